Source: an optimization exercise on an open RTL-to-GDS flow (aim: small area and a short achievable clock period). Production flows keep margins and buffers that such runs may drop.
RTL that was checked went through simulation tests only; none was proved equivalent to the original.
The runs stand in the order in which they began. Some may have run side by side, so a run need not build on the results above it, and the first need not be the original design.
Not every run is shown, and edits may drop behaviour that the tests do not exercise.
For runs 5, 9, 19, 24 and 25, only the layout was checked, not whether the RTL still works.
The clock port is modelled as an ideal driver; clocking choices that lean on that would not hold on a real chip.

<file path="flow/run.sh">
#!/bin/bash
# synth_recipe.tcl (not shown) runs the flow's synth.tcl, then flattens the netlist and writes it again
# the make line also repeats each setting of config.mk as NAME=value (left out here)
make -C /OpenROAD-flow-scripts/flow DESIGN_CONFIG=/design/flow/config.mk WORK_HOME=/design/flow/orfs CLKGATE_MAP_FILE= SYNTH_SCRIPT=/design/flow/synth_recipe.tcl finish
</file>
<file path="flow/config.mk">
export PLATFORM = sky130hd
export DESIGN_NAME = adc_mul
export DESIGN_NICKNAME = adc_mul
export VERILOG_FILES = /design/flow/design.v
export SDC_FILE = /design/flow/constraint.sdc
export NUM_CORES = 4
export LEC_CHECK = 0
export CAP_MARGIN = 20
export CORE_MARGIN = 2
export CORE_UTILIZATION = 40
export SLEW_MARGIN = 20
</file>
<file path="flow/constraint.sdc">
create_clock -name core_clock -period 110.0 [get_ports {clk_i}]
set_input_delay 22.0000 -clock core_clock [delete_from_list [all_inputs] [get_ports {clk_i}]]
set_output_delay 22.0000 -clock core_clock [all_outputs]
set_load 0.01 [all_outputs]
</file>
<file path="flow/design.v">
package fp_pkg;
    localparam int EXP_W  = 8;                   
    localparam int MANT_W = 23;                  
    localparam logic [EXP_W-1:0] EXP_BIAS = 8'd127;    
    localparam logic [EXP_W-1:0] EXP_MAX  = '1;        
    typedef struct packed {
        logic              sign;                 
        logic [EXP_W-1:0]  exp;                  
        logic [MANT_W-1:0] mant;                 
    } float_t;
    localparam float_t FLOAT_ZERO = {1'b0, {EXP_W{1'b0}}, {MANT_W{1'b0}}};   
    localparam float_t FLOAT_INF = {1'b0, EXP_MAX, {MANT_W{1'b0}}};   
    localparam float_t FLOAT_QNAN = {1'b0, EXP_MAX, 1'b1, {(MANT_W-1){1'b0}}};
endpackage
package adc_pkg;
    localparam int X_W   = 12;                   
    localparam int YZ_W  = 10;                   
    localparam int OUT_W = 12;                   
    typedef logic [X_W-1:0]   x_fixed_t;         
    typedef logic [YZ_W-1:0]  yz_fixed_t;        
    typedef logic [OUT_W-1:0] out_fixed_t;       
    localparam int DIV_LAT = 2;                  
    localparam int PIPE_LAT = 1 + DIV_LAT + 1 + 1;
endpackage
`timescale 1ns/1ps
module fixed_to_float #(
    parameter int FIX_W = 12                     
) (
    input  logic           clk_i,
    input  logic           rst_i,
    input  logic [FIX_W-1:0] fixed_i,              
    output fp_pkg::float_t float_o               
);
    localparam int IDX_W = $clog2(FIX_W);        
    localparam int EW    = fp_pkg::EXP_W;
    localparam int MW    = fp_pkg::MANT_W;
    logic [IDX_W-1:0] lead_idx;                  
    logic [FIX_W-1:0] norm;                      
    fp_pkg::float_t   conv;
    always_comb begin
        lead_idx = '0;
        for (int i = 0; i < FIX_W; i++) begin
            if (fixed_i[i]) begin
                lead_idx = IDX_W'(i);
            end
        end
        norm = fixed_i << (IDX_W'(FIX_W - 1) - lead_idx);
        if (fixed_i == '0) begin
            conv = fp_pkg::FLOAT_ZERO;           
        end else begin
            conv.sign = 1'b0;                    
            conv.exp  = fp_pkg::EXP_BIAS + {{(EW-IDX_W){1'b0}}, lead_idx};
            conv.mant = {norm[FIX_W-2:0], {(MW-FIX_W+1){1'b0}}};
        end
    end
    always_ff @(posedge clk_i or posedge rst_i) begin
        if (rst_i) begin
            float_o <= '0;
        end else begin
            float_o <= conv;
        end
    end
endmodule
`timescale 1ns/1ps
module fp_div (
    input  logic           clk_i,
    input  logic           rst_i,
    input  fp_pkg::float_t dividend_i,
    input  fp_pkg::float_t divisor_i,
    output fp_pkg::float_t quotient_o
);
    localparam int EW = fp_pkg::EXP_W;
    localparam int MW = fp_pkg::MANT_W;
    localparam int SW = MW + 1;                  
    localparam int QW = SW + 1;                  
    localparam logic signed [EW+1:0] EXP_ONE = {{(EW+1){1'b0}}, 1'b1};
    typedef struct packed {
        logic                 a_zero;            
        logic                 b_zero;            
        logic                 sign;
        logic signed [EW+1:0] exp_diff;          
        logic [QW-1:0]        quot;              
    } div_stage_t;
    logic            a_zero;
    logic            b_zero;
    logic [SW-1:0]   a_sig;
    logic [SW-1:0]   b_sig;
    logic [2*SW-1:0] quot_full;
    div_stage_t      stage_d;
    div_stage_t      stage_q;
    assign a_zero = (dividend_i.exp == '0) && (dividend_i.mant == '0);
    assign b_zero = (divisor_i.exp == '0) && (divisor_i.mant == '0);
    assign a_sig  = {|dividend_i.exp, dividend_i.mant};    
    assign b_sig  = {|divisor_i.exp, divisor_i.mant};
    always_comb begin
        quot_full = '0;
        if (!b_zero) begin                       
            quot_full = {a_sig, {SW{1'b0}}} / {{SW{1'b0}}, b_sig};
        end
        stage_d.a_zero   = a_zero;
        stage_d.b_zero   = b_zero;
        stage_d.sign     = dividend_i.sign ^ divisor_i.sign;
        stage_d.exp_diff = $signed({2'b00, dividend_i.exp}) - $signed({2'b00, divisor_i.exp})
                           + $signed({2'b00, fp_pkg::EXP_BIAS});
        stage_d.quot     = quot_full[QW-1:0];    
    end
    always_ff @(posedge clk_i or posedge rst_i) begin
        if (rst_i) begin
            stage_q <= '0;
        end else begin
            stage_q <= stage_d;                  
        end
    end
    logic signed [EW+1:0] res_exp;
    logic [MW-1:0]        res_mant;
    fp_pkg::float_t       result;
    always_comb begin
        if (stage_q.quot[QW-1]) begin            
            res_mant = stage_q.quot[QW-2:1];
            res_exp  = stage_q.exp_diff;
        end else begin                           
            res_mant = stage_q.quot[QW-3:0];
            res_exp  = stage_q.exp_diff - EXP_ONE;
        end
        if (stage_q.a_zero && stage_q.b_zero) begin
            result = fp_pkg::FLOAT_QNAN;         
        end else if (stage_q.a_zero) begin
            result = fp_pkg::FLOAT_ZERO;
        end else if (stage_q.b_zero || (res_exp >= $signed({2'b00, fp_pkg::EXP_MAX}))) begin
            result = fp_pkg::FLOAT_INF;          
        end else begin
            result.sign = stage_q.sign;
            result.exp  = res_exp[EW-1:0];
            result.mant = res_mant;              
        end
    end
    always_ff @(posedge clk_i or posedge rst_i) begin
        if (rst_i) begin
            quotient_o <= '0;
        end else begin
            quotient_o <= result;
        end
    end
endmodule
`timescale 1ns/1ps
module fp_mul (
    input  logic           clk_i,
    input  logic           rst_i,
    input  fp_pkg::float_t a_i,
    input  fp_pkg::float_t b_i,
    output fp_pkg::float_t product_o
);
    localparam int EW = fp_pkg::EXP_W;
    localparam int MW = fp_pkg::MANT_W;
    localparam int SW = MW + 1;                  
    localparam int PW = 2 * SW;                  
    localparam logic signed [EW+1:0] EXP_ONE = {{(EW+1){1'b0}}, 1'b1};
    logic a_zero;
    logic b_zero;
    logic any_nan;
    logic any_inf;
    assign a_zero  = (a_i.exp == '0) && (a_i.mant == '0);
    assign b_zero  = (b_i.exp == '0) && (b_i.mant == '0);
    assign any_nan = ((a_i.exp == fp_pkg::EXP_MAX) && (a_i.mant != '0))
                  || ((b_i.exp == fp_pkg::EXP_MAX) && (b_i.mant != '0));
    assign any_inf = ((a_i.exp == fp_pkg::EXP_MAX) && (a_i.mant == '0))
                  || ((b_i.exp == fp_pkg::EXP_MAX) && (b_i.mant == '0));
    logic [PW-1:0]        sig_prod;
    logic signed [EW+1:0] exp_sum;               
    logic signed [EW+1:0] res_exp;
    logic [MW-1:0]        res_mant;
    fp_pkg::float_t       result;
    always_comb begin
        sig_prod = {{SW{1'b0}}, |a_i.exp, a_i.mant} * {{SW{1'b0}}, |b_i.exp, b_i.mant};
        exp_sum  = $signed({2'b00, a_i.exp}) + $signed({2'b00, b_i.exp})
                   - $signed({2'b00, fp_pkg::EXP_BIAS});
        if (sig_prod[PW-1]) begin
            res_mant = sig_prod[PW-2:PW-1-MW];
            res_exp  = exp_sum + EXP_ONE;
        end else begin
            res_mant = sig_prod[PW-3:PW-2-MW];
            res_exp  = exp_sum;
        end
        if (a_zero || b_zero) begin
            result = fp_pkg::FLOAT_ZERO;         
        end else if (any_nan) begin
            result = fp_pkg::FLOAT_QNAN;
        end else if (any_inf || (res_exp >= $signed({2'b00, fp_pkg::EXP_MAX}))) begin
            result = fp_pkg::FLOAT_INF;          
        end else begin
            result.sign = a_i.sign ^ b_i.sign;
            result.exp  = res_exp[EW-1:0];
            result.mant = res_mant;              
        end
    end
    always_ff @(posedge clk_i or posedge rst_i) begin
        if (rst_i) begin
            product_o <= '0;
        end else begin
            product_o <= result;
        end
    end
endmodule
`timescale 1ns/1ps
module float_to_fixed #(
    parameter int OUT_W = 12                     
) (
    input  logic             clk_i,
    input  logic             rst_i,
    input  fp_pkg::float_t   float_i,
    output logic [OUT_W-1:0] fixed_o
);
    localparam int EW   = fp_pkg::EXP_W;
    localparam int MW   = fp_pkg::MANT_W;
    localparam int SW   = MW + 1;                
    localparam int SH_W = $clog2(SW);            
    logic [SW-1:0]    sig;
    logic [EW-1:0]    unb_exp;                   
    logic [SW-1:0]    int_part;
    logic [OUT_W-1:0] fixed_d;
    assign sig     = {1'b1, float_i.mant};
    assign unb_exp = float_i.exp - fp_pkg::EXP_BIAS;
    always_comb begin
        int_part = '0;
        if (float_i.exp == fp_pkg::EXP_MAX) begin
            fixed_d = (float_i.mant == '0) ? '1 : '0;
        end else if (float_i.exp < fp_pkg::EXP_BIAS) begin
            fixed_d = '0;                        
        end else if (unb_exp >= EW'(OUT_W)) begin
            fixed_d = '1;                        
        end else begin
            int_part = sig >> (SH_W'(MW) - unb_exp[SH_W-1:0]);
            fixed_d  = int_part[OUT_W-1:0];
        end
    end
    always_ff @(posedge clk_i or posedge rst_i) begin
        if (rst_i) begin
            fixed_o <= '0;
        end else begin
            fixed_o <= fixed_d;
        end
    end
endmodule
`timescale 1ns/1ps
module adc_mul (
    input  logic                clk_i,
    input  logic                rst_i,
    input  adc_pkg::x_fixed_t   x_i,
    input  adc_pkg::yz_fixed_t  y_i,
    input  adc_pkg::yz_fixed_t  z_i,
    output adc_pkg::out_fixed_t fp_o             
);
    localparam int DLY = adc_pkg::DIV_LAT;       
    fp_pkg::float_t           x_flt;
    fp_pkg::float_t           y_flt;
    fp_pkg::float_t           z_flt;
    fp_pkg::float_t           ratio_flt;         
    logic [DLY-1:0][31:0]     x_dly_q;           
    fp_pkg::float_t           x_alg;             
    fp_pkg::float_t           prod_flt;
    fixed_to_float #(.FIX_W(adc_pkg::YZ_W)) i_y_to_float (
        .clk_i   (clk_i),
        .rst_i   (rst_i),
        .fixed_i (y_i),
        .float_o (y_flt)
    );
    fixed_to_float #(.FIX_W(adc_pkg::YZ_W)) i_z_to_float (
        .clk_i   (clk_i),
        .rst_i   (rst_i),
        .fixed_i (z_i),
        .float_o (z_flt)
    );
    fp_div i_fp_div (
        .clk_i      (clk_i),
        .rst_i      (rst_i),
        .dividend_i (y_flt),
        .divisor_i  (z_flt),
        .quotient_o (ratio_flt)
    );
    fixed_to_float #(.FIX_W(adc_pkg::X_W)) i_x_to_float (
        .clk_i   (clk_i),
        .rst_i   (rst_i),
        .fixed_i (x_i),
        .float_o (x_flt)
    );
    always_ff @(posedge clk_i or posedge rst_i) begin
        if (rst_i) begin
            for (int i = 0; i < DLY; i++) begin
                x_dly_q[i] <= '0;
            end
        end else begin
            x_dly_q[0] <= x_flt;
            for (int i = 1; i < DLY; i++) begin
                x_dly_q[i] <= x_dly_q[i-1];      
            end
        end
    end
    assign x_alg = x_dly_q[DLY-1];
    fp_mul i_fp_mul (
        .clk_i     (clk_i),
        .rst_i     (rst_i),
        .a_i       (x_alg),
        .b_i       (ratio_flt),
        .product_o (prod_flt)
    );
    float_to_fixed #(.OUT_W(adc_pkg::OUT_W)) i_float_to_fixed (
        .clk_i   (clk_i),
        .rst_i   (rst_i),
        .float_i (prod_flt),
        .fixed_o (fp_o)
    );
endmodule
</file>
==> run summary, run 1 <==
- Summing all multi-input logic gate instances after layout gives between 30000 and 40000 sq um.
- Post-route cell area: 48600 sq um
- Number of antenna violations at the first check in global routing: 0
- Iter 0 DRT Violations: 3606
* Maximum number of pins on one net before global-route repair: a little over 80
- Setup repair after global routing left no endpoint under its margin.
- After the last flow step, the layout net total stands at ~6600.
- For this run, design rule violations remaining after detail routing come to 0.
- The count of nets left with antenna violations once routing finished came out at 0.
- After detailed routing, the average wire length per cell comes to between 15 and 20 um.
* Fill cell count: 11693
* Core outline area: 114000 sq um
- The smallest clock period supported by the final layout is computed as between 100 and 150 ns.
- The die is 344 um wide.
- In this run the core area contains 124 standard-cell rows.
* Category of the most critical setup path: reg2reg
* Post-route fraction of the period consumed by the critical path: 91.3%
- Hpwl dp: around 110 mm
* Post-Route Setup TNS: 0 ns
- The root buffer cell chosen for the clock tree is sky130_fd_sc_hd__clkbuf_16.
- In this run the critical register-to-register path is launched from i_z_to_float.float_o[14].
- The die covers about 120000 sq um.
* Max-Slew Margin vs Limit: 29.3%
* Capturing element type of the critical path: flop
- CP dominant cell by count: sky130_fd_sc_hd__o21a_1
- Arrival time at the worst endpoint: 100.85 ns
- Number of sinks on the clock net: 197
- Synth Net Count: 6763
- Counting flops with a built-in enable in the synthesized netlist gives 0.
* First-pass iteration count of the detailed router: 5
- The worst hold path was traced through 0 stages.
* Post-synthesis mux area share: between 4 and 5%
- Number of instances in the synthesized netlist: 6045
- Adder-Cell Fraction of Synth Area: 22.1%
- Ratio of cells with drive above 1 in the final layout: under 10%
- Final setup violation count: 0
- The clock passes through at most 2 buffers.
- For the worst setup path, the data required time is 110.42 ns.
* Starting density of the core: 40.4%
- The Yosys step of the flow raised 6 warnings.
- GPL Wtd Cong: 0.941
- Post-synthesis cell type count: between 100 and 150
- In this run the number of H-tree levels came out at 4.
* Type of the most critical hold path: reg2reg
- TritonCTS built the clock tree.
* Per-cell via count in the routed design: between 6 and 7
- Summed over all layers, the global routing overflow is 0.
- Async set-reset flop share out of synthesis: 100%
- Tracing the worst setup path back leads to its startpoint at i_z_to_float.float_o[14].
- On the worst path, the slowest cell contributes a delay of 0.92 ns.
- Antenna diodes: 0
- TritonCTS created 17 clock buffers.
* Num ports: between 40 and 50
- Largest family of logic cells by synthesized area: simple AND/OR/NAND/NOR gates
- The area growth from synthesis to layout is 5.39%.
* Complex-gate fraction of the synthesized area: 24.5%
- The first global-routing pass estimated 226 mm of wire.
- Part of the Yosys area used for sequential elements: 10.7%
- STA classifies the critical path startpoint as a flop.
- Number of standard cells in the final layout excluding fillers: 7452
* Total of buffers placed on input and output ports: 45
* Clock-pin slew on the worst setup and hold paths: 0.10 ns
- Number of max-slew violations in the final report: 0
- The largest total area in the synthesized netlist belongs to sky130_fd_sc_hd__ha_1.
- Die height: 344 um
* Clock skew: 0.0229 ns
- In the global route stage, overall resource usage came out at 23.1%.
- Average footprint of a synthesized cell: 7.64 sq um
- Max-cap violations in this run came to 0.
* Smallest setup slack after layout: 9.56 ns
- Fmax: 9.96 MHz
- FF-to-FF path depth: ~430
- The final count of hold timing violations came to 0.
- At the later pin of the worst-skew pair, clock insertion delay measures between 0.5 and 0.6 ns.
- Slowest-stage cell, CP: sky130_fd_sc_hd__or4_1
* Routed wire length: 138 mm
- Destination of the critical timing path: i_fp_div.stage_q[0]
- In this run the worst path has a maximum fanout of 54.
* Flop2flop setup slack: ~9.6 ns
* Ranking of synthesized cells by area: sky130_fd_sc_hd__ha_1 (13%), sky130_fd_sc_hd__dfrtp_1 (11%), sky130_fd_sc_hd__fa_1 (9.5%)
- Summing all placed instances gives a cell area of 48000 sq um.
- Summing the areas of all and, or, nand and nor instances in the mapped netlist gives 27.2% of the synthesized area.
* Hold-fix buffers, CTS: 0
- Post-CTS timing repair inserted 0 buffers for setup.
* Commonest register cell after synthesis: sky130_fd_sc_hd__dfrtp_1
- The run finished with no timing, DRC or antenna violations.
- Area taken by flip-flops and latches: 4930 sq um
- Including well taps, the total number of placed cells is 7420.
* End of the worst register-to-register path: i_fp_div.stage_q[0]
- Measured slew at the worst slew-check pin: between 1 and 1.5 ns
* Vias in the first global route: 42343
* Place WS: 9.79 ns
- Xor and xnor fraction of the mapped netlist area: roughly 6%
- The synthesized netlist occupies a cell area of 46200 sq um.
* Share of the synthesized area in the top cell type: around 13%
- Via count: 44755
* Synth Register Bits: 197
[critical path: cells and delay by family (launching register included)]
| family | cells | cell delay [ns] |
|---|---|---|
| adder cells (fa/ha/maj) | 35 | 11.07 |
| buffers and inverters | 14 | 3.16 |
| AO/OA/AOI/OAI | 246 | 53.13 |
| flip-flops | 1 | 0.34 |
| multiplexers | 2 | 0.56 |
| AND/OR/NAND/NOR | 136 | 31.92 |
[Yosys cell counts, types with 55 or more instances]
| master | number |
|---|---|
| sky130_fd_sc_hd__a21o_1 | 152 |
| sky130_fd_sc_hd__inv_1 | 378 |
| sky130_fd_sc_hd__nand4_1 | 92 |
| sky130_fd_sc_hd__nand2b_1 | 112 |
| sky130_fd_sc_hd__ha_1 | 464 |
| sky130_fd_sc_hd__nor4_1 | 71 |
| sky130_fd_sc_hd__a21oi_1 | 353 |
| sky130_fd_sc_hd__o21a_1 | 165 |
| sky130_fd_sc_hd__a31oi_1 | 72 |
| sky130_fd_sc_hd__mux2i_1 | 113 |
| sky130_fd_sc_hd__nor3_1 | 232 |
| sky130_fd_sc_hd__dfrtp_1 | 197 |
| sky130_fd_sc_hd__nor2_1 | 585 |
| sky130_fd_sc_hd__nand2_1 | 585 |
| sky130_fd_sc_hd__xor2_1 | 117 |
| sky130_fd_sc_hd__clkbuf_1 | 158 |
| sky130_fd_sc_hd__o31ai_1 | 80 |
| sky130_fd_sc_hd__xnor2_1 | 190 |
| sky130_fd_sc_hd__fa_1 | 220 |
| sky130_fd_sc_hd__nand3_1 | 143 |
| sky130_fd_sc_hd__and2_1 | 193 |
| sky130_fd_sc_hd__o21ai_0 | 238 |
| sky130_fd_sc_hd__or2_2 | 56 |
| sky130_fd_sc_hd__or3_1 | 55 |
[cells in the final DEF (no fill, tap or decap), drive strengths merged, types with 45 or more instances in the layout]
| cell type | synthesis | final |
|---|---|---|
| nand2 | 589 | 589 |
| mux2i | 115 | 115 |
| nor3 | 237 | 237 |
| or3 | 56 | 56 |
| nand4 | 96 | 96 |
| buf | 70 | 48 |
| nor4 | 85 | 85 |
| fa | 220 | 220 |
| ha | 464 | 464 |
| and2 | 193 | 193 |
| inv | 381 | 387 |
| nor2b | 46 | 46 |
| xor2 | 117 | 117 |
| xnor2 | 191 | 191 |
| o31ai | 84 | 84 |
| mux2 | 56 | 56 |
| o21ai | 276 | 276 |
| dfrtp | 197 | 197 |
| o21a | 166 | 166 |
| a21oi | 361 | 361 |
| a211oi | 51 | 51 |
| and3 | 54 | 54 |
| clkdlybuf4s50 | 0 | 45 |
| a21o | 152 | 152 |
| nand3 | 145 | 145 |
| a31oi | 76 | 76 |
| o211ai | 50 | 50 |
| nand2b | 112 | 112 |
| nor2 | 590 | 590 |
| or2 | 75 | 75 |
[stage by stage]
stage	utilization, %	hold slack [ns]
2_1_floorplan	-	0.331
3_3_place_gp	41.9	0.332
3_5_place_dp	41.9	0.335
4_1_cts	42.5	0.351
5_1_grt	42.5	0.357
6_report	42.5	0.347
[state kept, by name, summed over array words and instances, names as in the netlist]
| signal | cells |
|---|---|
| i_fp_div.stage_q | 37 |
| i_fp_div.quotient_o | 31 |
| i_fp_mul.product_o | 31 |
| i_fp_mul.a_i | 18 |
| i_x_to_float.float_o | 18 |
| x_dly_q | 18 |
| i_y_to_float.float_o | 16 |
| i_z_to_float.float_o | 16 |
| i_float_to_fixed.fixed_o | 12 |
[logic make-up (layout without fill, tap and decap cells)]
| kind of cell | count (synthesis) | count (layout) |
|---|---|---|
| AND/OR/NAND/NOR | 2441 | 2441 |
| adder cells (fa/ha/maj) | 684 | 684 |
| AO/OA/AOI/OAI | 1618 | 1618 |
| flip-flops | 197 | 197 |
| multiplexers | 182 | 182 |
| XOR/XNOR | 308 | 308 |
| buffers and inverters | 615 | 510 |
[per-layer routing]
| metal | part of all wire, % | vias up | track usage, % |
|---|---|---|---|
| met5 | 0 | - | 0 |
| met4 | 1.9 | 0 | 4.87 |
| met3 | 5.3 | 180 | 2.14 |
| met2 | 45 | 1326 | 37.7 |
| met1 | 47 | 21459 | 33.0 |
| li1 | - | 21790 | - |
[layout make-up]
cell class / count / area share, %
multi-input combinational: 5233 / 80.0
sequential: 197 / 10.1
tap: 1512 / 3.89
clock buffer: 17 / 0.875
clock inverter: 15 / 0.486
inverter: 385 / 2.99
timing repair buffer: 93 / 1.67
[worst min path at each step]
| stage | to | startpoint | slack, ns |
|---|---|---|---|
| 2_1_floorplan | i_fp_mul.a_i[12] | x_dly_q[12] | 0.33 |
| 3_3_place_gp | i_fp_mul.a_i[18] | x_dly_q[18] | 0.33 |
| 3_5_place_dp | x_dly_q[29] | i_x_to_float.float_o[29] | 0.33 |
| 4_1_cts | x_dly_q[21] | i_x_to_float.float_o[21] | 0.35 |
| 5_1_grt | x_dly_q[25] | i_x_to_float.float_o[25] | 0.36 |
| 6_report | x_dly_q[21] | i_x_to_float.float_o[21] | 0.35 |
[timing repair]
item / in CTS / in global routing
endpoints found under the setup margin: 0 / 1
hold endpoints to repair: 0 / 0
gates resized for setup: 0 / 6
Power of run 1 is left out: the tool's default activity adds up to more than one toggle a clock period on the data nets, which glitch-free logic cannot reach.
==> run 2, diff against run 1 <==
==> flow/design.v (replaced) <==
`timescale 1ns/1ps
module adc_rca #(
    parameter int W = 8
) (
    input  logic [W-1:0] a_i,
    input  logic [W-1:0] b_i,
    input  logic         c_i,
    output logic [W-1:0] s_o,
    output logic         c_o
);
    for (genvar i = 0; i < W; i++) begin : g_bit
        logic ci;
        logic co;
        if (i == 0) begin : g_first
            assign ci = c_i;
        end else begin : g_next
            assign ci = g_bit[i-1].co;
        end
        assign s_o[i] = a_i[i] ^ b_i[i] ^ ci;
        assign co     = (a_i[i] & b_i[i]) | (ci & (a_i[i] ^ b_i[i]));
    end
    assign c_o = g_bit[W-1].co;
endmodule
module adc_div_step #(
    parameter int W = 10
) (
    input  logic [W-1:0] rem_i,
    input  logic         bit_i,
    input  logic [W-1:0] divn_i,         
    output logic         q_o,
    output logic [W-1:0] rem_o
);
    logic [W:0]   t;
    logic [W-1:0] diff;
    logic         c;
    assign t = {rem_i, bit_i};
    adc_rca #(.W(W)) i_sub (.a_i(t[W-1:0]), .b_i(divn_i), .c_i(1'b1), .s_o(diff), .c_o(c));
    assign q_o   = c | t[W];
    assign rem_o = q_o ? diff : t[W-1:0];
endmodule
module adc_mul (
    input  logic        clk_i,
    input  logic        rst_i,
    input  logic [11:0] x_i,
    input  logic [9:0]  y_i,
    input  logic [9:0]  z_i,
    output logic [11:0] fp_o             
);
    localparam int KA = 2;
    localparam int KB = 5;
    localparam int KC = 12 - KA - KB;
    logic [11:0] x_q;
    logic [9:0]  y_q;
    logic [9:0]  z_q;
    logic [3:0]  vld_q;                  
    always_ff @(posedge clk_i) begin
        x_q <= x_i;
        y_q <= y_i;
        z_q <= z_i;
    end
    always_ff @(posedge clk_i or posedge rst_i) begin
        if (rst_i) begin
            vld_q <= '0;
        end else begin
            vld_q <= {vld_q[2:0], 1'b1};
        end
    end
    logic [21:0] prod;
    for (genvar r = 0; r < 10; r++) begin : g_row
        logic [12:0] acc;                
        if (r == 0) begin : g_first
            assign acc = {1'b0, x_q & {12{y_q[0]}}};
        end else begin : g_next
            adc_rca #(.W(12)) i_add (
                .a_i (g_row[r-1].acc[12:1]),
                .b_i (x_q & {12{y_q[r]}}),
                .c_i (1'b0),
                .s_o (acc[11:0]),
                .c_o (acc[12])
            );
        end
        assign prod[r] = acc[0];
    end
    assign prod[21:10] = g_row[9].acc[12:1];
    logic [9:0] ge_diff;                 
    logic       ge;
    adc_rca #(.W(10)) i_ge (.a_i(prod[21:12]), .b_i(~z_q), .c_i(1'b1), .s_o(ge_diff), .c_o(ge));
    logic [9:0] z_n8, z_n4, z_n2, z_odd;
    assign z_n8  = (z_q[7:0]  == '0) ? (z_q  >> 8) : z_q;
    assign z_n4  = (z_n8[3:0] == '0) ? (z_n8 >> 4) : z_n8;
    assign z_n2  = (z_n4[1:0] == '0) ? (z_n4 >> 2) : z_n4;
    assign z_odd = (z_n2[0]   == '0) ? (z_n2 >> 1) : z_n2;
    for (genvar k = 0; k < 9; k++) begin : g_ymod
        logic [k:0] t;
        logic [k:0] diff;
        logic [k:0] rem;
        logic       c;
        if (k == 0) begin : g_first
            assign t = y_q[9];
        end else begin : g_next
            assign t = {g_ymod[k-1].rem, y_q[9-k]};
        end
        adc_rca #(.W(k+1)) i_sub (.a_i(t), .b_i(~z_odd[k:0]), .c_i(1'b1), .s_o(diff), .c_o(c));
        assign rem = (c && (z_odd[9:k+1] == '0)) ? diff : t;
    end
    logic [9:0] y_last;
    logic       y_div;                   
    assign y_last = {g_ymod[8].rem, y_q[0]};
    assign y_div  = (y_last == '0) || (y_last == z_odd);
    logic       x_nz;
    logic [9:0] zn;                      
    assign x_nz = (x_q != '0);
    assign zn   = ~{z_q[9:1], z_q[0] | (z_q == '0)};
    logic [9:0]  rem_a [0:KA];
    logic [11:0] lq_a  [0:KA];           
    assign rem_a[0] = prod[21:12];
    assign lq_a[0]  = prod[11:0];
    for (genvar k = 0; k < KA; k++) begin : g_stp_a
        logic q;
        adc_div_step i_step (.rem_i(rem_a[k]), .bit_i(lq_a[k][11]), .divn_i(zn),
                             .q_o(q), .rem_o(rem_a[k+1]));
        assign lq_a[k+1] = {lq_a[k][10:0], q};
    end
    logic [9:0]  rem_a_q;
    logic [11:0] lq_a_q;
    logic [9:0]  zn_a_q;
    logic        sat_a_q;                
    logic        d_a_q;                  
    always_ff @(posedge clk_i) begin
        rem_a_q <= rem_a[KA];
        lq_a_q  <= lq_a[KA];
        zn_a_q  <= zn;
        sat_a_q <= ge && x_nz && (y_q != '0);
        d_a_q   <= !y_div && x_nz;
    end
    logic [9:0]  rem_b [0:KB];
    logic [11:0] lq_b  [0:KB];
    assign rem_b[0] = rem_a_q;
    assign lq_b[0]  = lq_a_q;
    for (genvar k = 0; k < KB; k++) begin : g_stp_b
        logic q;
        adc_div_step i_step (.rem_i(rem_b[k]), .bit_i(lq_b[k][11]), .divn_i(zn_a_q),
                             .q_o(q), .rem_o(rem_b[k+1]));
        assign lq_b[k+1] = {lq_b[k][10:0], q};
    end
    logic [9:0]  rem_b_q;
    logic [11:0] lq_b_q;
    logic [9:0]  zn_b_q;
    logic        sat_b_q;
    logic        d_b_q;
    always_ff @(posedge clk_i) begin
        rem_b_q <= rem_b[KB];
        lq_b_q  <= lq_b[KB];
        zn_b_q  <= zn_a_q;
        sat_b_q <= sat_a_q;
        d_b_q   <= d_a_q;
    end
    logic [9:0]  rem_c [0:KC];
    logic [11:0] lq_c  [0:KC];
    assign rem_c[0] = rem_b_q;
    assign lq_c[0]  = lq_b_q;
    for (genvar k = 0; k < KC; k++) begin : g_stp_c
        logic q;
        adc_div_step i_step (.rem_i(rem_c[k]), .bit_i(lq_c[k][11]), .divn_i(zn_b_q),
                             .q_o(q), .rem_o(rem_c[k+1]));
        assign lq_c[k+1] = {lq_c[k][10:0], q};
    end
    logic [11:0] quot_q;
    logic        sat_q;
    logic        dec_q;                  
    always_ff @(posedge clk_i) begin
        quot_q <= lq_c[KC];
        sat_q  <= sat_b_q;
        dec_q  <= d_b_q && (rem_c[KC] == '0);
    end
    logic [11:0] res;
    for (genvar i = 0; i < 12; i++) begin : g_dec
        if (i == 0) begin : g_first
            assign res[i] = vld_q[3] && (sat_q || (quot_q[i] ^ dec_q));
        end else begin : g_next
            assign res[i] = vld_q[3] && (sat_q || (quot_q[i] ^ (dec_q && (quot_q[i-1:0] == '0))));
        end
    end
    always_ff @(posedge clk_i or posedge rst_i) begin
        if (rst_i) begin
            fp_o <= '0;
        end else begin
            fp_o <= res;
        end
    end
endmodule
==> run 2 against run 1 <==
  * Via count shrank 80%
  * Largest cell class unchanged
  * Critical path depth shrank 348
  * Synthesized cell count shrank 79%
  * Non-clock buffer count shrank 39
  * Final cell count shrank 77%
  * Critical path type unchanged
  * Register-to-register slack gained 77 ns
==> run summary, run 2 <==
- Status: complete, no violations
- GPL Wtd Cong: 0.896
- Wire length of the first global-routing pass: 48.0 mm
- Clk buf depth: 2
- Clock-pin slew was measured on the worst setup and hold paths at 0.07 ns.
- Max-Slew Margin vs Limit: 38.6%
* Destination of the worst hold path: lq_b_q[5]
- Category of the most critical setup path: reg2reg
- First-pass iteration count of the detailed router: 5
- In this run the remaining antenna-violating nets after routing total 0.
- At the pin with the least slew margin, the transition time is 0.918 ns.
- Crit path time final: 23.88 ns
* Maximum number of pins on one net before global-route repair: 21
* Kind of start point of the critical path: flop
- In this design, the largest share of critical-path delay is due to adder cells.
* Ratio of cells with drive above 1 in the final layout: about 8.7%
- Commonest non-fill, non-tap cells in the layout: sky130_fd_sc_hd__fa_1 (242), sky130_fd_sc_hd__inv_1 (162), sky130_fd_sc_hd__dfxtp_1 (114), sky130_fd_sc_hd__and2_1 (107), sky130_fd_sc_hd__nand2_1 (76)
- Final setup violation count: 0
- Number of enable flip-flop cells after synthesis: 0
- The core region is 32300 sq um.
- Yosys printed 13 warnings.
- Crit path required time: 110.31 ns
- For this configuration, the core starts out at a cell density of 40.3%.
- Post-Route Setup TNS: 0 ns
- Leading cell type by number of instances after synthesis: sky130_fd_sc_hd__fa_1
- In this run, CTS created clock tree buffers numbering 17.
* All-Layer GR Usage: about 18%
- Arrival time at the worst endpoint: 24.18 ns
- Measured in cells, the most critical reg-to-reg path has a length of 85.
- In this run the critical register-to-register path is launched from z_q[3].
- The number of different library cells used by synthesis comes to 84.
- Averaged over all synthesized cells, the footprint is 10.4 sq um.
* Area of the mapped netlist: 13000 sq um
* Most instantiated cells after synthesis: sky130_fd_sc_hd__fa_1 (242), sky130_fd_sc_hd__inv_1 (162), sky130_fd_sc_hd__dfxtp_1 (114)
- Cell count of the worst hold path: 0
- Fmax: 41.9 MHz
* Sum of buffers and inverters on the critical path: 12
- Via count: roughly 8700
* Area growth from synthesis to final layout: 10.9%
* CTS tree: done
* Vias in the first global route: 9276
* Routed wire length: 28.3 mm
- Highest cell delay on the worst timing path: approximately 0.64 ns
- between 40 and 50 I/O pins were placed.
- Clk latency of the worst-skew pair: 0.43 ns
- Using the TritonRoute via totals, the vias-per-cell ratio works out to 5.07.
- The repair_antennas step left the layout with diodes totalling 0.
- CP dominant cell by count: sky130_fd_sc_hd__fa_1
- The final number of max-transition violations is 0.
- Ranking of synthesized cells by area: sky130_fd_sc_hd__fa_1 (37%), sky130_fd_sc_hd__dfxtp_1 (18%), sky130_fd_sc_hd__and2_1 (5.1%)
- Die height: between 150 and 200 um
* Async set-reset flop share out of synthesis: 12.3%
- H-tree Lvls: 4
- The library cell used most frequently in the layout, excluding fill and tap cells, is sky130_fd_sc_hd__fa_1.
- Total of buffers placed on input and output ports: 45
- Share of the synthesized area in the top cell type: 37.3%
- The number of antenna violations at the first check in global routing is 1.
* Beginning of the worst hold path: lq_a_q[0]
* Post-route fraction of the period consumed by the critical path: a little over a fifth
- Synth Register Bits: 130
- The tree built by TritonCTS fans out to 130 sinks.
- In this run the core area contains 66 standard-cell rows.
- For this run, the register share of the synthesized area comes to around a fifth.
- # Max-Cap Violations: 0
- The tightest min-delay check is of the reg2reg type.
* End of the worst register-to-register path: d_a_q
* Flop2flop setup slack: 86.12 ns
* Most area-hungry cell type in the Yosys netlist: sky130_fd_sc_hd__fa_1
- The HPWL after detailed placement is 23.5 mm.
- At the end of the flow, the number of nets in the layout was 1586.
- Iter 0 DRT Violations: between 400 and 500
* Die area: 34000 sq um
* Slowest-stage cell, CP: sky130_fd_sc_hd__dfxtp_1
- Clock skew: 0.0159 ns
- For this run, design rule violations remaining after detail routing come to 0.
* Endpoints failing hold: 0
* Post-cts repair resize count: 0
- In this run the post-CTS setup repair buffer count came out at 0.
- Hold-fix buffers, CTS: 0
* Root Driver: sky130_fd_sc_hd__clkbuf_16
- STA classifies the critical path endpoint as a flop.
- Chip width: 184 um
- The number of nets in the synthesized netlist is approximately 1600.
* Highest net fanout along the worst path: 14
- Summed over all layers, the global routing overflow is 0.
- Number of instances in the synthesized netlist: ~1300
* Average wire per standard cell: 16.4 um
* Commonest register cell after synthesis: sky130_fd_sc_hd__dfxtp_1
* Setup repair after global routing missed its margin: no
==> run 2: worst max-delay path by stage <==
stage | from | to | cells past startpoint
2_1_floorplan | fp_o[0] | fp_o[0] | 0
3_3_place_gp | z_q[3] | d_a_q | 83
3_5_place_dp | z_q[3] | d_a_q | 82
4_1_cts | z_q[3] | d_a_q | 82
5_1_grt | z_q[3] | d_a_q | 82
6_report | z_q[3] | d_a_q | 85
==> run 2: worst reg2reg max path: cells and delay by family (launching register included) <==
family | cells | cell delay (ns)
xor gates and xnor gates | 1 | 0.09
buffers and inverters | 12 | 0.92
and+or+nand+nor | 18 | 4.77
DFF | 1 | 0.64
adders and majority gates | 35 | 12.67
muxes | 2 | 0.83
AOI/OAI and AO/OA | 17 | 3.80
==> run 2: routing by layer <==
metal,track usage (%),vias up,part of all wire (%)
met4,6.30,0,2.3
li1,-,4114,-
met1,22.9,4450,43
met2,31.9,147,52
met3,2.29,38,2.3
met5,0,-,0
==> run 2: cell families (layout without fill, tap and decap cells) <==
kind of cell | after synthesis | after routing | synth area share (%)
DFF | 130 | 130 | 20.6
adders and majority gates | 283 | 283 | 41.2
muxes | 86 | 86 | 7.13
AOI/OAI and AO/OA | 180 | 180 | 9.57
and+or+nand+nor | 334 | 334 | 13.5
buffers and inverters | 222 | 249 | 6.62
xor gates and xnor gates | 19 | 19 | 1.28
other | 1 | 1 | 0.0288
==> run 2: area by class of cell <==
cell class / instances / area, sq um
inverters: 163 / 612
multi-input cells: 903 / 9460
flip-flops and latches: 130 / 2680
repair buffers: 54 / 518
fillers: 3130 / 17900
well taps: 442 / 553
clock buffers: 17 / 425
clock inverters: 15 / 164
==> run 2: stage by stage <==
stage	cells	hold WS, ns	utilization (%)	setup WS (ns)	area (sq um)
detailed placement	1692	0.312	42.8	86.17	13800
global route	1724	0.325	44.6	84.77	14400
finish	1724	0.328	44.6	86.12	14400
CTS	1724	0.327	44.6	86.13	14400
floorplan	1255	0.310	-	87.62	13000
global placement	1692	0.310	42.8	86.65	13800
Power of run 2 is left out for the same reason.
==> run 3, diff against run 2 <==
--- a/flow/config.mk
+++ b/flow/config.mk
@@ -8,4 +8,6 @@
 export CAP_MARGIN = 20
 export CORE_MARGIN = 2
-export CORE_UTILIZATION = 40
+export CORE_UTILIZATION = 60
+export CTS_BUF_LIST = sky130_fd_sc_hd__clkbuf_8
+export CTS_CLUSTER_SIZE = 30
 export SLEW_MARGIN = 20
==> run 3 against run 2 <==
  * Still clean on timing, DRC and antenna
  * Critical path depth fell by 3
  * Sequential cell count did not move
  * Setup slack improved by 0.011 ns
  * Clock skew barely moved
  * Final cell count fell by 9.7%
  * Fmax barely moved
  * Largest cell class unchanged
==> run summary, run 3 <==
- Share of the synthesized area in the top cell type: roughly 37%
- Post-synthesis cell type count: 84
- Fill cell count: about 1700
* Async set-reset flop share out of synthesis: about an eighth
- Type of the most critical hold path: reg2reg
- On the critical path, the stage with the largest delay is an instance of sky130_fd_sc_hd__o21ai_0.
* Endpoints failing hold: 0
* Hpwl dp: 23.0 mm
- Buffers added to address setup during post-CTS repair amount to 0.
- DRC violations left: 0
* CTS tree: done
- Measured slew at the worst slew-check pin: 0.962 ns
- The H-tree generated during clock tree synthesis spans 4 levels.
- Number of buffers created by CTS: 17
- By instance count, the cell type seen most on the critical path is sky130_fd_sc_hd__fa_1.
* Most area-hungry cell type in the Yosys netlist: sky130_fd_sc_hd__fa_1
- All-Layer GR Usage: 26.6%
- The congestion estimate from routability-driven global placement came to 0.938.
- Highest cell delay on the worst timing path: 0.69 ns
- Multiplexer cells account for 7.13% of the synthesized area.
* Clk buf depth: 2
* Post-Route Setup TNS: 0 ns
- Worst r2r src: z_q[3]
- Post-route fraction of the period consumed by the critical path: 21.7%
* Die area: 22900 sq um
- Among all cell types in the netlist, the one instantiated most often is sky130_fd_sc_hd__fa_1.
- Counting every sink on the clock net gives 130.
* Root Driver: sky130_fd_sc_hd__clkbuf_8
- Maximum number of pins on one net before global-route repair: 21
- The number of antenna violations at the first check in global routing was 0.
- Total of buffers placed on input and output ports: 45
- Core outline area: 21200 sq um
- Number of max-slew violations in the final report: 0
- Summing the areas of all compound-gate instances in the mapped netlist gives 9.57% of the synthesized area.
- Max-Slew Margin vs Limit: 35.6%
* Number of instances in the synthesized netlist: between 1000 and 1500
- The library cell used most frequently in the layout, excluding fill and tap cells, is sky130_fd_sc_hd__fa_1.
- The synthesized design contains 0 enable-type register cells.
- Clock-pin slew on the worst setup and hold paths: 0.09 ns
- Summed over all layers, the routed wires come to 28.0 mm.
* Total overflow reported by the global router: 0
- The worst hold path begins at lq_b_q[2].
* Starting density of the core: 61.5%
* FF-to-FF path depth: 82
- For this run, the top clock speed supported by timing is 41.9 MHz.
* Syn. warnings: 13
- Across the run, the number of max-cap violations was 0.
- Ranking of synthesized cells by area: sky130_fd_sc_hd__fa_1 (37%), sky130_fd_sc_hd__dfxtp_1 (18%), sky130_fd_sc_hd__and2_1 (5.1%)
* Crit path time final: about 24 ns
- By count the netlist is led by sky130_fd_sc_hd__fa_1 (242), sky130_fd_sc_hd__inv_1 (162), sky130_fd_sc_hd__dfxtp_1 (114).
- Chip width: 151 um
* Final setup violation count: 0
- Hold timing on the final database bottoms out at a slack of 0.327 ns.
- The flow ran to the end and the layout has no timing, DRC or antenna violations.
* Antenna-violating nets left: 0
- Area taken by flip-flops and latches: 2680 sq um
- Via count: 8852
- For hold timing, the worst endpoint is quot_q[7].
- A synthesized cell averages 10.4 sq um.
- Clk latency of the worst-skew pair: between 0.4 and 0.5 ns
- Setup repair after global routing missed its margin: no
- In the final layout, the share of cells above drive strength 1 is a little under 9%.
- The worst hold path was traced through 0 stages.
- Area growth from synthesis to final layout: 7.80%
* First-pass iteration count of the detailed router: 5
* Average wire per standard cell: 18.0 um
- Using the TritonRoute via totals, the vias-per-cell ratio works out to roughly 5.7.
* Nets@finish: 1586
* Num ports: 46
* Category of the most critical setup path: reg2reg
- Simple-Gate Fraction of Synth Area: a little over an eighth
* Vias in the first global route: between 9000 and 10000
* Area of the mapped netlist: approximately 13000 sq um
- After floorplanning, the core was divided into 53 placement rows.
* Xor and xnor fraction of the mapped netlist area: 1.28%
- Total area of multi-input combinational cells: 9460 sq um
- Wire length of the first global-routing pass: 46.8 mm
- Crit path required time: between 100 and 150 ns
* Kind of start point of the critical path: flop
- The synthesized design contains 130 register bits.
- Part of the Yosys area used for sequential elements: 20.6%
- In this run the worst path has a maximum fanout of 14.
- 0 antenna diodes ended up in the layout.
* Synth Net Count: 1572
- Gates resized during post-CTS repair numbered 0.
- In this run, post-CTS hold repair placed 0 buffers.
- Arrival time at the worst endpoint: 24.19 ns
* Flop2flop setup slack: 86.13 ns
- Largest family of logic cells by synthesized area: adder cells
- Commonest non-fill, non-tap cells in the layout: sky130_fd_sc_hd__fa_1 (242), sky130_fd_sc_hd__inv_1 (162), sky130_fd_sc_hd__dfxtp_1 (114), sky130_fd_sc_hd__and2_1 (107), sky130_fd_sc_hd__nand2_1 (76)
* End of the worst register-to-register path: d_a_q
- Clock skew: 0.0163 ns
- Die height: 151 um
- Iter 0 DRT Violations: roughly 610
- For this run, the leading register cell type out of synthesis is sky130_fd_sc_hd__dfxtp_1.
* Adder-Cell Fraction of Synth Area: 41.2%
* Capturing element type of the critical path: flop
-- run 3: cell counts after synthesis --
No cell type changed its count.
-- run 3: metrics by stage --
| step | std cells | setup WS, ns | utilization [%] | cell area (sq um) |
|---|---|---|---|---|
| after global routing | 1557 | 84.83 | 66.3 | 14000 |
| after detailed placement | 1525 | 86.36 | 64.4 | 13600 |
| after floorplan | 1255 | 87.62 | - | 13000 |
| after global placement | 1525 | 86.85 | 64.4 | 13600 |
| final | 1557 | 86.13 | 66.3 | 14000 |
| after CTS | 1557 | 86.27 | 66.3 | 14000 |
-- run 3: area by class of cell --
cell class / instances / area share [%]
clock buffer: 17 / 1.67
clock inverter: 15 / 1.20
inverter: 163 / 4.36
multi-input combinational: 903 / 67.5
sequential: 130 / 19.1
tap: 275 / 2.45
timing repair buffer: 54 / 3.70
-- run 3: kinds of logic (layout without fill, tap and decap cells) --
| group | count (synthesis) | count (layout) |
|---|---|---|
| buffers and inverters | 222 | 249 |
| AOI/OAI and AO/OA | 180 | 180 |
| adders and majority gates | 283 | 283 |
| DFF | 130 | 130 |
| other | 1 | 1 |
| and+or+nand+nor | 334 | 334 |
| xor gates and xnor gates | 19 | 19 |
| muxes | 86 | 86 |
-- run 3: routing by layer --
metal | share of wire [%] | vias up | global-route usage (%)
met2 | 49 | 215 | 43.8
met4 | 2.8 | 0 | 8.50
met5 | 0 | - | 0
met3 | 4.1 | 46 | 4.04
li1 | - | 4116 | -
met1 | 44 | 4475 | 36.4
-- run 3: how the worst max path moves through the flow --
stage | slack, ns | from | endpoint
floorplan | 87.62 | fp_o[0] | fp_o[0]
global placement | 86.85 | z_q[3] | d_a_q
detailed placement | 86.36 | z_q[3] | d_a_q
CTS | 86.27 | z_q[3] | d_a_q
global route | 84.83 | z_q[3] | d_a_q
finish | 86.13 | z_q[3] | d_a_q
-- run 3: worst max-delay path, delay by kind of cell, from the launching register on --
family / cells / cell delay, ns
mux: 2 / 0.83
simple gates: 16 / 4.26
buf+inv: 13 / 1.43
flops: 1 / 0.65
fa+ha+maj: 35 / 12.82
xor+xnor: 1 / 0.08
compound gates: 15 / 3.64
Power of run 3 is left out for the same reason.
==> run 4, diff against run 3 <==
--- a/flow/design.v
+++ b/flow/design.v
@@ -50,4 +50,5 @@
     localparam int KB = 5;
     localparam int KC = 12 - KA - KB;
+    localparam int YK = 6;
     logic [11:0] x_q;
     logic [9:0]  y_q;
@@ -91,5 +92,5 @@
     assign z_n2  = (z_n4[1:0] == '0) ? (z_n4 >> 2) : z_n4;
     assign z_odd = (z_n2[0]   == '0) ? (z_n2 >> 1) : z_n2;
-    for (genvar k = 0; k < 9; k++) begin : g_ymod
+    for (genvar k = 0; k < YK; k++) begin : g_ymod_a
         logic [k:0] t;
         logic [k:0] diff;
@@ -99,13 +100,9 @@
             assign t = y_q[9];
         end else begin : g_next
-            assign t = {g_ymod[k-1].rem, y_q[9-k]};
+            assign t = {g_ymod_a[k-1].rem, y_q[9-k]};
         end
         adc_rca #(.W(k+1)) i_sub (.a_i(t), .b_i(~z_odd[k:0]), .c_i(1'b1), .s_o(diff), .c_o(c));
         assign rem = (c && (z_odd[9:k+1] == '0)) ? diff : t;
     end
-    logic [9:0] y_last;
-    logic       y_div;                   
-    assign y_last = {g_ymod[8].rem, y_q[0]};
-    assign y_div  = (y_last == '0) || (y_last == z_odd);
     logic       x_nz;
     logic [9:0] zn;                      
@@ -126,5 +123,7 @@
     logic [9:0]  zn_a_q;
     logic        sat_a_q;                
-    logic        d_a_q;                  
+    logic [9:0]  ym_a_q;                 
+    logic [9:0]  zo_a_q;                 
+    logic        xnz_a_q;                
     always_ff @(posedge clk_i) begin
         rem_a_q <= rem_a[KA];
@@ -132,5 +131,7 @@
         zn_a_q  <= zn;
         sat_a_q <= ge && x_nz && (y_q != '0);
-        d_a_q   <= !y_div && x_nz;
+        ym_a_q  <= {g_ymod_a[YK-1].rem, y_q[9-YK:0]};
+        zo_a_q  <= z_odd;
+        xnz_a_q <= x_nz;
     end
     logic [9:0]  rem_b [0:KB];
@@ -144,4 +145,21 @@
         assign lq_b[k+1] = {lq_b[k][10:0], q};
     end
+    for (genvar k = YK; k < 9; k++) begin : g_ymod_b
+        logic [k:0] t;
+        logic [k:0] diff;
+        logic [k:0] rem;
+        logic       c;
+        if (k == YK) begin : g_first
+            assign t = ym_a_q[9:9-k];
+        end else begin : g_next
+            assign t = {g_ymod_b[k-1].rem, ym_a_q[9-k]};
+        end
+        adc_rca #(.W(k+1)) i_sub (.a_i(t), .b_i(~zo_a_q[k:0]), .c_i(1'b1), .s_o(diff), .c_o(c));
+        assign rem = (c && (zo_a_q[9:k+1] == '0)) ? diff : t;
+    end
+    logic [9:0] y_last;
+    logic       y_div;                   
+    assign y_last = {g_ymod_b[8].rem, ym_a_q[0]};
+    assign y_div  = (y_last == '0) || (y_last == zo_a_q);
     logic [9:0]  rem_b_q;
     logic [11:0] lq_b_q;
@@ -154,11 +172,11 @@
         zn_b_q  <= zn_a_q;
         sat_b_q <= sat_a_q;
-        d_b_q   <= d_a_q;
-    end
-    logic [9:0]  rem_c [0:KC];
-    logic [11:0] lq_c  [0:KC];
+        d_b_q   <= !y_div && xnz_a_q;    
+    end
+    logic [9:0]  rem_c [0:KC-1];
+    logic [11:0] lq_c  [0:KC-1];
     assign rem_c[0] = rem_b_q;
     assign lq_c[0]  = lq_b_q;
-    for (genvar k = 0; k < KC; k++) begin : g_stp_c
+    for (genvar k = 0; k < KC - 1; k++) begin : g_stp_c
         logic q;
         adc_div_step i_step (.rem_i(rem_c[k]), .bit_i(lq_c[k][11]), .divn_i(zn_b_q),
@@ -166,11 +184,16 @@
         assign lq_c[k+1] = {lq_c[k][10:0], q};
     end
+    logic [10:0] t_last;
+    logic [9:0]  diff_last;
+    logic        c_last;
+    assign t_last = {rem_c[KC-1], lq_c[KC-1][11]};
+    adc_rca #(.W(10)) i_last (.a_i(t_last[9:0]), .b_i(zn_b_q), .c_i(1'b1), .s_o(diff_last), .c_o(c_last));
     logic [11:0] quot_q;
     logic        sat_q;
     logic        dec_q;                  
     always_ff @(posedge clk_i) begin
-        quot_q <= lq_c[KC];
+        quot_q <= {lq_c[KC-1][10:0], c_last | t_last[10]};
         sat_q  <= sat_b_q;
-        dec_q  <= d_b_q && (rem_c[KC] == '0);
+        dec_q  <= d_b_q && ((diff_last == '0) || (t_last == '0));
     end
     logic [11:0] res;
==> flow/flow/run.sh (new file) <==
#!/bin/bash
# The standard layout, with the smallest buffer on the ports instead of a delay
# buffer, and larger clock sink clusters without dummy loads.
set -euo pipefail
export BUFFER_PORTS_ARGS="-buffer_cell sky130_fd_sc_hd__buf_1"
export CTS_ARGS="-sink_clustering_enable -repair_clock_nets -buf_list sky130_fd_sc_hd__clkbuf_8 -dont_use_dummy_load -sink_clustering_size 25 -sink_clustering_max_diameter 80 -sink_clustering_levels 1"
bash standard.sh > standard.log 2>&1
==> flow/standard.sh (new file) <==
#!/bin/bash
# synth_recipe.tcl (not shown) runs the flow's synth.tcl, then flattens the netlist and writes it again
# the make line also repeats each setting of config.mk as NAME=value (left out here)
make -C /OpenROAD-flow-scripts/flow DESIGN_CONFIG=/design/flow/config.mk WORK_HOME=/design/flow/orfs CLKGATE_MAP_FILE= SYNTH_SCRIPT=/design/flow/synth_recipe.tcl "${@:-finish}"
--- a/flow/config.mk
+++ b/flow/config.mk
@@ -8,6 +8,5 @@
 export CAP_MARGIN = 20
 export CORE_MARGIN = 2
-export CORE_UTILIZATION = 60
+export CORE_UTILIZATION = 70
 export CTS_BUF_LIST = sky130_fd_sc_hd__clkbuf_8
-export CTS_CLUSTER_SIZE = 30
 export SLEW_MARGIN = 20
removed: flow/run.sh
==> run 4 against run 3 <==
  * Highest routed layer unchanged
  * Register-to-register slack improved by 1.2 ns
  * Non-clock buffer count unchanged
  * Die area decreased by 15%
  * Clock skew increased by 0.020 ns
  * Still clean on timing, DRC and antenna
  * Sequential share of layout area increased by 3.8 points
  * Worst hold slack got worse by 0.031 ns
  * Critical path type is now reg2out
==> run summary, run 4 <==
* Clock-pin slew on the worst setup and hold paths: 0.11 ns
* Kind of start point of the critical path: flop
- Status: complete, no violations
- Area growth from synthesis to final layout: 4.53%
- Post-cts repair resize count: 0
- Hold-fix buffers, CTS: 0
- Total of buffers placed on input and output ports: 45
- Number of max-slew violations in the final report: 0
* Category of the most critical setup path: reg2out
- Iter 0 DRT Violations: approximately 450
* Fmax: 43.5 MHz
- In the synthesized netlist the dominant register cell turns out to be sky130_fd_sc_hd__dfxtp_1.
* GPL Wtd Cong: just under 0.9
- For this run, design rule violations remaining after detail routing come to 0.
* All-Layer GR Usage: 29.2%
- Hpwl dp: between 20 and 25 mm
- Cells along the critical path: buf_1
- The number of antenna violations at the first check in global routing came to 0.
* Measured slew at the worst slew-check pin: 0.960 ns
* Post-synthesis cell type count: 73
- Ratio of cells with drive above 1 in the final layout: 7.99%
* Std cell rows: 49
- By count the netlist is led by sky130_fd_sc_hd__fa_1 (241), sky130_fd_sc_hd__inv_1 (164), sky130_fd_sc_hd__dfxtp_1 (134).
- Antenna-violating nets left: 0
- Data on the critical path is required at its endpoint by 88.00 ns.
- Worst hold slack after final layout: 0.296 ns
* H-tree Lvls: 4
- Place WS: 87.19 ns
- First-pass iteration count of the detailed router: 5
* Die height: 140 um
- In the post-route analysis, the smallest setup slack over all paths is 87.02 ns.
* Nets@finish: between 1500 and 2000
- Leading cell type by number of instances after synthesis: sky130_fd_sc_hd__fa_1
- Number of buffers created by CTS: 17
- Root Driver: sky130_fd_sc_hd__clkbuf_8
- The routed layout has 8231 vias.
* Average footprint of a synthesized cell: 10.9 sq um
* Wire length of the first global-routing pass: 44.7 mm
- Post-route fraction of the period consumed by the critical path: 20.9%
- Highest cell delay on the worst timing path: 0.38 ns
- Most frequent standard cell in the layout excluding fill and tap cells: sky130_fd_sc_hd__fa_1
- Number of instances in the synthesized netlist: 1185
- Highest net fanout along the worst path: 1
- Routed wire length: approximately 25 mm
- In the synthesized netlist the async set-or-reset flop fraction comes to 10.7%.
* Buffers inserted by post-CTS timing repair: 0
- Synth Register Bits: 150
- Across the run, the number of max-cap violations was 0.
- When the netlist entered floorplanning its net count stood at 1502.
* Maximum number of pins on one net before global-route repair: 21
- Max-Slew Margin vs Limit: approximately 36%
- The synthesized design contains 0 enable-type register cells.
* Starting density of the core: a little under three quarters
- Clk latency of the worst-skew pair: 0.47 ns
* Post-Route Setup TNS: 0 ns
- Crit path time final: 22.98 ns
- The final count of hold timing violations was 0.
- Data arrives at the worst endpoint at 0.98 ns.
- Part of the Yosys area used for sequential elements: 23.9%
- The via count of the first global-routing pass was approximately 9100.
- CTS tree: done
- Commonest non-fill, non-tap cells in the layout: sky130_fd_sc_hd__fa_1 (241), sky130_fd_sc_hd__inv_1 (164), sky130_fd_sc_hd__dfxtp_1 (134), sky130_fd_sc_hd__and2_1 (102), sky130_fd_sc_hd__nor2_1 (70)
- Clk buf depth: 2
- Num ports: 46
- Chip width: roughly 140 um
- Per-cell via count in the routed design: 5.70
- The total area inside the core boundary comes to between 15000 and 20000 sq um.
* Syn. warnings: 13
- Die area: between 15000 and 20000 sq um
* Number of sinks on the clock net: 150
- The tightest min-delay check is of the reg2reg type.
- Top delay family on crit path: flip-flops
* Capturing element type of the critical path: output port
- Antenna diodes: 0
- Average wire per standard cell: about 18 um
- Ranking of synthesized cells by area: sky130_fd_sc_hd__fa_1 (37%), sky130_fd_sc_hd__dfxtp_1 (21%), sky130_fd_sc_hd__and2_1 (5.0%)
* Area of the mapped netlist: between 10000 and 15000 sq um
* Most area-hungry cell type in the Yosys netlist: sky130_fd_sc_hd__fa_1
- For the final database, setup skew stands at 0.0364 ns.
* Setup repair after global routing missed its margin: no
- Final setup violation count: 0
- The synthesized design devotes to its leading area cell type ~37% of total area.
- Slowest-stage cell, CP: sky130_fd_sc_hd__dfrtp_1
- Total overflow reported by the global router: 0
* Sum of buffers and inverters on the critical path: 1
-- run 4: changes by cell type after synthesis, moves of 6 or more --
cell | before | now
sky130_fd_sc_hd__dfxtp_1 | 114 | 134
sky130_fd_sc_hd__o21ai_0 | 33 | 17
sky130_fd_sc_hd__nand2_1 | 76 | 61
sky130_fd_sc_hd__clkbuf_1 | 43 | 33
sky130_fd_sc_hd__mux2i_1 | 35 | 43
sky130_fd_sc_hd__o211ai_1 | 8 | 0
sky130_fd_sc_hd__a21boi_0 | 10 | 3
sky130_fd_sc_hd__nand3_1 | 9 | 2
sky130_fd_sc_hd__nor4_1 | 13 | 7
sky130_fd_sc_hd__o31ai_1 | 3 | 9
-- run 4: worst paths after layout --
check,start,to,slack (ns),cells past startpoint
worst min-delay path,lq_b_q[5],quot_q[10],0.30,0
worst max-delay path,fp_o[10],fp_o[10],87.02,1
max in group asynchronous,rst_i,fp_o[1],88.08,2
worst max register to register,zn_b_q[0],dec_q,87.37,72
min in group asynchronous,rst_i,fp_o[8],21.52,2
worst min register to register,lq_b_q[5],quot_q[10],0.30,0
-- run 4: cell families (layout without fill, tap and decap cells) --
| kind of cell | Yosys count | after routing | share of synthesized area, % |
|---|---|---|---|
| compound gates | 143 | 143 | 7.67 |
| xor+xnor | 15 | 15 | 1.02 |
| fa+ha+maj | 283 | 283 | 41.5 |
| buf+inv | 208 | 237 | 6.19 |
| flops | 150 | 150 | 23.9 |
| mux | 95 | 95 | 7.89 |
| other cells | 1 | 1 | 0.0291 |
| simple gates | 290 | 290 | 11.7 |
-- run 4: through the flow --
stage          instances  utilization [%]  instance area [sq um]
5_1_grt             1443             74.7                  13500
2_1_floorplan       1185                -                  12900
6_report            1443             74.7                  13500
3_3_place_gp        1426             73.4                  13200
4_1_cts             1443             74.7                  13500
3_5_place_dp        1426             73.4                  13200
-- run 4: layout make-up --
type	instances	area, sq um
Fill cell	1295	4560
Clock buffer	17	234
Sequential cell	150	3080
Multi-Input combinational cell	827	9000
Tap cell	229	287
Timing Repair Buffer	54	236
Inverter	166	623
-- run 4: per-layer routing --
| metal | global-route usage [%] | up-vias | share of wire [%] |
|---|---|---|---|
| met5 | 0 | - | 0 |
| li1 | - | 3856 | - |
| met3 | 5.85 | 50 | 4.0 |
| met2 | 50.5 | 173 | 51 |
| met4 | 10.7 | 0 | 3.5 |
| met1 | 36.8 | 4152 | 41 |
-- run 4: worst reg2reg max path: cells and delay by family (launching register included) --
family	cells	cell delay, ns
buf+inv	13	1.55
fa+ha+maj	46	17.41
flops	1	0.31
simple gates	6	1.58
compound gates	7	1.69
Power of run 4 is left out for the same reason.
==> run 5, diff against run 4 <==
==> flow/design.v (replaced) <==
`timescale 1ns/1ps
module adc_fa (
    input  logic a_i,
    input  logic b_i,
    input  logic c_i,
    output logic s_o,
    output logic c_o
);
    assign s_o = a_i ^ b_i ^ c_i;
    assign c_o = (a_i & b_i) | (c_i & (a_i ^ b_i));
endmodule
module adc_mul (
    input  logic        clk_i,
    input  logic        rst_i,
    input  logic [11:0] x_i,
    input  logic [9:0]  y_i,
    input  logic [9:0]  z_i,
    output logic [11:0] fp_o             
);
    localparam int KA = 2;
    localparam int KB = 5;
    localparam int KC = 12 - KA - KB;
    localparam int YK = 6;
    logic [11:0] x_q;
    logic [9:0]  y_q;
    logic [9:0]  z_q;
    logic [3:0]  vld_q;                  
    always_ff @(posedge clk_i) begin
        x_q <= x_i;
        y_q <= y_i;
        z_q <= z_i;
    end
    always_ff @(posedge clk_i or posedge rst_i) begin
        if (rst_i) begin
            vld_q <= '0;
        end else begin
            vld_q <= {vld_q[2:0], 1'b1};
        end
    end
    logic [12:0] acc [0:9];
    logic [21:0] prod;
    assign acc[0] = {1'b0, x_q & {12{y_q[0]}}};
    for (genvar r = 1; r < 10; r++) begin : g_row
        logic [11:0] a;
        logic [11:0] b;
        assign a = acc[r-1][12:1];
        assign b = x_q & {12{y_q[r]}};
        for (genvar i = 0; i < 12; i++) begin : g_bit
            logic c;                     
            if (i == 0) begin : g_half
                assign acc[r][0] = a[0] ^ b[0];
                assign c         = a[0] & b[0];
            end else if (r == 1 && i == 11) begin : g_top
                assign acc[r][i] = b[i] ^ g_bit[i-1].c;
                assign c         = b[i] & g_bit[i-1].c;
            end else begin : g_full
                adc_fa i_fa (.a_i(a[i]), .b_i(b[i]), .c_i(g_bit[i-1].c), .s_o(acc[r][i]), .c_o(c));
            end
        end
        assign acc[r][12] = g_bit[11].c;
    end
    for (genvar r = 0; r < 10; r++) begin : g_prod
        assign prod[r] = acc[r][0];
    end
    assign prod[21:10] = acc[9][12:1];
    logic [9:0] zn;
    assign zn = ~{z_q[9:1], z_q[0] | (z_q == '0)};
    for (genvar i = 0; i < 10; i++) begin : g_ge
        logic c;                         
        if (i == 0) begin : g_first
            assign c = prod[12] | ~z_q[0];
        end else begin : g_next
            assign c = (prod[12+i] & ~z_q[i]) | (g_ge[i-1].c & (prod[12+i] | ~z_q[i]));
        end
    end
    logic [9:0] z_n8, z_n4, z_n2, z_odd, zon;
    assign z_n8  = (z_q[7:0]  == '0) ? (z_q  >> 8) : z_q;
    assign z_n4  = (z_n8[3:0] == '0) ? (z_n8 >> 4) : z_n8;
    assign z_n2  = (z_n4[1:0] == '0) ? (z_n4 >> 2) : z_n4;
    assign z_odd = (z_n2[0]   == '0) ? (z_n2 >> 1) : z_n2;
    assign zon   = ~z_odd;
    logic [9:0] ymod_a [0:YK-1];         
    for (genvar k = 0; k < YK; k++) begin : g_ymod_a
        logic [k:0] t;
        logic [k:0] diff;
        if (k == 0) begin : g_first
            assign t = y_q[9];
        end else begin : g_next
            assign t = {ymod_a[k-1][k-1:0], y_q[9-k]};
        end
        for (genvar i = 0; i <= k; i++) begin : g_bit
            logic c;                     
            if (i == 0) begin : g_first
                assign diff[0] = ~(t[0] ^ zon[0]);
                assign c       = t[0] | zon[0];
            end else begin : g_next
                adc_fa i_fa (.a_i(t[i]), .b_i(zon[i]), .c_i(g_bit[i-1].c), .s_o(diff[i]), .c_o(c));
            end
        end
        assign ymod_a[k] = {{(9-k){1'b0}}, (g_bit[k].c && (z_odd[9:k+1] == '0)) ? diff : t};
    end
    logic [9:0]  rem_a [0:KA];
    logic [11:0] lq_a  [0:KA];           
    assign rem_a[0] = prod[21:12];
    assign lq_a[0]  = prod[11:0];
    for (genvar k = 0; k < KA; k++) begin : g_stp_a
        logic [10:0] t;
        logic [9:0]  diff;
        logic        q;
        assign t = {rem_a[k], lq_a[k][11]};
        for (genvar i = 0; i < 10; i++) begin : g_bit
            logic c;                     
            if (i == 0) begin : g_first
                assign diff[0] = ~(t[0] ^ zn[0]);
                assign c       = t[0] | zn[0];
            end else begin : g_next
                adc_fa i_fa (.a_i(t[i]), .b_i(zn[i]), .c_i(g_bit[i-1].c), .s_o(diff[i]), .c_o(c));
            end
        end
        assign q          = g_bit[9].c | t[10];
        assign rem_a[k+1] = q ? diff : t[9:0];
        assign lq_a[k+1]  = {lq_a[k][10:0], q};
    end
    logic       x_nz;
    assign x_nz = (x_q != '0);
    logic [9:0]  rem_a_q;
    logic [11:0] lq_a_q;
    logic [9:0]  zn_a_q;
    logic        sat_a_q;                
    logic [9:0]  ym_a_q;                 
    logic [9:0]  zon_a_q;                
    logic        xnz_a_q;                
    always_ff @(posedge clk_i) begin
        rem_a_q <= rem_a[KA];
        lq_a_q  <= lq_a[KA];
        zn_a_q  <= zn;
        sat_a_q <= g_ge[9].c && x_nz && (y_q != '0);
        ym_a_q  <= {ymod_a[YK-1][YK-1:0], y_q[9-YK:0]};
        zon_a_q <= zon;
        xnz_a_q <= x_nz;
    end
    logic [9:0] ymod_b [YK:8];
    for (genvar k = YK; k < 9; k++) begin : g_ymod_b
        logic [k:0] t;
        logic [k:0] diff;
        if (k == YK) begin : g_first
            assign t = ym_a_q[9:9-k];
        end else begin : g_next
            assign t = {ymod_b[k-1][k-1:0], ym_a_q[9-k]};
        end
        for (genvar i = 0; i <= k; i++) begin : g_bit
            logic c;
            if (i == 0) begin : g_first
                assign diff[0] = ~(t[0] ^ zon_a_q[0]);
                assign c       = t[0] | zon_a_q[0];
            end else begin : g_next
                adc_fa i_fa (.a_i(t[i]), .b_i(zon_a_q[i]), .c_i(g_bit[i-1].c), .s_o(diff[i]), .c_o(c));
            end
        end
        assign ymod_b[k] = {{(9-k){1'b0}}, (g_bit[k].c && (zon_a_q[9:k+1] == '1)) ? diff : t};
    end
    logic [9:0] y_last;
    logic       y_div;                   
    assign y_last = {ymod_b[8][8:0], ym_a_q[0]};
    assign y_div  = (y_last == '0) || (y_last == ~zon_a_q);
    logic [9:0]  rem_b [0:KB];
    logic [11:0] lq_b  [0:KB];
    assign rem_b[0] = rem_a_q;
    assign lq_b[0]  = lq_a_q;
    for (genvar k = 0; k < KB; k++) begin : g_stp_b
        logic [10:0] t;
        logic [9:0]  diff;
        logic        q;
        assign t = {rem_b[k], lq_b[k][11]};
        for (genvar i = 0; i < 10; i++) begin : g_bit
            logic c;
            if (i == 0) begin : g_first
                assign diff[0] = ~(t[0] ^ zn_a_q[0]);
                assign c       = t[0] | zn_a_q[0];
            end else begin : g_next
                adc_fa i_fa (.a_i(t[i]), .b_i(zn_a_q[i]), .c_i(g_bit[i-1].c), .s_o(diff[i]), .c_o(c));
            end
        end
        assign q          = g_bit[9].c | t[10];
        assign rem_b[k+1] = q ? diff : t[9:0];
        assign lq_b[k+1]  = {lq_b[k][10:0], q};
    end
    logic [9:0]  rem_b_q;
    logic [11:0] lq_b_q;
    logic [9:0]  zn_b_q;
    logic        sat_b_q;
    logic        d_b_q;                  
    always_ff @(posedge clk_i) begin
        rem_b_q <= rem_b[KB];
        lq_b_q  <= lq_b[KB];
        zn_b_q  <= zn_a_q;
        sat_b_q <= sat_a_q;
        d_b_q   <= !y_div && xnz_a_q;
    end
    logic [9:0]  rem_c [0:KC-1];
    logic [11:0] lq_c  [0:KC-1];
    assign rem_c[0] = rem_b_q;
    assign lq_c[0]  = lq_b_q;
    for (genvar k = 0; k < KC; k++) begin : g_stp_c
        logic [10:0] t;
        logic [9:0]  diff;
        logic        q;
        assign t = {rem_c[k], lq_c[k][11]};
        for (genvar i = 0; i < 10; i++) begin : g_bit
            logic c;
            if (i == 0) begin : g_first
                assign diff[0] = ~(t[0] ^ zn_b_q[0]);
                assign c       = t[0] | zn_b_q[0];
            end else begin : g_next
                adc_fa i_fa (.a_i(t[i]), .b_i(zn_b_q[i]), .c_i(g_bit[i-1].c), .s_o(diff[i]), .c_o(c));
            end
        end
        assign q = g_bit[9].c | t[10];
        if (k < KC - 1) begin : g_next
            assign rem_c[k+1] = q ? diff : t[9:0];
            assign lq_c[k+1]  = {lq_c[k][10:0], q};
        end
    end
    logic [11:0] quot_q;
    logic        sat_q;
    logic        dec_q;                  
    always_ff @(posedge clk_i) begin
        quot_q <= {lq_c[KC-1][10:0], g_stp_c[KC-1].q};
        sat_q  <= sat_b_q;
        dec_q  <= d_b_q && ((g_stp_c[KC-1].diff == '0) || (g_stp_c[KC-1].t == '0));
    end
    logic [11:0] res;
    for (genvar i = 0; i < 12; i++) begin : g_dec
        if (i == 0) begin : g_first
            assign res[i] = vld_q[3] && (sat_q || (quot_q[i] ^ dec_q));
        end else begin : g_next
            assign res[i] = vld_q[3] && (sat_q || (quot_q[i] ^ (dec_q && (quot_q[i-1:0] == '0))));
        end
    end
    always_ff @(posedge clk_i or posedge rst_i) begin
        if (rst_i) begin
            fp_o <= '0;
        end else begin
            fp_o <= res;
        end
    end
endmodule
==> flow/flow/run.sh (replaced) <==
#!/bin/bash
# The standard layout, with the smallest buffer on the ports instead of a delay
# buffer, and no dummy loads on the clock tree.
set -euo pipefail
export BUFFER_PORTS_ARGS="-buffer_cell sky130_fd_sc_hd__buf_1"
export CTS_ARGS="-sink_clustering_enable -repair_clock_nets -buf_list sky130_fd_sc_hd__clkbuf_8 -dont_use_dummy_load"
bash standard.sh > standard.log 2>&1
--- a/flow/config.mk
+++ b/flow/config.mk
@@ -11,2 +11,4 @@
 export CTS_BUF_LIST = sky130_fd_sc_hd__clkbuf_8
 export SLEW_MARGIN = 20
+export SYNTH_HIERARCHICAL = 1
+export SYNTH_MINIMUM_KEEP_SIZE = 0
==> run 5 against run 4 <==
  * Register-to-register slack gained 0.34 ns
  * Wire length shrank 10%
  * Core utilization shrank 0.63 points
  * Largest cell class unchanged
==> run summary, run 5 <==
- Status: complete, no violations
- Post-cts repair resize count: 0
- Clk buf depth: 2
- Synth Register Bits: 150
- At the end of routability-driven placement, the weighted congestion stood at 0.914.
- At the pin with the least slew margin, the transition time is just under 1 ns.
* Most frequent standard cell in the layout excluding fill and tap cells: sky130_fd_sc_hd__fa_1
* Post-synthesis cell type count: 74
- Ranking of synthesized cells by area: sky130_fd_sc_hd__fa_1 (38%), sky130_fd_sc_hd__dfxtp_1 (21%), sky130_fd_sc_hd__mux2_2 (8.6%)
- Number of instances in the synthesized netlist: 1084
- Number of enable flip-flop cells after synthesis: 0
- CP Depth: 1
- The number of clock buffers added by TritonCTS is 17.
- Hold-fix buffers, CTS: 0
- Top delay family on crit path: flip-flops
* Starting density of the core: 71.3%
- In this design, the stage delay of the slowest critical-path cell is 0.37 ns.
- The worst setup path is launched from a flop.
- The total overflow left after global routing is 0.
* Destination of the critical timing path: fp_o[5]
- The number of nets in the synthesized netlist is 1392.
- Most instantiated cells after synthesis: sky130_fd_sc_hd__fa_1 (242), sky130_fd_sc_hd__dfxtp_1 (134), sky130_fd_sc_hd__and2_1 (125)
- Clock-pin slew on the worst setup and hold paths: ~0.10 ns
* Number of antenna violations at the first check in global routing: 0
* Arrival time at the worst endpoint: 0.94 ns
- In this run, the number of DRC markers left after iteration 0 of detailed routing was ~430.
- Setup violations remaining at the end of the flow were counted as 0.
- Port buffering added 45 buffers.
- After detailed routing, the number of vias per cell comes to 5.84.
- Num ports: 46
- Clock tree synthesis found a total of 150 sinks.
* Number of max-slew violations in the final report: 0
- TritonCTS built the clock tree.
- The tree is rooted in a sky130_fd_sc_hd__clkbuf_8.
- Leading cell type by number of instances after synthesis: sky130_fd_sc_hd__fa_1
* Flop2flop setup slack: 87.71 ns
- Syn. warnings: 25
* FF-to-FF path depth: 64
- Entering global routing, the biggest net connects 20 pins.
- Category of the most critical setup path: reg2out
- Antenna-violating nets left: 0
* Area of the mapped netlist: 12800 sq um
* Die height: 139 um
* Antenna diodes: 0
- In this run the horizontal extent of the chip is ~140 um.
* Crit path required time: 88.00 ns
- Along the worst path, the maximum fanout reaches 1.
* Die area: 19300 sq um
* Average footprint of a synthesized cell: 11.8 sq um
- Clk latency of the worst-skew pair: 0.45 ns
- For this block, the via count after detailed routing is 7813.
- Max-Slew Margin vs Limit: 33.8%
* Async set-reset flop share out of synthesis: 10.7%
- The first global-routing pass estimated about 40 mm of wire.
- In the final layout, the share of cells above drive strength 1 is about an eighth.
- Post-Route Setup TNS: 0 ns
- Core outline area: 17900 sq um
- Derived from the worst setup path, the maximum achievable clock frequency is 43.6 MHz.
* End of the worst register-to-register path: dec_q
* Worst r2r src: zn_b_q[0]
* Clock skew: between 0.03 and 0.04 ns
- Slowest-stage cell, CP: sky130_fd_sc_hd__dfrtp_1
- The initialized floorplan defines 49 standard-cell rows.
* Vias in the first global route: between 8000 and 9000
* Most area-hungry cell type in the Yosys netlist: sky130_fd_sc_hd__fa_1
- The worst path uses 20.9% of the clock period.
* Hpwl dp: 19.0 mm
- Across the run, the number of max-cap violations was 0.
* Buffers inserted by post-CTS timing repair: 0
* H-tree Lvls: 4
* Crit. Startpoint: fp_o[5]
* Share of the synthesized area in the top cell type: 38.0%
- Type of the most critical hold path: reg2reg
- Setup repair after global routing missed its margin: no
* Commonest register cell after synthesis: sky130_fd_sc_hd__dfxtp_1
- Commonest non-fill, non-tap cells in the layout: sky130_fd_sc_hd__fa_1 (242), sky130_fd_sc_hd__dfxtp_1 (134), sky130_fd_sc_hd__and2_1 (125), sky130_fd_sc_hd__mux2_2 (97), sky130_fd_sc_hd__inv_1 (71)
- The net count of the finished layout is around 1400.
* Part of the Yosys area used for sequential elements: 24.2%
* Crit path time final: 22.94 ns
- Sum of buffers and inverters on the critical path: 1
- Area growth from synthesis to final layout: 3.89%
* Endpoints failing hold: 0
- Cells along the critical path: buf_1
- All-Layer GR Usage: about a quarter
* DRC violations left: 0
- The final layout contains routed wiring with a total length of 22.8 mm.
- Capturing element type of the critical path: output port
- Dividing the detail-routed wire length by the instance count gives roughly 17 um.
* First-pass iteration count of the detailed router: 5
## run 5: worst min path at each step
| stage | from | to | slack [ns] | cells past startpoint |
|---|---|---|---|---|
| global route | lq_b_q[5] | quot_q[10] | 0.31 | 0 |
| detailed placement | lq_b_q[4] | quot_q[9] | 0.31 | 0 |
| global placement | lq_b_q[6] | quot_q[11] | 0.31 | 0 |
| floorplan | lq_a_q[5] | lq_b_q[10] | 0.31 | 0 |
| finish | lq_b_q[5] | quot_q[10] | 0.30 | 0 |
| CTS | lq_b_q[5] | quot_q[10] | 0.30 | 0 |
## run 5: cells by family (layout without fill, tap and decap cells)
kind of cell             after synthesis  in the layout  synth area share, %
multiplexers                         119            119                 10.4
XOR/XNOR                              15             15                 1.03
buffers and inverters                118            143                 4.09
flip-flops                           150            150                 24.2
AO/OA/AOI/OAI                        117            117                 6.34
adder cells (fa/ha/maj)              279            279                 41.5
other                                  1              1               0.0294
AND/OR/NAND/NOR                      285            285                 12.4
## run 5: metal layers
layer	global-route usage, %	part of all wire (%)	routed length [um]	vias up
li1	-	-	-	3625
met1	32.7	41	9360	4000
met2	47.2	53	12000	150
met3	4.49	3.4	765	38
met4	9.30	2.9	669	0
met5	0	0	0	-
## run 5: modules after synthesis (local to each module, per instance)
module   area, sq um  flip-flops and latches  cells inside  times used
adc_mul         7920                     150           842           1
adc_fa          20.0                       0             1         242
## run 5: final cells by class
| type | count | area, sq um |
|---|---|---|
| well taps | 229 | 287 |
| repair buffers | 51 | 214 |
| inverters | 75 | 284 |
| flip-flops and latches | 150 | 3080 |
| clock buffers | 17 | 234 |
| fillers | 1292 | 4640 |
| multi-input cells | 816 | 9160 |
## run 5: through the flow
step / area, sq um / hold WS [ns] / cells / utilization, % / setup WS [ns]
after global placement: 13000 / 0.310 / 1321 / 72.7 / 87.55
after detailed placement: 13000 / 0.312 / 1321 / 72.7 / 87.54
after global routing: 13300 / 0.309 / 1338 / 74.1 / 86.74
after floorplan: 12800 / 0.310 / 1084 / - / 87.62
after CTS: 13300 / 0.302 / 1338 / 74.1 / 87.02
final: 13300 / 0.300 / 1338 / 74.1 / 87.06
Power of run 5 is left out for the same reason.
==> run 6, diff against run 5 <==
==> flow/design.v: back to that of run 4 <==
--- a/flow/config.mk
+++ b/flow/config.mk
@@ -11,4 +11,2 @@
 export CTS_BUF_LIST = sky130_fd_sc_hd__clkbuf_8
 export SLEW_MARGIN = 20
-export SYNTH_HIERARCHICAL = 1
-export SYNTH_MINIMUM_KEEP_SIZE = 0
==> run 6 against run 5 <==
  * Core utilization up 0.63 points
  * Fmax down 0.18%
  * Non-clock buffer count rose by 3
  * Synthesized area is 0.92% higher
  * Largest cell class unchanged
  * Synthesized cell count rose by 9.3%
  * Count of clock-buffer cells in the layout stayed put
  * Critical path depth did not move
  * Register-to-register slack got worse by 0.34 ns
  * Via count up 5.4%
  * Final cell count is 7.8% higher
  * First-iteration DRC count rose by 4.2%
  * Critical path type unchanged
  * Sequential cell count unchanged
==> run summary, run 6 <==
- Global routing consumed, on the met3 layer, 5.85% of the routing resources.
* Fill cell count: 1295
- The slowest stage of the critical path belongs to the cell sky130_fd_sc_hd__dfrtp_1.
- Category of the most critical setup path: reg2out
- Met2 usage in global routing: between 50 and 60%
* Chip width: 140 um
* Share of the synthesized area in the top cell type: 37.5%
* Vias in the first global route: 9096
- Wire length of the first global-routing pass: 44.7 mm
- Most Used Layer, Global Route: met2
- The HPWL after detailed placement is 20.7 mm.
- Across the run, the number of max-cap violations was 0.
- The final count of hold timing violations was 0.
- Std cell rows: between 40 and 50
* Total overflow reported by the global router: 0
- Average wire per standard cell: ~18 um
- STA classifies the critical path endpoint as an output port.
- H-tree Lvls: 4
* Highest cell delay on the worst timing path: 0.38 ns
* Ranking of synthesized cells by area: sky130_fd_sc_hd__fa_1 (37%), sky130_fd_sc_hd__dfxtp_1 (21%), sky130_fd_sc_hd__and2_1 (5.0%)
- The detail route stage leaves a number of antenna-violating nets equal to 0.
- Entering global routing, the biggest net connects 21 pins.
- The count of buffers added on input and output ports is 45.
- Number of buffers created by CTS: 17
* Average footprint of a synthesized cell: roughly 11 sq um
* Number of enable flip-flop cells after synthesis: 0
- After clock tree synthesis, the clock-pin slew on the worst setup and hold paths is 0.11 ns.
* Clk buf depth: 2
* Hold-fix buffers, CTS: 0
* Core outline area: around 18000 sq um
* Num ports: 46
- Setup repair after global routing left no endpoint under its margin.
* Sum of buffers and inverters on the critical path: 1
- The number of antenna violations at the first check in global routing is 0.
- The first TritonRoute pass finished after 5 iterations.
* Highest net fanout along the worst path: 1
- Grouping stages by cell kind, the critical path spends the most delay in flip-flops.
* Commonest non-fill, non-tap cells in the layout: sky130_fd_sc_hd__fa_1 (241), sky130_fd_sc_hd__inv_1 (164), sky130_fd_sc_hd__dfxtp_1 (134), sky130_fd_sc_hd__and2_1 (102), sky130_fd_sc_hd__nor2_1 (70)
- For the worst setup path, the data arrival time is roughly 0.98 ns.
- Clock skew: 0.0364 ns
- Crit path time final: 22.98 ns
- From bottom edge to top edge, the die measures 140 um.
- Global routing consumed, on the met1 layer, 36.8% of the routing resources.
- Number of max-slew violations in the final report: 0
- Syn. warnings: 13
- Post-route fraction of the period consumed by the critical path: 20.9%
- All-Layer GR Usage: 29.2%
* Nets@finish: 1533
* Final setup violation count: 0
* Root Driver: sky130_fd_sc_hd__clkbuf_8
- The critical path goes through buf_1.
- Counting flops and latches in the post-synthesis netlist gives 150.
* DRC violations left: 0
- CTS saw 150 sinks.
* Measured slew at the worst slew-check pin: around 0.96 ns
* Post-cts repair resize count: 0
- Derived from the worst setup path, the maximum achievable clock frequency is approximately 44 MHz.
- Commonest register cell after synthesis: sky130_fd_sc_hd__dfxtp_1
- Antenna diodes: 0
- Area growth from synthesis to final layout: 4.53%
* Max-Slew Margin vs Limit: between 30% and 40%
- Async set-reset flop share out of synthesis: between 10% and 20%
- CTS tree: done
- In this run the cell area of the synthesized design comes to 12900 sq um.
- In the routed layout, each cell is associated on average with a via count of 5.70.
- For this configuration, the core starts out at a cell density of 71.4%.
* Routed wire length: 25.4 mm
* Post-Route Setup TNS: 0 ns
* Type of the most critical hold path: reg2reg
* Crit path required time: 88.00 ns
- The most common cell in the synthesized netlist is sky130_fd_sc_hd__fa_1.
- The number of nets handed over by synthesis was 1502.
* Die area: 19500 sq um
- Number of instances in the synthesized netlist: 1185
- Cells with a size suffix above 1 make up 7.99% of the layout.
* Via count: 8231
- Part of the Yosys area used for sequential elements: 23.9%
* Buffers inserted by post-CTS timing repair: 0
* Most instantiated cells after synthesis: sky130_fd_sc_hd__fa_1 (241), sky130_fd_sc_hd__inv_1 (164), sky130_fd_sc_hd__dfxtp_1 (134)
* GPL Wtd Cong: 0.882
- Iter 0 DRT Violations: 447
- Kind of start point of the critical path: flop
- Measured on the finished design, the core utilization comes to 74.7%.
- The library cell used most frequently in the layout, excluding fill and tap cells, is sky130_fd_sc_hd__fa_1.
- Post-synthesis cell type count: 73
- sky130_fd_sc_hd__fa_1 takes more of the synthesized area than any other cell.
- The clock reaches the later pin of the worst-skew pair after 0.47 ns.
* Status: complete, no violations
## run 6: cell types whose count changed after synthesis, moves of 9 or more
cell                      before  now
sky130_fd_sc_hd__nand3_1      11    2
sky130_fd_sc_hd__a21oi_1      34   49
sky130_fd_sc_hd__nor2_1       55   70
sky130_fd_sc_hd__mux2_2       97   52
sky130_fd_sc_hd__and2_1      125  102
sky130_fd_sc_hd__mux2i_1      18   43
sky130_fd_sc_hd__ha_1         32   42
sky130_fd_sc_hd__nand2_1      30   61
sky130_fd_sc_hd__inv_1        71  164
## run 6: per-stage QoR
step	setup slack, ns	std cells	area, sq um	hold slack, ns
after floorplan	87.62	1185	12900	0.310
after global placement	87.43	1426	13200	0.311
after detailed placement	87.19	1426	13200	0.312
after CTS	86.98	1443	13500	0.297
after global routing	85.97	1443	13500	0.298
final	87.02	1443	13500	0.296
## run 6: path summary, 6_finish.rpt
kind	depth (start not counted)	startpoint	slack (ns)	endpoint
min in group asynchronous	2	rst_i	21.52	fp_o[8]
worst min register to register	0	lq_b_q[5]	0.30	quot_q[10]
max in group asynchronous	2	rst_i	88.08	fp_o[1]
worst max-delay path	1	fp_o[10]	87.02	fp_o[10]
worst min-delay path	0	lq_b_q[5]	0.30	quot_q[10]
worst max register to register	72	zn_b_q[0]	87.37	dec_q
## run 6: cell type report
cell class / count / area [sq um] / share of cell area [%]
multi-input combinational: 827 / 9000 / 66.8
sequential: 150 / 3080 / 22.9
inverter: 166 / 623 / 4.63
tap: 229 / 287 / 2.13
timing repair buffer: 54 / 236 / 1.76
clock buffer: 17 / 234 / 1.74
## run 6: cells by family (layout without fill, tap and decap cells)
| logic type | Yosys count | after routing | share of synthesized area, % |
|---|---|---|---|
| and+or+nand+nor | 290 | 290 | 11.7 |
| adders and majority gates | 283 | 283 | 41.5 |
| buffers and inverters | 208 | 237 | 6.19 |
| DFF | 150 | 150 | 23.9 |
| AOI/OAI and AO/OA | 143 | 143 | 7.67 |
| muxes | 95 | 95 | 7.89 |
| xor gates and xnor gates | 15 | 15 | 1.02 |
| other | 1 | 1 | 0.0291 |
## run 6: worst register-to-register path: cells and delay by family (launching register included)
| kind | cells | cell delay, ns |
|---|---|---|
| buf+inv | 13 | 1.55 |
| flops | 1 | 0.31 |
| simple gates | 6 | 1.58 |
| compound gates | 7 | 1.69 |
| fa+ha+maj | 46 | 17.41 |
## run 6: per-layer routing
layer | up-vias | wire length, um
met5 | - | 0
met4 | 0 | 891
met3 | 50 | 1010
met2 | 173 | 13000
met1 | 4152 | 10500
li1 | 3856 | -
Power of run 6 is left out for the same reason.
==> run 7, diff against run 6 <==
==> flow/design.v (replaced) <==
`timescale 1ns/1ps
module adc_fa (
    input  logic a_i,
    input  logic b_i,
    input  logic c_i,
    output logic s_o,
    output logic c_o
);
    assign s_o = a_i ^ b_i ^ c_i;
    assign c_o = (a_i & b_i) | (c_i & (a_i ^ b_i));
endmodule
module adc_mul (
    input  logic        clk_i,
    input  logic        rst_i,
    input  logic [11:0] x_i,
    input  logic [9:0]  y_i,
    input  logic [9:0]  z_i,
    output logic [11:0] fp_o             
);
    localparam int KA = 2;
    localparam int KB = 5;
    localparam int KC = 12 - KA - KB;
    localparam int YK = 6;
    logic [11:0] x_q;
    logic [9:0]  y_q;
    logic [9:0]  z_q;
    logic [3:0]  vld_q;                  
    always_ff @(posedge clk_i) begin
        x_q <= x_i;
        y_q <= y_i;
        z_q <= z_i;
    end
    always_ff @(posedge clk_i or posedge rst_i) begin
        if (rst_i) begin
            vld_q <= '0;
        end else begin
            vld_q <= {vld_q[2:0], 1'b1};
        end
    end
    logic [12:0] nacc [0:9];             
    logic [21:0] nprod;                  
    assign nacc[0] = {1'b1, ~(x_q & {12{y_q[0]}})};
    for (genvar r = 1; r < 10; r++) begin : g_row
        logic [11:0] na;
        logic [11:0] nb;
        assign na = nacc[r-1][12:1];
        assign nb = ~(x_q & {12{y_q[r]}});
        for (genvar i = 0; i < 12; i++) begin : g_bit
            logic nc;                    
            if (i == 0) begin : g_half
                assign nacc[r][0] = ~(na[0] ^ nb[0]);
                assign nc         = na[0] | nb[0];
            end else if (r == 1 && i == 11) begin : g_top
                assign nacc[r][i] = ~(nb[i] ^ g_bit[i-1].nc);
                assign nc         = nb[i] | g_bit[i-1].nc;
            end else begin : g_full
                adc_fa i_fa (.a_i(na[i]), .b_i(nb[i]), .c_i(g_bit[i-1].nc), .s_o(nacc[r][i]), .c_o(nc));
            end
        end
        assign nacc[r][12] = g_bit[11].nc;
    end
    for (genvar r = 0; r < 10; r++) begin : g_prod
        assign nprod[r] = nacc[r][0];
    end
    assign nprod[21:10] = nacc[9][12:1];
    logic [9:0] zd;
    assign zd = {z_q[9:1], z_q[0] | (z_q == '0)};
    for (genvar i = 0; i < 10; i++) begin : g_ge
        logic c;                         
        if (i == 0) begin : g_first
            assign c = ~nprod[12] | ~z_q[0];
        end else begin : g_next
            assign c = (~nprod[12+i] & ~z_q[i]) | (g_ge[i-1].c & (~nprod[12+i] | ~z_q[i]));
        end
    end
    logic [9:0] z_n8, z_n4, z_n2, z_odd, zon;
    assign z_n8  = (z_q[7:0]  == '0) ? (z_q  >> 8) : z_q;
    assign z_n4  = (z_n8[3:0] == '0) ? (z_n8 >> 4) : z_n8;
    assign z_n2  = (z_n4[1:0] == '0) ? (z_n4 >> 2) : z_n4;
    assign z_odd = (z_n2[0]   == '0) ? (z_n2 >> 1) : z_n2;
    assign zon   = ~z_odd;
    logic [9:0] ymod_a [0:YK-1];         
    for (genvar k = 0; k < YK; k++) begin : g_ymod_a
        logic [k:0] t;
        logic [k:0] diff;
        if (k == 0) begin : g_first
            assign t = y_q[9];
        end else begin : g_next
            assign t = {ymod_a[k-1][k-1:0], y_q[9-k]};
        end
        for (genvar i = 0; i <= k; i++) begin : g_bit
            logic c;                     
            if (i == 0) begin : g_first
                assign diff[0] = ~(t[0] ^ zon[0]);
                assign c       = t[0] | zon[0];
            end else begin : g_next
                adc_fa i_fa (.a_i(t[i]), .b_i(zon[i]), .c_i(g_bit[i-1].c), .s_o(diff[i]), .c_o(c));
            end
        end
        assign ymod_a[k] = {{(9-k){1'b0}}, (g_bit[k].c && (z_odd[9:k+1] == '0)) ? diff : t};
    end
    logic [9:0]  nrem_a [0:KA];
    logic [11:0] nlq_a  [0:KA];          
    assign nrem_a[0] = nprod[21:12];
    assign nlq_a[0]  = nprod[11:0];
    for (genvar k = 0; k < KA; k++) begin : g_stp_a
        logic [10:0] nt;
        logic [9:0]  ndiff;
        logic        nq;
        assign nt = {nrem_a[k], nlq_a[k][11]};
        for (genvar i = 0; i < 10; i++) begin : g_bit
            logic nc;                    
            if (i == 0) begin : g_first
                assign ndiff[0] = nt[0] ^ zd[0];
                assign nc       = nt[0] & zd[0];
            end else begin : g_next
                adc_fa i_fa (.a_i(nt[i]), .b_i(zd[i]), .c_i(g_bit[i-1].nc), .s_o(ndiff[i]), .c_o(nc));
            end
        end
        assign nq          = g_bit[9].nc & nt[10];
        assign nrem_a[k+1] = nq ? nt[9:0] : ndiff;
        assign nlq_a[k+1]  = {nlq_a[k][10:0], nq};
    end
    logic       x_nz;
    assign x_nz = (x_q != '0);
    logic [9:0]  nrem_a_q;
    logic [11:0] nlq_a_q;
    logic [9:0]  zd_a_q;
    logic        sat_a_q;                
    logic [9:0]  ym_a_q;                 
    logic [9:0]  zon_a_q;                
    logic        xnz_a_q;                
    always_ff @(posedge clk_i) begin
        nrem_a_q <= nrem_a[KA];
        nlq_a_q  <= nlq_a[KA];
        zd_a_q   <= zd;
        sat_a_q <= g_ge[9].c && x_nz && (y_q != '0);
        ym_a_q  <= {ymod_a[YK-1][YK-1:0], y_q[9-YK:0]};
        zon_a_q <= zon;
        xnz_a_q <= x_nz;
    end
    logic [9:0] ymod_b [YK:8];
    for (genvar k = YK; k < 9; k++) begin : g_ymod_b
        logic [k:0] t;
        logic [k:0] diff;
        if (k == YK) begin : g_first
            assign t = ym_a_q[9:9-k];
        end else begin : g_next
            assign t = {ymod_b[k-1][k-1:0], ym_a_q[9-k]};
        end
        for (genvar i = 0; i <= k; i++) begin : g_bit
            logic c;
            if (i == 0) begin : g_first
                assign diff[0] = ~(t[0] ^ zon_a_q[0]);
                assign c       = t[0] | zon_a_q[0];
            end else begin : g_next
                adc_fa i_fa (.a_i(t[i]), .b_i(zon_a_q[i]), .c_i(g_bit[i-1].c), .s_o(diff[i]), .c_o(c));
            end
        end
        assign ymod_b[k] = {{(9-k){1'b0}}, (g_bit[k].c && (zon_a_q[9:k+1] == '1)) ? diff : t};
    end
    logic [9:0] y_last;
    logic       y_div;                   
    assign y_last = {ymod_b[8][8:0], ym_a_q[0]};
    assign y_div  = (y_last == '0) || (y_last == ~zon_a_q);
    logic [9:0]  nrem_b [0:KB];
    logic [11:0] nlq_b  [0:KB];
    assign nrem_b[0] = nrem_a_q;
    assign nlq_b[0]  = nlq_a_q;
    for (genvar k = 0; k < KB; k++) begin : g_stp_b
        logic [10:0] nt;
        logic [9:0]  ndiff;
        logic        nq;
        assign nt = {nrem_b[k], nlq_b[k][11]};
        for (genvar i = 0; i < 10; i++) begin : g_bit
            logic nc;
            if (i == 0) begin : g_first
                assign ndiff[0] = nt[0] ^ zd_a_q[0];
                assign nc       = nt[0] & zd_a_q[0];
            end else begin : g_next
                adc_fa i_fa (.a_i(nt[i]), .b_i(zd_a_q[i]), .c_i(g_bit[i-1].nc), .s_o(ndiff[i]), .c_o(nc));
            end
        end
        assign nq          = g_bit[9].nc & nt[10];
        assign nrem_b[k+1] = nq ? nt[9:0] : ndiff;
        assign nlq_b[k+1]  = {nlq_b[k][10:0], nq};
    end
    logic [9:0]  nrem_b_q;
    logic [11:0] nlq_b_q;
    logic [9:0]  zd_b_q;
    logic        sat_b_q;
    logic        d_b_q;                  
    always_ff @(posedge clk_i) begin
        nrem_b_q <= nrem_b[KB];
        nlq_b_q  <= nlq_b[KB];
        zd_b_q   <= zd_a_q;
        sat_b_q <= sat_a_q;
        d_b_q   <= !y_div && xnz_a_q;
    end
    logic [9:0]  nrem_c [0:KC-1];
    logic [11:0] nlq_c  [0:KC-1];
    assign nrem_c[0] = nrem_b_q;
    assign nlq_c[0]  = nlq_b_q;
    for (genvar k = 0; k < KC; k++) begin : g_stp_c
        logic [10:0] nt;
        logic [9:0]  ndiff;
        logic        nq;
        assign nt = {nrem_c[k], nlq_c[k][11]};
        for (genvar i = 0; i < 10; i++) begin : g_bit
            logic nc;
            if (i == 0) begin : g_first
                assign ndiff[0] = nt[0] ^ zd_b_q[0];
                assign nc       = nt[0] & zd_b_q[0];
            end else begin : g_next
                adc_fa i_fa (.a_i(nt[i]), .b_i(zd_b_q[i]), .c_i(g_bit[i-1].nc), .s_o(ndiff[i]), .c_o(nc));
            end
        end
        assign nq = g_bit[9].nc & nt[10];
        if (k < KC - 1) begin : g_next
            assign nrem_c[k+1] = nq ? nt[9:0] : ndiff;
            assign nlq_c[k+1]  = {nlq_c[k][10:0], nq};
        end
    end
    logic [11:0] quot_q;
    logic        sat_q;
    logic        dec_q;                  
    always_ff @(posedge clk_i) begin
        quot_q <= ~{nlq_c[KC-1][10:0], g_stp_c[KC-1].nq};
        sat_q  <= sat_b_q;
        dec_q  <= d_b_q && ((g_stp_c[KC-1].ndiff == '1) || (g_stp_c[KC-1].nt == '1));
    end
    logic [11:0] res;
    for (genvar i = 0; i < 12; i++) begin : g_dec
        if (i == 0) begin : g_first
            assign res[i] = vld_q[3] && (sat_q || (quot_q[i] ^ dec_q));
        end else begin : g_next
            assign res[i] = vld_q[3] && (sat_q || (quot_q[i] ^ (dec_q && (quot_q[i-1:0] == '0))));
        end
    end
    always_ff @(posedge clk_i or posedge rst_i) begin
        if (rst_i) begin
            fp_o <= '0;
        end else begin
            fp_o <= res;
        end
    end
endmodule
--- a/flow/config.mk
+++ b/flow/config.mk
@@ -11,2 +11,4 @@
 export CTS_BUF_LIST = sky130_fd_sc_hd__clkbuf_8
 export SLEW_MARGIN = 20
+export SYNTH_HIERARCHICAL = 1
+export SYNTH_MINIMUM_KEEP_SIZE = 0
==> run 7 against run 6 <==
  * Highest routed layer unchanged
  * Clock skew up 0.0085 ns
  * Critical endpoint is now fp_o[11]
  * Synthesized area down 3.4%
  * Still clean on timing, DRC and antenna
  * First-iteration DRC count up 13%
  * Wire length down 7.2%
  * Sequential cell count unchanged
  * Final cell count down 6.9%
  * Sequential share of layout area up 0.88 points
  * Via count down 2.9%
  * Die area down 3.3%
  * Fmax about the same
  * Critical path depth unchanged
==> run summary, run 7 <==
- Dividing the detail-routed wire length by the instance count gives 17.6 um.
- GPL Wtd Cong: just under 0.9
* Clock-pin slew on the worst setup and hold paths: around 0.11 ns
- Maximum number of pins on one net before global-route repair: 20
- Vias in the first global route: between 8000 and 9000
- The region available for standard cell placement spans ~17000 sq um.
* Status: complete, no violations
* Simple-Gate Fraction of Synth Area: 11.5%
* Arrival time at the worst endpoint: 0.96 ns
- Summing over every cut layer, the via total after detailed routing is roughly 8000.
- The die covers between 15000 and 20000 sq um.
* Highest cell delay on the worst timing path: 0.37 ns
- The number of antenna violations at the first check in global routing was 0.
* Fmax: 43.5 MHz
- Commonest register cell after synthesis: sky130_fd_sc_hd__dfxtp_1
* Num ports: 46
- After clock tree synthesis, the flow added hold-fix buffers numbering 0.
* Antenna-violating nets left: 0
- Post-placement cell area: between 10000 and 15000 sq um
- Starting density of the core: 71.6%
- During synthesis, Yosys emitted a total of 25 warnings.
- Nets@finish: 1429
- Number of standard cells in the final layout excluding fillers: 1344
* Post-synthesis cell type count: 73
- Most instantiated cells after synthesis: sky130_fd_sc_hd__fa_1 (242), sky130_fd_sc_hd__nand2_1 (189), sky130_fd_sc_hd__dfxtp_1 (134)
* Ratio of cells with drive above 1 in the final layout: 11.2%
* Routed wire length: 23.6 mm
- Part of the Yosys area used for sequential elements: 24.8%
- Async set-reset flop share out of synthesis: 10.7%
- By area the synthesized netlist is led by sky130_fd_sc_hd__fa_1 (39%), sky130_fd_sc_hd__dfxtp_1 (22%), sky130_fd_sc_hd__mux2_2 (7.9%).
- In this run the most critical hold path is launched from nlq_a_q[6].
- Cells along the critical path: buf_1
- Clk buf depth: 2
- Placed Instances: 1327
* Number of sinks on the clock net: 150
- Share of the synthesized area in the top cell type: 39.0%
- Measured along the x axis, the die boundary spans 137 um.
- Worst r2r src: zd_a_q[0]
- In this run the critical register-to-register path is captured at nrem_b_q[3].
- After global routing the overflow that remains totals 0.
* Die height: 137 um
- Setup repair after global routing missed its margin: no
- Post-route cell area: roughly 13000 sq um
- Area growth from synthesis to final layout: 4.23%
- Antenna diodes: 0
* Post-synthesis mux area share: 9.93%
- Measured slew at the worst slew-check pin: 1.01 ns
* Post-route fraction of the period consumed by the critical path: 20.9%
- The critical path is of the reg2out type.
- Buffers inserted by post-CTS timing repair: 0
- Cell count of the worst hold path: 0
- Kind of start point of the critical path: flop
- Setup violations remaining at the end of the flow were counted as 0.
- The synthesized netlist devotes 42.3% of its cell area to adder and majority cells.
- Complex-gate fraction of the synthesized area: 6.50%
* Area of the mapped netlist: 12400 sq um
* CTS tree: done
- Post-CTS repair changed the size of 0 cells.
- The first global-routing pass estimated 40.9 mm of wire.
* Std cell rows: 48
* Number of enable flip-flop cells after synthesis: 0
- Detailed placement finished with a half-perimeter wire length of 19.3 mm.
* Capturing element type of the critical path: output port
- The tool flagged a number of max-cap violations equal to 0.
- Flop2flop setup slack: 87.51 ns
* Slowest-stage cell, CP: sky130_fd_sc_hd__dfrtp_1
* First-pass iteration count of the detailed router: 8
- Largest family of logic cells by synthesized area: adder cells
- When the netlist entered floorplanning its net count stood at 1405.
- Headroom to the max-slew limit came out at 32.1%.
- Highest net fanout along the worst path: 1
* Crit path time final: approximately 23 ns
- Endpoints failing hold: 0
- Most frequent standard cell in the layout excluding fill and tap cells: sky130_fd_sc_hd__fa_1
* Top delay family on crit path: flip-flops
- Among all cell types in the netlist, the one instantiated most often is sky130_fd_sc_hd__fa_1.
- For the worst-skew pair, the clock arrives at the later sink with an insertion delay of 0.47 ns.
- Number of buffers created by CTS: 17
* Root Driver: sky130_fd_sc_hd__clkbuf_8
* Per-cell via count in the routed design: 5.95
- Average footprint of a synthesized cell: 11.3 sq um
* Most area-hungry cell type in the Yosys netlist: sky130_fd_sc_hd__fa_1
* Crit path required time: between 80 and 90 ns
- For this block, the initial DRC count from the detailed router was ~500.
* Commonest non-fill, non-tap cells in the layout: sky130_fd_sc_hd__fa_1 (242), sky130_fd_sc_hd__nand2_1 (189), sky130_fd_sc_hd__dfxtp_1 (134), sky130_fd_sc_hd__mux2_2 (87), sky130_fd_sc_hd__inv_1 (74)
- Clock skew: 0.0449 ns
- Xor and xnor fraction of the mapped netlist area: about 1.1%
- Sum of buffers and inverters on the critical path: 1
- CTS built an H-tree with a depth of 4.
* Synth Register Bits: 150
- Number of instances in the synthesized netlist: 1097
* Destination of the worst hold path: nlq_b_q[11]
* DRC violations left: 0
- Fill cell count: 1235
* Type of the most critical hold path: reg2reg
- FF-to-FF path depth: 60
* Number of max-slew violations in the final report: 0
* Post-Route Setup TNS: 0 ns
- All-Layer GR Usage: 28.1%
- Total of buffers placed on input and output ports: between 40 and 50
## run 7: cells by family after synthesis
family | Yosys count
compound gates | 113
xor+xnor | 15
fa+ha+maj | 275
buf+inv | 123
flops | 150
mux | 111
other cells | 1
simple gates | 309
## run 7: worst max-delay path by stage
stage | cells after the start | end | slack (ns) | startpoint
after detailed placement | 2 | fp_o[1] | 87.50 | rst_i
after global routing | 60 | nrem_b_q[3] | 86.64 | zd_a_q[0]
after global placement | 2 | fp_o[0] | 87.55 | rst_i
after floorplan | 0 | fp_o[0] | 87.62 | fp_o[0]
after CTS | 1 | fp_o[11] | 87.01 | fp_o[11]
final | 1 | fp_o[11] | 87.04 | fp_o[11]
## run 7: layout make-up
cell class	count	area, sq um	share of cell area, %
sequential	150	3080	23.8
timing repair buffer	49	199	1.53
tap	225	282	2.17
multi-input combinational	824	8870	68.4
clock buffer	17	234	1.81
inverter	79	297	2.29
## run 7: Yosys stat by module, one instance, submodules excluded
| module | cells inside | copies in the design |
|---|---|---|
| adc_fa | 1 | 242 |
| adc_mul | 855 | 1 |
## run 7: stage by stage
step           util (%)  hold WS [ns]  setup slack (ns)
2_1_floorplan         -         0.310             87.62
3_3_place_gp       73.3         0.310             87.55
3_5_place_dp       73.3         0.312             87.50
4_1_cts            74.7         0.329             87.01
5_1_grt            74.7         0.336             86.64
6_report           74.7         0.328             87.04
## run 7: metal layers
layer / routed length [um] / track usage, % / vias up
met5: 0 / 0 / -
met4: 552 / 9.16 / 0
met3: 888 / 4.23 / 48
met2: 12000 / 48.8 / 204
met1: 10100 / 36.5 / 4085
li1: - / - / 3654
Power of run 7 is left out for the same reason.
==> run 8, diff against run 7 <==
--- a/flow/config.mk
+++ b/flow/config.mk
@@ -6,4 +6,5 @@
 export NUM_CORES = 4
 export LEC_CHECK = 0
+export ABC_AREA = 1
 export CAP_MARGIN = 20
 export CORE_MARGIN = 2
==> run 8 against run 7 <==
  * Sequential share of layout area grew 0.14 points
  * Highest routed layer unchanged
  * Final cell count rose by 18%
  * Core utilization fell by 0.17 points
  * Synthesized area is 0.54% lower
  * Critical path depth is the same
  * Die area down 0.52%
  * Largest cell class unchanged
  * Synthesized cell count increased by 22%
  * Via count increased by 7.1%
  * Global-route usage fell by 0.23 points
==> run summary, run 8 <==
- The flow ran to the end and the layout has no timing, DRC or antenna violations.
* Endpoints failing hold: 0
- Sorting the synthesized cells by area gives the leading types as sky130_fd_sc_hd__fa_1 (39%), sky130_fd_sc_hd__dfxtp_1 (22%), sky130_fd_sc_hd__nand2_1 (15%).
* Per-cell via count in the routed design: 5.40
- The startpoint identified for the worst register-to-register timing path is zd_a_q[0].
- The netlist uses 51 different library cells.
- Clock-pin slew on the worst setup and hold paths: 0.10 ns
- Destination of the worst hold path: nlq_b_q[11]
- After synthesis, flip-flops and latches occupy 24.9% of the total area.
- For the pin with the worst max-slew slack, the measured transition is 0.624 ns.
- Async set-reset flop share out of synthesis: 10.7%
- Highest routed layer: met4
- Fmax: ~44 MHz
- The first global-routing pass estimated 40.6 mm of wire.
* Nets@finish: 1671
- Number of sinks on the clock net: 150
* Syn. warnings: 25
* Share of the synthesized area in the top cell type: 39.2%
- Relative to the synthesized area, the layout overhead comes to 4.19%.
* Fill cell count: 1300
- For this block, the initial DRC count from the detailed router was slightly below 400.
- Sum of buffers and inverters on the critical path: 1
- Most instantiated cells after synthesis: sky130_fd_sc_hd__nand2_1 (488), sky130_fd_sc_hd__fa_1 (242), sky130_fd_sc_hd__dfxtp_1 (134)
- At the worst endpoint, the required time is between 80 and 90 ns.
* Highest net fanout along the worst path: 1
- The synthesized design spends more area on one cell type than any other, namely sky130_fd_sc_hd__fa_1.
- Setup repair after global routing missed its margin: no
- Highest cell delay on the worst timing path: between 0.3 and 0.4 ns
- The worst register-to-register path ends at nrem_b_q[9].
- The H-tree was split into 4 levels.
- The final number of max-transition violations is 0.
- On the critical path the largest part of the delay comes from flip-flops.
* Area of the mapped netlist: 12400 sq um
* Commonest non-fill, non-tap cells in the layout: sky130_fd_sc_hd__nand2_1 (488), sky130_fd_sc_hd__fa_1 (242), sky130_fd_sc_hd__dfxtp_1 (134), sky130_fd_sc_hd__inv_1 (130), sky130_fd_sc_hd__nor2_1 (50)
* Number of enable flip-flop cells after synthesis: 0
- The detail route stage leaves a number of antenna-violating nets equal to 0.
* Crit path time final: 22.97 ns
- Capturing element type of the critical path: output port
- The number of nets handed over by synthesis was 1648.
* Final setup violation count: 0
- Commonest register cell after synthesis: sky130_fd_sc_hd__dfxtp_1
- Core outline area: 17300 sq um
- Total of buffers placed on input and output ports: 45
- Number of buffers created by CTS: 17
- After detailed routing, the wire length on met1 is 9.91 mm.
- Max-Slew Margin vs Limit: 58.3%
* Number of instances in the synthesized netlist: 1340
- Buffers inserted by post-CTS timing repair: 0
- Number of antenna violations at the first check in global routing: 0
* Maximum number of pins on one net before global-route repair: 20
* Arrival time at the worst endpoint: 0.97 ns
- Each instance of the synthesized netlist takes up on average 9.23 sq um.
- In this run, synthesis produced a sequential element count of 150.
- # Max-Cap Violations: 0
* Starting density of the core: 71.5%
- Post-Route Setup TNS: 0 ns
- Leading cell type by number of instances after synthesis: sky130_fd_sc_hd__nand2_1
* Root Driver: sky130_fd_sc_hd__clkbuf_8
- For this run the aggregate overflow at the end of global routing stands at 0.
* All-Layer GR Usage: 27.9%
- Area taken by flip-flops and latches: 3080 sq um
* Clk buf depth: 2
- The floorplan has 48 rows.
- DRC violations left: 0
- First-pass iteration count of the detailed router: 5
* Vias in the first global route: 8836
* Antenna diodes: 0
- The die is 137 um wide.
- Num ports: between 40 and 50
* Most frequent standard cell in the layout excluding fill and tap cells: sky130_fd_sc_hd__nand2_1
* Clk latency of the worst-skew pair: 0.47 ns
* Cell count of the worst hold path: 0
* Length of routed met3 wiring: 640 um
* Type of the most critical hold path: reg2reg
* Total length of routed met2 wires: 12.1 mm
- In this run the number of cells on the critical path is 1.
* Ratio of cells with drive above 1 in the final layout: 4.63%
* Flop2flop setup slack: slightly below 90 ns
- In this run, post-CTS repair resized a total of 0 instances.
- Post-route fraction of the period consumed by the critical path: a little over a fifth
- Category of the most critical setup path: reg2out
- For the final database, setup skew stands at between 0.03 and 0.04 ns.
- The die covers 18700 sq um.
* Beginning of the worst hold path: nlq_a_q[6]
- TritonCTS built the clock tree.
* Die height: 137 um
* Hpwl dp: 19.5 mm
- The multi-input combinational cells in the finished layout cover a total of 8580 sq um.
- Via count: 8558
* Hold-fix buffers, CTS: 0
- Kind of start point of the critical path: flop
- Walking the worst path, the cells encountered are buf_1.
- GPL Wtd Cong: 0.882
- Slowest-stage cell, CP: sky130_fd_sc_hd__dfrtp_1
- Average wire per standard cell: roughly 15 um
- Routed wire length: 23.2 mm
- Measured in cells, the most critical reg-to-reg path has a length of 66.
[run 8: cell count changes in the layout (fill, tap and decap cells not counted), moves of 8 or more]
| cell | delta |
|---|---|
| sky130_fd_sc_hd__a31oi_1 | +21 |
| sky130_fd_sc_hd__mux2_1 | -12 |
| sky130_fd_sc_hd__and2_1 | -11 |
| sky130_fd_sc_hd__inv_1 | +56 |
| sky130_fd_sc_hd__a21oi_1 | -14 |
| sky130_fd_sc_hd__nor3_1 | -8 |
| sky130_fd_sc_hd__mux2_2 | -84 |
| sky130_fd_sc_hd__nand3_1 | +19 |
| sky130_fd_sc_hd__nand2_2 | +10 |
| sky130_fd_sc_hd__nor2_1 | +24 |
| sky130_fd_sc_hd__o21ai_0 | +19 |
| sky130_fd_sc_hd__nand2_1 | +299 |
[run 8: metal layers]
| metal | up-vias | global-route usage, % |
|---|---|---|
| li1 | 4137 | - |
| met1 | 4208 | 34.5 |
| met2 | 171 | 49.9 |
| met3 | 42 | 4.19 |
| met4 | 0 | 9.62 |
| met5 | - | 0 |
[run 8: how the worst max path moves through the flow]
| stage | startpoint | endpoint | slack, ns |
|---|---|---|---|
| after floorplan | fp_o[0] | fp_o[0] | 87.62 |
| after global placement | fp_o[8] | fp_o[8] | 87.55 |
| after detailed placement | fp_o[10] | fp_o[10] | 87.52 |
| after CTS | fp_o[10] | fp_o[10] | 86.99 |
| after global routing | zd_a_q[0] | nrem_b_q[2] | 86.41 |
| final | fp_o[10] | fp_o[10] | 87.03 |
[run 8: cell families after synthesis]
family | synth area share, %
AND/OR/NAND/NOR | 20.7
multiplexers | 0.921
adder cells (fa/ha/maj) | 42.4
buffers and inverters | 5.68
other | 0.0303
flip-flops | 24.9
AO/OA/AOI/OAI | 4.73
XOR/XNOR | 0.567
[run 8: layout make-up]
| type | instances | area share, % |
|---|---|---|
| Timing Repair Buffer | 45 | 1.31 |
| Tap cell | 225 | 2.18 |
| Multi-Input combinational cell | 1007 | 66.6 |
| Clock buffer | 17 | 1.82 |
| Inverter | 142 | 4.16 |
| Sequential cell | 150 | 23.9 |
[run 8: through the flow]
stage | cells | util, % | hold WS, ns | worst slack, ns | cell area [sq um]
final | 1586 | 74.5 | 0.311 | 87.03 | 12900
after global routing | 1586 | 74.5 | 0.313 | 86.41 | 12900
after detailed placement | 1569 | 73.1 | 0.312 | 87.52 | 12700
after global placement | 1569 | 73.1 | 0.310 | 87.55 | 12700
after CTS | 1586 | 74.5 | 0.311 | 86.99 | 12900
after floorplan | 1340 | - | 0.310 | 87.62 | 12400
[run 8: modules after synthesis, one instance, submodules excluded]
| module | times used | area (sq um) | cells | flip-flops and latches |
|---|---|---|---|---|
| adc_mul | 1 | 7520 | 1098 | 150 |
| adc_fa | 242 | 20.0 | 1 | 0 |
Power of run 8 is left out for the same reason.
==> run 9, diff against run 8 <==
--- a/flow/design.v
+++ b/flow/design.v
@@ -21,5 +21,6 @@
     localparam int KB = 5;
     localparam int KC = 12 - KA - KB;
-    localparam int YK = 6;
+    localparam int YK = 9;
+    localparam int YF = 6;
     logic [11:0] x_q;
     logic [9:0]  y_q;
@@ -89,4 +90,5 @@
             assign t = {ymod_a[k-1][k-1:0], y_q[9-k]};
         end
+        logic fits;
         for (genvar i = 0; i <= k; i++) begin : g_bit
             logic c;                     
@@ -94,9 +96,17 @@
                 assign diff[0] = ~(t[0] ^ zon[0]);
                 assign c       = t[0] | zon[0];
-            end else begin : g_next
+            end else if (k < YF) begin : g_fa
                 adc_fa i_fa (.a_i(t[i]), .b_i(zon[i]), .c_i(g_bit[i-1].c), .s_o(diff[i]), .c_o(c));
-            end
-        end
-        assign ymod_a[k] = {{(9-k){1'b0}}, (g_bit[k].c && (z_odd[9:k+1] == '0)) ? diff : t};
+            end else begin : g_fast
+                assign c       = (t[i] & zon[i]) | (g_bit[i-1].c & (t[i] | zon[i]));
+                assign diff[i] = t[i] ^ (fits & (zon[i] ^ g_bit[i-1].c));
+            end
+        end
+        assign fits = g_bit[k].c && (z_odd[9:k+1] == '0);
+        if (k < YF) begin : g_sel
+            assign ymod_a[k] = {{(9-k){1'b0}}, fits ? diff : t};
+        end else begin : g_flip
+            assign ymod_a[k] = {{(9-k){1'b0}}, diff[k:1], fits ? diff[0] : t[0]};
+        end
     end
     logic [9:0]  nrem_a [0:KA];
@@ -122,4 +132,8 @@
         assign nlq_a[k+1]  = {nlq_a[k][10:0], nq};
     end
+    logic [9:0] y_last;
+    logic       y_div;                   
+    assign y_last = {ymod_a[8][8:0], y_q[0]};
+    assign y_div  = (y_last == '0) || (y_last == z_odd);
     logic       x_nz;
     assign x_nz = (x_q != '0);
@@ -128,7 +142,5 @@
     logic [9:0]  zd_a_q;
     logic        sat_a_q;                
-    logic [9:0]  ym_a_q;                 
-    logic [9:0]  zon_a_q;                
-    logic        xnz_a_q;                
+    logic        d_a_q;                  
     always_ff @(posedge clk_i) begin
         nrem_a_q <= nrem_a[KA];
@@ -136,32 +148,6 @@
         zd_a_q   <= zd;
         sat_a_q <= g_ge[9].c && x_nz && (y_q != '0);
-        ym_a_q  <= {ymod_a[YK-1][YK-1:0], y_q[9-YK:0]};
-        zon_a_q <= zon;
-        xnz_a_q <= x_nz;
-    end
-    logic [9:0] ymod_b [YK:8];
-    for (genvar k = YK; k < 9; k++) begin : g_ymod_b
-        logic [k:0] t;
-        logic [k:0] diff;
-        if (k == YK) begin : g_first
-            assign t = ym_a_q[9:9-k];
-        end else begin : g_next
-            assign t = {ymod_b[k-1][k-1:0], ym_a_q[9-k]};
-        end
-        for (genvar i = 0; i <= k; i++) begin : g_bit
-            logic c;
-            if (i == 0) begin : g_first
-                assign diff[0] = ~(t[0] ^ zon_a_q[0]);
-                assign c       = t[0] | zon_a_q[0];
-            end else begin : g_next
-                adc_fa i_fa (.a_i(t[i]), .b_i(zon_a_q[i]), .c_i(g_bit[i-1].c), .s_o(diff[i]), .c_o(c));
-            end
-        end
-        assign ymod_b[k] = {{(9-k){1'b0}}, (g_bit[k].c && (zon_a_q[9:k+1] == '1)) ? diff : t};
-    end
-    logic [9:0] y_last;
-    logic       y_div;                   
-    assign y_last = {ymod_b[8][8:0], ym_a_q[0]};
-    assign y_div  = (y_last == '0) || (y_last == ~zon_a_q);
+        d_a_q    <= !y_div && x_nz;
+    end
     logic [9:0]  nrem_b [0:KB];
     logic [11:0] nlq_b  [0:KB];
@@ -196,5 +182,5 @@
         zd_b_q   <= zd_a_q;
         sat_b_q <= sat_a_q;
-        d_b_q   <= !y_div && xnz_a_q;
+        d_b_q    <= d_a_q;
     end
     logic [9:0]  nrem_c [0:KC-1];
==> run 9 against run 8 <==
  * Via count increased by 15%
  * Final cell count increased by 12%
  * Clock skew increased by 0.0085 ns
  * Sequential cell count decreased by 20
  * Die area increased by 3.0%
  * Global-route usage increased by 1.6 points
  * Largest cell class unchanged
  * Synthesized cell count increased by 14%
  * Count of clock-buffer cells in the layout unchanged
  * Critical endpoint is now fp_o[0]
  * Sequential share of layout area decreased by 3.7 points
  * Synthesized area increased by 3.1%
==> run summary, run 9 <==
- Status: complete, no violations
- The die covers 19300 sq um.
* Number of instances in the synthesized netlist: 1528
- Iter 0 DRT Violations: about 500
* Number of max-slew violations in the final report: 0
* Arrival time at the worst endpoint: 0.94 ns
* Slowest-stage cell, CP: sky130_fd_sc_hd__dfrtp_1
- Maximum number of pins on one net before global-route repair: 20
- After detailed routing, the number of remaining DRC violations is 0.
- The final layout contains 1833 nets.
- Final setup violation count: 0
* Commonest register cell after synthesis: sky130_fd_sc_hd__dfxtp_1
* Clk latency of the worst-skew pair: 0.45 ns
- Number of enable flip-flop cells after synthesis: 0
- Most frequent standard cell in the layout excluding fill and tap cells: sky130_fd_sc_hd__nand2_1
- In the final timing run, aggregate negative setup slack is 0 ns.
* Async set-reset flop share out of synthesis: about 12%
* Synth Register Bits: 130
- Num ports: 46
* First-pass iteration count of the detailed router: 5
- The number of antenna violations at the first check in global routing came to 0.
- The final count of hold timing violations is 0.
* Average wire per standard cell: 15.0 um
- Wire length of the first global-routing pass: 45.9 mm
* Area growth from synthesis to final layout: 3.83%
* Clock-pin slew on the worst setup and hold paths: 0.10 ns
* Post-route fraction of the period consumed by the critical path: approximately a fifth
- H-tree Lvls: 4
- Leading cell type by number of instances after synthesis: sky130_fd_sc_hd__nand2_1
- The number of setup buffers added after CTS is 0.
* Setup repair after global routing missed its margin: no
- Yosys printed 23 warnings.
- Post-cts repair resize count: 0
- Highest cell delay on the worst timing path: 0.37 ns
- Number of sinks on the clock net: 130
* Clk buf depth: 2
- The worst setup path is captured at an output port.
- Once detail routing completed, the nets flagged for antenna violations numbered 0.
* Number of buffers created by CTS: 17
- Placed Instances: between 1500 and 2000
* Via count: 9846
- Per-cell via count in the routed design: 5.55
- Static timing analysis puts the maximum clock frequency at 43.6 MHz.
- The worst path in the final design needs a cycle of 22.94 ns, including I/O delays and setup.
- The congestion estimate from routability-driven global placement came to 0.924.
* Clock skew: 0.0479 ns
- Average footprint of a synthesized cell: 8.34 sq um
* Total area of multi-input combinational cells: 9240 sq um
- The routed design has 26.5 mm of wire.
- After synthesis, flip-flops and latches occupy 21.0% of the total area.
- Across the run, the number of max-cap violations was 0.
* Measured slew at the worst slew-check pin: 0.761 ns
- The count of cells in the finished layout, fillers not included, comes to 1773.
- The floorplan has 49 rows.
- Die height: 139 um
* Highest net fanout along the worst path: 1
- Antenna diodes: 0
* Most area-hungry cell type in the Yosys netlist: sky130_fd_sc_hd__fa_1
- The via count of the first global-routing pass came to between 9000 and 10000.
- Data on the critical path is required at its endpoint by approximately 90 ns.
- The worst hold path belongs to the class reg2reg.
* Synth Net Count: 1815
- Area of the mapped netlist: 12800 sq um
- Area taken by flip-flops and latches: 2680 sq um
* Total of buffers placed on input and output ports: 45
* Ranking of synthesized cells by area: sky130_fd_sc_hd__fa_1 (35%), sky130_fd_sc_hd__dfxtp_1 (18%), sky130_fd_sc_hd__nand2_1 (18%)
- Cells along the critical path: buf_1
- Most instantiated cells after synthesis: sky130_fd_sc_hd__nand2_1 (595), sky130_fd_sc_hd__fa_1 (221), sky130_fd_sc_hd__inv_1 (152)
- Starting density of the core: 71.2%
- Root Driver: sky130_fd_sc_hd__clkbuf_8
- Max-Slew Margin vs Limit: 48.9%
- The share of synthesized area in the top cell type comes to 34.7%.
- In this run the horizontal extent of the chip is 139 um.
- After floorplanning, the core was sized to cover approximately 18000 sq um.
- Total overflow reported by the global router: 0
* Hpwl dp: roughly 22 mm
* Fill cell count: 1393
* CTS tree: done
- Core Util, Final: 74.0%
- Commonest non-fill, non-tap cells in the layout: sky130_fd_sc_hd__nand2_1 (595), sky130_fd_sc_hd__fa_1 (221), sky130_fd_sc_hd__inv_1 (152), sky130_fd_sc_hd__dfxtp_1 (114), sky130_fd_sc_hd__nand3_1 (88)
- The kind of cell with the highest combined delay along the critical path is flip-flops.
- Sum of buffers and inverters on the critical path: 1
- Global routing used 29.4% of the available tracks across all layers.
- Of the cells placed in the final design, the portion with a size suffix greater than 1 is between 6 and 7%.
- Category of the most critical setup path: reg2out
* Hold-fix buffers, CTS: 0
* Kind of start point of the critical path: flop
* Post-synthesis cell type count: between 50 and 60
==> run 9: cell type report <==
class                           instances  area share (%)
Timing Repair Buffer                   45            1.28
Clock buffer                           17            1.77
Multi-Input combinational cell       1185            69.8
Inverter                              167            4.77
Tap cell                              229            2.16
Sequential cell                       130            20.3
==> run 9: cells by family (layout without fill, tap and decap cells) <==
| family | count (synthesis) | in the layout | share of synthesized area [%] |
|---|---|---|---|
| other | 1 | 1 | 0.0294 |
| AND/OR/NAND/NOR | 847 | 847 | 29.8 |
| buffers and inverters | 213 | 229 | 6.55 |
| multiplexers | 3 | 3 | 0.255 |
| AO/OA/AOI/OAI | 64 | 64 | 3.23 |
| flip-flops | 130 | 130 | 21.0 |
| adder cells (fa/ha/maj) | 253 | 253 | 37.8 |
| XOR/XNOR | 17 | 17 | 1.23 |
==> run 9: path summary, 6_finish.rpt <==
check,from,depth (start not counted),end,slack [ns]
setup / recovery,fp_o[0],1,fp_o[0],87.06
hold / removal,nlq_a_q[0],0,nlq_b_q[5],0.31
setup reg to reg,zd_b_q[0],63,dec_q,87.10
hold reg to reg,nlq_a_q[0],0,nlq_b_q[5],0.31
max in group asynchronous,rst_i,2,fp_o[2],88.00
min in group asynchronous,rst_i,2,vld_q[1],21.56
==> run 9: Yosys stat by module (local to each module, per instance) <==
| module | area [sq um] | flip-flops and latches | copies in the design |
|---|---|---|---|
| adc_mul | 8330 | 130 | 1 |
| adc_fa | 20.0 | 0 | 221 |
==> run 9: per-stage QoR <==
stage	setup slack, ns	hold slack (ns)	cell area, sq um
after floorplan	87.62	0.310	12800
after global placement	87.55	0.310	13000
after detailed placement	87.47	0.314	13000
after CTS	87.03	0.315	13200
after global routing	86.09	0.321	13200
final	87.06	0.309	13200
==> run 9: layer usage <==
metal / part of all wire (%) / routed length [um] / global-route usage, %
met5: 0 / 0 / 0
met4: 2.4 / 638 / 9.46
met3: 4.5 / 1200 / 5.39
met2: 51 / 13500 / 51.7
met1: 42 / 11200 / 37.3
Power of run 9 is left out for the same reason.
==> run 10, diff against run 9 <==
==> flow/design.v: back to that of run 7 <==
==> flow/flow/run.sh (replaced) <==
#!/bin/bash
# The standard layout, with the smallest buffer on the ports instead of a delay
# buffer, and a clock tree of small leaf buffers under a strong root, without
# dummy loads.
set -euo pipefail
export BUFFER_PORTS_ARGS="-buffer_cell sky130_fd_sc_hd__buf_1"
export CTS_ARGS="-sink_clustering_enable -repair_clock_nets -root_buf sky130_fd_sc_hd__clkbuf_16 -buf_list {sky130_fd_sc_hd__clkbuf_4 sky130_fd_sc_hd__clkbuf_8} -dont_use_dummy_load"
bash standard.sh > standard.log 2>&1
==> run 10 against run 9 <==
  * Still clean on timing, DRC and antenna
  * Critical path depth unchanged
  * Via count shrank 13%
  * Register-to-register slack better by 0.42 ns
  * Setup slack better by 0.047 ns
  * Synthesized cell count shrank 12%
  * First-iteration DRC count decreased by 15%
  * Worst hold slack about the same
  * Count of clock-buffer cells in the layout stayed put
  * Final cell count shrank 11%
  * Critical path type unchanged
==> run summary, run 10 <==
- Counting flops with a built-in enable in the synthesized netlist gives 0.
* Fmax: ~44 MHz
- In the global route stage, met3 resource usage came out at between 4 and 5%.
- At the pin with the least slew margin, the transition time is 0.615 ns.
- The most used flip-flop cell after synthesis is sky130_fd_sc_hd__dfxtp_1.
* Total of buffers placed on input and output ports: 45
* Root Driver: sky130_fd_sc_hd__clkbuf_16
* Endpoints failing hold: 0
- STA classifies the critical path endpoint as an output port.
- Final setup violation count: 0
- In this run the tightest slew margin relative to its limit is between 50% and 60%.
- Most area-hungry cell type in the Yosys netlist: sky130_fd_sc_hd__fa_1
- Per-cell via count in the routed design: 5.39
- 46 I/O pins were placed.
* Clk latency of the worst-skew pair: 0.39 ns
- After clock tree synthesis, the flow added hold-fix buffers numbering 0.
- Share of the synthesized area in the top cell type: 39.2%
* Number of buffers created by CTS: 17
- Wire length of the first global-routing pass: 40.6 mm
- Post-Route Setup TNS: 0 ns
- All-Layer GR Usage: 27.9%
- Setup repair after global routing left no endpoint under its margin.
* Number of max-slew violations in the final report: 0
* Antenna-violating nets left: 0
- The via count of the first global-routing pass is 8840.
* Worst hold slack after final layout: 0.310 ns
- Most frequent standard cell in the layout excluding fill and tap cells: sky130_fd_sc_hd__nand2_1
- Most instantiated cells after synthesis: sky130_fd_sc_hd__nand2_1 (488), sky130_fd_sc_hd__fa_1 (242), sky130_fd_sc_hd__dfxtp_1 (134)
- Core outline area: between 15000 and 20000 sq um
- Type of the most critical hold path: reg2reg
- Fill cell count: ~1300
- Status: complete, no violations
- Commonest non-fill, non-tap cells in the layout: sky130_fd_sc_hd__nand2_1 (488), sky130_fd_sc_hd__fa_1 (242), sky130_fd_sc_hd__dfxtp_1 (134), sky130_fd_sc_hd__inv_1 (130), sky130_fd_sc_hd__nor2_1 (50)
* Category of the most critical setup path: reg2out
- Die height: 137 um
- Routability-driven placement finished with a final weighted congestion of 0.882.
* Syn. warnings: 25
- In this run the worst path has a maximum fanout of 1.
- Crit path required time: 88.00 ns
- Global-route track usage on met1: 34.5%
- CTS tree: done
- Number of sinks on the clock net: 150
- Ranking of synthesized cells by area: sky130_fd_sc_hd__fa_1 (39%), sky130_fd_sc_hd__dfxtp_1 (22%), sky130_fd_sc_hd__nand2_1 (15%)
- Summed over all nets, the half-perimeter wirelength after detailed placement is 19.5 mm.
* Std cell rows: 48
- Summed over all layers, the global routing overflow is 0.
* Kind of start point of the critical path: flop
* Post-route fraction of the period consumed by the critical path: a little over a fifth
- The number of nets in the synthesized netlist is 1648.
* Maximum number of pins on one net before global-route repair: 20
- Average footprint of a synthesized cell: around 9 sq um
- The netlist uses a little over 50 different library cells.
- DRC violations left: 0
* H-tree Lvls: 4
- First-pass iteration count of the detailed router: 5
* Top delay family on crit path: flip-flops
- Dividing the detail-routed wire length by the instance count gives about 15 um.
* Core Util, Final: 74.6%
- Async set-reset flop share out of synthesis: about a tenth
- The slowest stage of the critical path is the sky130_fd_sc_hd__dfrtp_1 cell.
* Area taken by flip-flops and latches: 3080 sq um
- At the worst endpoint, the arrival time is 0.89 ns.
* Buffers inserted by post-CTS timing repair: 0
- The die covers 18700 sq um.
- Cells along the critical path: buf_1
- Number of instances in the synthesized netlist: 1340
- Cells with a size suffix above 1 make up 4.63% of the layout.
- Leading cell type by number of instances after synthesis: sky130_fd_sc_hd__nand2_1
- Nets@finish: 1671
- Gates resized during post-CTS repair numbered 0.
* # Max-Cap Violations: 0
* Clk buf depth: 2
* Via count: 8545
* Clock skew: approximately 0.038 ns
- Routed wire length: 23.2 mm
* Iter 0 DRT Violations: 426
* Starting density of the core: a little under three quarters
- The number of antenna violations at the first check in global routing was 0.
* Met2 usage in global routing: roughly 50%
- Sum of buffers and inverters on the critical path: 1
- The largest single stage delay on the critical path is 0.38 ns.
- Counting I/O delays and the setup requirement, the final critical path takes 22.89 ns.
- Of the synthesized area, sequential elements account for 24.9%.
* Area of the mapped netlist: 12400 sq um
* Synth Register Bits: 150
- Most Used Layer, Global Route: met2
- Relative to the synthesized area, the layout overhead comes to 4.28%.
- Antenna diodes: 0
- Clock-pin slew was measured on the worst setup and hold paths at 0.10 ns.
* Total area of multi-input combinational cells: 8580 sq um
- Chip width: 137 um
run 10: logic make-up (layout without fill, tap and decap cells):
group / after synthesis / after routing / share of synthesized area [%]
buf+inv: 183 / 204 / 5.68
compound gates: 93 / 93 / 4.73
simple gates: 620 / 620 / 20.7
flops: 150 / 150 / 24.9
mux: 11 / 11 / 0.921
fa+ha+maj: 274 / 274 / 42.4
xor+xnor: 8 / 8 / 0.567
other cells: 1 / 1 / 0.0303
run 10: final timing paths:
check	start	cells past startpoint	slack [ns]	endpoint
max	fp_o[10]	1	87.11	fp_o[10]
min	nlq_a_q[6]	0	0.31	nlq_b_q[11]
max reg2reg	zd_a_q[0]	66	87.52	nrem_b_q[9]
min reg2reg	nlq_a_q[6]	0	0.31	nlq_b_q[11]
max in group asynchronous	rst_i	2	87.96	fp_o[3]
min in group asynchronous	rst_i	2	21.63	vld_q[0]
run 10: per-layer routing:
layer | vias up | part of all wire [%]
li1 | 4137 | -
met1 | 4218 | 42
met2 | 151 | 53
met3 | 39 | 2.7
met4 | 0 | 2.1
met5 | - | 0
run 10: layout make-up:
class | count | share of cell area (%)
multi-input combinational | 1007 | 66.6
clock buffer | 17 | 1.90
sequential | 150 | 23.9
timing repair buffer | 45 | 1.31
inverter | 142 | 4.15
tap | 225 | 2.18
run 10: modules after synthesis (local to each module, per instance):
module   cell area [sq um]  copies in the design  cells  flops+latches
adc_fa                20.0                   242      1              0
adc_mul               7520                     1   1098            150
run 10: stage by stage:
step	cell area [sq um]	setup slack, ns	std cells
2_1_floorplan	12400	87.62	1340
5_1_grt	12900	86.41	1586
3_3_place_gp	12700	87.55	1569
6_report	12900	87.11	1586
3_5_place_dp	12700	87.52	1569
4_1_cts	12900	87.08	1586
Power of run 10 is left out for the same reason.
==> run 11, diff against run 10 <==
==> flow/flow/run.sh (replaced) <==
#!/bin/bash
# The standard layout with three changes:
#  - the smallest buffer on the ports instead of a delay buffer;
#  - a clock tree under a strong root buffer, without dummy loads;
#  - half adder cells left out, so that synthesis maps half adders to gates
#    (the design's half adders mostly need inverted inputs or outputs).
set -euo pipefail
export BUFFER_PORTS_ARGS="-buffer_cell sky130_fd_sc_hd__buf_1"
export CTS_ARGS="-sink_clustering_enable -repair_clock_nets -root_buf sky130_fd_sc_hd__clkbuf_16 -buf_list sky130_fd_sc_hd__clkbuf_8 -dont_use_dummy_load"
# The platform's own don't-use list, plus the half adders
plat_du=$(sed -n '/^export DONT_USE_CELLS += \\/,/^#/p' "$FLOW_HOME/platforms/$FLOW_PLATFORM/config.mk" \
          | grep -v '^#' | grep -v 'export' | tr -d '\\' | tr -s ' \n' ' ')
du="$plat_du sky130_fd_sc_hd__ha_1 sky130_fd_sc_hd__ha_2 sky130_fd_sc_hd__ha_4"
echo "DONT_USE_CELLS=$du" > dont_use.log
bash standard.sh "DONT_USE_CELLS=$du" finish > standard.log 2>&1
==> run 11 against run 10 <==
  * Sequential share of layout area up 0.22 points
  * Highest routed layer unchanged
  * Core utilization down 0.42 points
  * Still clean
  * Die area down 0.59%
  * First-iteration DRC count up 23%
==> run summary, run 11 <==
* Highest cell delay on the worst timing path: around 0.38 ns
- After floorplanning, the core was sized to cover about 17000 sq um.
- The critical path is of the reg2out type.
- The finished cells cover approximately 13000 sq um.
- The final count of hold timing violations came to 0.
* DRC violations left: 0
- Total of buffers placed on input and output ports: 45
- The clock passes through at most 2 buffers.
- Area taken by flip-flops and latches: slightly above 3000 sq um
- In this run the count of I/O pins placed on the die edge is 46.
- Number of sinks on the clock net: 150
- The critical path goes through buf_1.
- Via count: 8644
- Based on the critical path, the design can be clocked at up to 43.7 MHz.
- The worst setup path is captured at an output port.
- The count of nets left with antenna violations once routing finished came out at 0.
* Slowest-stage cell, CP: sky130_fd_sc_hd__dfrtp_1
* Commonest non-fill, non-tap cells in the layout: sky130_fd_sc_hd__nand2_1 (523), sky130_fd_sc_hd__fa_1 (242), sky130_fd_sc_hd__dfxtp_1 (134), sky130_fd_sc_hd__inv_1 (92), sky130_fd_sc_hd__nor2_1 (58)
- Clock-pin slew on the worst setup and hold paths: 0.09 ns
* Arrival time at the worst endpoint: 0.88 ns
* First-pass iteration count of the detailed router: 5
- Final setup violation count: 0
* Wire length of the first global-routing pass: about 40 mm
* Die height: 137 um
- In this design, the largest share of critical-path delay is due to flip-flops.
- After synthesis, the share of flip-flops with an asynchronous set or reset is 10.7%.
- Of the synthesized area, sequential elements account for 25.1%.
- Synthesis produced a netlist with a net count of approximately 1600.
* Die area: between 15000 and 20000 sq um
- The library cell used most frequently in the layout, excluding fill and tap cells, is sky130_fd_sc_hd__nand2_1.
- Antenna diodes: 0
- The commonest cells after synthesis are sky130_fd_sc_hd__nand2_1 (523), sky130_fd_sc_hd__fa_1 (242), sky130_fd_sc_hd__dfxtp_1 (134).
- In the post-synthesis netlist, the biggest area contributors are sky130_fd_sc_hd__fa_1 (39%), sky130_fd_sc_hd__dfxtp_1 (22%), sky130_fd_sc_hd__nand2_1 (16%).
- Core Util, Final: roughly three quarters
- Measured along the x axis, the die boundary spans 137 um.
- Root Driver: sky130_fd_sc_hd__clkbuf_16
* Area growth from synthesis to final layout: 3.96%
- Summed over all instances, the cell type with the most area after synthesis is sky130_fd_sc_hd__fa_1.
- After synthesis the netlist holds a flip-flop and latch count of 150.
- In this run the cell area measured after placement is approximately 13000 sq um.
* Crit path time final: 22.88 ns
- The final number of max-transition violations came to 0.
* Routed wire length: 22.9 mm
- After the last flow step, the layout net total stands at 1654.
- Ratio of cells with drive above 1 in the final layout: under 10%
* Max-Slew Margin vs Limit: 56.0%
* Average wire per standard cell: around 14 um
- Clock skew: 0.0302 ns
* Total overflow reported by the global router: 0
- Status: complete, no violations
- Total area of multi-input combinational cells: between 8000 and 9000 sq um
- Number of enable flip-flop cells after synthesis: 0
- Std cell rows: 48
- Per-cell via count in the routed design: 5.40
- Clock latency on the worst-skew pair, taken at its later pin, is 0.38 ns.
* Hold-fix buffers, CTS: 0
* Share of the synthesized area in the top cell type: 39.4%
- Maximum number of pins on one net before global-route repair: 18
- The wire-length estimate of the detail-placed layout is 19.2 mm.
- After synthesis, the netlist uses 47 different library cells.
- Setup repair after global routing missed its margin: no
- Number of antenna violations at the first check in global routing: 0
- Average footprint of a synthesized cell: 9.05 sq um
* Measured slew at the worst slew-check pin: 0.659 ns
- Kind of start point of the critical path: flop
* Fill cell count: 1347
* Number of instances in the synthesized netlist: 1358
* Commonest register cell after synthesis: sky130_fd_sc_hd__dfxtp_1
* Vias in the first global route: around 8500
* Post-Route Setup TNS: 0 ns
* Sum of buffers and inverters on the critical path: 1
- Buffers inserted by post-CTS timing repair: 0
- Post-cts repair resize count: 0
- Routability-driven placement finished with a final weighted congestion of around 0.88.
- Starting density of the core: 71.3%
* Smallest setup slack after layout: 87.12 ns
- The most common cell in the synthesized netlist is sky130_fd_sc_hd__nand2_1.
- All-Layer GR Usage: between 20% and 30%
- The final critical path takes up 20.8% of the cycle.
- Buffers inserted during clock tree synthesis total 17.
* Place WS: 87.52 ns
- Highest net fanout along the worst path: 1
- The min-delay analysis places its worst path in the category reg2reg.
- Area of the mapped netlist: 12300 sq um
* CTS tree: done
- For this run, the number of Yosys warnings is 25.
- # Max-Cap Violations: 0
* Iter 0 DRT Violations: 522
* H-tree Lvls: 4
- Crit path required time: 88.00 ns
[run 11: changes by cell type after synthesis, moves of 5 or more]
| cell | delta |
|---|---|
| sky130_fd_sc_hd__o21ai_0 | +10 |
| sky130_fd_sc_hd__xor2_1 | +7 |
| sky130_fd_sc_hd__inv_1 | -38 |
| sky130_fd_sc_hd__or2_2 | +17 |
| sky130_fd_sc_hd__xnor2_1 | +9 |
| sky130_fd_sc_hd__nand3_2 | +5 |
| sky130_fd_sc_hd__nor2_1 | +8 |
| sky130_fd_sc_hd__ha_1 | -32 |
| sky130_fd_sc_hd__nor3_1 | +5 |
| sky130_fd_sc_hd__nand2_2 | +6 |
| sky130_fd_sc_hd__nand2_1 | +35 |
[run 11: through the flow]
stage	hold slack, ns	std cells
after detailed placement	0.312	1584
after global placement	0.310	1584
final	0.309	1601
after floorplan	0.310	1358
after CTS	0.315	1601
after global routing	0.323	1601
[run 11: layer usage]
metal	wire length [um]	share of wire (%)	vias to the layer above	global-route usage, %
met3	987	4.3	39	5.63
li1	-	-	4192	-
met2	11700	51	189	47.9
met4	543	2.4	0	8.56
met5	0	0	-	0
met1	9630	42	4224	34.4
[run 11: per-module statistics from Yosys, one instance, submodules excluded]
module   cells inside  area [sq um]  copies in the design  flops+latches
adc_fa              1          20.0                   242              0
adc_mul          1116          7450                     1            150
[run 11: layout make-up]
type / instances / area share (%)
flip-flops and latches: 150 / 24.1
clock buffers: 17 / 1.92
inverters: 103 / 3.03
repair buffers: 46 / 1.38
well taps: 225 / 2.20
multi-input cells: 1060 / 67.3
[run 11: cell families (layout without fill, tap and decap cells)]
group | Yosys count | after routing | share of synthesized area (%)
flip-flops | 150 | 150 | 25.1
buffers and inverters | 148 | 166 | 4.91
other | 1 | 1 | 0.0305
adder cells (fa/ha/maj) | 242 | 242 | 39.4
XOR/XNOR | 25 | 25 | 1.84
AND/OR/NAND/NOR | 695 | 695 | 23.7
multiplexers | 8 | 8 | 0.672
AO/OA/AOI/OAI | 89 | 89 | 4.34
[run 11: worst paths after layout]
path / slack (ns) / start / cells past startpoint / to
min in group asynchronous: 21.63 / rst_i / 2 / vld_q[2]
hold / removal: 0.31 / sat_b_q / 0 / sat_q
max in group asynchronous: 87.97 / rst_i / 2 / fp_o[5]
setup reg to reg: 87.89 / zd_b_q[0] / 62 / dec_q
hold reg to reg: 0.31 / sat_b_q / 0 / sat_q
setup / recovery: 87.12 / fp_o[10] / 1 / fp_o[10]
Power of run 11 is left out for the same reason.
==> run 12, diff against run 11 <==
--- a/flow/design.v
+++ b/flow/design.v
@@ -21,5 +21,5 @@
     localparam int KB = 5;
     localparam int KC = 12 - KA - KB;
-    localparam int YK = 6;
+    localparam int YK = 9;
     logic [11:0] x_q;
     logic [9:0]  y_q;
@@ -122,4 +122,8 @@
         assign nlq_a[k+1]  = {nlq_a[k][10:0], nq};
     end
+    logic [9:0] y_last;
+    logic       y_div;                   
+    assign y_last = {ymod_a[8][8:0], y_q[0]};
+    assign y_div  = (y_last == '0) || (y_last == z_odd);
     logic       x_nz;
     assign x_nz = (x_q != '0);
@@ -128,7 +132,5 @@
     logic [9:0]  zd_a_q;
     logic        sat_a_q;                
-    logic [9:0]  ym_a_q;                 
-    logic [9:0]  zon_a_q;                
-    logic        xnz_a_q;                
+    logic        d_a_q;                  
     always_ff @(posedge clk_i) begin
         nrem_a_q <= nrem_a[KA];
@@ -136,32 +138,6 @@
         zd_a_q   <= zd;
         sat_a_q <= g_ge[9].c && x_nz && (y_q != '0);
-        ym_a_q  <= {ymod_a[YK-1][YK-1:0], y_q[9-YK:0]};
-        zon_a_q <= zon;
-        xnz_a_q <= x_nz;
-    end
-    logic [9:0] ymod_b [YK:8];
-    for (genvar k = YK; k < 9; k++) begin : g_ymod_b
-        logic [k:0] t;
-        logic [k:0] diff;
-        if (k == YK) begin : g_first
-            assign t = ym_a_q[9:9-k];
-        end else begin : g_next
-            assign t = {ymod_b[k-1][k-1:0], ym_a_q[9-k]};
-        end
-        for (genvar i = 0; i <= k; i++) begin : g_bit
-            logic c;
-            if (i == 0) begin : g_first
-                assign diff[0] = ~(t[0] ^ zon_a_q[0]);
-                assign c       = t[0] | zon_a_q[0];
-            end else begin : g_next
-                adc_fa i_fa (.a_i(t[i]), .b_i(zon_a_q[i]), .c_i(g_bit[i-1].c), .s_o(diff[i]), .c_o(c));
-            end
-        end
-        assign ymod_b[k] = {{(9-k){1'b0}}, (g_bit[k].c && (zon_a_q[9:k+1] == '1)) ? diff : t};
-    end
-    logic [9:0] y_last;
-    logic       y_div;                   
-    assign y_last = {ymod_b[8][8:0], ym_a_q[0]};
-    assign y_div  = (y_last == '0) || (y_last == ~zon_a_q);
+        d_a_q    <= !y_div && x_nz;
+    end
     logic [9:0]  nrem_b [0:KB];
     logic [11:0] nlq_b  [0:KB];
@@ -196,5 +172,5 @@
         zd_b_q   <= zd_a_q;
         sat_b_q <= sat_a_q;
-        d_b_q   <= !y_div && xnz_a_q;
+        d_b_q    <= d_a_q;
     end
     logic [9:0]  nrem_c [0:KC-1];
==> run 12 against run 11 <==
  * Synthesized cell count rose by 2.8%
  * Fmax rose by 0.11%
  * Core utilization fell by 0.12 points
  * Non-clock buffer count fell by 1
  * Critical path depth did not move
  * Sequential share of layout area fell by 3.0 points
  * Via count rose by 2.8%
  * Synthesized area fell by 1.1%
  * Critical endpoint is now fp_o[11]
  * First-iteration DRC count rose by 13%
  * Register-to-register slack improved by 0.04 ns
  * Sequential cell count fell by 20
  * Count of clock-buffer cells in the layout did not move
==> run summary, run 12 <==
- Synth Register Bits: 130
- The worst hold path was traced through 0 stages.
* Highest cell delay on the worst timing path: 0.37 ns
- In this run, post-CTS hold repair placed 0 buffers.
- The library cell used most frequently in the layout, excluding fill and tap cells, is sky130_fd_sc_hd__nand2_1.
- Highest net fanout along the worst path: 1
- # Max-Cap Violations: 0
- Total overflow reported by the global router: 0
- The detail route stage leaves a number of antenna-violating nets equal to 0.
* Post-synthesis cell type count: 50
- The worst setup path is launched from a flop.
- Most area-hungry cell type in the Yosys netlist: sky130_fd_sc_hd__fa_1
* Largest family of logic cells by synthesized area: adder cells
* GPL Wtd Cong: 0.838
* Commonest non-fill, non-tap cells in the layout: sky130_fd_sc_hd__nand2_1 (564), sky130_fd_sc_hd__fa_1 (242), sky130_fd_sc_hd__dfxtp_1 (114), sky130_fd_sc_hd__inv_1 (104), sky130_fd_sc_hd__nand3_1 (70)
- The synthesized netlist devotes 3.48% of its cell area to compound gates.
- The final number of max-transition violations was 0.
- Number of instances in the synthesized netlist: ~1400
- The flow ran to the end and the layout has no timing, DRC or antenna violations.
- The finished cells cover 12700 sq um.
* Measured slew at the worst slew-check pin: 0.909 ns
- The synthesized netlist devotes 28.2% of its cell area to simple gates.
* Share of the synthesized area in the top cell type: 39.9%
* Num ports: between 40 and 50
* CTS tree: done
- Number of buffers created by CTS: 17
- In the routed layout, each cell is associated on average with a via count of roughly 5.4.
* Maximum number of pins on one net before global-route repair: 19
- After detailed routing, the number of remaining DRC violations is 0.
* Leading cell type by number of instances after synthesis: sky130_fd_sc_hd__nand2_1
* Top delay family on crit path: flip-flops
- Placed Instances: 1622
- Once the floorplan was initialized, standard cells occupied between 70 and 80% of the core.
* Number of antenna violations at the first check in global routing: 0
* Part of the Yosys area used for sequential elements: roughly 22%
- Clk buf depth: 2
* Post-Route Setup TNS: 0 ns
- Destination of the worst hold path: nlq_b_q[6]
- Slowest-stage cell, CP: sky130_fd_sc_hd__dfrtp_1
- The final count of hold timing violations was 0.
* Chip width: 136 um
- Category of the most critical setup path: reg2out
- The final critical path takes up 20.8% of the cycle.
* FF-to-FF path depth: 62
* First-pass iteration count of the detailed router: 5
- Counting flops with a built-in enable in the synthesized netlist gives 0.
- The filler cells instantiated in the layout total roughly 1400.
* Total of buffers placed on input and output ports: 45
- Worst r2r src: zd_b_q[0]
* H-tree Lvls: 4
* Number of sinks on the clock net: 130
- The tree is rooted in a sky130_fd_sc_hd__clkbuf_16.
- Average wire per standard cell: 14.5 um
- The via count of the first global-routing pass came to between 9000 and 10000.
* Clock skew: 0.0245 ns
- At the later pin of the worst-skew pair, clock insertion delay measures around 0.37 ns.
* Final setup violation count: 0
- The first routing iteration left 590 violations.
- Buffers inserted by post-CTS timing repair: 0
- Area of the mapped netlist: 12200 sq um
* Beginning of the worst hold path: nlq_a_q[1]
* Hpwl dp: 19.5 mm
- Yosys attributes the largest share of cell area to sky130_fd_sc_hd__fa_1 (40%), sky130_fd_sc_hd__dfxtp_1 (19%), sky130_fd_sc_hd__nand2_1 (17%).
- End of the worst register-to-register path: dec_q
- The floorplan has 48 rows.
* Average footprint of a synthesized cell: 8.71 sq um
- The Yosys step of the flow raised 23 warnings.
* Post-placement cell area: 12400 sq um
- Most instantiated cells after synthesis: sky130_fd_sc_hd__nand2_1 (564), sky130_fd_sc_hd__fa_1 (242), sky130_fd_sc_hd__dfxtp_1 (114)
- Fmax: 43.8 MHz
- Measured along the y axis, the die boundary spans 136 um.
* Post-synthesis mux area share: less than 1%
* Area growth from synthesis to final layout: 4.25%
- The worst register-to-register path has a setup slack of 87.93 ns.
- Among all flip-flop cells after synthesis, the most frequent one is sky130_fd_sc_hd__dfxtp_1.
- Crit path required time: 88.00 ns
* Adder-Cell Fraction of Synth Area: 39.9%
- The post-route netlist has under 10% of its cells at a drive strength greater than 1.
- Crit path time final: 22.86 ns
- Max-Slew Margin vs Limit: 38.9%
- Setup repair after global routing left no endpoint under its margin.
- Smallest setup slack after layout: 87.14 ns
- The worst hold path belongs to the class reg2reg.
- The worst setup path is captured at an output port.
- Number of standard cells in the final layout excluding fillers: 1639
* Cells along the critical path: buf_1
- Core outline area: about 17000 sq um
* Synth Net Count: 1672
* Via count: 8884
- All-Layer GR Usage: around 29%
- Arrival time at the worst endpoint: roughly 0.86 ns
- Clock-pin slew on the worst setup and hold paths: 0.07 ns
* Post-cts repair resize count: 0
- The number of antenna diodes in the final layout is 0.
- After the last flow step, the layout net total stands at 1692.
* Wire length of the first global-routing pass: 41.2 mm
- Counting flops with an async set or reset pin after synthesis yields a share of 12.3%.
- Sum of buffers and inverters on the critical path: 1
- Summing the areas of all xor and xnor instances in the mapped netlist gives 1.01% of the synthesized area.
- Timing analysis after detailed placement gives a worst setup slack of approximately 87 ns.
- Die area: 18400 sq um
- Routed wire length: around 24 mm
-- run 12: worst max-delay path by stage --
stage              start           to  cells past startpoint
6_report        fp_o[11]     fp_o[11]                      1
5_1_grt        zd_a_q[0]  nrem_b_q[1]                     63
4_1_cts         fp_o[11]     fp_o[11]                      1
3_5_place_dp       rst_i      fp_o[0]                      2
3_3_place_gp       rst_i      fp_o[0]                      2
2_1_floorplan    fp_o[0]      fp_o[0]                      0
-- run 12: logic make-up after synthesis --
logic type,after synthesis
other,1
flip-flops,130
multiplexers,3
XOR/XNOR,14
AO/OA/AOI/OAI,65
adder cells (fa/ha/maj),242
AND/OR/NAND/NOR,781
buffers and inverters,160
-- run 12: Yosys stat by module (local to each module, per instance) --
module / flops+latches / cell area (sq um)
adc_mul: 130 / 7310
adc_fa: 0 / 20.0
-- run 12: stage by stage --
step           util [%]  hold WS, ns
2_1_floorplan         -        0.310
3_5_place_dp       72.6        0.314
3_3_place_gp       72.6        0.310
4_1_cts            74.0        0.314
5_1_grt            74.0        0.317
6_report           74.0        0.313
-- run 12: cell type report --
class | instances | area [sq um] | share of cell area [%]
repair buffers | 45 | 169 | 1.33
flip-flops and latches | 130 | 2680 | 21.2
clock buffers | 17 | 245 | 1.94
inverters | 116 | 437 | 3.45
multi-input cells | 1106 | 8850 | 69.9
well taps | 225 | 282 | 2.22
-- run 12: routing by layer --
| layer | global-route usage, % | up-vias | wire (um) |
|---|---|---|---|
| met5 | 0 | - | 0 |
| met3 | 5.01 | 39 | 814 |
| met1 | 36.3 | 4370 | 10200 |
| met4 | 7.12 | 0 | 361 |
| li1 | - | 4303 | - |
| met2 | 51.3 | 172 | 12400 |
Power of run 12 is left out for the same reason.
==> run 13, diff against run 12 <==
--- a/flow/flow/run.sh
+++ b/flow/flow/run.sh
@@ -7,5 +7,5 @@
 set -euo pipefail
 export BUFFER_PORTS_ARGS="-buffer_cell sky130_fd_sc_hd__buf_1"
-export CTS_ARGS="-sink_clustering_enable -repair_clock_nets -root_buf sky130_fd_sc_hd__clkbuf_16 -buf_list sky130_fd_sc_hd__clkbuf_8 -dont_use_dummy_load"
+export CTS_ARGS="-sink_clustering_enable -repair_clock_nets -root_buf sky130_fd_sc_hd__clkbuf_16 -buf_list sky130_fd_sc_hd__clkbuf_16 -dont_use_dummy_load"
 # The platform's own don't-use list, plus the half adders
 plat_du=$(sed -n '/^export DONT_USE_CELLS += \\/,/^#/p' "$FLOW_HOME/platforms/$FLOW_PLATFORM/config.mk" \
==> run 13 against run 12 <==
  * Critical path depth did not move
  * Non-clock buffer count unchanged
  * Synthesized area did not move
  * Sequential cell count is the same
  * Final cell count unchanged
  * Largest cell class unchanged
  * Core utilization rose by 1.1 points
  * Global-route usage grew 0.38 points
  * Worst hold slack better by 0.0052 ns
  * Sequential share of layout area is 0.30 points lower
  * Count of clock-buffer cells in the layout is the same
  * Setup slack got worse by 0.043 ns
  * Synthesized cell count unchanged
==> run summary, run 13 <==
* Iter 0 DRT Violations: 549
* Final setup violation count: 0
- The signal on the critical path passes through buf_1.
- Vias in the first global route: 9111
* Ranking of synthesized cells by area: sky130_fd_sc_hd__fa_1 (40%), sky130_fd_sc_hd__dfxtp_1 (19%), sky130_fd_sc_hd__nand2_1 (17%)
* Ratio of cells with drive above 1 in the final layout: under 10%
- Fmax: 43.7 MHz
- Area of the mapped netlist: 12200 sq um
* Die height: 136 um
- The H-tree was split into 4 levels.
* Synth Net Count: approximately 1700
- STA classifies the critical path startpoint as a flop.
- Post-Route Setup TNS: 0 ns
* Most area-hungry cell type in the Yosys netlist: sky130_fd_sc_hd__fa_1
* All-Layer GR Usage: 29.0%
* Number of buffers created by CTS: 17
* GPL Wtd Cong: between 0.8 and 0.9
- Syn. warnings: 23
- After detailed routing, the average wire length per cell comes to 14.6 um.
- Post-cts repair resize count: 0
* Antenna-violating nets left: 0
* Leading cell type by number of instances after synthesis: sky130_fd_sc_hd__nand2_1
- Entering global routing, the biggest net connects 19 pins.
* Area growth from synthesis to final layout: 5.73%
- The initialized floorplan defines 48 standard-cell rows.
* Fill cell count: roughly 1300
- Clk latency of the worst-skew pair: 0.42 ns
- Worst r2r src: zd_a_q[0]
* Setup repair after global routing missed its margin: no
- Post-route fraction of the period consumed by the critical path: 20.8%
- The number of setup buffers added after CTS is 0.
* Die area: 18400 sq um
* Number of sinks on the clock net: 130
- Detailed placement finished with a half-perimeter wire length of roughly 19 mm.
- The library cells used most frequently in the layout, excluding fill and tap cells, are sky130_fd_sc_hd__nand2_1 (564), sky130_fd_sc_hd__fa_1 (242), sky130_fd_sc_hd__dfxtp_1 (114), sky130_fd_sc_hd__inv_1 (104), sky130_fd_sc_hd__nand3_1 (70).
- After the last flow step, the layout net total stands at ~1700.
- Crit path required time: 88.00 ns
- Synth Register Bits: 130
- Arrival time at the worst endpoint: roughly 0.90 ns
* Measured slew at the worst slew-check pin: 0.906 ns
* # Max-Cap Violations: 0
- Core Util, Final: 75.1%
- Excluding fillers, the count of instances in the completed layout stands at 1639.
- Total of buffers placed on input and output ports: 45
- The share of synthesized area in the top cell type comes to 39.9%.
- By startpoint and endpoint, the worst setup path is classified as reg2out.
- Starting density of the core: 71.0%
- Routed wire length: 24.0 mm
* Worst hold slack after final layout: between 0.3 and 0.4 ns
- Highest cell delay on the worst timing path: about 0.36 ns
- The worst hold path begins at nlq_a_q[1].
* Wire length of the first global-routing pass: 41.7 mm
- During I/O placement, the number of pins put on the boundary was 46.
- Placed Instances: 1622
- On the final layout, the worst clock skew is 0.0171 ns.
- Crit path time final: 22.90 ns
- Most frequent standard cell in the layout excluding fill and tap cells: sky130_fd_sc_hd__nand2_1
- Crit. Startpoint: fp_o[11]
* Number of max-slew violations in the final report: 0
* First-pass iteration count of the detailed router: 5
- The final count of hold timing violations was 0.
* Clk buf depth: 2
- The cell family contributing the most delay on the critical path is flip-flops.
- Chip width: 136 um
- STA classifies the critical path endpoint as an output port.
* Per-cell via count in the routed design: 5.45
- Root Driver: sky130_fd_sc_hd__clkbuf_16
* Highest net fanout along the worst path: 1
* Number of antenna violations at the first check in global routing: 0
- Among all stages on the critical path, the largest delay is contributed by sky130_fd_sc_hd__dfrtp_1.
- Ranked by instance count, the synthesized netlist is headed by sky130_fd_sc_hd__nand2_1 (564), sky130_fd_sc_hd__fa_1 (242), sky130_fd_sc_hd__dfxtp_1 (114).
* Via count: 8926
- Total overflow reported by the global router: 0
* Status: complete, no violations
* Type of the most critical hold path: reg2reg
- Average footprint of a synthesized cell: 8.71 sq um
- Async set-reset flop share out of synthesis: 12.3%
- TritonCTS built the clock tree.
- Max-Slew Margin vs Limit: 39.0%
- Clock-pin slew was measured on the worst setup and hold paths at around 0.050 ns.
- Sum of buffers and inverters on the critical path: 1
- Number of enable flip-flop cells after synthesis: 0
- After synthesis, the netlist uses 50 different library cells.
- DRC violations left: 0
- Among all flip-flop cells after synthesis, the most frequent one is sky130_fd_sc_hd__dfxtp_1.
* Part of the Yosys area used for sequential elements: roughly 22%
* Number of instances in the synthesized netlist: 1396
- Core outline area: 17100 sq um
* Hold-fix buffers, CTS: 0
- Antenna diodes: 0
[run 13: area by class of cell]
type	count	area, sq um	share of cell area, %
Clock buffer	17	425	3.31
Inverter	116	437	3.40
Multi-Input combinational cell	1106	8850	68.9
Sequential cell	130	2680	20.9
Tap cell	225	282	2.19
Timing Repair Buffer	45	169	1.31
[run 13: through the flow]
| step | setup slack [ns] | cell area (sq um) |
|---|---|---|
| 2_1_floorplan | 87.62 | 12200 |
| 3_3_place_gp | 87.53 | 12400 |
| 3_5_place_dp | 87.49 | 12400 |
| 4_1_cts | 87.09 | 12800 |
| 5_1_grt | 86.83 | 12800 |
| 6_report | 87.10 | 12800 |
[run 13: logic make-up (layout without fill, tap and decap cells)]
| logic type | Yosys count | in the layout | share of synthesized area, % |
|---|---|---|---|
| mux | 3 | 3 | 0.268 |
| simple gates | 781 | 781 | 28.2 |
| fa+ha+maj | 242 | 242 | 39.9 |
| other cells | 1 | 1 | 0.0309 |
| xor+xnor | 14 | 14 | 1.01 |
| flops | 130 | 130 | 22.1 |
| buf+inv | 160 | 178 | 5.07 |
| compound gates | 65 | 65 | 3.48 |
[run 13: path summary, 6_finish.rpt]
| path | end | slack (ns) | cells past startpoint |
|---|---|---|---|
| min in group asynchronous | fp_o[11] | 21.63 | 2 |
| max in group asynchronous | fp_o[2] | 87.96 | 2 |
| hold / removal | nlq_b_q[6] | 0.32 | 0 |
| setup / recovery | fp_o[11] | 87.10 | 1 |
| hold reg to reg | nlq_b_q[6] | 0.32 | 0 |
| setup reg to reg | nrem_b_q[3] | 87.93 | 63 |
[run 13: metal layers]
layer	up-vias	global-route usage [%]	routed length (um)
met5	-	0	0
met4	0	8.91	433
met3	39	4.08	929
met2	185	52.4	12600
met1	4399	36.3	10000
li1	4303	-	-
[run 13: modules after synthesis, one instance, submodules excluded]
module / times used / flip-flops and latches / cells inside
adc_fa: 242 / 0 / 1
adc_mul: 1 / 130 / 1154
Power of run 13 is left out for the same reason.
==> run 14, diff against run 13 <==
--- a/flow/flow/run.sh
+++ b/flow/flow/run.sh
@@ -7,5 +7,5 @@
 set -euo pipefail
 export BUFFER_PORTS_ARGS="-buffer_cell sky130_fd_sc_hd__buf_1"
-export CTS_ARGS="-sink_clustering_enable -repair_clock_nets -root_buf sky130_fd_sc_hd__clkbuf_16 -buf_list sky130_fd_sc_hd__clkbuf_16 -dont_use_dummy_load"
+export CTS_ARGS="-sink_clustering_enable -repair_clock_nets -root_buf sky130_fd_sc_hd__clkbuf_16 -buf_list sky130_fd_sc_hd__clkbuf_4 -dont_use_dummy_load"
 # The platform's own don't-use list, plus the half adders
 plat_du=$(sed -n '/^export DONT_USE_CELLS += \\/,/^#/p' "$FLOW_HOME/platforms/$FLOW_PLATFORM/config.mk" \
==> run 14 against run 13 <==
  * Sequential cell count unchanged
  * Sequential share of layout area up 0.47 points
  * Global-route usage down 0.75 points
  * Setup slack better by 0.028 ns
  * Largest cell class unchanged
==> run summary, run 14 <==
- Global routing used 28.2% of the available tracks across all layers.
* Category of the most critical setup path: reg2out
- Dividing the detail-routed wire length by the instance count gives approximately 14 um.
- Area taken by flip-flops and latches: 2680 sq um
* Endpoints failing hold: 0
* Beginning of the worst hold path: nlq_a_q[1]
- For this run, the slowest stage of the critical path takes 0.38 ns.
- CTS tree: done
- Post-route fraction of the period consumed by the critical path: roughly a fifth
* Routed wire length: ~23 mm
- Die height: 136 um
- Of the post-synthesis cell area, the dominant cell type holds 39.9%.
- Crit path required time: 88.00 ns
- Ranking of synthesized cells by area: sky130_fd_sc_hd__fa_1 (40%), sky130_fd_sc_hd__dfxtp_1 (19%), sky130_fd_sc_hd__nand2_1 (17%)
- Leading cell type by number of instances after synthesis: sky130_fd_sc_hd__nand2_1
- Area of the mapped netlist: approximately 12000 sq um
- The detail route stage leaves a number of antenna-violating nets equal to 0.
* Most area-hungry cell type in the Yosys netlist: sky130_fd_sc_hd__fa_1
- For this design, the slowest cell found on the critical path is sky130_fd_sc_hd__dfrtp_1.
- Ratio of cells with drive above 1 in the final layout: 7.14%
* Num ports: 46
- Cell count of the worst hold path: 0
* Commonest register cell after synthesis: sky130_fd_sc_hd__dfxtp_1
- Along the worst path, the maximum fanout reaches 1.
* Clk buf depth: 2
* Number of sinks on the clock net: 130
- STA classifies the critical path startpoint as a flop.
* Vias in the first global route: 8954
- Synthesis handed over a netlist of 1396 instances.
- Total of buffers placed on input and output ports: 45
* Std cell rows: 48
* Chip width: 136 um
- First-pass iteration count of the detailed router: 5
* Root Driver: sky130_fd_sc_hd__clkbuf_16
- The initial utilization of the core area, before any placement, comes to 71.0%.
- Entering global routing, the biggest net connects 19 pins.
* Fmax: 43.7 MHz
- Global-route track usage on met1: 36.0%
- Summing all multi-input logic gate instances after layout gives 8850 sq um.
- Area growth from synthesis to final layout: 3.43%
- Async set-reset flop share out of synthesis: 12.3%
- Across the routed clock network, the largest skew measured is 0.0412 ns.
* Antenna diodes: 0
- For the worst-skew pair, the clock arrives at the later sink with an insertion delay of 0.38 ns.
* Commonest non-fill, non-tap cells in the layout: sky130_fd_sc_hd__nand2_1 (564), sky130_fd_sc_hd__fa_1 (242), sky130_fd_sc_hd__dfxtp_1 (114), sky130_fd_sc_hd__inv_1 (104), sky130_fd_sc_hd__nand3_1 (70)
- After synthesis the netlist holds a flip-flop and latch count of 130.
- Cells along the critical path: buf_1
- Worst hold slack after final layout: 0.318 ns
* Met2 usage in global routing: 50.6%
- For the pin with the worst max-slew slack, the measured transition is 0.899 ns.
- Die area: around 18000 sq um
* Met3 Resource Use GR: slightly below 5%
* Number of buffers created by CTS: 17
- Syn. warnings: 23
- H-tree Lvls: 4
* Capturing element type of the critical path: output port
- Counting distinct cell types in the post-synthesis netlist gives 50.
- Average footprint of a synthesized cell: 8.71 sq um
* Type of the most critical hold path: reg2reg
- Hpwl dp: 19.5 mm
- In this run the number of cells on the critical path is 1.
- Number of enable flip-flop cells after synthesis: 0
- Setup repair after global routing left no endpoint under its margin.
- Crit path time final: 22.87 ns
- The tool flagged a number of max-cap violations equal to 0.
- Post-cts repair resize count: 0
- Synth Net Count: 1672
* DRC violations left: 0
* Final setup violation count: 0
* Sum of buffers and inverters on the critical path: 1
- Hold-fix buffers, CTS: 0
* Status: complete, no violations
- Clock-pin slew on the worst setup and hold paths: roughly 0.12 ns
- Most instantiated cells after synthesis: sky130_fd_sc_hd__nand2_1 (564), sky130_fd_sc_hd__fa_1 (242), sky130_fd_sc_hd__dfxtp_1 (114)
- Leaving out fill and tap cells, the most frequent cell in the layout is sky130_fd_sc_hd__nand2_1.
- Per-cell via count in the routed design: 5.39
- The detailed router finished its first iteration with 447 violations.
- The number of antenna violations at the first check in global routing came to 0.
- Arrival time at the worst endpoint: 0.87 ns
- Nets@finish: about 1700
- Counting the fill cells in the layout gives 1401.
- Via count: 8834
* Part of the Yosys area used for sequential elements: 22.1%
- FF-to-FF path depth: 63
* Max-Slew Margin vs Limit: 39.5%
- Most Used Layer, Global Route: met2
* Top delay family on crit path: flip-flops
* Core outline area: 17100 sq um
* Crit. Startpoint: fp_o[4]
* Total overflow reported by the global router: 0
- The final number of max-transition violations came to 0.
* Worst r2r src: zd_a_q[0]
- The congestion estimate from routability-driven global placement came to 0.838.
* Buffers inserted by post-CTS timing repair: 0
* Post-Route Setup TNS: 0 ns
* Wire length of the first global-routing pass: 40.8 mm
[run 14: cell type report]
class                   instances  area share, %
repair buffers                 45           1.34
clock buffers                  17           1.15
well taps                     225           2.24
flip-flops and latches        130           21.3
inverters                     116           3.47
multi-input cells            1106           70.4
[run 14: metal layers]
metal	vias up	share of wire, %
met3	40	3.5
met5	-	0
li1	4300	-
met2	168	52
met4	0	1.5
met1	4326	43
[run 14: path summary, 6_finish.rpt]
| path | slack, ns | to |
|---|---|---|
| max | 87.13 | fp_o[4] |
| min reg2reg | 0.32 | nlq_b_q[6] |
| max reg2reg | 87.96 | nrem_b_q[3] |
| min in group asynchronous | 21.65 | vld_q[1] |
| max in group asynchronous | 87.93 | fp_o[8] |
| min | 0.32 | nlq_b_q[6] |
[run 14: kinds of logic (layout without fill, tap and decap cells)]
group / Yosys count / after routing / share of synthesized area, %
AO/OA/AOI/OAI: 65 / 65 / 3.48
XOR/XNOR: 14 / 14 / 1.01
adder cells (fa/ha/maj): 242 / 242 / 39.9
buffers and inverters: 160 / 178 / 5.07
flip-flops: 130 / 130 / 22.1
multiplexers: 3 / 3 / 0.268
other: 1 / 1 / 0.0309
AND/OR/NAND/NOR: 781 / 781 / 28.2
[run 14: per-module statistics from Yosys, one instance, submodules excluded]
module   cells inside  cell area, sq um  copies in the design  flops+latches
adc_mul          1154              7310                     1            130
adc_fa              1              20.0                   242              0
[run 14: stage by stage]
step	area (sq um)	setup slack [ns]	cells	utilization (%)
final	12600	87.13	1639	73.4
after global routing	12600	86.92	1639	73.4
after CTS	12600	87.11	1639	73.4
after detailed placement	12400	87.49	1622	72.6
after global placement	12400	87.53	1622	72.6
after floorplan	12200	87.62	1396	-
Power of run 14 is left out for the same reason.
==> run 15, diff against run 14 <==
--- a/flow/design.v
+++ b/flow/design.v
@@ -78,5 +78,5 @@
     assign z_n4  = (z_n8[3:0] == '0) ? (z_n8 >> 4) : z_n8;
     assign z_n2  = (z_n4[1:0] == '0) ? (z_n4 >> 2) : z_n4;
-    assign z_odd = (z_n2[0]   == '0) ? (z_n2 >> 1) : z_n2;
+    assign z_odd = {(z_n2[0] == '0) ? z_n2[9:1] >> 1 : z_n2[9:1], 1'b1};
     assign zon   = ~z_odd;
     logic [9:0] ymod_a [0:YK-1];         
==> flow/flow/run.sh (replaced) <==
#!/bin/bash
# The standard layout with three changes:
#  - the smallest buffer on the ports instead of a delay buffer;
#  - a clock tree under a strong root buffer, without dummy loads;
#  - half adder cells and the stronger sizes of logic cells left out, so that
#    synthesis maps half adders to gates (the design's half adders mostly need
#    inverted inputs or outputs) and uses the smallest cells; every path has
#    plenty of time at the design's period.
set -euo pipefail
export BUFFER_PORTS_ARGS="-buffer_cell sky130_fd_sc_hd__buf_1"
export CTS_ARGS="-sink_clustering_enable -repair_clock_nets -root_buf sky130_fd_sc_hd__clkbuf_16 -buf_list sky130_fd_sc_hd__clkbuf_4 -dont_use_dummy_load"
# The platform's own don't-use list, plus the half adders
plat_du=$(sed -n '/^export DONT_USE_CELLS += \\/,/^#/p' "$FLOW_HOME/platforms/$FLOW_PLATFORM/config.mk" \
          | grep -v '^#' | grep -v 'export' | tr -d '\\' | tr -s ' \n' ' ')
# Logic cells of drive 2 and up; buffers, inverters and flip-flops keep theirs
lib="$FLOW_HOME/platforms/$FLOW_PLATFORM/lib/sky130_fd_sc_hd__tt_025C_1v80.lib"
big=$(grep -oE 'cell *\( *"?sky130_fd_sc_hd__[a-z0-9_]+_(2|4|6|8|12|16)"? *\)' "$lib" | grep -oE 'sky130_fd_sc_hd__[a-z0-9_]+' \
      | grep -vE 'clkbuf|buf_|clkinv|inv_|dfrtp|dfxtp|dlygate|clkdly|fill|decap|tap|conb|diode|einv|ebuf|probe|lpflow|bufbuf|bufinv|clkinvlp' | tr '\n' ' ')
du="$plat_du sky130_fd_sc_hd__ha_1 $big"
echo "DONT_USE_CELLS=$du" > dont_use.log
bash standard.sh "DONT_USE_CELLS=$du" finish > standard.log 2>&1
==> run 15 against run 14 <==
  * Final cell count is 3.9% lower
  * Largest cell class unchanged
  * Register-to-register slack worse by 0.51 ns
  * Global-route usage is 0.31 points higher
  * Highest routed layer unchanged
  * Synthesized area is 3.9% lower
  * Still clean on timing, DRC and antenna
==> run summary, run 15 <==
- Max-Slew Margin vs Limit: 51.7%
- For the worst setup path, the data arrival time is 0.87 ns.
- Area growth from synthesis to final layout: 3.42%
- Place WS: 87.50 ns
- For this block, the initial DRC count from the detailed router was around 370.
- Kind of start point of the critical path: flop
- The synthesized design contains 130 register bits.
- Die area: 17700 sq um
- GPL Wtd Cong: 0.888
- Share of the synthesized area in the top cell type: 41.5%
* Via count: 8663
- The worst hold path belongs to the class reg2reg.
* Root Driver: sky130_fd_sc_hd__clkbuf_16
- Die height: 133 um
- Global routing used around 29% of the available tracks across all layers.
* Cells along the critical path: buf_1
- On the final layout, the worst clock skew is about 0.050 ns.
* Ratio of cells with drive above 1 in the final layout: 1.33%
- Number of buffers created by CTS: 17
- Post-placement cell area: 11900 sq um
* Area of the mapped netlist: 11700 sq um
* Number of sinks on the clock net: 130
- The largest individual stage delay along the critical path comes from the cell sky130_fd_sc_hd__dfrtp_1.
* Buffers inserted by post-CTS timing repair: 0
- Ranking of synthesized cells by area: sky130_fd_sc_hd__fa_1 (42%), sky130_fd_sc_hd__dfxtp_1 (20%), sky130_fd_sc_hd__nand2_1 (16%)
- H-tree Lvls: 4
- Final setup violation count: 0
- Routed wire length: approximately 23 mm
- Summing all flip-flop and latch instances after layout gives 2680 sq um.
- The final count of hold timing violations was 0.
- Measured slew at the worst slew-check pin: 0.722 ns
- Total of buffers placed on input and output ports: between 40 and 50
- The via count of the first global-routing pass is 8758.
- Highest cell delay on the worst timing path: 0.38 ns
- Setup repair after global routing left no endpoint under its margin.
- After layout, the worst setup slack is 87.13 ns.
- The library cell used most frequently in the layout, excluding fill and tap cells, is sky130_fd_sc_hd__nand2_1.
* Category of the most critical setup path: reg2out
- After floorplanning, the core was sized to cover around 16000 sq um.
* Fill cell count: around 1300
* Std cell rows: 47
* Number of instances in the synthesized netlist: 1339
* Average wire per standard cell: around 15 um
- Leaving out fill and tap cells, the most frequent cells in the layout are sky130_fd_sc_hd__nand2_1 (508), sky130_fd_sc_hd__fa_1 (242), sky130_fd_sc_hd__dfxtp_1 (114), sky130_fd_sc_hd__inv_1 (104), sky130_fd_sc_hd__nor2_1 (77).
- Post-Route Setup TNS: 0 ns
* Most area-hungry cell type in the Yosys netlist: sky130_fd_sc_hd__fa_1
- Number of max-slew violations in the final report: 0
- # Max-Cap Violations: 0
- Data on the critical path is required at its endpoint by 88.00 ns.
* Number of enable flip-flop cells after synthesis: 0
- Post-route fraction of the period consumed by the critical path: 20.8%
- Wire length of the first global-routing pass: 40.4 mm
- Hold-fix buffers, CTS: 0
* Starting density of the core: 70.9%
* Total area of multi-input combinational cells: approximately 8400 sq um
* Leading cell type by number of instances after synthesis: sky130_fd_sc_hd__nand2_1
- Number of antenna violations at the first check in global routing: 0
* Antenna-violating nets left: 0
- Synthesis produced a netlist with a net count of 1615.
* DRC violations left: 0
- For the worst-skew pair, the clock arrives at the later sink with an insertion delay of approximately 0.38 ns.
- Nets@finish: 1633
* Capturing element type of the critical path: output port
- Per-cell via count in the routed design: 5.50
* Post-route cell area: 12100 sq um
- The worst path in the final design needs a cycle of roughly 23 ns, including I/O delays and setup.
- The number of gates resized after CTS was 0.
- Across all hold checks on the routed design, the worst slack comes to 0.287 ns.
- Antenna diodes: 0
- The die is 133 um wide.
* Maximum number of pins on one net before global-route repair: 18
- Clock-pin slew on the worst setup and hold paths: 0.12 ns
- Summing the sequential cell areas from Yosys gives a little under a quarter of the chip area.
- For this run, the top clock speed supported by timing is 43.7 MHz.
- By count the netlist is led by sky130_fd_sc_hd__nand2_1 (508), sky130_fd_sc_hd__fa_1 (242), sky130_fd_sc_hd__dfxtp_1 (114).
- Status: complete, no violations
* Num ports: 46
- Async set-reset flop share out of synthesis: between 10% and 20%
- Commonest register cell after synthesis: sky130_fd_sc_hd__dfxtp_1
- Flop2flop setup slack: 87.45 ns
* Top delay family on crit path: flip-flops
- Average footprint of a synthesized cell: approximately 8.7 sq um
- Sum of buffers and inverters on the critical path: 1
- Yosys printed 23 warnings.
* Total overflow reported by the global router: 0
- Hpwl dp: about 19 mm
- Along the worst path, the maximum fanout reaches 1.
- Post-synthesis cell type count: 35
- TritonCTS built the clock tree.
* Clk buf depth: 2
- First-pass iteration count of the detailed router: 7
[run 15: final cells by class]
cell class / count / share of cell area [%]
multi-input cells: 1054 / 69.5
flip-flops and latches: 130 / 22.2
inverters: 108 / 3.36
well taps: 220 / 2.28
repair buffers: 46 / 1.46
clock buffers: 17 / 1.20
[run 15: layer usage]
layer  vias up  track usage, %  wire length [um]
met2       234            50.3             11900
met1      4241            37.0              9600
met3        41            4.34               967
li1       4147               -                 -
met4         0            8.87               468
met5         -               0                 0
[run 15: per-stage QoR]
stage               utilization, %  cells
global route                  73.3   1575
floorplan                        -   1339
finish                        73.3   1575
detailed placement            72.4   1558
CTS                           73.3   1575
global placement              72.4   1558
[run 15: Yosys stat by module, one instance, submodules excluded]
| module | area (sq um) | copies in the design |
|---|---|---|
| adc_fa | 20.0 | 242 |
| adc_mul | 6830 | 1 |
[run 15: final timing paths]
kind                            start          to  depth (start not counted)
min                        nlq_a_q[2]  nlq_b_q[7]                          0
max                           fp_o[9]     fp_o[9]                          1
min reg2reg                nlq_a_q[2]  nlq_b_q[7]                          0
max in group asynchronous       rst_i     fp_o[5]                          2
max reg2reg                    z_q[3]       d_a_q                         88
min in group asynchronous       rst_i    vld_q[2]                          2
[run 15: cell families (layout without fill, tap and decap cells)]
group	after synthesis	after routing	share of synthesized area, %
AOI/OAI and AO/OA	86	86	4.27
and+or+nand+nor	707	707	24.7
DFF	130	130	23.0
xor gates and xnor gates	15	15	1.13
muxes	2	2	0.193
other	1	1	0.0321
adders and majority gates	243	243	41.6
buffers and inverters	155	171	5.17
Power of run 15 is left out for the same reason.
==> run 16, diff against run 15 <==
--- a/flow/flow/run.sh
+++ b/flow/flow/run.sh
@@ -1,6 +1,8 @@
 #!/bin/bash
-# The standard layout with three changes:
+# The standard layout with these changes:
 #  - the smallest buffer on the ports instead of a delay buffer;
-#  - a clock tree under a strong root buffer, without dummy loads;
+#  - a clock tree of small leaf buffers under a strong root buffer, without
+#    dummy loads; leaves that drive many flip-flops are upsized after CTS
+#    (flow/post_cts.tcl);
 #  - half adder cells and the stronger sizes of logic cells left out, so that
 #    synthesis maps half adders to gates (the design's half adders mostly need
@@ -10,4 +12,5 @@
 export BUFFER_PORTS_ARGS="-buffer_cell sky130_fd_sc_hd__buf_1"
 export CTS_ARGS="-sink_clustering_enable -repair_clock_nets -root_buf sky130_fd_sc_hd__clkbuf_16 -buf_list sky130_fd_sc_hd__clkbuf_4 -dont_use_dummy_load"
+export POST_CTS_TCL="$PWD/flow/post_cts.tcl"
 # The platform's own don't-use list, plus the half adders
 plat_du=$(sed -n '/^export DONT_USE_CELLS += \\/,/^#/p' "$FLOW_HOME/platforms/$FLOW_PLATFORM/config.mk" \
==> flow/flow/post_cts.tcl (new file) <==
set block [ord::get_db_block]
set big_master [[ord::get_db] findMaster sky130_fd_sc_hd__clkbuf_8]
set n_up 0
foreach inst [$block getInsts] {
  if { [[$inst getMaster] getName] ne "sky130_fd_sc_hd__clkbuf_4" } {
    continue
  }
  set out [$inst findITerm X]
  set net [$out getNet]
  if { $net eq "NULL" } {
    continue
  }
  set sinks [expr { [llength [$net getITerms]] - 1 }]
  if { $sinks > 10 } {
    $inst swapMaster $big_master
    incr n_up
  }
}
puts "post_cts: upsized $n_up clock leaf buffers"
detailed_placement
check_placement -verbose
==> run 16 against run 15 <==
  * Still clean
  * Final cell count did not move
  * Sequential cell count did not move
  * Clock skew fell by 0.012 ns
  * Die area did not move
  * Synthesized cell count did not move
  * Design area rose by 0.16%
  * Via count barely moved
  * Critical path depth did not move
  * Global-route usage barely moved
  * Setup slack improved by 0.017 ns
  * Critical endpoint is now fp_o[6]
  * Largest cell class unchanged
  * Highest routed layer unchanged
==> run summary, run 16 <==
- The run finished with no timing, DRC or antenna violations.
* Std cell rows: 47
* Average footprint of a synthesized cell: 8.72 sq um
- Wire length of the first global-routing pass: 40.4 mm
* Fill cell count: ~1300
- Cells with a size suffix above 1 make up 1.33% of the layout.
- For this run, the top clock speed supported by timing is 43.8 MHz.
* Die area: 17700 sq um
* Post-Route Setup TNS: 0 ns
* DRC violations left: 0
- Post-route fraction of the period consumed by the critical path: 20.8%
* Starting density of the core: 70.9%
- Vias in the first global route: 8753
* Per-cell via count in the routed design: 5.50
- The final count of hold timing violations was 0.
* Measured slew at the worst slew-check pin: 0.726 ns
* Synth Net Count: roughly 1600
* Max-Slew Margin vs Limit: between 50% and 60%
* Antenna-violating nets left: 0
* # Max-Cap Violations: 0
- Iter 0 DRT Violations: 401
- Entering global routing, the biggest net connects 18 pins.
- On the critical path, the stage with the largest delay is an instance of sky130_fd_sc_hd__dfrtp_1.
- Number of max-slew violations in the final report: 0
- The critical path goes through buf_1.
- Number of instances in the synthesized netlist: 1339
- TritonCTS built the clock tree.
- The commonest cells after synthesis are sky130_fd_sc_hd__nand2_1 (508), sky130_fd_sc_hd__fa_1 (242), sky130_fd_sc_hd__dfxtp_1 (114).
- The path class of the tightest hold or removal check is reg2reg.
* Commonest register cell after synthesis: sky130_fd_sc_hd__dfxtp_1
- All-Layer GR Usage: 28.5%
- Most frequent standard cell in the layout excluding fill and tap cells: sky130_fd_sc_hd__nand2_1
- At the worst endpoint, the arrival time is between 0.8 and 0.9 ns.
* Capturing element type of the critical path: output port
- Syn. warnings: 23
* Number of antenna violations at the first check in global routing: 0
- Num ports: 46
- After synthesis the netlist holds a flip-flop and latch count of 130.
- The number of buffers and inverters on the critical path is 1.
- Commonest non-fill, non-tap cells in the layout: sky130_fd_sc_hd__nand2_1 (508), sky130_fd_sc_hd__fa_1 (242), sky130_fd_sc_hd__dfxtp_1 (114), sky130_fd_sc_hd__inv_1 (104), sky130_fd_sc_hd__nor2_1 (77)
- Highest net fanout along the worst path: 1
* Nets@finish: between 1500 and 2000
- Crit path time final: 22.86 ns
- Number of enable flip-flop cells after synthesis: 0
- Clock skew: 0.0381 ns
- For this block, the via count after detailed routing is slightly below 9000.
* Category of the most critical setup path: reg2out
- Setup repair after global routing missed its margin: no
* Antenna diodes: 0
- The share of synthesized area in the top cell type comes to 41.5%.
* Crit path required time: roughly 88 ns
- Clk latency of the worst-skew pair: between 0.3 and 0.4 ns
- Area growth from synthesis to final layout: 3.58%
* Total of buffers placed on input and output ports: 45
- The floorplan step set the die height to 133 um.
- The largest single stage delay on the critical path is 0.37 ns.
* Most area-hungry cell type in the Yosys netlist: sky130_fd_sc_hd__fa_1
* Number of sinks on the clock net: between 100 and 150
- By instance count, the leading cell after synthesis is sky130_fd_sc_hd__nand2_1.
* Routed wire length: 23.0 mm
- On the critical path the largest part of the delay comes from flip-flops.
- Detailed placement finished with a half-perimeter wire length of 19.0 mm.
* Final setup violation count: 0
- After detailed routing, the average wire length per cell comes to 14.6 um.
- Chip width: roughly 130 um
* Async set-reset flop share out of synthesis: 12.3%
- The pre-antenna-repair detailed-routing pass consisted of 5 iterations.
- The worst setup path is launched from a flop.
- After synthesis, flip-flops and latches occupy 23.0% of the total area.
- Synthesis instantiated 35 different standard cells from the library.
* Ranking of synthesized cells by area: sky130_fd_sc_hd__fa_1 (42%), sky130_fd_sc_hd__dfxtp_1 (20%), sky130_fd_sc_hd__nand2_1 (16%)
* Clock-pin slew on the worst setup and hold paths: 0.10 ns
- At the end of routability-driven placement, the weighted congestion stood at 0.888.
* Area of the mapped netlist: approximately 12000 sq um
* Core outline area: 16500 sq um
- For this run the aggregate overflow at the end of global routing stands at 0.
[run 16: cell counts after synthesis]
Identical to the previous run, type by type.
[run 16: cell type report]
class | count | area, sq um | share of cell area, %
flip-flops and latches | 130 | 2680 | 22.2
multi-input cells | 1054 | 8390 | 69.4
clock buffers | 17 | 164 | 1.36
repair buffers | 46 | 176 | 1.46
inverters | 108 | 405 | 3.35
well taps | 220 | 275 | 2.28
[run 16: logic make-up (layout without fill, tap and decap cells)]
logic type	after synthesis	count (layout)	share of synthesized area, %
AND/OR/NAND/NOR	707	707	24.7
adder cells (fa/ha/maj)	243	243	41.6
buffers and inverters	155	171	5.17
flip-flops	130	130	23.0
AO/OA/AOI/OAI	86	86	4.27
XOR/XNOR	15	15	1.13
multiplexers	2	2	0.193
other	1	1	0.0321
[run 16: stage by stage]
step | hold WS, ns | setup slack, ns | std cells | util, % | instance area, sq um
after floorplan | 0.310 | 87.62 | 1339 | - | 11700
after global placement | 0.311 | 87.52 | 1558 | 72.4 | 11900
after detailed placement | 0.314 | 87.50 | 1558 | 72.4 | 11900
after global routing | 0.327 | 86.03 | 1575 | 73.4 | 12100
final | 0.324 | 87.14 | 1575 | 73.4 | 12100
[run 16: Yosys stat by module (local to each module, per instance)]
| module | flip-flops and latches | area, sq um | cells | copies in the design |
|---|---|---|---|---|
| adc_fa | 0 | 20.0 | 1 | 242 |
| adc_mul | 130 | 6830 | 1097 | 1 |
[run 16: path summary, 6_finish.rpt]
check	start	to	slack [ns]	depth (start not counted)
hold / removal	nlq_a_q[2]	nlq_b_q[7]	0.32	0
hold reg to reg	nlq_a_q[2]	nlq_b_q[7]	0.32	0
setup / recovery	fp_o[6]	fp_o[6]	87.14	1
max in group asynchronous	rst_i	fp_o[1]	87.90	2
min in group asynchronous	rst_i	fp_o[6]	21.66	2
setup reg to reg	z_q[3]	d_a_q	87.44	88
[run 16: worst reg2reg max path, delay by kind of cell, from the launching register on]
family	cells	cell delay, ns
adders and majority gates	36	14.34
and+or+nand+nor	42	5.91
xor gates and xnor gates	4	0.78
buffers and inverters	4	0.51
DFF	1	0.44
AOI/OAI and AO/OA	2	0.34
[run 16: metal layers]
metal  global-route usage [%]  wire (um)  part of all wire, %  vias up
met5                        0          0                    0        -
met1                     37.0       9560                   42     4227
met3                     4.30       1080                  4.7       41
li1                         -          -                    -     4144
met4                     8.63        437                  1.9        0
met2                     50.4      11900                   52      256
Power of run 16 is left out for the same reason.
==> run 17, diff against run 16 <==
--- a/flow/flow/run.sh
+++ b/flow/flow/run.sh
@@ -8,5 +8,8 @@
 #    synthesis maps half adders to gates (the design's half adders mostly need
 #    inverted inputs or outputs) and uses the smallest cells; every path has
-#    plenty of time at the design's period.
+#    plenty of time at the design's period;
+#  - an area-oriented ABC script for the gate mapping (flow/abc_area.script,
+#    used with ABC_AREA 1): ORFS's scripts are copied into the work folder
+#    and that one file replaced.
 set -euo pipefail
 export BUFFER_PORTS_ARGS="-buffer_cell sky130_fd_sc_hd__buf_1"
@@ -22,3 +25,6 @@
 du="$plat_du sky130_fd_sc_hd__ha_1 $big"
 echo "DONT_USE_CELLS=$du" > dont_use.log
-bash standard.sh "DONT_USE_CELLS=$du" finish > standard.log 2>&1
+rm -rf scripts_local
+cp -r "$FLOW_HOME/scripts" scripts_local
+cp flow/abc_area.script scripts_local/abc_area.script
+bash standard.sh "DONT_USE_CELLS=$du" "SCRIPTS_DIR=$PWD/scripts_local" finish > standard.log 2>&1
==> flow/flow/abc_area.script (new file) <==
strash
dch
map -a
topo
stime -c
buffer -c
upsize -c
dnsize -c
==> run 17 against run 16 <==
  * Still clean on timing, DRC and antenna
  * Global-route usage decreased by 1.0 points
  * Count of clock-buffer cells in the layout unchanged
  * Wire length shrank 11%
  * Final cell count down 11%
  * Setup slack worse by 0.069 ns
  * Critical endpoint is now d_a_q
  * Largest cell class unchanged
  * Highest routed layer unchanged
==> run summary, run 17 <==
* Status: complete, no violations
- The worst hold path was traced through 0 stages.
- Via count: 7562
- In this design, the critical path's most frequently occurring cell is sky130_fd_sc_hd__fa_1.
- Per-cell via count in the routed design: 5.41
* First-pass iteration count of the detailed router: 5
* Most area-hungry cell type in the Yosys netlist: sky130_fd_sc_hd__fa_1
- The final layout contains ~1500 nets.
* Clk latency of the worst-skew pair: 0.37 ns
- Leading cell type by number of instances after synthesis: sky130_fd_sc_hd__nand2_1
- Clock-pin slew on the worst setup and hold paths: about 0.09 ns
* Chip width: 131 um
- After floorplanning, the core was divided into 46 placement rows.
- Once the floorplan was initialized, standard cells occupied 71.1% of the core.
* Routed wire length: 20.5 mm
* End of the worst register-to-register path: d_a_q
- Category of the most critical setup path: reg2reg
* Measured slew at the worst slew-check pin: ~1.1 ns
* Beginning of the worst hold path: sat_b_q
* Highest net fanout along the worst path: 10
* Arrival time at the worst endpoint: 23.17 ns
* Average footprint of a synthesized cell: 9.66 sq um
- The startpoint identified for the worst register-to-register timing path is z_q[4].
- After synthesis the netlist holds a flip-flop and latch count of 130.
- For this design, the slowest cell found on the critical path is sky130_fd_sc_hd__a21oi_1.
- In the final layout, the share of cells above drive strength 1 is 2.12%.
- Synth Net Count: 1436
- Kind of start point of the critical path: flop
- Average wire per standard cell: 14.6 um
- TritonCTS built the clock tree.
- Die height: 131 um
- Number of enable flip-flop cells after synthesis: 0
* Total of buffers placed on input and output ports: 45
* Most instantiated cells after synthesis: sky130_fd_sc_hd__nand2_1 (347), sky130_fd_sc_hd__fa_1 (242), sky130_fd_sc_hd__dfxtp_1 (114)
* Number of antenna violations at the first check in global routing: 0
* DRC violations left: 0
- The finished cells cover 11700 sq um.
* Iter 0 DRT Violations: roughly 370
* Syn. warnings: 23
- For the final routed database, the setup TNS stands at 0 ns.
- Crit path required time: 110.24 ns
* Share of the synthesized area in the top cell type: between 40% and 50%
- Post-placement cell area: 11500 sq um
* Post-route fraction of the period consumed by the critical path: roughly a fifth
- Static timing analysis puts the maximum clock frequency at 43.6 MHz.
- The core region is between 15000 and 20000 sq um.
* Type of the most critical hold path: reg2reg
* Number of instances in the synthesized netlist: ~1200
- On the final layout, the worst clock skew is 0.0293 ns.
* Num ports: 46
* Final setup violation count: 0
- Core Util, Final: 74.0%
- The worst setup path is captured at a flop.
- The via count of the first global-routing pass came to 7786.
- The path with the worst hold slack has its endpoint at sat_q.
- The number of antenna diodes in the final layout is 0.
- For the worst flop-to-flop path, the logic depth is 83.
- Commonest register cell after synthesis: sky130_fd_sc_hd__dfxtp_1
- Area growth from synthesis to final layout: 4.15%
- Entering global routing, the biggest net connects 18 pins.
- Commonest non-fill, non-tap cells in the layout: sky130_fd_sc_hd__nand2_1 (347), sky130_fd_sc_hd__fa_1 (242), sky130_fd_sc_hd__dfxtp_1 (114), sky130_fd_sc_hd__inv_1 (77), sky130_fd_sc_hd__nor2_1 (73)
* GPL Wtd Cong: 0.873
- Setup repair after global routing missed its margin: no
* Crit path time final: 22.93 ns
- Highest cell delay on the worst timing path: 0.47 ns
* Total overflow reported by the global router: 0
- The die covers 17000 sq um.
* Wire length of the first global-routing pass: 36.2 mm
- Global routing used 27.5% of the available tracks.
- Once detail routing completed, the nets flagged for antenna violations numbered 0.
- Hpwl dp: 17.2 mm
- The worst pin sits at a relative slew slack of a little over a quarter.
* Area of the mapped netlist: 11200 sq um
* Number of max-slew violations in the final report: 0
* Post-synthesis cell type count: 38
* Endpoints failing hold: 0
- For this run, asynchronously set or reset flops after synthesis account for 12.3%.
* Flop2flop setup slack: 87.07 ns
* Part of the Yosys area used for sequential elements: 23.9%
- Most frequent standard cell in the layout excluding fill and tap cells: sky130_fd_sc_hd__nand2_1
- Counting every sink on the clock net gives 130.
- Yosys attributes the largest share of cell area to sky130_fd_sc_hd__fa_1 (43%), sky130_fd_sc_hd__dfxtp_1 (20%), sky130_fd_sc_hd__nand2_1 (12%).
- Across the run, the number of max-cap violations was 0.
-- run 17: kinds of logic (layout without fill, tap and decap cells) --
family          count (synthesis)  after routing  synth area share, %
buf+inv                       131            153                 4.43
mux                            32             32                 3.15
flops                         130            130                 23.9
other cells                     1              1               0.0335
xor+xnor                       23             23                 1.80
simple gates                  473            473                 16.9
compound gates                126            126                 6.38
fa+ha+maj                     244            244                 43.4
-- run 17: through the flow --
step	std cells	hold slack, ns	setup slack (ns)
after floorplan	1160	0.310	87.62
after global placement	1381	0.310	87.44
after detailed placement	1381	0.312	87.00
after global routing	1398	0.318	85.29
final	1398	0.319	87.07
-- run 17: per-module statistics from Yosys (local to each module, per instance) --
module   cells  copies in the design  flops+latches
adc_fa       1                   242              0
adc_mul    918                     1            130
-- run 17: metal layers --
layer / track usage (%) / up-vias / share of wire, %
met2: 49.8 / 149 / 53
met3: 4.48 / 28 / 3.4
li1: - / 3665 / -
met4: 8.82 / 0 / 2.3
met5: 0 / - / 0
met1: 34.1 / 3720 / 41
-- run 17: worst max path at each step --
stage	from	endpoint	slack [ns]	depth (start not counted)
floorplan	fp_o[0]	fp_o[0]	87.62	0
global placement	z_q[4]	d_a_q	87.44	83
detailed placement	z_q[4]	d_a_q	87.00	83
global route	z_q[3]	d_a_q	85.29	82
finish	z_q[4]	d_a_q	87.07	83
-- run 17: final cells by class --
class                      count  area (sq um)
multi-input combinational    899          8030
inverter                      88           330
tap                          216           270
sequential                   130          2680
timing repair buffer          48           191
clock buffer                  17           170
fill                        1224          4100
-- run 17: worst max-delay path, delay by kind of cell, from the launching register on --
kind,cells,cell delay [ns]
buffers and inverters,9,1.06
AND/OR/NAND/NOR,16,2.94
XOR/XNOR,8,1.27
adder cells (fa/ha/maj),36,14.45
flip-flops,1,0.41
AO/OA/AOI/OAI,13,2.34
multiplexers,1,0.28
Power of run 17 is left out for the same reason.
==> run 18, diff against run 17 <==
--- a/flow/design.v
+++ b/flow/design.v
@@ -22,4 +22,5 @@
     localparam int KC = 12 - KA - KB;
     localparam int YK = 9;
+    localparam int YF = 8;
     logic [11:0] x_q;
     logic [9:0]  y_q;
@@ -89,4 +90,5 @@
             assign t = {ymod_a[k-1][k-1:0], y_q[9-k]};
         end
+        logic fits;
         for (genvar i = 0; i <= k; i++) begin : g_bit
             logic c;                     
@@ -94,9 +96,17 @@
                 assign diff[0] = ~(t[0] ^ zon[0]);
                 assign c       = t[0] | zon[0];
-            end else begin : g_next
+            end else if (k < YF) begin : g_fa
                 adc_fa i_fa (.a_i(t[i]), .b_i(zon[i]), .c_i(g_bit[i-1].c), .s_o(diff[i]), .c_o(c));
-            end
-        end
-        assign ymod_a[k] = {{(9-k){1'b0}}, (g_bit[k].c && (z_odd[9:k+1] == '0)) ? diff : t};
+            end else begin : g_fast
+                assign c       = (t[i] & zon[i]) | (g_bit[i-1].c & (t[i] | zon[i]));
+                assign diff[i] = t[i] ^ (fits & (zon[i] ^ g_bit[i-1].c));
+            end
+        end
+        assign fits = g_bit[k].c && (z_odd[9:k+1] == '0);
+        if (k < YF) begin : g_sel
+            assign ymod_a[k] = {{(9-k){1'b0}}, fits ? diff : t};
+        end else begin : g_flip
+            assign ymod_a[k] = {{(9-k){1'b0}}, diff[k:1], fits ? diff[0] : t[0]};
+        end
     end
     logic [9:0]  nrem_a [0:KA];
==> run 18 against run 17 <==
  * Critical endpoint is now fp_o[5]
  * First-iteration DRC count decreased by 23%
  * Still clean
  * Wire length increased by 1.1%
  * Clock skew increased by 0.0087 ns
  * Sequential cell count unchanged
  * Core utilization decreased by 0.12 points
  * Count of clock-buffer cells in the layout unchanged
==> run summary, run 18 <==
- The total area inside the core boundary comes to approximately 16000 sq um.
* Async set-reset flop share out of synthesis: 12.3%
- Across the run, the number of max-cap violations was 0.
* CTS tree: done
* Setup repair after global routing missed its margin: no
- FF-to-FF path depth: 67
* Synth Net Count: 1457
- Type of the most critical hold path: reg2reg
- The congestion estimate from routability-driven global placement came to approximately 0.86.
- The count of nets left with antenna violations once routing finished came out at 0.
- The worst hold path passes through 0 cells.
- Per-cell via count in the routed design: 5.48
* Routed wire length: 20.7 mm
- Traced cell by cell, the critical path runs through buf_1.
* Measured slew at the worst slew-check pin: roughly 0.78 ns
- For the worst-skew pair, the clock arrives at the later sink with an insertion delay of 0.38 ns.
- Timing would allow up to 43.7 MHz.
- The routed design could run at a clock period as short as around 23 ns.
- The final number of max-transition violations came to 0.
* Total of buffers placed on input and output ports: 45
- Starting density of the core: 71.1%
- Chip width: ~130 um
* Total overflow reported by the global router: 0
- In the finished design, the share of the clock period the worst path needs comes to 20.8%.
- Yosys mapped the design onto 42 distinct sky130hd cell types.
* Highest cell delay on the worst timing path: about 0.37 ns
- Number of antenna violations at the first check in global routing: 0
- Ratio of cells with drive above 1 in the final layout: approximately 2.0%
- Together, buffers and inverters on the worst path number 1.
* Die height: 131 um
- The die covers 17000 sq um.
- The number of antenna diodes in the final layout is 0.
- The final count of hold timing violations was 0.
- After clock tree synthesis, the clock-pin slew on the worst setup and hold paths is approximately 0.10 ns.
* Slowest-stage cell, CP: sky130_fd_sc_hd__dfrtp_1
* Average wire per standard cell: 14.5 um
* Number of sinks on the clock net: 130
- Yosys printed 23 warnings.
- Iter 0 DRT Violations: about 280
* Max-Slew Margin vs Limit: 48.1%
- Pin placement for this block handled 46 I/O pins.
- Clock skew: 0.0380 ns
- Ranked by total cell area, the synthesized netlist is headed by sky130_fd_sc_hd__fa_1 (42%), sky130_fd_sc_hd__dfxtp_1 (20%), sky130_fd_sc_hd__nand2_1 (12%).
- All-Layer GR Usage: approximately 28%
- For the worst setup path, the data arrival time is 0.86 ns.
- In the synthesized netlist, the cells that appear most often are sky130_fd_sc_hd__nand2_1 (361), sky130_fd_sc_hd__fa_1 (234), sky130_fd_sc_hd__dfxtp_1 (114).
* Part of the Yosys area used for sequential elements: between 20% and 30%
* Most frequent standard cell in the layout excluding fill and tap cells: sky130_fd_sc_hd__nand2_1
- Number of instances in the synthesized netlist: 1189
- Area of the mapped netlist: roughly 11000 sq um
- After the last flow step, the layout net total stands at 1479.
- The via count of the first global-routing pass is 7891.
- In the layout the commonest cells are sky130_fd_sc_hd__nand2_1 (361), sky130_fd_sc_hd__fa_1 (234), sky130_fd_sc_hd__dfxtp_1 (114), sky130_fd_sc_hd__nor2_1 (79), sky130_fd_sc_hd__inv_1 (75).
- Std cell rows: between 40 and 50
* Highest net fanout along the worst path: 1
* Capturing element type of the critical path: output port
- Wire length of the first global-routing pass: 36.3 mm
- Compared with the post-synthesis result, the final layout area differs by 3.93%.
* Average footprint of a synthesized cell: 9.43 sq um
- Share of the synthesized area in the top cell type: between 40% and 50%
- Most area-hungry cell type in the Yosys netlist: sky130_fd_sc_hd__fa_1
* Kind of start point of the critical path: flop
- Summing over every cut layer, the via total after detailed routing is 7806.
- Final setup violation count: 0
- Yosys mapped a number of flops with a built-in enable equal to 0.
- Post-Route Setup TNS: 0 ns
- The critical path is of the reg2out type.
* Leading cell type by number of instances after synthesis: sky130_fd_sc_hd__nand2_1
- Status: complete, no violations
* First-pass iteration count of the detailed router: 5
* Maximum number of pins on one net before global-route repair: 21
* Commonest register cell after synthesis: sky130_fd_sc_hd__dfxtp_1
- Top delay family on crit path: flip-flops
* Synth Register Bits: 130
- The HPWL after detailed placement is roughly 17 mm.
- DRC violations left: 0
* CP Depth: 1
- Data on the critical path is required at its endpoint by just under 90 ns.
## run 18: logic make-up (layout without fill, tap and decap cells)
logic type / count (synthesis) / count (layout) / share of synthesized area [%]
AO/OA/AOI/OAI: 136 / 136 / 7.14
flip-flops: 130 / 130 / 23.9
multiplexers: 17 / 17 / 1.67
adder cells (fa/ha/maj): 237 / 237 / 42.0
other: 1 / 1 / 0.0334
buffers and inverters: 132 / 152 / 4.56
XOR/XNOR: 33 / 33 / 2.58
AND/OR/NAND/NOR: 503 / 503 / 18.0
## run 18: final cells by class
class / instances / area [sq um]
inverter: 87 / 327
tap: 216 / 270
timing repair buffer: 48 / 191
sequential: 130 / 2680
multi-input combinational: 927 / 8020
clock buffer: 17 / 164
fill: 1229 / 4120
## run 18: modules after synthesis, one instance, submodules excluded
| module | cells | times used | flops+latches | area, sq um |
|---|---|---|---|---|
| adc_fa | 1 | 234 | 0 | 20.0 |
| adc_mul | 955 | 1 | 130 | 6530 |
## run 18: through the flow
step           worst slack [ns]  hold WS, ns  area [sq um]  instances  utilization, %
5_1_grt                   86.19        0.318         11700       1425            73.9
3_3_place_gp              87.51        0.310         11500       1408            72.8
3_5_place_dp              87.51        0.312         11500       1408            72.8
2_1_floorplan             87.62        0.310         11200       1189               -
6_report                  87.14        0.316         11700       1425            73.9
## run 18: path summary, 6_finish.rpt
path	startpoint	endpoint	slack [ns]
min in group asynchronous	rst_i	fp_o[7]	21.65
setup reg to reg	zd_a_q[0]	nrem_b_q[2]	87.34
setup / recovery	fp_o[5]	fp_o[5]	87.14
hold / removal	sat_a_q	sat_b_q	0.32
max in group asynchronous	rst_i	fp_o[0]	87.93
hold reg to reg	sat_a_q	sat_b_q	0.32
## run 18: per-layer routing
layer,share of wire (%),GRT usage (%),vias up
met5,0,0,-
met4,2.3,9.57,0
met3,3.7,3.91,29
met2,52,49.6,150
met1,42,34.3,3861
li1,-,-,3766
Power of run 18 is left out for the same reason.
==> run 19, diff against run 18 <==
--- a/flow/design.v
+++ b/flow/design.v
@@ -22,5 +22,5 @@
     localparam int KC = 12 - KA - KB;
     localparam int YK = 9;
-    localparam int YF = 8;
+    localparam int YF = 7;
     logic [11:0] x_q;
     logic [9:0]  y_q;
--- a/flow/flow/run.sh
+++ b/flow/flow/run.sh
@@ -9,5 +9,5 @@
 #    inverted inputs or outputs) and uses the smallest cells; every path has
 #    plenty of time at the design's period;
-#  - an area-oriented ABC script for the gate mapping (flow/abc_area.script,
+#  - an area-oriented ABC script (amap) for the gate mapping (flow/abc_area.script,
 #    used with ABC_AREA 1): ORFS's scripts are copied into the work folder
 #    and that one file replaced.
==> flow/flow/abc_area.script (replaced) <==
strash
dch
amap
topo
stime -c
buffer -c
upsize -c
dnsize -c
==> run 19 against run 18 <==
  * Still clean on timing, DRC and antenna
  * Sequential cell count unchanged
  * Non-clock buffer count rose by 7
  * Count of clock-buffer cells in the layout unchanged
  * Design area shrank 2.6%
  * Worst hold slack worse by 0.0092 ns
  * Synthesized cell count is 9.3% lower
  * Via count is 0.54% higher
  * Critical path type is now reg2reg
==> run summary, run 19 <==
- Status: complete, no violations
- Post-Route Setup TNS: 0 ns
- After synthesis, the netlist uses 46 different library cells.
- From synthesis to final layout, the design area changed by 4.23%.
- Xor and xnor fraction of the mapped netlist area: 0%
* # Max-Cap Violations: 0
- Summed over all layers, the routed wires come to about 22 mm.
- Average wire per standard cell: between 15 and 20 um
* Highest cell delay on the worst timing path: 0.54 ns
- Synthesis produced around 1100 cells.
* Commonest non-fill, non-tap cells in the layout: sky130_fd_sc_hd__fa_1 (227), sky130_fd_sc_hd__nand2_1 (183), sky130_fd_sc_hd__dfxtp_1 (114), sky130_fd_sc_hd__inv_1 (86), sky130_fd_sc_hd__nor2_1 (74)
- End of the worst register-to-register path: dec_q
- In this run the worst hold path is classified as reg2reg.
- Number of sinks on the clock net: 130
- Capturing element type of the critical path: flop
- Setup repair after global routing missed its margin: no
- For the worst setup path, the data arrival time is 24.10 ns.
- Ranking of synthesized cells by area: sky130_fd_sc_hd__fa_1 (42%), sky130_fd_sc_hd__dfxtp_1 (21%), sky130_fd_sc_hd__nand2_1 (6.3%)
- Counting stages on the worst path, the most repeated cell is sky130_fd_sc_hd__fa_1.
* Async set-reset flop share out of synthesis: 12.3%
- All-Layer GR Usage: 29.6%
* Number of antenna violations at the first check in global routing: 0
* Antenna diodes: 0
- In the finished design, the share of the clock period the worst path needs comes to a little over a fifth.
* Syn. warnings: 23
- Average footprint of a synthesized cell: slightly above 10 sq um
* First-pass iteration count of the detailed router: 5
* Highest net fanout along the worst path: 12
* CTS tree: done
- Clock skew on the completed layout was measured at approximately 0.03 ns.
* Kind of start point of the critical path: flop
- The final count of hold timing violations was 0.
- In this run, the number of DRC markers left after iteration 0 of detailed routing was 448.
* Synth Net Count: 1340
- Ratio of cells with drive above 1 in the final layout: 3.60%
- Timing would allow up to roughly 42 MHz.
- The worst hold path was traced through 0 stages.
* Most instantiated cells after synthesis: sky130_fd_sc_hd__fa_1 (227), sky130_fd_sc_hd__nand2_1 (183), sky130_fd_sc_hd__dfxtp_1 (114)
* Num ports: 46
* Starting density of the core: 71.7%
* Flop2flop setup slack: 86.18 ns
* Max-Slew Margin vs Limit: 36.2%
* FF-to-FF path depth: 66
- After clock tree synthesis, the clock-pin slew on the worst setup and hold paths is about 0.090 ns.
- In this run the remaining antenna-violating nets after routing total 0.
* Std cell rows: 45
- The synthesized netlist devotes 12.2% of its cell area to simple gates.
* Chip width: 129 um
* Complex-gate fraction of the synthesized area: 15.9%
- The filler cells instantiated in the layout total approximately 1100.
* Total overflow reported by the global router: 0
* Vias in the first global route: ~8000
* Crit path required time: 110.28 ns
- The path with the worst hold slack has its endpoint at sat_q.
- Setup violations remaining at the end of the flow were counted as 0.
* Largest family of logic cells by synthesized area: adder cells
- Share of the synthesized area in the top cell type: 41.7%
- Measured slew at the worst slew-check pin: 0.956 ns
- The critical path is of the reg2reg type.
* Commonest register cell after synthesis: sky130_fd_sc_hd__dfxtp_1
* Die area: 16600 sq um
- GPL Wtd Cong: 0.872
- Number of max-slew violations in the final report: 0
* Maximum number of pins on one net before global-route repair: 19
* Total of buffers placed on input and output ports: 45
- Most frequent standard cell in the layout excluding fill and tap cells: sky130_fd_sc_hd__fa_1
- Hpwl dp: 18.1 mm
- The clock reaches the later pin of the worst-skew pair after between 0.3 and 0.4 ns.
- Synth Register Bits: 130
* Leading cell type by number of instances after synthesis: sky130_fd_sc_hd__fa_1
- After the last flow step, the layout net total stands at between 1000 and 1500.
- Wire length of the first global-routing pass: 38.1 mm
- Of the total synthesized cell area, the portion taken by full adders, half adders and majority gates is 41.7%.
- After synthesis, flip-flops and latches occupy about a quarter of the total area.
- Area of the mapped netlist: ~11000 sq um
* Worst r2r src: zd_b_q[0]
- After layout, the minimum clock period comes to 23.82 ns.
- On the critical path, the stage with the largest delay is an instance of sky130_fd_sc_hd__clkinv_1.
* Beginning of the worst hold path: sat_b_q
- Using the TritonRoute via totals, the vias-per-cell ratio works out to 6.05.
- The biggest area contributor in the post-synthesis netlist is sky130_fd_sc_hd__fa_1.
- Post-synthesis mux area share: 0%
- Across all layers, the routed design uses 7848 vias.
* Number of enable flip-flop cells after synthesis: 0
- In this run the vertical extent of the chip is between 100 and 150 um.
- After detailed routing, the number of remaining DRC violations is 0.
- The floorplan step defined a core boundary enclosing between 15000 and 20000 sq um.
run 19: through the flow:
| step | instance area (sq um) | setup WS [ns] | hold slack, ns | utilization (%) | std cells |
|---|---|---|---|---|---|
| after floorplan | 10900 | 87.62 | 0.310 | - | 1079 |
| after global placement | 11200 | 86.91 | 0.310 | 73.6 | 1280 |
| after global routing | 11400 | 84.98 | 0.314 | 74.7 | 1298 |
| final | 11400 | 86.18 | 0.307 | 74.7 | 1298 |
| after detailed placement | 11200 | 86.52 | 0.314 | 73.6 | 1280 |
run 19: critical path: cells and delay by family (launching register included):
family,cells,cell delay (ns)
buffers and inverters,6,2.06
adders and majority gates,45,18.06
AOI/OAI and AO/OA,9,2.11
and+or+nand+nor,6,1.16
DFF,1,0.31
run 19: routing by layer:
| layer | vias up | global-route usage, % | part of all wire (%) |
|---|---|---|---|
| li1 | 3679 | - | - |
| met1 | 3896 | 36.6 | 40 |
| met2 | 231 | 53.7 | 53 |
| met3 | 42 | 4.74 | 4.3 |
| met4 | 0 | 9.21 | 1.9 |
| met5 | - | 0 | 0 |
run 19: cells by family after synthesis:
group                    after synthesis
other                                  1
AND/OR/NAND/NOR                      315
AO/OA/AOI/OAI                        257
flip-flops                           130
buffers and inverters                149
adder cells (fa/ha/maj)              227
run 19: how the worst max path moves through the flow:
| stage | cells past startpoint | start | endpoint | slack, ns |
|---|---|---|---|---|
| final | 66 | zd_b_q[0] | dec_q | 86.18 |
| after global routing | 66 | zd_b_q[0] | dec_q | 84.98 |
| after detailed placement | 66 | zd_b_q[0] | dec_q | 86.52 |
| after global placement | 66 | zd_b_q[0] | dec_q | 86.91 |
| after floorplan | 0 | fp_o[0] | fp_o[0] | 87.62 |
run 19: cell type report:
class	instances	area (sq um)	share of cell area (%)
clock buffers	17	164	1.44
inverters	108	424	3.74
multi-input cells	800	7610	67.0
flip-flops and latches	130	2680	23.6
well taps	188	235	2.07
repair buffers	55	241	2.13
run 19: Yosys stat by module, one instance, submodules excluded:
module / cells / cell area (sq um) / flops+latches
adc_mul: 852 / 6350 / 130
adc_fa: 1 / 20.0 / 0
Power of run 19 is left out for the same reason.
==> run 20, diff against run 19 <==
--- a/flow/design.v
+++ b/flow/design.v
@@ -22,5 +22,5 @@
     localparam int KC = 12 - KA - KB;
     localparam int YK = 9;
-    localparam int YF = 7;
+    localparam int YF = 8;
     logic [11:0] x_q;
     logic [9:0]  y_q;
==> run 20 against run 19 <==
  * Count of clock-buffer cells in the layout unchanged
  * Wire length decreased by 2.6%
  * Fmax increased by 2.9%
  * Synthesized area about the same
  * Critical path depth increased by 25
  * Non-clock buffer count increased by 1
  * Core utilization increased by 0.099 points
  * Via count decreased by 0.54%
  * Highest routed layer unchanged
  * Setup slack improved by 0.66 ns
  * Worst hold slack improved by 0.016 ns
  * Design area increased by 0.13%
  * Die area about the same
==> run summary, run 20 <==
- Fmax: 43.2 MHz
- Counting every sink on the clock net gives 130.
* Wire length of the first global-routing pass: 36.8 mm
- Std cell rows: 45
- Measured against its own limit, the worst slew margin works out to approximately two fifths.
* Ratio of cells with drive above 1 in the final layout: 4.49%
* Slowest-stage cell, CP: sky130_fd_sc_hd__o21ai_1
- After clock tree synthesis, the clock-pin slew on the worst setup and hold paths is around 0.10 ns.
* Number of max-slew violations in the final report: 0
* Status: complete, no violations
* Area growth from synthesis to final layout: 4.46%
- For this run, the slowest stage of the critical path takes 0.58 ns.
- DRC violations left: 0
* Iter 0 DRT Violations: between 500 and 600
* Ranking of synthesized cells by area: sky130_fd_sc_hd__fa_1 (43%), sky130_fd_sc_hd__dfxtp_1 (21%), sky130_fd_sc_hd__nand2_1 (6.2%)
- Among all flip-flop cells after synthesis, the most frequent one is sky130_fd_sc_hd__dfxtp_1.
* Share of the synthesized area in the top cell type: 43.0%
- The detail route stage leaves a number of antenna-violating nets equal to 0.
- Post-route cell area: 11400 sq um
- 46 I/O pins were placed.
- Area of the mapped netlist: 10900 sq um
- The placed instances occupy a cell area of 11200 sq um.
- For this run, the total global-route usage over all layers was measured as 28.8%.
- Among all cell types in the netlist, the one instantiated most often is sky130_fd_sc_hd__fa_1.
- Maximum number of pins on one net before global-route repair: 19
- At the worst endpoint, the required time is 110.23 ns.
* Worst hold slack after final layout: 0.323 ns
- Syn. warnings: 23
- Endpoints failing hold: 0
- At the worst endpoint, the arrival time is 23.39 ns.
* Routed wire length: 21.3 mm
- The routed layout has 7806 vias.
- Per-cell via count in the routed design: roughly 6
- Nets@finish: about 1400
* Part of the Yosys area used for sequential elements: around 25%
* Number of enable flip-flop cells after synthesis: 0
- For the pin with the worst max-slew slack, the measured transition is 0.873 ns.
- Commonest non-fill, non-tap cells in the layout: sky130_fd_sc_hd__fa_1 (234), sky130_fd_sc_hd__nand2_1 (179), sky130_fd_sc_hd__dfxtp_1 (114), sky130_fd_sc_hd__inv_1 (84), sky130_fd_sc_hd__nor2_1 (61)
- Synthesis instantiated 46 different standard cells from the library.
- Dividing the final minimum period by the clock period gives 21.1%.
* FF-to-FF path depth: 91
* Die area: 16600 sq um
* GPL Wtd Cong: 0.892
- The most numerous cell type found on the critical path is sky130_fd_sc_hd__fa_1.
- Average footprint of a synthesized cell: 10.3 sq um
- Most area-hungry cell type in the Yosys netlist: sky130_fd_sc_hd__fa_1
- The total area inside the core boundary comes to between 15000 and 20000 sq um.
- Along the worst path, the maximum fanout reaches 10.
- Counting instances, the worst hold path has a depth of 0.
- The via count of the first global-routing pass was 7899.
* Starting density of the core: between 70% and 80%
- CTS tree: done
- Global routing finished with a remaining overflow of 0.
- The number of antenna violations at the first check in global routing is 1.
- Async set-reset flop share out of synthesis: approximately 12%
* Die height: 129 um
- The synthesized design contains 130 register bits.
- STA classifies the critical path startpoint as a flop.
- In the synthesized netlist, the cells that appear most often are sky130_fd_sc_hd__fa_1 (234), sky130_fd_sc_hd__nand2_1 (179), sky130_fd_sc_hd__dfxtp_1 (114).
- The cell count after synthesis came out at 1060.
* Synth Net Count: 1328
- For this run, the detailed router's first-pass iteration total came to 5.
* Capturing element type of the critical path: flop
- Crit path time final: approximately 23 ns
- Total of buffers placed on input and output ports: 45
* Most frequent standard cell in the layout excluding fill and tap cells: sky130_fd_sc_hd__fa_1
- After detailed routing, the average wire length per cell comes to 16.6 um.
- Setup repair after global routing left no endpoint under its margin.
- Final setup violation count: 0
- Type of the most critical hold path: reg2reg
- Across the routed clock network, the largest skew measured is 0.0487 ns.
* Chip width: 129 um
* Category of the most critical setup path: reg2reg
* Post-Route Setup TNS: 0 ns
* Hpwl dp: around 18 mm
* Clk latency of the worst-skew pair: roughly 0.37 ns
- Max-cap violations in this run came to 0.
[run 20: changes by cell type in the layout (fill, tap and decap cells not counted), sizes merged, moves of 3 or more]
cell	before	now
a211oi	10	2
fa	227	234
nor2b	13	17
a21oi	33	26
o22a	5	8
nor3	3	7
inv	97	103
nand2	183	179
or4	4	1
nor2	74	61
clkinv	10	5
[run 20: metal layers]
metal	track usage [%]	wire, um	vias up
met3	5.07	1110	62
li1	-	-	3593
met2	50.7	11100	230
met5	0	0	-
met1	34.6	8240	3921
met4	13.8	825	0
[run 20: path summary, 6_finish.rpt]
kind	from	end	slack [ns]
max in group asynchronous	rst_i	fp_o[7]	87.94
worst max-delay path	z_q[1]	d_a_q	86.84
worst min register to register	nlq_a_q[3]	nlq_b_q[8]	0.32
min in group asynchronous	rst_i	fp_o[4]	21.65
worst max register to register	z_q[1]	d_a_q	86.84
worst min-delay path	nlq_a_q[3]	nlq_b_q[8]	0.32
[run 20: through the flow]
stage	util, %	cells	setup slack [ns]
finish	74.8	1281	86.84
global route	74.8	1280	84.97
detailed placement	73.6	1262	87.20
global placement	73.6	1262	87.54
floorplan	-	1060	87.62
[run 20: worst max-delay path: cells and delay by family (launching register included)]
family	cells	cell delay [ns]
fa+ha+maj	28	11.11
compound gates	28	5.97
simple gates	25	4.18
buf+inv	10	1.27
flops	1	0.41
[run 20: cell type report]
| type | count | area [sq um] |
|---|---|---|
| Multi-Input combinational cell | 780 | 7610 |
| Fill cell | 1091 | 3830 |
| Sequential cell | 130 | 2680 |
| Tap cell | 188 | 235 |
| Antenna cell | 1 | 2.50 |
| Inverter | 109 | 428 |
| Clock buffer | 17 | 164 |
| Timing Repair Buffer | 56 | 251 |
[run 20: per-module statistics from Yosys, one instance, submodules excluded]
module | cells inside | flops+latches | area (sq um)
adc_mul | 826 | 130 | 6200
adc_fa | 1 | 0 | 20.0
[run 20: cell families (layout without fill, tap and decap cells)]
group	after synthesis	in the layout	synth area share, %
compound gates	243	243	15.1
fa+ha+maj	234	234	43.0
buf+inv	150	182	5.47
flops	130	130	24.6
other cells	1	2	0.0345
simple gates	302	302	11.7
Power of run 20 is left out for the same reason.
==> run 21, diff against run 20 <==
--- a/flow/design.v
+++ b/flow/design.v
@@ -22,5 +22,5 @@
     localparam int KC = 12 - KA - KB;
     localparam int YK = 9;
-    localparam int YF = 8;
+    localparam int YF = 7;
     logic [11:0] x_q;
     logic [9:0]  y_q;
@@ -110,25 +110,37 @@
         end
     end
-    logic [9:0]  nrem_a [0:KA];
-    logic [11:0] nlq_a  [0:KA];          
-    assign nrem_a[0] = nprod[21:12];
-    assign nlq_a[0]  = nprod[11:0];
+    logic [9:0]  rem_a [0:KA];           
+    logic [11:0] lq_a  [0:KA];           
+    assign rem_a[0] = nprod[21:12];
+    assign lq_a[0]  = nprod[11:0];
     for (genvar k = 0; k < KA; k++) begin : g_stp_a
-        logic [10:0] nt;
-        logic [9:0]  ndiff;
-        logic        nq;
-        assign nt = {nrem_a[k], nlq_a[k][11]};
+        localparam bit P = ((0 + k) % 2 == 0);
+        logic [10:0] u;                  
+        logic [9:0]  zz;                 
+        logic [9:0]  d;                  
+        logic        q;                  
+        assign u  = {rem_a[k], P ? lq_a[k][11] : ~lq_a[k][11]};
+        assign zz = P ? zd : ~zd;
         for (genvar i = 0; i < 10; i++) begin : g_bit
-            logic nc;                    
-            if (i == 0) begin : g_first
-                assign ndiff[0] = nt[0] ^ zd[0];
-                assign nc       = nt[0] & zd[0];
+            logic c;                     
+            if (i == 0) begin : g_first
+                if (P) begin : g_inv
+                    assign d[0] = u[0] ^ zz[0];
+                    assign c    = u[0] & zz[0];
+                end else begin : g_true
+                    assign d[0] = ~(u[0] ^ zz[0]);
+                    assign c    = u[0] | zz[0];
+                end
             end else begin : g_next
-                adc_fa i_fa (.a_i(nt[i]), .b_i(zd[i]), .c_i(g_bit[i-1].nc), .s_o(ndiff[i]), .c_o(nc));
-            end
-        end
-        assign nq          = g_bit[9].nc & nt[10];
-        assign nrem_a[k+1] = nq ? nt[9:0] : ndiff;
-        assign nlq_a[k+1]  = {nlq_a[k][10:0], nq};
+                adc_fa i_fa (.a_i(u[i]), .b_i(zz[i]), .c_i(g_bit[i-1].c), .s_o(d[i]), .c_o(c));
+            end
+        end
+        if (P) begin : g_q_inv
+            assign q = ~(g_bit[9].c & u[10]);
+        end else begin : g_q_true
+            assign q = g_bit[9].c | u[10];
+        end
+        assign rem_a[k+1] = ~(q ? d : u[9:0]);
+        assign lq_a[k+1]  = {lq_a[k][10:0], q};
     end
     logic [9:0] y_last;
@@ -138,72 +150,96 @@
     logic       x_nz;
     assign x_nz = (x_q != '0);
-    logic [9:0]  nrem_a_q;
-    logic [11:0] nlq_a_q;
+    logic [9:0]  rem_a_q;                
+    logic [11:0] lq_a_q;
     logic [9:0]  zd_a_q;
     logic        sat_a_q;                
     logic        d_a_q;                  
     always_ff @(posedge clk_i) begin
-        nrem_a_q <= nrem_a[KA];
-        nlq_a_q  <= nlq_a[KA];
+        rem_a_q  <= rem_a[KA];
+        lq_a_q   <= lq_a[KA];
         zd_a_q   <= zd;
         sat_a_q <= g_ge[9].c && x_nz && (y_q != '0);
         d_a_q    <= !y_div && x_nz;
     end
-    logic [9:0]  nrem_b [0:KB];
-    logic [11:0] nlq_b  [0:KB];
-    assign nrem_b[0] = nrem_a_q;
-    assign nlq_b[0]  = nlq_a_q;
+    logic [9:0]  rem_b [0:KB];           
+    logic [11:0] lq_b  [0:KB];           
+    assign rem_b[0] = rem_a_q;
+    assign lq_b[0]  = lq_a_q;
     for (genvar k = 0; k < KB; k++) begin : g_stp_b
-        logic [10:0] nt;
-        logic [9:0]  ndiff;
-        logic        nq;
-        assign nt = {nrem_b[k], nlq_b[k][11]};
+        localparam bit P = ((KA + k) % 2 == 0);
+        logic [10:0] u;                  
+        logic [9:0]  zz;                 
+        logic [9:0]  d;                  
+        logic        q;                  
+        assign u  = {rem_b[k], P ? lq_b[k][11] : ~lq_b[k][11]};
+        assign zz = P ? zd_a_q : ~zd_a_q;
         for (genvar i = 0; i < 10; i++) begin : g_bit
-            logic nc;
-            if (i == 0) begin : g_first
-                assign ndiff[0] = nt[0] ^ zd_a_q[0];
-                assign nc       = nt[0] & zd_a_q[0];
+            logic c;                     
+            if (i == 0) begin : g_first
+                if (P) begin : g_inv
+                    assign d[0] = u[0] ^ zz[0];
+                    assign c    = u[0] & zz[0];
+                end else begin : g_true
+                    assign d[0] = ~(u[0] ^ zz[0]);
+                    assign c    = u[0] | zz[0];
+                end
             end else begin : g_next
-                adc_fa i_fa (.a_i(nt[i]), .b_i(zd_a_q[i]), .c_i(g_bit[i-1].nc), .s_o(ndiff[i]), .c_o(nc));
-            end
-        end
-        assign nq          = g_bit[9].nc & nt[10];
-        assign nrem_b[k+1] = nq ? nt[9:0] : ndiff;
-        assign nlq_b[k+1]  = {nlq_b[k][10:0], nq};
-    end
-    logic [9:0]  nrem_b_q;
-    logic [11:0] nlq_b_q;
+                adc_fa i_fa (.a_i(u[i]), .b_i(zz[i]), .c_i(g_bit[i-1].c), .s_o(d[i]), .c_o(c));
+            end
+        end
+        if (P) begin : g_q_inv
+            assign q = ~(g_bit[9].c & u[10]);
+        end else begin : g_q_true
+            assign q = g_bit[9].c | u[10];
+        end
+        assign rem_b[k+1] = ~(q ? d : u[9:0]);
+        assign lq_b[k+1]  = {lq_b[k][10:0], q};
+    end
+    logic [9:0]  rem_b_q;                
+    logic [11:0] lq_b_q;
     logic [9:0]  zd_b_q;
     logic        sat_b_q;
     logic        d_b_q;                  
     always_ff @(posedge clk_i) begin
-        nrem_b_q <= nrem_b[KB];
-        nlq_b_q  <= nlq_b[KB];
+        rem_b_q  <= rem_b[KB];
+        lq_b_q   <= lq_b[KB];
         zd_b_q   <= zd_a_q;
         sat_b_q <= sat_a_q;
         d_b_q    <= d_a_q;
     end
-    logic [9:0]  nrem_c [0:KC-1];
-    logic [11:0] nlq_c  [0:KC-1];
-    assign nrem_c[0] = nrem_b_q;
-    assign nlq_c[0]  = nlq_b_q;
+    logic [9:0]  rem_c [0:KC-1];           
+    logic [11:0] lq_c  [0:KC-1];           
+    assign rem_c[0] = rem_b_q;
+    assign lq_c[0]  = lq_b_q;
     for (genvar k = 0; k < KC; k++) begin : g_stp_c
-        logic [10:0] nt;
-        logic [9:0]  ndiff;
-        logic        nq;
-        assign nt = {nrem_c[k], nlq_c[k][11]};
+        localparam bit P = ((KA + KB + k) % 2 == 0);
+        logic [10:0] u;                  
+        logic [9:0]  zz;                 
+        logic [9:0]  d;                  
+        logic        q;                  
+        assign u  = {rem_c[k], P ? lq_c[k][11] : ~lq_c[k][11]};
+        assign zz = P ? zd_b_q : ~zd_b_q;
         for (genvar i = 0; i < 10; i++) begin : g_bit
-            logic nc;
-            if (i == 0) begin : g_first
-                assign ndiff[0] = nt[0] ^ zd_b_q[0];
-                assign nc       = nt[0] & zd_b_q[0];
+            logic c;                     
+            if (i == 0) begin : g_first
+                if (P) begin : g_inv
+                    assign d[0] = u[0] ^ zz[0];
+                    assign c    = u[0] & zz[0];
+                end else begin : g_true
+                    assign d[0] = ~(u[0] ^ zz[0]);
+                    assign c    = u[0] | zz[0];
+                end
             end else begin : g_next
-                adc_fa i_fa (.a_i(nt[i]), .b_i(zd_b_q[i]), .c_i(g_bit[i-1].nc), .s_o(ndiff[i]), .c_o(nc));
-            end
-        end
-        assign nq = g_bit[9].nc & nt[10];
+                adc_fa i_fa (.a_i(u[i]), .b_i(zz[i]), .c_i(g_bit[i-1].c), .s_o(d[i]), .c_o(c));
+            end
+        end
+        if (P) begin : g_q_inv
+            assign q = ~(g_bit[9].c & u[10]);
+        end else begin : g_q_true
+            assign q = g_bit[9].c | u[10];
+        end
         if (k < KC - 1) begin : g_next
-            assign nrem_c[k+1] = nq ? nt[9:0] : ndiff;
-            assign nlq_c[k+1]  = {nlq_c[k][10:0], nq};
+            assign rem_c[k+1] = ~(q ? d : u[9:0]);
+            assign lq_c[k+1]  = {lq_c[k][10:0], q};
         end
     end
@@ -212,7 +248,7 @@
     logic        dec_q;                  
     always_ff @(posedge clk_i) begin
-        quot_q <= ~{nlq_c[KC-1][10:0], g_stp_c[KC-1].nq};
+        quot_q <= {lq_c[KC-1][10:0], g_stp_c[KC-1].q};
         sat_q  <= sat_b_q;
-        dec_q  <= d_b_q && ((g_stp_c[KC-1].ndiff == '1) || (g_stp_c[KC-1].nt == '1));
+        dec_q  <= d_b_q && ((g_stp_c[KC-1].d == '0) || (g_stp_c[KC-1].u == '0));
     end
     logic [11:0] res;
--- a/flow/flow/run.sh
+++ b/flow/flow/run.sh
@@ -9,5 +9,5 @@
 #    inverted inputs or outputs) and uses the smallest cells; every path has
 #    plenty of time at the design's period;
-#  - an area-oriented ABC script (amap) for the gate mapping (flow/abc_area.script,
+#  - an area-oriented ABC script for the gate mapping (flow/abc_area.script,
 #    used with ABC_AREA 1): ORFS's scripts are copied into the work folder
 #    and that one file replaced.
==> flow/flow/abc_area.script (replaced) <==
strash
dch
map -a
topo
stime -c
buffer -c
upsize -c
dnsize -c
==> run 21 against run 20 <==
  * Still clean
  * Design area up 2.5%
  * Core utilization fell by 0.89 points
  * Wire length is 0.91% lower
  * Count of clock-buffer cells in the layout did not move
  * Sequential cell count is the same
  * Non-clock buffer count down 5
  * Die area is 3.0% higher
  * Sequential share of layout area shrank 0.58 points
  * Final cell count rose by 2.9%
  * Critical path depth shrank 26
  * Clock skew fell by 0.013 ns
  * Critical endpoint is now dec_q
==> run summary, run 21 <==
- After clock tree synthesis, the clock-pin slew on the worst setup and hold paths is 0.10 ns.
- Synthesis produced a netlist with a net count of ~1300.
* Clock skew: 0.0352 ns
* Category of the most critical setup path: reg2reg
- All-Layer GR Usage: 27.8%
- Measured slew at the worst slew-check pin: 0.783 ns
- Antenna-violating nets left: 0
- For this run, the slowest stage of the critical path takes 0.57 ns.
- # Max-Cap Violations: 0
* Core outline area: 15800 sq um
- The via count of the first global-routing pass came to between 7000 and 8000.
- 0 antenna diodes ended up in the layout.
- CP dominant cell by count: sky130_fd_sc_hd__fa_1
- Wire length of the first global-routing pass: 36.3 mm
* Via count: 7315
* Per-cell via count in the routed design: around 5.6
- Number of standard cells in the final layout excluding fillers: roughly 1300
* Leading cell type by number of instances after synthesis: sky130_fd_sc_hd__fa_1
* Syn. warnings: 23
- Area of the mapped netlist: 11200 sq um
* Post-synthesis cell type count: 50
- Ranked by instance count, the synthesized netlist is headed by sky130_fd_sc_hd__fa_1 (227), sky130_fd_sc_hd__nand2_1 (220), sky130_fd_sc_hd__dfxtp_1 (114).
- Max-Slew Margin vs Limit: around 48%
* Async set-reset flop share out of synthesis: 12.3%
* Die area: 17100 sq um
- Once detailed placement completed, the half-perimeter wirelength came to 17.8 mm.
* Number of antenna violations at the first check in global routing: 0
- GPL Wtd Cong: 0.878
* Commonest non-fill, non-tap cells in the layout: sky130_fd_sc_hd__fa_1 (227), sky130_fd_sc_hd__nand2_1 (220), sky130_fd_sc_hd__dfxtp_1 (114), sky130_fd_sc_hd__mux2i_1 (87), sky130_fd_sc_hd__inv_1 (81)
- The run finished with no timing, DRC or antenna violations.
- The first detailed-routing pass took 5 iterations.
* Share of the synthesized area in the top cell type: around two fifths
- Routed wire length: 21.1 mm
- Highest net fanout along the worst path: 12
* Kind of start point of the critical path: flop
- Slowest-stage cell, CP: sky130_fd_sc_hd__nand3_1
- Placed Instances: 1301
- The worst register-to-register path has a depth of 65.
- Number of sinks on the clock net: 130
* Total of buffers placed on input and output ports: 45
- Chip width: 131 um
- The final count of hold timing violations came to 0.
- Most frequent standard cell in the layout excluding fill and tap cells: sky130_fd_sc_hd__fa_1
- Yosys mapped a number of flops with a built-in enable equal to 0.
* Number of instances in the synthesized netlist: between 1000 and 1500
- After detailed routing, the average wire length per cell comes to 16.0 um.
- Clk latency of the worst-skew pair: 0.37 ns
- Crit path time final: 23.18 ns
- Ratio of cells with drive above 1 in the final layout: under 10%
* Final setup violation count: 0
* Nets@finish: 1365
- Starting density of the core: 71.2%
- Setup repair after global routing left no endpoint under its margin.
* Most area-hungry cell type in the Yosys netlist: sky130_fd_sc_hd__fa_1
* Capturing element type of the critical path: flop
- Maximum number of pins on one net before global-route repair: 17
- After synthesis the netlist holds a flip-flop and latch count of 130.
- Number of max-slew violations in the final report: 0
- Derived from the worst setup path, the maximum achievable clock frequency is 43.1 MHz.
- Cell count of the worst hold path: 0
- Summing the sequential cell areas from Yosys gives 23.9% of the chip area.
- Std cell rows: 46
* DRC violations left: 0
- Arrival time at the worst endpoint: 23.47 ns
* Iter 0 DRT Violations: 310
* CTS tree: done
* Post-Route Setup TNS: 0 ns
- Type of the most critical hold path: reg2reg
- In this run the count of I/O pins placed on the die edge is 46.
* Average footprint of a synthesized cell: 10.4 sq um
- Commonest register cell after synthesis: sky130_fd_sc_hd__dfxtp_1
- Post-route fraction of the period consumed by the critical path: 21.1%
- Ranking of synthesized cells by area: sky130_fd_sc_hd__fa_1 (40%), sky130_fd_sc_hd__dfxtp_1 (20%), sky130_fd_sc_hd__mux2i_1 (7.8%)
- Area growth from synthesis to final layout: 3.86%
- Die height: 131 um
* Crit path required time: 110.29 ns
- For this run the aggregate overflow at the end of global routing stands at 0.
## run 21: path summary, 6_finish.rpt
| path | start | endpoint | slack, ns |
|---|---|---|---|
| max in group asynchronous | rst_i | vld_q[0] | 87.97 |
| worst min register to register | sat_b_q | sat_q | 0.30 |
| worst max-delay path | zd_b_q[1] | dec_q | 86.82 |
| min in group asynchronous | rst_i | vld_q[3] | 21.66 |
| worst min-delay path | sat_b_q | sat_q | 0.30 |
| worst max register to register | zd_b_q[1] | dec_q | 86.82 |
## run 21: per-layer routing
metal	track usage, %	share of wire (%)	up-vias
li1	-	-	3464
met5	0	0	-
met1	36.4	42	3664
met4	8.14	1.8	0
met3	4.60	3.7	30
met2	48.6	52	157
## run 21: worst max-delay path: cells and delay by family (launching register included)
| family | cells | cell delay [ns] |
|---|---|---|
| adder cells (fa/ha/maj) | 45 | 18.40 |
| AO/OA/AOI/OAI | 3 | 0.46 |
| flip-flops | 1 | 0.45 |
| buffers and inverters | 3 | 0.57 |
| AND/OR/NAND/NOR | 10 | 2.52 |
| XOR/XNOR | 4 | 0.64 |
## run 21: logic make-up after synthesis
logic type / count (synthesis) / share of synthesized area, %
compound gates: 108 / 5.46
xor+xnor: 42 / 3.28
fa+ha+maj: 230 / 40.8
buf+inv: 143 / 5.35
flops: 130 / 23.9
mux: 102 / 9.27
other cells: 1 / 0.0334
simple gates: 323 / 11.9
## run 21: per-stage QoR
step                      utilization (%)  hold slack [ns]  cell area, sq um  worst slack (ns)
final                                73.9            0.305             11700             86.82
after global routing                 73.9            0.306             11700             85.89
after floorplan                         -            0.310             11200             87.62
after global placement               72.9            0.310             11500             87.03
after detailed placement             72.9            0.312             11500             86.97
## run 21: final cells by class
cell class	instances	area, sq um
multi-input cells	806	7940
fillers	1200	4120
flip-flops and latches	130	2680
inverters	98	392
well taps	216	270
repair buffers	51	214
clock buffers	17	158
## run 21: Yosys stat by module, one instance, submodules excluded
module	flip-flops and latches	cells	cell area [sq um]	copies in the design
adc_mul	130	852	6680	1
adc_fa	0	1	20.0	227
Power of run 21 is left out for the same reason.
==> run 22, diff against run 21 <==
--- a/flow/flow/run.sh
+++ b/flow/flow/run.sh
@@ -9,5 +9,5 @@
 #    inverted inputs or outputs) and uses the smallest cells; every path has
 #    plenty of time at the design's period;
-#  - an area-oriented ABC script for the gate mapping (flow/abc_area.script,
+#  - an area-oriented ABC script (amap) for the gate mapping (flow/abc_area.script,
 #    used with ABC_AREA 1): ORFS's scripts are copied into the work folder
 #    and that one file replaced.
==> flow/flow/abc_area.script (replaced) <==
strash
dch
amap
topo
stime -c
buffer -c
upsize -c
dnsize -c
--- a/flow/config.mk
+++ b/flow/config.mk
@@ -11,5 +11,5 @@
 export CORE_UTILIZATION = 70
 export CTS_BUF_LIST = sky130_fd_sc_hd__clkbuf_8
-export SLEW_MARGIN = 20
+export SLEW_MARGIN = 70
 export SYNTH_HIERARCHICAL = 1
 export SYNTH_MINIMUM_KEEP_SIZE = 0
==> run 22 against run 21 <==
  * Still clean on timing, DRC and antenna
  * Synthesized cell count shrank 1.8%
  * Via count rose by 9.2%
  * Non-clock buffer count rose by 23
  * Global-route usage up 2.8 points
  * Synthesized area shrank 4.6%
  * Design area down 3.2%
  * Register-to-register slack improved by 0.56 ns
  * Core utilization increased by 0.85 points
  * First-iteration DRC count grew 55%
  * Critical path depth is 64 lower
  * Final cell count shrank 1.3%
  * Critical endpoint is now fp_o[0]
==> run summary, run 22 <==
- The run finished with no timing, DRC or antenna violations.
* # Max-Cap Violations: 0
- Async set-reset flop share out of synthesis: around an eighth
- Counting flops with a built-in enable in the synthesized netlist gives 0.
* Hpwl dp: 18.9 mm
* Commonest register cell after synthesis: sky130_fd_sc_hd__dfxtp_1
* Post-route cell area: 11300 sq um
- Endpoints failing hold: 0
- The multi-input combinational cells in the finished layout cover a total of 7420 sq um.
- Average wire per standard cell: 17.4 um
- Xor and xnor fraction of the mapped netlist area: 0%
- Part of the Yosys area used for sequential elements: 25.1%
- Setup repair after global routing missed its margin: no
- Ranking of synthesized cells by area: sky130_fd_sc_hd__fa_1 (42%), sky130_fd_sc_hd__dfxtp_1 (21%), sky130_fd_sc_hd__o22ai_1 (7.3%)
- Entering global routing, the biggest net connects 17 pins.
- The number of antenna violations at the first check in global routing came to 0.
- Crit path required time: 88.00 ns
- Among all cell types in the netlist, the one instantiated most often is sky130_fd_sc_hd__fa_1.
* Highest cell delay on the worst timing path: roughly 0.37 ns
- Of the total synthesized cell area, the portion taken by AND, OR, NAND and NOR gates is 11.2%.
- The cell count after synthesis came out at 1060.
- Synth Net Count: 1321
- Synth Register Bits: 130
- Averaged over all synthesized cells, the footprint is 10.1 sq um.
* Std cell rows: 45
- Clock skew: 0.0315 ns
- Share of the synthesized area in the top cell type: 42.5%
* Area taken by flip-flops and latches: approximately 2700 sq um
* Kind of start point of the critical path: flop
- Starting density of the core: 70.9%
- Die area: between 15000 and 20000 sq um
- The first detailed-routing pass took 5 iterations.
* Vias in the first global route: 8223
* Commonest non-fill, non-tap cells in the layout: sky130_fd_sc_hd__fa_1 (227), sky130_fd_sc_hd__nand2_1 (169), sky130_fd_sc_hd__o22ai_1 (125), sky130_fd_sc_hd__dfxtp_1 (97), sky130_fd_sc_hd__nor2_1 (78)
- Highest net fanout along the worst path: 1
- Summed over all layers, the routed wires come to 22.6 mm.
* Post-route fraction of the period consumed by the critical path: 20.8%
* Number of max-slew violations in the final report: 0
- Area growth from synthesis to final layout: 5.40%
* Total of buffers placed on input and output ports: 45
- Post-Route Setup TNS: 0 ns
- For the worst setup path, the data arrival time is between 0.8 and 0.9 ns.
- Number of sinks on the clock net: 130
- The largest total area in the synthesized netlist belongs to sky130_fd_sc_hd__fa_1.
* Worst hold slack after final layout: 0.321 ns
- The core region is 15100 sq um.
* Chip width: around 130 um
* Nets@finish: 1376
- STA classifies the critical path endpoint as an output port.
* Post-placement cell area: roughly 11000 sq um
- The die is 128 um tall.
- The number of buffers and inverters on the critical path is 1.
- Antenna diodes: 0
* GPL Wtd Cong: 0.854
* Ratio of cells with drive above 1 in the final layout: 6.11%
- The worst setup path is of the reg2out kind.
- In the synthesized netlist, mux cells make up 0% of the area.
- Num ports: 46
* Iter 0 DRT Violations: slightly below 500
- Clk latency of the worst-skew pair: roughly 0.37 ns
- During synthesis, Yosys emitted a total of 23 warnings.
- Crit path time final: 22.85 ns
* Type of the most critical hold path: reg2reg
- In this run the cell area of the synthesized design comes to about 11000 sq um.
- Top delay family on crit path: flip-flops
* Per-cell via count in the routed design: between 6 and 7
* Slowest-stage cell, CP: sky130_fd_sc_hd__dfrtp_1
- Setup violations remaining at the end of the flow were counted as 0.
- The critical path goes through buf_1.
* Fmax: 43.8 MHz
- In the routed design, unresolved DRC markers number 0.
* CTS tree: done
- Global routing consumed, over all layers together, 30.6% of the routing resources.
- By area, the combinational part of the netlist is dominated by adder cells.
- After clock tree synthesis, the clock-pin slew on the worst setup and hold paths is about 0.10 ns.
- Post-synthesis cell type count: 44
- Fill cell count: 1112
- The synthesized netlist devotes 15.6% of its cell area to compound gates.
- Adder-Cell Fraction of Synth Area: 42.5%
- Detailed routing inserted a total of 7987 vias.
- Wire length of the first global-routing pass: approximately 39 mm
- Most frequent standard cell in the layout excluding fill and tap cells: sky130_fd_sc_hd__fa_1
- Total overflow reported by the global router: 0
* Most instantiated cells after synthesis: sky130_fd_sc_hd__fa_1 (227), sky130_fd_sc_hd__nand2_1 (169), sky130_fd_sc_hd__o22ai_1 (125)
- Antenna-violating nets left: 0
==> run 22: changes by cell type in the layout (fill, tap and decap cells not counted), sizes merged, moves of 15 or more <==
cell / delta
nor2: +33
nand2: -51
o22ai: +123
mux2i: -87
buf: +21
xor2: -28
mux2: -15
==> run 22: per-layer routing <==
layer	share of wire, %	GRT usage (%)
met4	2.1	11.2
met2	53	54.1
met1	40	38.3
met3	4.6	5.15
met5	0	0
==> run 22: path summary, 6_finish.rpt <==
path                       startpoint    endpoint  slack [ns]  cells past startpoint
setup / recovery              fp_o[0]     fp_o[0]       87.15                      1
hold / removal              lq_a_q[3]   lq_b_q[8]        0.32                      0
setup reg to reg            zd_a_q[0]  rem_b_q[8]       87.38                     67
hold reg to reg             lq_a_q[3]   lq_b_q[8]        0.32                      0
max in group asynchronous       rst_i     fp_o[1]       88.18                      2
min in group asynchronous       rst_i     fp_o[0]       21.55                      2
==> run 22: cell type report <==
cell class	count	share of cell area, %
inverters	107	3.85
well taps	188	2.09
clock buffers	17	1.56
repair buffers	74	2.74
flip-flops and latches	130	24.0
multi-input cells	785	65.8
==> run 22: cell families after synthesis <==
kind of cell,after synthesis
adder cells (fa/ha/maj),227
buffers and inverters,145
flip-flops,130
AND/OR/NAND/NOR,291
AO/OA/AOI/OAI,266
other,1
==> run 22: per-module statistics from Yosys, one instance, submodules excluded <==
module   cells inside  times used  flip-flops and latches
adc_mul           833           1                     130
adc_fa              1         227                       0
==> run 22: stage by stage <==
step / util, % / cells / worst slack, ns
floorplan: - / 1060 / 87.62
global placement: 72.7 / 1258 / 87.55
detailed placement: 73.4 / 1281 / 87.54
global route: 74.8 / 1301 / 86.49
finish: 74.8 / 1301 / 87.15
Power of run 22 is left out for the same reason.
==> run 23, diff against run 22 <==
--- a/flow/config.mk
+++ b/flow/config.mk
@@ -11,5 +11,5 @@
 export CORE_UTILIZATION = 70
 export CTS_BUF_LIST = sky130_fd_sc_hd__clkbuf_8
-export SLEW_MARGIN = 70
+export SLEW_MARGIN = 85
 export SYNTH_HIERARCHICAL = 1
 export SYNTH_MINIMUM_KEEP_SIZE = 0
==> run 23 against run 22 <==
  * The flow now stops in 5_1_grt
  * Synthesized area did not move
  * Synthesized cell count did not move
==> run summary, run 23 <==
- The congestion estimate from routability-driven global placement came to 0.854.
* Status: aborted with a tool error
* Syn. warnings: 23
* Hpwl dp: 28.2 mm
- Chip width: 128 um
- First error line in the log: [ERROR DPL-0038] Utilization greater than 100%, impossible to legalize
* Post-synthesis cell type count: 44
* Part of the Yosys area used for sequential elements: between 20% and 30%
* Starting density of the core: a little over 70%
* Leading cell type by number of instances after synthesis: sky130_fd_sc_hd__fa_1
* Number of instances in the synthesized netlist: 1060
- The share of synthesized area in the top cell type comes to 42.5%.
- By count the netlist is led by sky130_fd_sc_hd__fa_1 (227), sky130_fd_sc_hd__nand2_1 (169), sky130_fd_sc_hd__o22ai_1 (125).
- The number of nets in the synthesized netlist is 1321.
- The mapped netlist covers between 10000 and 15000 sq um.
* Total of buffers placed on input and output ports: 45
- For this run, asynchronously set or reset flops after synthesis account for about an eighth.
- The most used flip-flop cell after synthesis is sky130_fd_sc_hd__dfxtp_1.
- Progress stopped at 5_1_grt.
* Most area-hungry cell type in the Yosys netlist: sky130_fd_sc_hd__fa_1
- The floorplan has 45 rows.
- Synth Register Bits: 130
- Summing all placed instances gives a cell area of 13900 sq um.
* Number of sinks on the clock net: 130
- Entering global routing, the biggest net connects 17 pins.
- Num ports: 46
* Ranking of synthesized cells by area: sky130_fd_sc_hd__fa_1 (42%), sky130_fd_sc_hd__dfxtp_1 (21%), sky130_fd_sc_hd__o22ai_1 (7.3%)
* Average footprint of a synthesized cell: 10.1 sq um
- Counting flops with a built-in enable in the synthesized netlist gives 0.
- Die height: about 130 um
[run 23: how the worst min path moves through the flow]
stage	endpoint
after global placement	d_b_q
after detailed placement	sat_q
after floorplan	d_b_q
[run 23: cell families after synthesis]
family | synth area share (%)
buffers and inverters | 5.60
adder cells (fa/ha/maj) | 42.5
other | 0.0350
AND/OR/NAND/NOR | 11.2
flip-flops | 25.1
AO/OA/AOI/OAI | 15.6
[run 23: metrics by stage]
stage / worst slack [ns] / instances / utilization, %
2_1_floorplan: 87.62 / 1060 / -
3_3_place_gp: 87.55 / 1258 / 72.7
3_5_place_dp: 65.39 / 1556 / 91.9
[run 23: modules after synthesis (local to each module, per instance)]
module,cells,area [sq um],times used
adc_fa,1,20.0,227
adc_mul,833,6160,1
==> run 24, diff against run 23 <==
--- a/flow/design.v
+++ b/flow/design.v
@@ -83,27 +83,35 @@
     logic [9:0] ymod_a [0:YK-1];         
     for (genvar k = 0; k < YK; k++) begin : g_ymod_a
-        logic [k:0] t;
+        localparam bit P = (k < YF) && ((YF - k) % 2 == 1);
+        logic [k:0] t;                   
+        logic [k:0] zz;                  
         logic [k:0] diff;
+        logic       fits;
         if (k == 0) begin : g_first
-            assign t = y_q[9];
+            assign t = P ? ~y_q[9] : y_q[9];
         end else begin : g_next
-            assign t = {ymod_a[k-1][k-1:0], y_q[9-k]};
-        end
-        logic fits;
+            assign t = {ymod_a[k-1][k-1:0], P ? ~y_q[9-k] : y_q[9-k]};
+        end
+        assign zz = P ? z_odd[k:0] : zon[k:0];
         for (genvar i = 0; i <= k; i++) begin : g_bit
             logic c;                     
             if (i == 0) begin : g_first
-                assign diff[0] = ~(t[0] ^ zon[0]);
-                assign c       = t[0] | zon[0];
+                if (P) begin : g_inv
+                    assign diff[0] = t[0] ^ zz[0];
+                    assign c       = t[0] & zz[0];
+                end else begin : g_true
+                    assign diff[0] = ~(t[0] ^ zz[0]);
+                    assign c       = t[0] | zz[0];
+                end
             end else if (k < YF) begin : g_fa
-                adc_fa i_fa (.a_i(t[i]), .b_i(zon[i]), .c_i(g_bit[i-1].c), .s_o(diff[i]), .c_o(c));
+                adc_fa i_fa (.a_i(t[i]), .b_i(zz[i]), .c_i(g_bit[i-1].c), .s_o(diff[i]), .c_o(c));
             end else begin : g_fast
-                assign c       = (t[i] & zon[i]) | (g_bit[i-1].c & (t[i] | zon[i]));
-                assign diff[i] = t[i] ^ (fits & (zon[i] ^ g_bit[i-1].c));
-            end
-        end
-        assign fits = g_bit[k].c && (z_odd[9:k+1] == '0);
+                assign c       = (t[i] & zz[i]) | (g_bit[i-1].c & (t[i] | zz[i]));
+                assign diff[i] = t[i] ^ (fits & (zz[i] ^ g_bit[i-1].c));
+            end
+        end
+        assign fits = (P ? ~g_bit[k].c : g_bit[k].c) && (z_odd[9:k+1] == '0);
         if (k < YF) begin : g_sel
-            assign ymod_a[k] = {{(9-k){1'b0}}, fits ? diff : t};
+            assign ymod_a[k] = {{(9-k){1'b0}}, ~(fits ? diff : t)};
         end else begin : g_flip
             assign ymod_a[k] = {{(9-k){1'b0}}, diff[k:1], fits ? diff[0] : t[0]};
--- a/flow/config.mk
+++ b/flow/config.mk
@@ -11,5 +11,5 @@
 export CORE_UTILIZATION = 70
 export CTS_BUF_LIST = sky130_fd_sc_hd__clkbuf_8
-export SLEW_MARGIN = 85
+export SLEW_MARGIN = 40
 export SYNTH_HIERARCHICAL = 1
 export SYNTH_MINIMUM_KEEP_SIZE = 0
==> run 24 against run 23 <==
  * Now clean on timing, DRC and antenna
  * Synthesized cell count is 0.66% lower
  * Synthesized area is 0.60% lower
==> run summary, run 24 <==
- Total overflow reported by the global router: 0
* Arrival time at the worst endpoint: around 0.85 ns
* Routed wire length: 21.9 mm
- Kind of start point of the critical path: flop
- Area of the mapped netlist: 10600 sq um
- Core outline area: 15000 sq um
- Placed Instances: 1253
- Area growth from synthesis to final layout: 4.48%
* Starting density of the core: 70.8%
- Async set-reset flop share out of synthesis: 12.3%
- CTS tree: done
- In the synthesized netlist, mux cells make up 0% of the area.
- Average wire per standard cell: 17.2 um
* Antenna-violating nets left: 0
- Post-route fraction of the period consumed by the critical path: 20.8%
- Chip width: 127 um
* Syn. warnings: 23
- On the final layout, the worst clock skew is 0.0286 ns.
- Adder-Cell Fraction of Synth Area: between 40% and 50%
- Flop2flop setup slack: slightly below 90 ns
- By area, the combinational part of the netlist is dominated by adder cells.
- Clock-pin slew was measured on the worst setup and hold paths at 0.08 ns.
- 0 antenna diodes ended up in the layout.
- Max-Slew Margin vs Limit: 47.2%
- Total area of multi-input combinational cells: 7410 sq um
- Leading cell type by number of instances after synthesis: sky130_fd_sc_hd__fa_1
- Counting flops with a built-in enable in the synthesized netlist gives 0.
* Slowest-stage cell, CP: sky130_fd_sc_hd__dfrtp_1
- Summing the areas of all and, or, nand and nor instances in the mapped netlist gives 11.8% of the synthesized area.
- Counting distinct cell types in the post-synthesis netlist gives 44.
* Die height: 127 um
* Share of the synthesized area in the top cell type: 42.7%
- The critical path in this run is classified as reg2out.
- Number of standard cells in the final layout excluding fillers: 1272
- Among cell families on the critical path, the largest total delay comes from flip-flops.
* Most instantiated cells after synthesis: sky130_fd_sc_hd__fa_1 (227), sky130_fd_sc_hd__nand2_1 (165), sky130_fd_sc_hd__o22ai_1 (139)
* Synth Net Count: 1314
* Final setup violation count: 0
* Num ports: 46
- Number of max-slew violations in the final report: 0
- Ranked by total cell area, the synthesized netlist is headed by sky130_fd_sc_hd__fa_1 (43%), sky130_fd_sc_hd__dfxtp_1 (21%), sky130_fd_sc_hd__o22ai_1 (8.2%).
* Synth Register Bits: 130
* Total of buffers placed on input and output ports: 45
- The final count of hold timing violations is 0.
- Die area: 16200 sq um
* Complex-gate fraction of the synthesized area: around 15%
- Maximum number of pins on one net before global-route repair: 17
- DRC violations left: 0
* Std cell rows: 45
* Post-Route Setup TNS: 0 ns
* Clk latency of the worst-skew pair: ~0.37 ns
- The routed layout has about 7800 vias.
* Commonest non-fill, non-tap cells in the layout: sky130_fd_sc_hd__fa_1 (227), sky130_fd_sc_hd__nand2_1 (165), sky130_fd_sc_hd__o22ai_1 (139), sky130_fd_sc_hd__dfxtp_1 (114), sky130_fd_sc_hd__inv_1 (81)
- Vias in the first global route: 8129
- Most area-hungry cell type in the Yosys netlist: sky130_fd_sc_hd__fa_1
* Setup repair after global routing missed its margin: no
* Measured slew at the worst slew-check pin: about 0.8 ns
- First-pass iteration count of the detailed router: 5
* Status: complete, no violations
- In this run, the number of DRC markers left after iteration 0 of detailed routing was just over 400.
- Nets@finish: 1347
* Crit path time final: between 20 and 25 ns
- The worst setup path is captured at an output port.
- Traced cell by cell, the critical path runs through buf_1.
* All-Layer GR Usage: 30.1%
* Number of antenna violations at the first check in global routing: 0
* Average footprint of a synthesized cell: 10.1 sq um
- The first global-routing pass estimated 38.3 mm of wire.
- Post-placement cell area: 10900 sq um
* GPL Wtd Cong: 0.924
- After routing the design area is 11100 sq um.
- For this run, the top clock speed supported by timing is between 40 and 50 MHz.
* Part of the Yosys area used for sequential elements: around 25%
- For this run, the slowest stage of the critical path takes 0.37 ns.
- # Max-Cap Violations: 0
- Across the whole layout, storage elements account for 2680 sq um.
* Per-cell via count in the routed design: 6.09
- Ratio of cells with drive above 1 in the final layout: 3.23%
- Commonest register cell after synthesis: sky130_fd_sc_hd__dfxtp_1
* Fill cell count: 1112
- Together, buffers and inverters on the worst path number 1.
* Xor and xnor fraction of the mapped netlist area: 0%
- Hpwl dp: 18.2 mm
- Crit path required time: 88.00 ns
- For this design, the sink count on the clock tree is 130.
* Type of the most critical hold path: reg2reg
* Most frequent standard cell in the layout excluding fill and tap cells: sky130_fd_sc_hd__fa_1
* Number of instances in the synthesized netlist: 1053
- Of all nets on the critical path, the largest fanout is 1.
[run 24: worst paths after layout]
| path | cells after the start | endpoint | startpoint |
|---|---|---|---|
| min reg2reg | 0 | quot_q[7] | lq_b_q[2] |
| min in group asynchronous | 2 | fp_o[4] | rst_i |
| max in group asynchronous | 2 | fp_o[0] | rst_i |
| min | 0 | quot_q[7] | lq_b_q[2] |
| max reg2reg | 91 | d_a_q | z_q[5] |
| max | 1 | fp_o[5] | fp_o[5] |
[run 24: kinds of logic after synthesis]
| logic type | after synthesis |
|---|---|
| other | 1 |
| DFF | 130 |
| buffers and inverters | 142 |
| and+or+nand+nor | 297 |
| AOI/OAI and AO/OA | 256 |
| adders and majority gates | 227 |
[run 24: per-stage QoR]
step / hold slack (ns) / setup slack [ns] / utilization (%)
detailed placement: 0.312 / 87.40 / 72.7
global route: 0.332 / 85.37 / 73.9
finish: 0.321 / 87.15 / 73.9
floorplan: 0.310 / 87.62 / -
global placement: 0.310 / 87.55 / 72.7
[run 24: Yosys stat by module, one instance, submodules excluded]
module / cell area [sq um] / flops+latches / cells
adc_fa: 20.0 / 0 / 1
adc_mul: 6090 / 130 / 826
[run 24: layer usage]
metal	GRT usage, %	routed length, um
met5	0	0
met4	9.24	523
met3	5.07	855
met2	56.0	12000
met1	35.8	8450
[run 24: layout make-up]
cell class | count | area share (%)
clock buffers | 17 | 1.53
flip-flops and latches | 130 | 24.1
multi-input cells | 781 | 66.7
repair buffers | 54 | 2.08
well taps | 188 | 2.12
inverters | 102 | 3.46
Power of run 24 is left out for the same reason.
==> run 25, diff against run 24 <==
--- a/flow/config.mk
+++ b/flow/config.mk
@@ -11,5 +11,5 @@
 export CORE_UTILIZATION = 70
 export CTS_BUF_LIST = sky130_fd_sc_hd__clkbuf_8
-export SLEW_MARGIN = 40
+export SLEW_MARGIN = 50
 export SYNTH_HIERARCHICAL = 1
 export SYNTH_MINIMUM_KEEP_SIZE = 0
==> run 25 against run 24 <==
  * Non-clock buffer count increased by 6
  * Largest cell class unchanged
  * Worst hold slack got worse by 0.0029 ns
  * Sequential cell count unchanged
  * Synthesized area unchanged
  * Setup slack improved by 0.0042 ns
  * Global-route usage decreased by 0.21 points
  * Still clean on timing, DRC and antenna
  * Highest routed layer unchanged
==> run summary, run 25 <==
* Max-Slew Margin vs Limit: 56.0%
- Wire length of the first global-routing pass: 38.0 mm
* Std cell rows: 45
* Simple-Gate Fraction of Synth Area: 11.8%
* Syn. warnings: 23
- Detailed routing placed a total of 12.0 mm of wire on met2.
* Capturing element type of the critical path: output port
- In this run the count of I/O pins placed on the die edge is between 40 and 50.
- Number of enable flip-flop cells after synthesis: 0
- Port buffering added 45 buffers.
- In this run the most critical hold path is launched from sat_a_q.
- Post-route fraction of the period consumed by the critical path: 20.8%
- The tightest min-delay check is of the reg2reg type.
* Average wire per standard cell: 17.3 um
* Flop2flop setup slack: 87.64 ns
* Post-Route Setup TNS: 0 ns
- The highest metal layer carrying signal wires in the routed design is met4.
* Xor and xnor fraction of the mapped netlist area: 0%
- Detailed-routing wirelength on met1: ~8.4 mm
- Multiplexer cells account for 0% of the synthesized area.
- After Yosys synthesis, full adders, half adders and majority gates account for 42.7% of the synthesized area.
* Complex-gate fraction of the synthesized area: 15.1%
- The setup path with the least slack is of type reg2out.
* Die height: 127 um
* Area taken by flip-flops and latches: 2680 sq um
- After the first detailed-routing iteration, the DRC count stood at 448.
- Area of the mapped netlist: 10600 sq um
* Status: complete, no violations
- After detailed routing, the number of remaining DRC violations is 0.
- Measured slew at the worst slew-check pin: ~0.66 ns
- Commonest register cell after synthesis: sky130_fd_sc_hd__dfxtp_1
- Chip width: 127 um
* Top delay family on crit path: flip-flops
- First-pass iteration count of the detailed router: 5
- The via count of the first global-routing pass was 8137.
- Largest family of logic cells by synthesized area: adder cells
- Number of sinks on the clock net: 130
- The worst hold path passes through 0 cells.
- Fill cell count: 1114
- Total overflow reported by the global router: 0
- Length of routed met3 wiring: about 950 um
- Kind of start point of the critical path: flop
- By area the synthesized netlist is led by sky130_fd_sc_hd__fa_1 (43%), sky130_fd_sc_hd__dfxtp_1 (21%), sky130_fd_sc_hd__o22ai_1 (8.2%).
* Post-synthesis cell type count: 44
* Clock skew: roughly 0.03 ns
* Clk latency of the worst-skew pair: 0.37 ns
- Once detailed placement completed, the half-perimeter wirelength came to approximately 18 mm.
- FF-to-FF path depth: 92
- # Max-Cap Violations: 0
- The worst hold path terminates at sat_b_q.
- Commonest non-fill, non-tap cells in the layout: sky130_fd_sc_hd__fa_1 (227), sky130_fd_sc_hd__nand2_1 (165), sky130_fd_sc_hd__o22ai_1 (139), sky130_fd_sc_hd__dfxtp_1 (113), sky130_fd_sc_hd__inv_1 (81)
- Nets@finish: 1353
* Average footprint of a synthesized cell: 10.1 sq um
- Synth Register Bits: 130
* Number of max-slew violations in the final report: 0
* End of the worst register-to-register path: d_a_q
- Starting density of the core: 70.8%
- Setup violations remaining at the end of the flow were counted as 0.
- Using the TritonRoute via totals, the vias-per-cell ratio works out to slightly above 6.
- The number of antenna violations at the first check in global routing was 0.
- In this design, the stage delay of the slowest critical-path cell is about 0.37 ns.
- After synthesis, flip-flops and latches occupy 25.2% of the total area.
* Fmax: 43.8 MHz
- The detailed router placed 7851 vias in this run.
- Together, buffers and inverters on the worst path number 1.
- GPL Wtd Cong: 0.924
* Antenna diodes: 0
- The most common cell in the synthesized netlist is sky130_fd_sc_hd__fa_1.
- Worst r2r src: z_q[2]
* Highest net fanout along the worst path: 1
* Async set-reset flop share out of synthesis: 12.3%
- Most area-hungry cell type in the Yosys netlist: sky130_fd_sc_hd__fa_1
- The die covers 16200 sq um.
- Crit path required time: between 80 and 90 ns
- TritonCTS built the clock tree.
- For this run, the total global-route usage over all layers was measured as between 20% and 30%.
- Synthesis handed over a netlist of 1053 instances.
- Most instantiated cells after synthesis: sky130_fd_sc_hd__fa_1 (227), sky130_fd_sc_hd__nand2_1 (165), sky130_fd_sc_hd__o22ai_1 (139)
- Cells with a size suffix above 1 make up under 10% of the layout.
- The count of nets left with antenna violations once routing finished came out at 0.
- Clock-pin slew on the worst setup and hold paths: ~0.1 ns
- Area growth from synthesis to final layout: 4.81%
* Routed wire length: 22.1 mm
* Endpoints failing hold: 0
* Core outline area: 15000 sq um
- Synth Net Count: 1314
* Maximum number of pins on one net before global-route repair: 17
* Slowest-stage cell, CP: sky130_fd_sc_hd__dfrtp_1
- The library cell used most frequently in the layout, excluding fill and tap cells, is sky130_fd_sc_hd__fa_1.
* Crit path time final: 22.85 ns
* Total area of multi-input combinational cells: 7410 sq um
- The signal on the critical path passes through buf_1.
- Setup repair after global routing left no endpoint under its margin.
- At the worst endpoint, the arrival time is 0.85 ns.
* Share of the synthesized area in the top cell type: a little over two fifths
==> run 25: cell count changes in the layout (fill, tap and decap cells not counted), sizes merged <==
cell	change
buf	+5
clkdlybuf4s18	+1
==> run 25: per-stage QoR <==
step                      std cells  hold slack, ns  util, %  setup slack [ns]  area, sq um
after global placement         1253           0.310     72.7             87.55        10900
final                          1278           0.318     74.2             87.15        11100
after global routing           1278           0.328     74.2             85.74        11100
after detailed placement       1259           0.312     73.0             87.52        11000
after floorplan                1053           0.310        -             87.62        10600
==> run 25: how the worst max path moves through the flow <==
stage	slack (ns)	to	depth (start not counted)	startpoint
after floorplan	87.62	fp_o[0]	0	fp_o[0]
after global placement	87.55	fp_o[7]	1	fp_o[7]
after detailed placement	87.52	fp_o[5]	1	fp_o[5]
after global routing	85.74	d_a_q	92	z_q[2]
final	87.15	fp_o[5]	1	fp_o[5]
==> run 25: cells by family after synthesis <==
logic type	after synthesis
adder cells (fa/ha/maj)	227
other	1
AO/OA/AOI/OAI	256
flip-flops	130
buffers and inverters	142
AND/OR/NAND/NOR	297
==> run 25: cell type report <==
| class | instances | share of cell area (%) |
|---|---|---|
| multi-input cells | 781 | 66.5 |
| flip-flops and latches | 130 | 24.1 |
| inverters | 102 | 3.45 |
| repair buffers | 60 | 2.38 |
| well taps | 188 | 2.11 |
| clock buffers | 17 | 1.53 |
==> run 25: routing by layer <==
| metal | GRT usage [%] | up-vias |
|---|---|---|
| li1 | - | 3643 |
| met1 | 35.7 | 3936 |
| met2 | 54.6 | 217 |
| met3 | 4.90 | 55 |
| met4 | 11.3 | 0 |
| met5 | 0 | - |
==> run 25: modules after synthesis (local to each module, per instance) <==
module,flops+latches,cells,area [sq um]
adc_mul,130,826,6090
adc_fa,0,1,20.0
Power of run 25 is left out for the same reason.
==> run 26, diff against run 25 <==
--- a/flow/design.v
+++ b/flow/design.v
@@ -83,35 +83,27 @@
     logic [9:0] ymod_a [0:YK-1];         
     for (genvar k = 0; k < YK; k++) begin : g_ymod_a
-        localparam bit P = (k < YF) && ((YF - k) % 2 == 1);
-        logic [k:0] t;                   
-        logic [k:0] zz;                  
+        logic [k:0] t;
         logic [k:0] diff;
-        logic       fits;
         if (k == 0) begin : g_first
-            assign t = P ? ~y_q[9] : y_q[9];
+            assign t = y_q[9];
         end else begin : g_next
-            assign t = {ymod_a[k-1][k-1:0], P ? ~y_q[9-k] : y_q[9-k]};
-        end
-        assign zz = P ? z_odd[k:0] : zon[k:0];
+            assign t = {ymod_a[k-1][k-1:0], y_q[9-k]};
+        end
+        logic fits;
         for (genvar i = 0; i <= k; i++) begin : g_bit
             logic c;                     
             if (i == 0) begin : g_first
-                if (P) begin : g_inv
-                    assign diff[0] = t[0] ^ zz[0];
-                    assign c       = t[0] & zz[0];
-                end else begin : g_true
-                    assign diff[0] = ~(t[0] ^ zz[0]);
-                    assign c       = t[0] | zz[0];
-                end
+                assign diff[0] = ~(t[0] ^ zon[0]);
+                assign c       = t[0] | zon[0];
             end else if (k < YF) begin : g_fa
-                adc_fa i_fa (.a_i(t[i]), .b_i(zz[i]), .c_i(g_bit[i-1].c), .s_o(diff[i]), .c_o(c));
+                adc_fa i_fa (.a_i(t[i]), .b_i(zon[i]), .c_i(g_bit[i-1].c), .s_o(diff[i]), .c_o(c));
             end else begin : g_fast
-                assign c       = (t[i] & zz[i]) | (g_bit[i-1].c & (t[i] | zz[i]));
-                assign diff[i] = t[i] ^ (fits & (zz[i] ^ g_bit[i-1].c));
-            end
-        end
-        assign fits = (P ? ~g_bit[k].c : g_bit[k].c) && (z_odd[9:k+1] == '0);
+                assign c       = (t[i] & zon[i]) | (g_bit[i-1].c & (t[i] | zon[i]));
+                assign diff[i] = t[i] ^ (fits & (zon[i] ^ g_bit[i-1].c));
+            end
+        end
+        assign fits = g_bit[k].c && (z_odd[9:k+1] == '0);
         if (k < YF) begin : g_sel
-            assign ymod_a[k] = {{(9-k){1'b0}}, ~(fits ? diff : t)};
+            assign ymod_a[k] = {{(9-k){1'b0}}, fits ? diff : t};
         end else begin : g_flip
             assign ymod_a[k] = {{(9-k){1'b0}}, diff[k:1], fits ? diff[0] : t[0]};
==> run 26 against run 25 <==
  * Still clean on timing, DRC and antenna
  * Non-clock buffer count decreased by 7
  * Critical path type unchanged
  * Largest cell class unchanged
  * First-iteration DRC count increased by 35%
  * Synthesized area increased by 0.60%
  * Synthesized cell count increased by 0.66%
  * Core utilization decreased by 0.22 points
==> run summary, run 26 <==
- Summing the sequential cell areas from Yosys gives between 20% and 30% of the chip area.
- Clk latency of the worst-skew pair: 0.37 ns
* DRC violations left: 0
* Most frequent standard cell in the layout excluding fill and tap cells: sky130_fd_sc_hd__fa_1
- Fill cell count: 1150
- Category of the most critical setup path: reg2out
- Slowest-stage cell, CP: sky130_fd_sc_hd__dfrtp_1
* Total area of multi-input combinational cells: 7420 sq um
- For this run, the leading register cell type out of synthesis is sky130_fd_sc_hd__dfxtp_1.
* Number of instances in the synthesized netlist: approximately 1100
- Data arrives at the worst endpoint at 0.84 ns.
- Synthesis inferred 130 register bits.
* Number of enable flip-flop cells after synthesis: 0
- Number of max-slew violations in the final report: 0
* Starting density of the core: 70.9%
- After synthesis, the most frequently instantiated cells are sky130_fd_sc_hd__fa_1 (227), sky130_fd_sc_hd__nand2_1 (169), sky130_fd_sc_hd__o22ai_1 (125).
- Average footprint of a synthesized cell: 10.1 sq um
- Measured along the y axis, the die boundary spans 128 um.
* Total of buffers placed on input and output ports: 45
* Antenna-violating nets left: 0
* Max-Slew Margin vs Limit: 55.6%
* Maximum number of pins on one net before global-route repair: 17
* Highest cell delay on the worst timing path: 0.37 ns
- Number of sinks on the clock net: 130
- Leading cell type by number of instances after synthesis: sky130_fd_sc_hd__fa_1
- For this run the aggregate overflow at the end of global routing stands at 0.
* Crit path time final: 22.84 ns
- Setup total negative slack on the finished layout was measured at 0 ns.
* Highest net fanout along the worst path: 1
* Endpoints failing hold: 0
* Async set-reset flop share out of synthesis: around 12%
- Share of the synthesized area in the top cell type: 42.5%
- Vias in the first global route: 8113
- Clock skew: 0.0295 ns
- The number of antenna violations at the first check in global routing was 0.
* Iter 0 DRT Violations: 603
- Routability-driven placement finished with a final weighted congestion of about 0.85.
- Across all layers, the routed design uses 7900 vias.
- The die covers 16300 sq um.
- First-pass iteration count of the detailed router: 6
* Routed wire length: 22.7 mm
- The worst path uses 20.8% of the clock period.
- Sum of buffers and inverters on the critical path: 1
- Cells along the critical path: buf_1
- TritonCTS built the clock tree.
- In the layout the commonest cells are sky130_fd_sc_hd__fa_1 (227), sky130_fd_sc_hd__nand2_1 (169), sky130_fd_sc_hd__o22ai_1 (125), sky130_fd_sc_hd__dfxtp_1 (114), sky130_fd_sc_hd__nor2_1 (78).
- Setup repair after global routing left no endpoint under its margin.
- Per-cell via count in the routed design: 6.17
- Area taken by flip-flops and latches: 2680 sq um
- Std cell rows: 45
* Measured slew at the worst slew-check pin: 0.666 ns
* Area growth from synthesis to final layout: 4.27%
* Chip width: 128 um
- Area of the mapped netlist: 10700 sq um
- 46 I/O pins were placed.
* Status: complete, no violations
- Wire length of the first global-routing pass: 38.7 mm
* Ratio of cells with drive above 1 in the final layout: 4.58%
* Kind of start point of the critical path: flop
- Fmax: 43.8 MHz
- Among cell families on the critical path, the largest total delay comes from flip-flops.
- After detailed routing, the average wire length per cell comes to 17.7 um.
- Syn. warnings: 23
- STA classifies the critical path endpoint as an output port.
* Nets@finish: 1355
- Clock-pin slew on the worst setup and hold paths: 0.09 ns
- Summed over all instances, the cell type with the most area after synthesis is sky130_fd_sc_hd__fa_1.
- Max-cap violations in this run came to 0.
- Crit path required time: 88.00 ns
* Hpwl dp: 18.8 mm
* Ranking of synthesized cells by area: sky130_fd_sc_hd__fa_1 (42%), sky130_fd_sc_hd__dfxtp_1 (21%), sky130_fd_sc_hd__o22ai_1 (7.3%)
* Post-synthesis cell type count: 44
- Type of the most critical hold path: reg2reg
* All-Layer GR Usage: 30.6%
* Final setup violation count: 0
* Core outline area: between 15000 and 20000 sq um
- Counting every net in the synthesized netlist gives 1321.
- Antenna diodes: 0
-- run 26: layer usage --
metal  track usage [%]  share of wire (%)
met1              38.6                 39
met2              54.2                 53
met4              10.1                2.4
met3              5.19                4.9
met5                 0                  0
-- run 26: worst paths after layout --
path,startpoint,end,slack (ns),depth (start not counted)
setup / recovery,fp_o[6],fp_o[6],87.16,1
hold / removal,sat_a_q,sat_b_q,0.31,0
setup reg to reg,zd_a_q[0],rem_b_q[9],87.73,64
hold reg to reg,sat_a_q,sat_b_q,0.31,0
max in group asynchronous,rst_i,fp_o[4],87.97,2
min in group asynchronous,rst_i,vld_q[0],21.66,2
-- run 26: final cells by class --
type	count	area share, %
Multi-Input combinational cell	785	66.5
Timing Repair Buffer	53	1.94
Tap cell	188	2.11
Inverter	107	3.89
Sequential cell	130	24.0
Clock buffer	17	1.53
-- run 26: cell families after synthesis --
family	after synthesis	synth area share, %
buffers and inverters	145	5.60
other	1	0.0350
flip-flops	130	25.1
AO/OA/AOI/OAI	266	15.6
AND/OR/NAND/NOR	291	11.2
adder cells (fa/ha/maj)	227	42.5
-- run 26: metrics by stage --
step	setup WS (ns)	instances	instance area [sq um]	hold slack, ns	utilization, %
after floorplan	87.62	1060	10700	0.310	-
after global placement	87.55	1258	11000	0.310	72.7
final	87.16	1280	11200	0.309	73.9
after detailed placement	87.54	1259	11000	0.312	72.7
after global routing	86.78	1280	11200	0.315	73.9
-- run 26: Yosys stat by module (local to each module, per instance) --
module	cells inside	area, sq um	flip-flops and latches
adc_fa	1	20.0	0
adc_mul	833	6160	130
Power of run 26 is left out for the same reason.
==> run 27, diff against run 26 <==
--- a/flow/design.v
+++ b/flow/design.v
@@ -208,6 +208,6 @@
         d_b_q    <= d_a_q;
     end
-    logic [9:0]  rem_c [0:KC-1];           
-    logic [11:0] lq_c  [0:KC-1];           
+    logic [9:0]  rem_c [0:KC-1];         
+    logic [11:0] lq_c  [0:KC-1];         
     assign rem_c[0] = rem_b_q;
     assign lq_c[0]  = lq_b_q;
==> run 27 against run 26 <==
  * Synthesized cell count unchanged
  * Synthesized area unchanged
  * Largest cell class unchanged
  * Via count unchanged
  * Die area is the same
  * Sequential cell count unchanged
  * Global-route usage did not move
  * Wire length unchanged
  * First-iteration DRC count is the same
  * Highest routed layer unchanged
  * Clock skew unchanged
  * Fmax unchanged
  * Setup slack unchanged
  * Final cell count did not move
==> run summary, run 27 <==
* Xor and xnor fraction of the mapped netlist area: 0%
- Across the run, the number of max-cap violations was 0.
- The worst hold path belongs to the class reg2reg.
- Total of buffers placed on input and output ports: 45
* Endpoints failing hold: 0
* Highest cell delay on the worst timing path: 0.37 ns
- After synthesis, the largest family of logic cells by area is adder cells.
- The first global-routing pass estimated 38.7 mm of wire.
- Ranking of synthesized cells by area: sky130_fd_sc_hd__fa_1 (42%), sky130_fd_sc_hd__dfxtp_1 (21%), sky130_fd_sc_hd__o22ai_1 (7.3%)
- At the end of the flow, the number of nets in the layout was between 1000 and 1500.
* Max-Slew Margin vs Limit: 55.6%
- The clock reaches the later pin of the worst-skew pair after 0.37 ns.
- Most area-hungry cell type in the Yosys netlist: sky130_fd_sc_hd__fa_1
- Along the worst path, the maximum fanout reaches 1.
* Leading cell type by number of instances after synthesis: sky130_fd_sc_hd__fa_1
- The congestion estimate from routability-driven global placement came to between 0.8 and 0.9.
* Measured slew at the worst slew-check pin: between 0.6 and 0.7 ns
* Number of sinks on the clock net: 130
- Summing every instance area after synthesis gives 10700 sq um.
- The floorplan step set the die width to 128 um.
- The worst setup path is launched from a flop.
- Starting density of the core: 70.9%
- Die height: between 100 and 150 um
- Die area: 16300 sq um
- In this run, the number of DRC markers left after iteration 0 of detailed routing was 603.
- Post-synthesis mux area share: 0%
- Leaving out fill and tap cells, the most frequent cell in the layout is sky130_fd_sc_hd__fa_1.
* Total length of routed met2 wires: 12.1 mm
- Entering global routing, the biggest net connects 17 pins.
- After detailed routing, the number of remaining DRC violations is 0.
* Routed wire length: between 20 and 25 mm
- For the final routed database, the setup TNS stands at 0 ns.
* Std cell rows: 45
- Summing the areas of all and, or, nand and nor instances in the mapped netlist gives between 10 and 15% of the synthesized area.
- Most instantiated cells after synthesis: sky130_fd_sc_hd__fa_1 (227), sky130_fd_sc_hd__nand2_1 (169), sky130_fd_sc_hd__o22ai_1 (125)
- The number of nets handed over by synthesis was 1321.
- In this design, the largest share of critical-path delay is due to flip-flops.
- Number of antenna violations at the first check in global routing: 0
- Yosys printed 23 warnings.
* Average footprint of a synthesized cell: 10.1 sq um
* Final setup violation count: 0
* Average wire per standard cell: 17.7 um
- Summing the areas of all compound-gate instances in the mapped netlist gives 15.6% of the synthesized area.
- Core Util, Final: 73.9%
* Total overflow reported by the global router: 0
* Crit path required time: 88.00 ns
* Post-synthesis cell type count: 44
- Of the synthesized area, sequential elements account for between 20 and 30%.
* Highest routed layer: met4
- The final number of max-transition violations came to 0.
* Detailed-routing wirelength on met1: 8.96 mm
- Status: complete, no violations
- In the synthesized netlist the async set-or-reset flop fraction comes to 12.3%.
* Arrival time at the worst endpoint: 0.84 ns
- TritonCTS built the clock tree.
* Post-route fraction of the period consumed by the critical path: 20.8%
* Capturing element type of the critical path: output port
- The library cells used most frequently in the layout, excluding fill and tap cells, are sky130_fd_sc_hd__fa_1 (227), sky130_fd_sc_hd__nand2_1 (169), sky130_fd_sc_hd__o22ai_1 (125), sky130_fd_sc_hd__dfxtp_1 (114), sky130_fd_sc_hd__nor2_1 (78).
- Sum of buffers and inverters on the critical path: 1
- Num ports: 46
- Adder-Cell Fraction of Synth Area: 42.5%
- Cells along the critical path: buf_1
* Crit path time final: 22.84 ns
- Hpwl dp: 18.8 mm
- The critical path is of the reg2out type.
- Per-cell via count in the routed design: between 6 and 7
- For the final database, setup skew stands at 0.0295 ns.
- The first TritonRoute pass finished after 6 iterations.
- The via count of the first global-routing pass is 8113.
- The filler cells instantiated in the layout total 1150.
- In this run the remaining antenna-violating nets after routing total 0.
- 0 antenna diodes ended up in the layout.
* All-Layer GR Usage: 30.6%
- Post-placement cell area: ~11000 sq um
* Length of routed met3 wiring: roughly 1.1 mm
* Worst hold slack after final layout: 0.309 ns
* Core outline area: 15100 sq um
- Number of enable flip-flop cells after synthesis: 0
- In the synthesized netlist the dominant register cell turns out to be sky130_fd_sc_hd__dfxtp_1.
* Setup repair after global routing missed its margin: no
* Post-route cell area: about 11000 sq um
- Share of the synthesized area in the top cell type: 42.5%
* Area growth from synthesis to final layout: 4.27%
* Clock-pin slew on the worst setup and hold paths: 0.09 ns
- Via count: between 7000 and 8000
* Fmax: 43.8 MHz
- Number of instances in the synthesized netlist: 1060
* Synth Register Bits: 130
- For flop-to-flop paths, the worst setup slack is 87.73 ns.
* Ratio of cells with drive above 1 in the final layout: 4.58%
- Slowest-stage cell, CP: sky130_fd_sc_hd__dfrtp_1
-- run 27: cell counts after synthesis --
No cell type changed its count.
-- run 27: area by class of cell --
| class | count | area, sq um | area share [%] |
|---|---|---|---|
| clock buffers | 17 | 170 | 1.53 |
| inverters | 107 | 434 | 3.89 |
| multi-input cells | 785 | 7420 | 66.5 |
| flip-flops and latches | 130 | 2680 | 24.0 |
| well taps | 188 | 235 | 2.11 |
| repair buffers | 53 | 216 | 1.94 |
-- run 27: cells by family (layout without fill, tap and decap cells) --
logic type | after synthesis | in the layout
simple gates | 291 | 291
compound gates | 266 | 266
fa+ha+maj | 227 | 227
buf+inv | 145 | 177
flops | 130 | 130
other cells | 1 | 1
-- run 27: final timing paths --
kind / start / end / cells past startpoint
setup / recovery: fp_o[6] / fp_o[6] / 1
setup reg to reg: zd_a_q[0] / rem_b_q[9] / 64
max in group asynchronous: rst_i / fp_o[4] / 2
hold / removal: sat_a_q / sat_b_q / 0
hold reg to reg: sat_a_q / sat_b_q / 0
min in group asynchronous: rst_i / vld_q[0] / 2
-- run 27: per-stage QoR --
stage	setup WS (ns)	cells
after floorplan	87.62	1060
after global placement	87.55	1258
after detailed placement	87.54	1259
after global routing	86.78	1280
final	87.16	1280
-- run 27: layer usage --
| metal | track usage (%) | up-vias |
|---|---|---|
| li1 | - | 3649 |
| met1 | 38.6 | 3952 |
| met3 | 5.19 | 50 |
| met2 | 54.2 | 249 |
| met5 | 0 | - |
| met4 | 10.1 | 0 |
-- run 27: modules after synthesis (local to each module, per instance) --
module | area [sq um] | copies in the design
adc_mul | 6160 | 1
adc_fa | 20.0 | 227
Power of run 27 is left out for the same reason.

## re-timing with driven ports
No port has a modelled driver above. Below, the same layouts with a new extraction and two added sets of constraints. Step 1 sets driving cells, clkbuf_16 on the clock port and buf_2 on the other inputs (assumed; they add their load-dependent delay and slew). Step 2 moves the port delays by t, midway between the first and last clock arrival at a register: inputs arrive t later, outputs are due t later. That takes back most of the time a late clock gives input paths. Three values: no drivers, after step 1, after step 2; two values: the first two.
| run | t (ns) | setup slack, ns | hold slack, ns | worst setup path at the end | latest minus earliest clock arrival (ns) |
|---|---|---|---|---|---|
| run 1 | 0.546 | 9.565 / 9.565 / 9.565 | 0.347 / 0.347 / 0.347 | register to register | 0.025 / 0.025 |
| run 2 | 0.480 | 86.123 / 86.123 / 86.123 | 0.328 / 0.328 / 0.328 | register to register | 0.015 / 0.016 |
| run 3 | 0.481 | 86.135 / 86.135 / 86.135 | 0.327 / 0.327 / 0.327 | register to register | 0.017 / 0.017 |
| run 4 | 0.493 | 87.017 / 86.975 / 87.367 | 0.296 / 0.296 / 0.296 | register to register | 0.045 / 0.046 |
| run 5 | 0.475 | 87.058 / 87.015 / 87.490 | 0.300 / 0.300 / 0.300 | register to output | 0.044 / 0.044 |
| run 6 | 0.493 | 87.017 / 86.975 / 87.367 | 0.296 / 0.296 / 0.296 | register to register | 0.045 / 0.046 |
| run 7 | 0.488 | 87.037 / 86.994 / 87.482 | 0.328 / 0.328 / 0.328 | register to output | 0.045 / 0.045 |
| run 8 | 0.484 | 87.030 / 86.992 / 87.476 | 0.311 / 0.311 / 0.311 | register to output | 0.039 / 0.040 |
| run 9 | 0.471 | 87.058 / 87.017 / 87.098 | 0.309 / 0.309 / 0.309 | register to register | 0.048 / 0.048 |
| run 10 | 0.418 | 87.105 / 87.058 / 87.476 | 0.310 / 0.310 / 0.310 | register to output | 0.039 / 0.039 |
| run 11 | 0.411 | 87.120 / 87.076 / 87.487 | 0.309 / 0.309 / 0.309 | register to output | 0.031 / 0.031 |
| run 12 | 0.406 | 87.144 / 87.097 / 87.503 | 0.313 / 0.313 / 0.313 | register to output | 0.026 / 0.026 |
| run 13 | 0.456 | 87.101 / 87.054 / 87.510 | 0.318 / 0.318 / 0.318 | register to output | 0.018 / 0.018 |
| run 14 | 0.399 | 87.130 / 87.084 / 87.483 | 0.318 / 0.318 / 0.318 | register to output | 0.047 / 0.047 |
| run 15 | 0.396 | 87.127 / 87.081 / 87.450 | 0.287 / 0.287 / 0.287 | register to register | 0.051 / 0.051 |
| run 16 | 0.394 | 87.144 / 87.098 / 87.436 | 0.324 / 0.324 / 0.324 | register to register | 0.038 / 0.039 |
| run 17 | 0.400 | 87.075 / 87.075 / 87.075 | 0.319 / 0.319 / 0.319 | register to register | 0.030 / 0.029 |
| run 18 | 0.404 | 87.137 / 87.091 / 87.342 | 0.316 / 0.316 / 0.316 | register to register | 0.038 / 0.038 |
| run 19 | 0.390 | 86.182 / 86.182 / 86.182 | 0.307 / 0.307 / 0.307 | register to register | 0.029 / 0.030 |
| run 20 | 0.388 | 86.845 / 86.845 / 86.845 | 0.323 / 0.323 / 0.323 | register to register | 0.049 / 0.049 |
| run 21 | 0.397 | 86.820 / 86.820 / 86.820 | 0.305 / 0.305 / 0.305 | register to register | 0.035 / 0.035 |
| run 22 | 0.396 | 87.153 / 87.106 / 87.384 | 0.321 / 0.321 / 0.321 | register to register | 0.031 / 0.031 |
| run 24 | 0.401 | 87.148 / 87.104 / 87.505 | 0.321 / 0.321 / 0.321 | register to output | 0.032 / 0.032 |
| run 25 | 0.397 | 87.152 / 87.108 / 87.505 | 0.318 / 0.318 / 0.318 | register to output | 0.032 / 0.032 |
| run 26 | 0.399 | 87.164 / 87.117 / 87.516 | 0.309 / 0.309 / 0.309 | register to output | 0.032 / 0.032 |
| run 27 | 0.399 | 87.164 / 87.117 / 87.516 | 0.309 / 0.309 / 0.309 | register to output | 0.032 / 0.032 |
After both steps every run listed still meets setup and hold.
